This design comes from an exercise in tuning for small area and a short achievable clock period on the open sky130 flow, not from production work. At most, simulation tests tie the RTL to the original design; equivalence was not proved. The runs stand in the order in which they began. Some may have run side by side, so a run need not build on the results above it, and the first need not be the original design. Some runs may be left out. An edit can pass the tests and still lose a function that they never use. Only the layout flow was run in runs 2 to 8 and 11 to 17; the RTL was not checked for function there. Power figures rest on the tool's default switching activity, not on a simulated workload.

[flow/design.v]
`default_nettype none
package mode_regs_pkg;
    localparam int num_modes = 4;
    localparam int mode_idx_w = 2;
    localparam int addr_w = 8;
    localparam int data_w = 16;
    localparam int mode_base_addr = 4;
    localparam int regs_per_mode = 8;
    localparam int mode_stride = 9;
    localparam int reg_sample_count = 0;
    localparam int reg_line_count = 1;
    localparam int reg_h_front_porch = 2;
    localparam int reg_h_sync_length = 3;
    localparam int reg_h_blank = 4;
    localparam int reg_v_front_porch = 5;
    localparam int reg_v_sync_length = 6;
    localparam int reg_v_blank = 7;
    localparam int reg_valid = 8;
endpackage
`default_nettype wire
`default_nettype none
package video_timing_pkg;
    localparam int val_w = 16;
    localparam int cfg_w = 8 * val_w;
    localparam int cfg_sample_count  = 112;
    localparam int cfg_line_count    = 96;
    localparam int cfg_h_front_porch = 80;
    localparam int cfg_h_sync_length = 64;
    localparam int cfg_h_blank       = 48;
    localparam int cfg_v_front_porch = 32;
    localparam int cfg_v_sync_length = 16;
    localparam int cfg_v_blank       = 0;
    localparam int meas_samples = 16;
    localparam int meas_lines   = 0;
    localparam int tim_h_total_minus_one = 112;
    localparam int tim_v_total_minus_one = 96;
    localparam int tim_h_blank           = 80;
    localparam int tim_h_sync_start      = 64;
    localparam int tim_h_sync_end        = 48;
    localparam int tim_v_blank           = 32;
    localparam int tim_v_sync_start      = 16;
    localparam int tim_v_sync_end        = 0;
    localparam logic [cfg_w-1:0] default_mode = {
        16'd1280,   
        16'd720,    
        16'd110,    
        16'd40,     
        16'd370,    
        16'd5,      
        16'd5,      
        16'd30      
    };
endpackage
`default_nettype wire
`timescale 1ns/100ps
`default_nettype none
module mode_reg_bank (
    input  wire              clk,
    input  wire              rst,
    input  wire              reg_write,
    input  wire [23:0]       reg_wr,
    input  wire              mode_change,
    input  wire [3:0]        mode_match_safe,
    output logic [4*128-1:0] mode_cfgs,
    output logic [3:0]       valid_modes,
    output logic [3:0]       dirty_mode,
    output logic             dirty_modes
);
    wire [mode_regs_pkg::addr_w-1:0] wr_addr = reg_wr[mode_regs_pkg::data_w +: mode_regs_pkg::addr_w];
    wire [mode_regs_pkg::data_w-1:0] wr_data = reg_wr[0 +: mode_regs_pkg::data_w];
    logic [mode_regs_pkg::num_modes-1:0] wr_sel;
    int                   wr_off;
    always_comb begin
        wr_sel = '0;
        wr_off = 0;
        for (int i = 0; i < mode_regs_pkg::num_modes; i++) begin
            if (int'(wr_addr) >= mode_regs_pkg::mode_base_addr + i * mode_regs_pkg::mode_stride &&
                int'(wr_addr) < mode_regs_pkg::mode_base_addr + (i + 1) * mode_regs_pkg::mode_stride) begin
                wr_sel[i] = reg_write;
                wr_off = int'(wr_addr) - (mode_regs_pkg::mode_base_addr + i * mode_regs_pkg::mode_stride);
            end
        end
    end
    always_ff @(posedge clk) begin
        for (int i = 0; i < mode_regs_pkg::num_modes; i++) begin
            if (wr_sel[i] && !valid_modes[i] && wr_off < mode_regs_pkg::regs_per_mode) begin
                case (wr_off)
                    mode_regs_pkg::reg_sample_count:  mode_cfgs[i*video_timing_pkg::cfg_w + video_timing_pkg::cfg_sample_count  +: video_timing_pkg::val_w] <= wr_data;
                    mode_regs_pkg::reg_line_count:    mode_cfgs[i*video_timing_pkg::cfg_w + video_timing_pkg::cfg_line_count    +: video_timing_pkg::val_w] <= wr_data;
                    mode_regs_pkg::reg_h_front_porch: mode_cfgs[i*video_timing_pkg::cfg_w + video_timing_pkg::cfg_h_front_porch +: video_timing_pkg::val_w] <= wr_data;
                    mode_regs_pkg::reg_h_sync_length: mode_cfgs[i*video_timing_pkg::cfg_w + video_timing_pkg::cfg_h_sync_length +: video_timing_pkg::val_w] <= wr_data;
                    mode_regs_pkg::reg_h_blank:       mode_cfgs[i*video_timing_pkg::cfg_w + video_timing_pkg::cfg_h_blank       +: video_timing_pkg::val_w] <= wr_data;
                    mode_regs_pkg::reg_v_front_porch: mode_cfgs[i*video_timing_pkg::cfg_w + video_timing_pkg::cfg_v_front_porch +: video_timing_pkg::val_w] <= wr_data;
                    mode_regs_pkg::reg_v_sync_length: mode_cfgs[i*video_timing_pkg::cfg_w + video_timing_pkg::cfg_v_sync_length +: video_timing_pkg::val_w] <= wr_data;
                    mode_regs_pkg::reg_v_blank:       mode_cfgs[i*video_timing_pkg::cfg_w + video_timing_pkg::cfg_v_blank       +: video_timing_pkg::val_w] <= wr_data;
                    default: ;
                endcase
            end
        end
    end
    always_ff @(posedge clk or posedge rst) begin
        if (rst) begin
            valid_modes <= '0;
            dirty_mode <= '0;
            dirty_modes <= 1'b0;
        end else begin
            for (int i = 0; i < mode_regs_pkg::num_modes; i++) begin
                if (wr_sel[i] && wr_off == mode_regs_pkg::reg_valid) begin
                    valid_modes[i] <= wr_data[0];
                end
                if (wr_sel[i] && wr_off == mode_regs_pkg::reg_valid && wr_data[0]) begin
                    dirty_mode[i] <= 1'b1;
                end else if (mode_change && mode_match_safe[i]) begin
                    dirty_mode[i] <= 1'b0;
                end
            end
            dirty_modes <= |dirty_mode;
        end
    end
endmodule
`default_nettype wire
`timescale 1ns/100ps
`default_nettype none
module mode_matcher (
    input  wire              clk,
    input  wire              rst,
    input  wire              find_mode_req,
    input  wire [31:0]       meas,
    input  wire [4*128-1:0]  mode_cfgs,
    input  wire [3:0]        valid_modes,
    input  wire [3:0]        dirty_mode,
    output logic [3:0]       mode_match_safe,
    output wire              mode_change,
    output wire [127:0]      sel_cfg
);
    logic [mode_regs_pkg::num_modes-1:0]  mode_match;
    logic [mode_regs_pkg::num_modes-1:0]  last_match;
    logic                  find_mode;
    logic [mode_regs_pkg::mode_idx_w-1:0] sel_idx;
    always_ff @(posedge clk or posedge rst) begin
        if (rst) begin
            mode_match <= '0;
            find_mode <= 1'b0;
            last_match <= '0;
        end else begin
            find_mode <= find_mode_req;
            for (int i = 0; i < mode_regs_pkg::num_modes; i++) begin
                mode_match[i] <= valid_modes[i] &&
                                 mode_cfgs[i*video_timing_pkg::cfg_w + video_timing_pkg::cfg_sample_count +: video_timing_pkg::val_w] == meas[video_timing_pkg::meas_samples +: video_timing_pkg::val_w] &&
                                 mode_cfgs[i*video_timing_pkg::cfg_w + video_timing_pkg::cfg_line_count +: video_timing_pkg::val_w] == meas[video_timing_pkg::meas_lines +: video_timing_pkg::val_w];
            end
            if (mode_change) begin
                last_match <= mode_match_safe;
            end
        end
    end
    always_comb begin
        for (int i = 0; i < mode_regs_pkg::num_modes; i++) begin
            mode_match_safe[i] = mode_match[i];
            for (int j = 0; j < i; j++) begin
                if (mode_match[j]) begin
                    mode_match_safe[i] = 1'b0;
                end
            end
        end
    end
    always_comb begin
        sel_idx = '0;
        for (int i = 0; i < mode_regs_pkg::num_modes; i++) begin
            if (mode_match_safe[i]) begin
                sel_idx = sel_idx | mode_regs_pkg::mode_idx_w'(i);
            end
        end
    end
    assign sel_cfg = mode_cfgs[sel_idx*video_timing_pkg::cfg_w +: video_timing_pkg::cfg_w];
    assign mode_change = find_mode && (|mode_match_safe) &&
                         ((|(mode_match_safe ^ last_match)) || dirty_mode[sel_idx]);
endmodule
`default_nettype wire
`timescale 1ns/100ps
`default_nettype none
module timing_calc (
    input  wire           clk,
    input  wire           rst,
    input  wire           mode_change,
    input  wire [127:0]   sel_cfg,
    output logic [127:0]  timing,
    output logic          vid_mode_change
);
    function automatic logic [127:0] calc_timing(input logic [127:0] cfg);
        logic [15:0] sample_count, line_count, h_front_porch, h_sync_length;
        logic [15:0] h_blank, v_front_porch, v_sync_length, v_blank;
        logic [15:0] h_sync_start, v_sync_start;
        sample_count  = cfg[video_timing_pkg::cfg_sample_count  +: 16];
        line_count    = cfg[video_timing_pkg::cfg_line_count    +: 16];
        h_front_porch = cfg[video_timing_pkg::cfg_h_front_porch +: 16];
        h_sync_length = cfg[video_timing_pkg::cfg_h_sync_length +: 16];
        h_blank       = cfg[video_timing_pkg::cfg_h_blank       +: 16];
        v_front_porch = cfg[video_timing_pkg::cfg_v_front_porch +: 16];
        v_sync_length = cfg[video_timing_pkg::cfg_v_sync_length +: 16];
        v_blank       = cfg[video_timing_pkg::cfg_v_blank       +: 16];
        h_sync_start = sample_count + h_front_porch;
        v_sync_start = line_count + v_front_porch;
        calc_timing = {
            16'(sample_count + h_blank - 16'd1),   
            16'(line_count + v_blank - 16'd1),     
            h_blank,                               
            h_sync_start,                          
            16'(h_sync_start + h_sync_length),     
            v_blank,                               
            v_sync_start,                          
            16'(v_sync_start + v_sync_length)      
        };
    endfunction
    wire [127:0] next_timing = calc_timing(sel_cfg);
    always_ff @(posedge clk or posedge rst) begin
        if (rst) begin
            timing <= calc_timing(video_timing_pkg::default_mode);
            vid_mode_change <= 1'b0;
        end else begin
            vid_mode_change <= mode_change;
            if (mode_change) begin
                timing <= next_timing;
            end
        end
    end
endmodule
`default_nettype wire
`timescale 1ns/100ps
`default_nettype none
module mode_banks_top (
    input  wire          clk,
    input  wire          rst,
    input  wire          reg_write,
    input  wire [23:0]   reg_wr,             
    input  wire          find_mode_req,
    input  wire [31:0]   meas,               
    output wire [3:0]    mode_match_safe,
    output wire          dirty_modes,
    output wire          mode_change,
    output wire          vid_mode_change,
    output wire [127:0]  timing
);
    wire [4*128-1:0] mode_cfgs;
    wire [3:0]       valid_modes;
    wire [3:0]       dirty_mode;
    wire [127:0]     sel_cfg;
    mode_reg_bank i_mode_reg_bank (
        .clk             (clk),
        .rst             (rst),
        .reg_write       (reg_write),
        .reg_wr          (reg_wr),
        .mode_change     (mode_change),
        .mode_match_safe (mode_match_safe),
        .mode_cfgs       (mode_cfgs),
        .valid_modes     (valid_modes),
        .dirty_mode      (dirty_mode),
        .dirty_modes     (dirty_modes)
    );
    mode_matcher i_mode_matcher (
        .clk             (clk),
        .rst             (rst),
        .find_mode_req   (find_mode_req),
        .meas            (meas),
        .mode_cfgs       (mode_cfgs),
        .valid_modes     (valid_modes),
        .dirty_mode      (dirty_mode),
        .mode_match_safe (mode_match_safe),
        .mode_change     (mode_change),
        .sel_cfg         (sel_cfg)
    );
    timing_calc i_timing_calc (
        .clk             (clk),
        .rst             (rst),
        .mode_change     (mode_change),
        .sel_cfg         (sel_cfg),
        .timing          (timing),
        .vid_mode_change (vid_mode_change)
    );
endmodule
`default_nettype wire
[flow/run.sh]
#!/bin/bash
# synth_recipe.tcl (not shown) runs the flow's synth.tcl, then flattens the netlist and writes it again
# the make line also repeats each setting of config.mk as NAME=value (left out here)
make -C /OpenROAD-flow-scripts/flow DESIGN_CONFIG=/design/flow/config.mk WORK_HOME=/design/flow/orfs CLKGATE_MAP_FILE= SYNTH_SCRIPT=/design/flow/synth_recipe.tcl finish
[flow/config.mk]
export PLATFORM = sky130hd
export DESIGN_NAME = mode_banks_top
export DESIGN_NICKNAME = mode_banks_top
export VERILOG_FILES = /design/flow/design.v
export SDC_FILE = /design/flow/constraint.sdc
export NUM_CORES = 4
export LEC_CHECK = 0
export CAP_MARGIN = 20
export CORE_MARGIN = 2
export CORE_UTILIZATION = 40
export SLEW_MARGIN = 20
[flow/constraint.sdc]
create_clock -name core_clock -period 5.5 [get_ports {clk}]
set_input_delay 1.1000 -clock core_clock [delete_from_list [all_inputs] [get_ports {clk}]]
set_output_delay 1.1000 -clock core_clock [all_outputs]
set_load 0.01 [all_outputs]
==> run_results.csv, run 1 <==
group,metric,value,unit
outcome,status,"timing/DRC/antenna clean",
drt,vias_per_cell,5.60,
global_routing,overflow,0,
yosys,synth_edf_count,512,
placement,routabilityCongestion,0.894,
setup_path,r2r_cells,22,
setup_path,rrSetupSlack,290,ps
clock_network,cts_hold_buf,0,
yosys,synth_ff_type,"edfxtp_1",
clock_network,cts-buffers-inserted,71,
yosys,synth_area_leaders,"edfxtp_1, dfrtp_1, ha_1",
setup_path,max_stage_delay,430,ps
setup_path,endpoint,"i_timing_calc.timing[15]",
yosys,avgSynthCellArea,11.9,sq um
global_routing,grt_max_degree,166,
power_and_ir_drop,p_per_area,285,nW/um^2
placement,port_buffers,194,
setup_path,reg2reg_from,"i_mode_matcher.mode_match[0]",
global_routing,grt_antenna_before_repair,5,
drt,ant_nets,0,
timing,fin_crit,5210,ps
yosys,synth.cell_area,31600,sq um
timing,hold_viol_final,0,
run,maxCapViolCount,0,
global_routing,grt_usage,0.238,
timing,worst_pin_slew,1170,ps
clock_network,htree_levels,3,
timing,max_freq,0.192,GHz
final_layout,areaGrowthSynthToFinish,19.2,%
die,core-area,78600,sq um
yosys,synthTopCellsByCount,"edfxtp_1, nand2_1, nor2_1",
power_and_ir_drop,p_leak,14.3,nW
clock_network,root_buffer,"clkbuf_16",
clock_network,clkTransAtPathRegs,60,ps
timing,skew,30.2,ps
setup_path,cp_cell_sequence,"inv_1, nand2_1, clkinv_2, buf_4, a221oi_1, a21oi_1, ha_1, nor2b_1, o21ai_0, a21boi_1, o21ai_1, nor2b_1, xnor2_1, ha_1, o21a_1, a21o_1, maj3_1, and3b_1, nor4_2, o41ai_1, xnor2_1, o21ai_0",
die,initial_core_util,0.402,
setup_path,required,5970,ps
drt,dr_wl_met3,8.73,mm
setup_path,r2r_end,"i_timing_calc.timing[15]",
setup_path,worstSetupStartpoint,"i_mode_matcher.mode_match[0]",
drt,drt_iter0_drc,2323,
clock_network,clock-sinks,659,
die,rows,103,
power_and_ir_drop,power,10.8,mW
yosys,synth_cell_types,98,
setup_path,worstPathArrival,5680,ps
hold_path,worstHoldPathType,"flop to flop",
yosys,synth_area_leader_cell,"edfxtp_1",
yosys,yosys.area.top_type_share,0.486,
global_routing,grt_pass1_wl,143,mm
final_layout,stdcell_count,4001,
drt,wl_per_cell,24.6,microns
timing,final.setup.tns,0,ps
die,fp.dieH,285,microns
yosys,syn-instance-count,2659,
power_and_ir_drop,ir_drop,0.226,mV
clock_network,cts.path.max_buffers,3,
yosys,ys_seq_area_frac,0.604,
yosys,synth_most_common_cell,"edfxtp_1",
final_layout,layout-drive-gt1-share,0.121,
global_routing,grt_pass1_vias,21748,
die,ios,195,
setup_path,end_kind,"flop",
clock_network,clk-insertion-delay-late,620,ps
setup_path,critPathMaxFanout,15,
drt,wl_met2,44.9,mm
final_layout,multi_input_area,11400,sq um
setup_path,worstSetupPathType,"flop to flop",
placement,dp.cells,3867,
timing,finalMaxSlewViolations,0,
timing,slew_headroom,0.215,
setup_path,slowest_stage,"dfrtp_1",
die,die_w,285,microns
yosys,synthArstFlopShare,0.223,
drt,drc,0,
final_layout,antennaDiodeCount,0,
die,fp.dieArea,81400,sq um
yosys,ys_ff_latch,659,
timing,setup_violations,0,
drt,drtPass1Iterations,8,
yosys,synth_warnings,3,
drt,route.layer.met1.wl,42.2,mm
final_layout,n_fill_cell,7010,
drt,wl,98.5,mm
timing,timing.final.crit_share,0.947,
drt,via_count,22389,
timing,rsz0062_at_grt,"no",
drt,highest_layer,"met5",
clock_network,cts_tree,"done",
final_layout,nNetsFinal,3080,
placement,dp_hpwl,68.5,mm
final_layout,seqCellArea,19100,sq um
setup_path,cp-start-kind,"flop",
[stage by stage]
stage                     setup slack (ps)  instance area (sq um)  utilization  hold WS, ps
after floorplan                       1.29                  31700            -          450
after global placement                 255                  35200        0.448          454
after detailed placement               241                  35200        0.448          458
after CTS                              235                  37600        0.479          466
after global routing                  2.78                  37700        0.480          490
final                                  293                  37700        0.480          463
[worst min-delay path by stage]
| stage | slack, ps | cells after the start | startpoint | endpoint |
|---|---|---|---|---|
| floorplan | 450 | 1 | i_mode_reg_bank.dirty_mode[2] | i_mode_reg_bank.dirty_modes |
| global placement | 450 | 2 | i_timing_calc.timing[25] | i_timing_calc.timing[25] |
| detailed placement | 460 | 2 | i_timing_calc.timing[25] | i_timing_calc.timing[25] |
| CTS | 470 | 2 | i_timing_calc.timing[16] | i_timing_calc.timing[16] |
| global route | 490 | 2 | i_timing_calc.timing[49] | i_timing_calc.timing[49] |
| finish | 460 | 2 | i_timing_calc.timing[25] | i_timing_calc.timing[25] |
[cells by family after synthesis]
| kind of cell | synth area share |
|---|---|
| AND/OR/NAND/NOR | 0.0996 |
| flip-flops | 0.604 |
| AO/OA/AOI/OAI | 0.127 |
| buffers and inverters | 0.0373 |
| XOR/XNOR | 0.0598 |
| adder cells (fa/ha/maj) | 0.0512 |
| multiplexers | 0.0210 |
[metal layers]
layer  global-route usage  up-vias
li1                     -    10186
met1                0.335    11045
met2                0.371      998
met3               0.0477      158
met4               0.0758        2
met5                    0        -
[cells in the final DEF (no fill, tap or decap), drive strengths merged, types with 7 or more instances in the layout]
master	Yosys	routed
edfxtp	512	512
nand2	365	365
clkdlybuf4s50	0	189
nor2	160	160
xnor2	158	158
o21ai	149	149
inv	144	148
buf	39	123
a21oi	122	122
ha	119	119
dfrtp	100	100
clkbuf	110	87
a221oi	68	68
a31oi	60	60
xor2	50	50
mux2i	47	47
dfstp	47	47
o22ai	35	35
a21o	29	29
nand4	28	28
o221ai	24	24
clkinv	0	24
nor3	23	23
nand3	21	21
o21a	20	20
nor4	18	18
mux2	17	17
a211oi	15	15
and3	14	14
o31ai	14	14
nor2b	13	13
o211ai	13	13
o21bai	12	12
or3	9	9
bufinv	0	9
nor4b	8	8
and2	8	8
nand2b	7	7
a21boi	7	7
[state kept, by name, indices dropped and copies added, names as in the netlist]
register	count
i_mode_reg_bank.mode_cfgs	512
i_timing_calc.timing	128
i_mode_matcher.last_match	4
i_mode_matcher.mode_match	4
i_mode_reg_bank.dirty_mode	4
i_mode_reg_bank.valid_modes	4
i_mode_matcher.find_mode	1
i_mode_reg_bank.dirty_modes	1
i_timing_calc.vid_mode_change	1
[critical path: cells and delay by family, from the launching register on]
kind | cells | cell delay [ps]
fa+ha+maj | 3 | 1040
buf+inv | 3 | 630
xor+xnor | 2 | 340
compound gates | 9 | 1670
flops | 1 | 430
simple gates | 5 | 940
[power by group]
| group | switching, mW | internal [mW] |
|---|---|---|
| sequential | 0.00994 | 5.39 |
| combinational | 0.276 | 0.123 |
| clock | 2.00 | 2.95 |
[timing repair]
action | CTS | global route
setup buffers | 0 | 5
gates resized for setup | 0 | 10
endpoints found under the setup margin | 0 | 8
[layout make-up]
| cell class | instances | area share |
|---|---|---|
| well taps | 1050 | 0.0348 |
| inverters | 144 | 0.0146 |
| clock buffers | 87 | 0.0517 |
| multi-input cells | 1707 | 0.303 |
| clock inverters | 42 | 0.0122 |
| flip-flops and latches | 659 | 0.507 |
| repair buffers | 312 | 0.0771 |
==> run 2: changes to the inputs <==
==> flow/design.v (replaced) <==
`default_nettype none
package mode_regs_pkg;
    localparam int num_modes = 4;
    localparam int mode_idx_w = 2;
    localparam int addr_w = 8;
    localparam int data_w = 16;
    localparam int mode_base_addr = 4;
    localparam int regs_per_mode = 8;
    localparam int mode_stride = 9;
    localparam int reg_sample_count = 0;
    localparam int reg_line_count = 1;
    localparam int reg_h_front_porch = 2;
    localparam int reg_h_sync_length = 3;
    localparam int reg_h_blank = 4;
    localparam int reg_v_front_porch = 5;
    localparam int reg_v_sync_length = 6;
    localparam int reg_v_blank = 7;
    localparam int reg_valid = 8;
endpackage
`default_nettype wire
`default_nettype none
package video_timing_pkg;
    localparam int val_w = 16;
    localparam int cfg_w = 8 * val_w;
    localparam int cfg_sample_count  = 112;
    localparam int cfg_line_count    = 96;
    localparam int cfg_h_front_porch = 80;
    localparam int cfg_h_sync_length = 64;
    localparam int cfg_h_blank       = 48;
    localparam int cfg_v_front_porch = 32;
    localparam int cfg_v_sync_length = 16;
    localparam int cfg_v_blank       = 0;
    localparam int meas_samples = 16;
    localparam int meas_lines   = 0;
    localparam int tim_h_total_minus_one = 112;
    localparam int tim_v_total_minus_one = 96;
    localparam int tim_h_blank           = 80;
    localparam int tim_h_sync_start      = 64;
    localparam int tim_h_sync_end        = 48;
    localparam int tim_v_blank           = 32;
    localparam int tim_v_sync_start      = 16;
    localparam int tim_v_sync_end        = 0;
    localparam logic [cfg_w-1:0] default_mode = {
        16'd1280,   
        16'd720,    
        16'd110,    
        16'd40,     
        16'd370,    
        16'd5,      
        16'd5,      
        16'd30      
    };
endpackage
`default_nettype wire
`timescale 1ns/100ps
`default_nettype none
module mode_banks_top (
    input  wire          clk,
    input  wire          rst,
    input  wire          reg_write,
    input  wire [23:0]   reg_wr,             
    input  wire          find_mode_req,
    input  wire [31:0]   meas,               
    output wire [3:0]    mode_match_safe,
    output wire          dirty_modes,
    output wire          mode_change,
    output wire          vid_mode_change,
    output wire [127:0]  timing
);
    wire [7:0]  wr_addr = reg_wr[23:16];
    wire [15:0] wr_data = reg_wr[15:0];
    logic [4*128-1:0] cfg;
    logic [3:0]       valid;
    logic [3:0]       dirty;
    logic             dirty_q;
    logic [3:0]       sel;        
    logic [3:0]       last;
    logic             change;
    logic             vchange;
    logic [127:0]     tim;
    logic [3:0] hit [9];
    always_comb begin
        for (int m = 0; m < 4; m++) begin
            for (int o = 0; o < 9; o++) begin
                hit[o][m] = reg_write && (wr_addr == 8'(4 + 9 * m + o));
            end
        end
    end
    always_ff @(posedge clk) begin
        for (int m = 0; m < 4; m++) begin
            for (int o = 0; o < 8; o++) begin
                if (hit[o][m] && !valid[m]) begin
                    cfg[m*128 + (7-o)*16 +: 16] <= wr_data;
                end
            end
        end
    end
    logic [3:0] valid_n, dirty_n, match_n, sel_n, last_n, keep_n;
    logic       change_n;
    always_comb begin
        for (int m = 0; m < 4; m++) begin
            valid_n[m] = hit[8][m] ? wr_data[0] : valid[m];
            if (hit[8][m] && wr_data[0]) dirty_n[m] = 1'b1;
            else if (change && sel[m])   dirty_n[m] = 1'b0;
            else                         dirty_n[m] = dirty[m];
            match_n[m] = valid[m] &&
                         cfg[m*128 + 112 +: 16] == meas[31:16] &&
                         cfg[m*128 + 96  +: 16] == meas[15:0];
        end
        sel_n[0] = match_n[0];
        sel_n[1] = match_n[1] && !match_n[0];
        sel_n[2] = match_n[2] && !match_n[1] && !match_n[0];
        sel_n[3] = match_n[3] && !match_n[2] && !match_n[1] && !match_n[0];
        last_n = change ? sel : last;
        keep_n = ~last_n | dirty_n;
        change_n = find_mode_req && |(sel_n & keep_n);
    end
    always_ff @(posedge clk or posedge rst) begin
        if (rst) begin
            valid   <= '0;
            dirty   <= '0;
            dirty_q <= 1'b0;
            sel     <= '0;
            last    <= '0;
            change  <= 1'b0;
            vchange <= 1'b0;
        end else begin
            valid   <= valid_n;
            dirty   <= dirty_n;
            dirty_q <= |dirty;
            sel     <= sel_n;
            last    <= last_n;
            change  <= change_n;
            vchange <= change;
        end
    end
    logic [127:0] c;
    always_comb begin
        c = '0;
        for (int m = 0; m < 4; m++) begin
            c = c | ({128{sel[m]}} & cfg[m*128 +: 128]);
        end
    end
    wire [15:0] sc  = c[112 +: 16];
    wire [15:0] lc  = c[96  +: 16];
    wire [15:0] hfp = c[80  +: 16];
    wire [15:0] hsl = c[64  +: 16];
    wire [15:0] hb  = c[48  +: 16];
    wire [15:0] vfp = c[32  +: 16];
    wire [15:0] vsl = c[16  +: 16];
    wire [15:0] vb  = c[0   +: 16];
    wire [127:0] tim_n = {
        16'(sc + hb - 16'd1),
        16'(lc + vb - 16'd1),
        hb,
        16'(sc + hfp),
        16'(sc + hfp + hsl),
        vb,
        16'(lc + vfp),
        16'(lc + vfp + vsl)
    };
    localparam logic [127:0] tim_rst = {
        16'd1649, 16'd749, 16'd370, 16'd1390, 16'd1430, 16'd30, 16'd725, 16'd730
    };
    always_ff @(posedge clk or posedge rst) begin
        if (rst) begin
            tim <= tim_rst;
        end else if (change) begin
            tim <= tim_n;
        end
    end
    assign mode_match_safe = sel;
    assign dirty_modes     = dirty_q;
    assign mode_change     = change;
    assign vid_mode_change = vchange;
    assign timing          = tim;
endmodule
`default_nettype wire
==> run_results.csv, run 2 <==
group,metric,value,unit
yosys,yosys.area.top_type_share,0.518,
yosys,synth_area_leaders,"edfxtp_1, dfrtp_1, ha_1",
final_layout,antennaDiodeCount,0,
setup_path,critPathMaxFanout,40,
yosys,synth_compound_area_frac,0.122,
setup_path,cp_cell_sequence,"buf_4, a22oi_1, nand2_1, ha_1, o21ai_1, o21a_2, nor2_1, a21oi_1, ha_1, o21ai_0, a21oi_1, o21ai_0, nand2b_1, a221oi_2, o41ai_4, a2111oi_1, or4b_1, nand3_1",
timing,skew,26.2,ps
power_and_ir_drop,p_per_area,298,nW/um^2
yosys,ys_ff_latch,659,
die,fp.dieArea,76400,sq um
global_routing,grt_max_degree,97,
drt,ant_nets,0,
final_layout,largest_register_ffs,512,
drt,drtPass1Iterations,5,
setup_path,cp.buffers_inverters,1,
yosys,synth_comb_area_leader,"compound AO/OA/AOI/OAI gates",
final_layout,final_common_cell,"edfxtp_1",
drt,wl_per_cell,25.1,microns
yosys,yosys.area_share.simple,0.0666,
die,ios,195,
timing,hold_viol_final,0,
yosys,ys_seq_area_frac,0.644,
yosys,synth.area.mux_share,0.0257,
clock_network,clock-sinks,659,
timing,whs,480,ps
final_layout,layout-drive-gt1-share,0.132,
clock_network,root_buffer,"clkbuf_16",
final_layout,layout_common_cells,"edfxtp_1, a22oi_1, clkdlybuf4s50_1",
yosys,synth.cell_area,29700,sq um
yosys,synthArstFlopShare,0.223,
run,maxCapViolCount,0,
drt,vias_per_cell,5.61,
final_layout,top_regs,"cfg: 512 flops, tim: 128 flops",
global_routing,grt_usage,0.223,
final_layout,areaGrowthSynthToFinish,18.8,%
setup_path,end_kind,"flop",
setup_path,max_stage_delay,610,ps
clock_network,clk-insertion-delay-late,630,ps
setup_path,required,6000,ps
yosys,synth_xor_area_frac,0.0600,
final_layout,final_core_util,0.482,
timing,setup_violations,0,
timing,worst_pin_slew,1100,ps
final_layout,nNetsFinal,2601,
yosys,synth_warnings,2,
global_routing,grt_antenna_before_repair,4,
timing,final.setup.tns,0,ps
setup_path,cp_top_family,"compound AO/OA/AOI/OAI gates",
clock_network,cts_tree,"done",
placement,port_buffers,194,
timing,slew_headroom,0.266,
clock_network,clkTransAtPathRegs,60,ps
drt,drt_iter0_drc,1940,
timing,finalMaxSlewViolations,0,
timing,rsz0062_at_grt,"no",
die,fp.dieH,276,microns
setup_path,cp-start-kind,"flop",
yosys,synth_cell_types,72,
drt,drc,0,
placement,routabilityCongestion,0.888,
clock_network,cts-buffers-inserted,72,
power_and_ir_drop,p_leak,13.2,nW
yosys,synth_edf_count,512,
yosys,synthTopCellsByCount,"edfxtp_1, a22oi_1, nand2_1",
clock_network,cts_hold_buf,0,
clock_network,cts_resized,0,
drt,via_count,19249,
yosys,avgSynthCellArea,13.4,sq um
placement,dp_hpwl,59.2,mm
outcome,status,"timing/DRC/antenna clean",
clock_network,cts_setup_buffers,0,
yosys,synth_most_common_cell,"edfxtp_1",
setup_path,slowest_stage,"dfrtp_4",
clock_network,cts.path.max_buffers,3,
global_routing,overflow,0,
hold_path,worstHoldPathType,"flop to flop",
yosys,syn-instance-count,2208,
power_and_ir_drop,ir_drop,0.179,mV
final_layout,top_register,"cfg",
global_routing,grt_pass1_wl,127,mm
timing,fin_crit,5110,ps
die,core-area,73200,sq um
global_routing,grt_pass1_vias,18900,
yosys,synth_area_leader_cell,"edfxtp_1",
clock_network,htree_levels,3,
setup_path,worstPathArrival,5610,ps
die,initial_core_util,0.406,
die,die_w,276,microns
timing,max_freq,0.196,GHz
yosys,synth_ff_type,"edfxtp_1",
drt,wl,86.2,mm
die,rows,99,
timing,timing.final.crit_share,0.929,
yosys,synth_adder_area_share,0.0534,
setup_path,worstSetupPathType,"flop to flop",
[run 2: metrics by stage]
step                instance area (sq um)  power [mW]  setup WS [ps]  cells
finish                              35300        10.5            392   3434
global route                        35300        10.8            115   3434
CTS                                 35300        10.6            414   3434
detailed placement                  32900        5.76            490   3303
global placement                    32900        5.76            601   3303
floorplan                           29700        5.58            489   2208
[run 2: logic make-up after synthesis]
kind of cell    Yosys count
compound gates          498
xor+xnor                201
fa+ha+maj               123
buf+inv                 227
flops                   659
mux                      67
simple gates            433
[run 2: worst paths after layout]
kind / slack [ps] / end / depth (start not counted) / from
max: 390 / tim[63] / 18 / sel[2]
min: 480 / tim[103] / 2 / tim[103]
max reg2reg: 390 / tim[63] / 18 / sel[2]
min reg2reg: 480 / tim[103] / 2 / tim[103]
max in group asynchronous: 3630 / tim[37] / 3 / rst
min in group asynchronous: 910 / tim[51] / 2 / rst
[run 2: final cells by class]
type / instances / area [sq um]
fill: 6402 / 37900
sequential: 659 / 19100
multi-input combinational: 1322 / 9830
timing repair buffer: 242 / 2290
clock buffer: 89 / 1930
tap: 959 / 1200
inverter: 121 / 459
clock inverter: 42 / 415
[run 2: where the power goes]
group	internal (mW)	switching, mW
Sequential	5.39	0.00752
Combinational	0.0750	0.190
Clock	2.84	2.02
Total	8.30	2.21
[run 2: metal layers]
layer  vias to the layer above  GRT usage  share of wire
li1                       8730          -              -
met1                      9704      0.311           0.43
met2                       707      0.359           0.47
met3                       106     0.0354          0.068
met4                         2     0.0682          0.025
met5                         -          0        0.00016
[run 2: worst min-delay path: stages (launching register included)]
cell and delay, ps:
dfstp_2 370, inv_1 40, o21ai_0 70
==> run 3: changes to the inputs <==
--- a/flow/design.v
+++ b/flow/design.v
@@ -149,15 +149,38 @@
     wire [15:0] vfp = c[32  +: 16];
     wire [15:0] vsl = c[16  +: 16];
     wire [15:0] vb  = c[0   +: 16];
+    function automatic logic [15:0] add16(input logic [15:0] a, input logic [15:0] b);
+        logic [15:0] g, p, gg, pp;
+        g = a & b;
+        p = a ^ b;
+        gg = g;
+        pp = p;
+        for (int d = 1; d < 16; d = d * 2) begin
+            for (int i = 15; i >= d; i--) begin
+                gg[i] = gg[i] | (pp[i] & gg[i-d]);
+                pp[i] = pp[i] & pp[i-d];
+            end
+        end
+        add16 = p ^ {gg[14:0], 1'b0};
+    endfunction
+    function automatic logic [15:0] add3(input logic [15:0] a, input logic [15:0] b, input logic [15:0] c);
+        logic [15:0] s, y;
+        s = a ^ b ^ c;
+        y = (a & b) | (a & c) | (b & c);
+        add3 = add16(s, {y[14:0], 1'b0});
+    endfunction
+    function automatic logic [15:0] add_m1(input logic [15:0] a, input logic [15:0] b);
+        add_m1 = add16(~(a ^ b), {a[14:0] | b[14:0], 1'b0});
+    endfunction
     wire [127:0] tim_n = {
-        16'(sc + hb - 16'd1),
-        16'(lc + vb - 16'd1),
+        add_m1(sc, hb),
+        add_m1(lc, vb),
         hb,
-        16'(sc + hfp),
-        16'(sc + hfp + hsl),
+        add16(sc, hfp),
+        add3(sc, hfp, hsl),
         vb,
-        16'(lc + vfp),
-        16'(lc + vfp + vsl)
+        add16(lc, vfp),
+        add3(lc, vfp, vsl)
     };
     localparam logic [127:0] tim_rst = {
         16'd1649, 16'd749, 16'd370, 16'd1390, 16'd1430, 16'd30, 16'd725, 16'd730
--- a/flow/config.mk
+++ b/flow/config.mk
@@ -8,4 +8,5 @@
 export CAP_MARGIN = 20
 export CORE_MARGIN = 2
 export CORE_UTILIZATION = 40
+export SETUP_SLACK_MARGIN = 3.0
 export SLEW_MARGIN = 20
==> run_results.csv, run 3 <==
group,metric,value,unit
drt,vias_per_cell,5.82,
timing,finalMaxSlewViolations,0,
yosys,syn-instance-count,2229,
setup_path,cp_cell_sequence,"buf_12, buf_16, a22oi_1, nand2_2, ha_4, xor2_1, ha_1, or3_1, a311o_1, a31o_1, o221a_1, or4_1, nand3_1",
final_layout,stdcell_count,3754,
power_and_ir_drop,ir_drop,0.271,mV
timing,whs,483,ps
yosys,synth_edf_count,512,
timing,rsz0062_at_grt,"yes",
die,core-area,74300,sq um
timing,max_freq,0.270,GHz
drt,wl_per_cell,28.2,microns
yosys,synth_xor_area_frac,0.0721,
placement,port_buffers,194,
power_and_ir_drop,pwr-share-clk,0.465,
yosys,synth.cell_area,30000,sq um
yosys,synthTopCellsByCount,"edfxtp_1, a22oi_1, nand2_1, xnor2_1, nor2_1",
drt,via_count,21830,
clock_network,htree_levels,3,
power_and_ir_drop,power,10.6,mW
power_and_ir_drop,p_per_area,257,nW/um^2
final_layout,multi_input_area,12800,sq um
setup_path,cp-start-kind,"flop",
yosys,synth_compound_area_frac,0.120,
final_layout,top_regs,"cfg: 512 flops, tim: 128 flops",
yosys,ys_ff_latch,659,
setup_path,reg2reg_from,"sel[0]",
power_and_ir_drop,p_int,8.36,mW
setup_path,worstSetupPathType,"flop to flop",
hold_path,worstHoldPathType,"flop to flop",
yosys,synth_area_leaders,"edfxtp_1, dfrtp_1, a22oi_1",
power_and_ir_drop,switchingPower,2.28,mW
setup_path,slowest_stage,"dfrtp_4",
drt,drtPass1Iterations,6,
final_layout,nNetsFinal,2895,
clock_network,clock-sinks,659,
timing,setup_violations,0,
setup_path,worstPathArrival,4260,ps
yosys,synth_cell_types,66,
die,fp.dieArea,77200,sq um
global_routing,grt_antenna_before_repair,0,
yosys,yosys.area.top_type_share,0.513,
power_and_ir_drop,seq_power_share,0.507,
drt,drc,0,
power_and_ir_drop,switching_share,0.214,
yosys,avgSynthCellArea,13.5,sq um
yosys,yosys.area_share.simple,0.0778,
final_layout,seqCellArea,19100,sq um
yosys,synth_adder_area_share,0.0484,
yosys,synth_comb_area_leader,"compound AO/OA/AOI/OAI gates",
drt,ant_nets,0,
clock_network,cts_tree,"done",
final_layout,areaGrowthSynthToFinish,38.2,%
final_layout,top_register,"cfg",
setup_path,required,6060,ps
final_layout,largest_register_ffs,512,
clock_network,clkTransAtPathRegs,60,ps
hold_path,hold_start,"tim[48]",
global_routing,overflow,0,
drt,wl,106,mm
die,fp.dieH,278,microns
yosys,synth_warnings,2,
timing,slew_headroom,0.323,
placement,dp_hpwl,61.1,mm
die,ios,195,
clock_network,clk-insertion-delay-late,640,ps
outcome,status,"timing/DRC/antenna clean",
timing,fin_crit,3700,ps
yosys,synth_area_leader_cell,"edfxtp_1",
yosys,synthArstFlopShare,0.223,
timing,timing.final.crit_share,0.673,
die,initial_core_util,0.404,
setup_path,critPathMaxFanout,6,
timing,final.setup.tns,0,ps
final_layout,stdcell_area,41400,sq um
placement,place_area,33900,sq um
power_and_ir_drop,comb_power_share,0.028,
setup_path,max_stage_delay,550,ps
final_layout,layout-drive-gt1-share,0.354,
global_routing,grt_pass1_wl,144,mm
placement,routabilityCongestion,0.944,
power_and_ir_drop,p_leak,16.0,nW
clock_network,cts.path.max_buffers,3,
final_layout,n_fill_cell,5979,
timing,skew,34.5,ps
setup_path,worstSetupStartpoint,"sel[0]",
placement,dp.cells,3339,
yosys,synth.area.mux_share,0.0251,
global_routing,grt_pass1_vias,21189,
yosys,synth_ff_type,"edfxtp_1",
clock_network,root_buffer,"clkbuf_16",
die,die_w,278,microns
run,maxCapViolCount,0,
timing,worst_pin_slew,1020,ps
clock_network,cts-buffers-inserted,71,
yosys,synth_most_common_cell,"edfxtp_1",
final_layout,final_common_cell,"edfxtp_1",
global_routing,grt_max_degree,148,
global_routing,grt_usage,0.254,
final_layout,layout_common_cells,"edfxtp_1, buf_4, dlygate4sd2_1",
drt,drt_iter0_drc,2041,
timing,hold_viol_final,0,
setup_path,end_kind,"flop",
yosys,ys_seq_area_frac,0.637,
final_layout,antennaDiodeCount,0,
die,rows,100,
run 3: cell types whose count changed in the layout (fill, tap and decap cells not counted), moves of 59 or more:
cell,previous run,this run
inv_1,119,57
clkdlybuf4s50_1,185,17
a22oi_1,185,113
buf_4,45,166
ha_1,117,56
buf_6,0,59
dlygate4sd2_1,0,114
run 3: worst max-delay path, delay by kind of cell, from the launching register on:
family | cells | cell delay (ps)
flip-flops | 1 | 550
buffers and inverters | 2 | 330
AO/OA/AOI/OAI | 4 | 970
AND/OR/NAND/NOR | 4 | 1030
XOR/XNOR | 1 | 170
adder cells (fa/ha/maj) | 2 | 550
run 3: final timing paths:
path,endpoint,slack [ps],cells past startpoint
hold reg to reg,tim[48],480,2
setup / recovery,tim[15],1800,13
setup reg to reg,tim[15],1800,13
hold / removal,tim[48],480,2
min in group asynchronous,tim[10],1000,3
max in group asynchronous,sel[2],3610,3
run 3: power by group through the flow:
stage	logic, mW	registers, mW	clock network [mW]
floorplan	0.0801	5.49	0
global placement	0.269	5.49	0
detailed placement	0.273	5.49	0
CTS	0.285	5.39	4.99
global route	0.309	5.39	5.19
finish	0.301	5.39	4.95
run 3: area by class of cell:
type / count / area share
clock inverters: 45 / 0.0128
well taps: 969 / 0.0293
clock buffers: 84 / 0.0445
multi-input cells: 1415 / 0.309
inverters: 70 / 0.00649
flip-flops and latches: 659 / 0.462
repair buffers: 512 / 0.136
run 3: layer usage:
metal  up-vias  part of all wire  track usage
li1       9491                 -            -
met5         -           0.00047            0
met2      1095              0.47        0.416
met4         2             0.048        0.101
met1     10951              0.39        0.337
met3       291             0.086       0.0443
run 3: stage by stage:
step           utilization  setup slack (ps)
6_report             0.558              1800
5_1_grt              0.558              1680
4_1_cts              0.528              1860
3_5_place_dp         0.456              1220
3_3_place_gp         0.456              1280
2_1_floorplan            -              1750
run 3: cells by family (layout without fill, tap and decap cells):
family                   after synthesis  after routing
adder cells (fa/ha/maj)              108            108
AO/OA/AOI/OAI                        500            500
buffers and inverters                155            711
flip-flops                           659            659
AND/OR/NAND/NOR                      493            493
multiplexers                          67             67
XOR/XNOR                             247            247
run 3: timing repair:
action / CTS / global route
pin swaps: 115 / 124
gates resized for setup: 510 / 206
hold buffers: 0 / 0
setup buffers: 152 / 106
gates cloned: 10 / 18
setup endpoints to repair: 751 / 549
==> run 4: changes to the inputs <==
--- a/flow/design.v
+++ b/flow/design.v
@@ -149,38 +149,15 @@
     wire [15:0] vfp = c[32  +: 16];
     wire [15:0] vsl = c[16  +: 16];
     wire [15:0] vb  = c[0   +: 16];
-    function automatic logic [15:0] add16(input logic [15:0] a, input logic [15:0] b);
-        logic [15:0] g, p, gg, pp;
-        g = a & b;
-        p = a ^ b;
-        gg = g;
-        pp = p;
-        for (int d = 1; d < 16; d = d * 2) begin
-            for (int i = 15; i >= d; i--) begin
-                gg[i] = gg[i] | (pp[i] & gg[i-d]);
-                pp[i] = pp[i] & pp[i-d];
-            end
-        end
-        add16 = p ^ {gg[14:0], 1'b0};
-    endfunction
-    function automatic logic [15:0] add3(input logic [15:0] a, input logic [15:0] b, input logic [15:0] c);
-        logic [15:0] s, y;
-        s = a ^ b ^ c;
-        y = (a & b) | (a & c) | (b & c);
-        add3 = add16(s, {y[14:0], 1'b0});
-    endfunction
-    function automatic logic [15:0] add_m1(input logic [15:0] a, input logic [15:0] b);
-        add_m1 = add16(~(a ^ b), {a[14:0] | b[14:0], 1'b0});
-    endfunction
     wire [127:0] tim_n = {
-        add_m1(sc, hb),
-        add_m1(lc, vb),
+        16'(sc + hb - 16'd1),
+        16'(lc + vb - 16'd1),
         hb,
-        add16(sc, hfp),
-        add3(sc, hfp, hsl),
+        16'(sc + hfp),
+        16'(sc + hfp + hsl),
         vb,
-        add16(lc, vfp),
-        add3(lc, vfp, vsl)
+        16'(lc + vfp),
+        16'(lc + vfp + vsl)
     };
     localparam logic [127:0] tim_rst = {
         16'd1649, 16'd749, 16'd370, 16'd1390, 16'd1430, 16'd30, 16'd725, 16'd730
==> run_results.csv, run 4 <==
group,metric,value,unit
final_layout,largest_register_ffs,512,
final_layout,nNetsFinal,2873,
timing,rsz0062_at_grt,"yes",
final_layout,stdcell_count,3709,
yosys,syn-instance-count,2208,
global_routing,grt_pass1_wl,143,mm
drt,vias_per_cell,5.72,
setup_path,r2r_end,"tim[60]",
power_and_ir_drop,power,10.6,mW
drt,drc,0,
final_layout,top_regs,"cfg: 512 flops, tim: 128 flops",
final_layout,n_fill_cell,5692,
clock_network,root_buffer,"clkbuf_16",
placement,dp_hpwl,60.3,mm
drt,wl,100,mm
hold_path,worstHoldPathType,"flop to flop",
setup_path,cp-start-kind,"flop",
die,ios,195,
die,fp.dieH,276,microns
hold_path,min_path_cells,2,
yosys,synth_warnings,2,
yosys,synthArstFlopShare,0.223,
setup_path,worstSetupPathType,"flop to flop",
drt,wl_per_cell,27.0,microns
final_layout,areaGrowthSynthToFinish,39.0,%
placement,routabilityCongestion,0.914,
drt,ant_nets,0,
timing,skew,43.3,ps
global_routing,grt_pass1_vias,21297,
final_layout,seqCellArea,19100,sq um
final_layout,multi_input_area,12800,sq um
setup_path,worstPathArrival,4750,ps
placement,port_buffers,194,
drt,drtPass1Iterations,6,
global_routing,grt_antenna_before_repair,4,
clock_network,htree_levels,3,
yosys,synth_edf_count,512,
timing,setup_violations,0,
yosys,synth_most_common_cell,"edfxtp_1",
yosys,synth_area_leaders,"edfxtp_1, dfrtp_1, ha_1",
final_layout,stdcell_area,41300,sq um
clock_network,clk-insertion-delay-late,640,ps
timing,worst_pin_slew,1070,ps
placement,place_area,33600,sq um
setup_path,required,5990,ps
clock_network,clkTransAtPathRegs,60,ps
clock_network,cts-buffers-inserted,74,
placement,place_ws,768,ps
hold_path,hold_start,"tim[103]",
yosys,synth_ff_type,"edfxtp_1",
yosys,ys_ff_latch,659,
setup_path,end_kind,"flop",
clock_network,cts_hold_buf,0,
power_and_ir_drop,p_per_area,256,nW/um^2
timing,hold_viol_final,0,
drt,via_count,21213,
timing,fin_crit,4260,ps
power_and_ir_drop,p_leak,16.2,nW
timing,finalMaxSlewViolations,0,
yosys,synth.cell_area,29700,sq um
final_layout,final_common_cell,"edfxtp_1",
die,die_w,276,microns
setup_path,rrSetupSlack,1240,ps
die,initial_core_util,0.406,
global_routing,overflow,0,
global_routing,grt_max_degree,148,
setup_path,reg2reg_from,"sel[2]",
final_layout,layout-drive-gt1-share,0.376,
run,maxCapViolCount,0,
final_layout,final_core_util,0.564,
final_layout,layout_common_cells,"edfxtp_1, buf_4, a22oi_1",
power_and_ir_drop,ir_drop,0.179,mV
clock_network,clock-sinks,659,
die,fp.dieArea,76400,sq um
die,core-area,73200,sq um
yosys,synthTopCellsByCount,"edfxtp_1, a22oi_1, nand2_1",
final_layout,antennaDiodeCount,0,
setup_path,critPathMaxFanout,6,
yosys,synth_area_leader_cell,"edfxtp_1",
timing,timing.final.crit_share,0.775,
clock_network,cts_tree,"done",
timing,whs,465,ps
placement,dp.cells,3288,
die,rows,99,
timing,slew_headroom,0.285,
yosys,avgSynthCellArea,13.4,sq um
drt,drt_iter0_drc,2100,
timing,final.setup.tns,0,ps
clock_network,cts.path.max_buffers,3,
final_layout,top_register,"cfg",
yosys,synth_cell_types,72,
hold_path,hold_end,"tim[103]",
outcome,status,"timing/DRC/antenna clean",
yosys,ys_seq_area_frac,0.644,
global_routing,grt_usage,0.254,
setup_path,r2r_cells,21,
yosys,yosys.area.top_type_share,0.518,
timing,max_freq,0.235,GHz
timing,setup_slack,1240,ps
[run 4: final cells by class]
cell class | instances | share of cell area
clock buffer | 97 | 0.0494
multi-input combinational | 1322 | 0.309
inverter | 121 | 0.0112
clock inverter | 39 | 0.00879
sequential | 659 | 0.464
timing repair buffer | 512 | 0.128
tap | 959 | 0.0291
[run 4: per-layer routing]
metal | share of wire | up-vias | track usage
met5 | 0.00013 | - | 0
met2 | 0.48 | 901 | 0.411
met1 | 0.41 | 10848 | 0.341
met4 | 0.035 | 2 | 0.100
li1 | - | 9267 | -
met3 | 0.074 | 195 | 0.0423
[run 4: critical path, stage by stage (launching register included)]
cell,delay (ps)
dfrtp_4,450
buf_12,150
buf_16,150
a22oi_2,80
nand2_2,120
ha_4,150
inv_2,40
fa_2,550
inv_4,50
buf_6,110
buf_6,110
fa_2,350
a21o_1,200
a21oi_2,180
nor2b_1,80
o21a_1,220
o41ai_4,380
o41ai_4,110
a21o_1,180
a21oi_2,130
xnor2_1,80
mux2_4,260
[run 4: cell families (layout without fill, tap and decap cells)]
family,after synthesis,in the layout,synth area share
XOR/XNOR,201,201,0.0600
adder cells (fa/ha/maj),123,123,0.0534
buffers and inverters,227,769,0.0287
flip-flops,659,659,0.644
multiplexers,67,67,0.0257
AO/OA/AOI/OAI,498,498,0.122
AND/OR/NAND/NOR,433,433,0.0666
[run 4: power by group]
group	switching, mW	internal [mW]
Sequential	0.00903	5.39
Clock	2.03	2.87
Combinational	0.211	0.0794
Total	2.25	8.33
[run 4: how the worst max path moves through the flow]
stage | to | from | slack, ps
floorplan | tim[13] | sel[0] | 1190
global placement | tim[15] | sel[2] | 830
detailed placement | tim[15] | sel[2] | 770
CTS | tim[14] | sel[0] | 1270
global route | tim[61] | sel[1] | 1160
finish | tim[60] | sel[2] | 1240
[run 4: repair_timing]
action	CTS	global route
gates cloned	10	0
endpoints found under the setup margin	712	269
setup buffers	208	67
pin swaps	158	156
resized for setup	626	213
==> run 5: changes to the inputs <==
--- a/flow/design.v
+++ b/flow/design.v
@@ -54,6 +54,152 @@
 `default_nettype wire
 `timescale 1ns/100ps
 `default_nettype none
+module mb_aoi21 (
+    input  wire a,
+    input  wire b,
+    input  wire c,
+    output wire y
+);
+    assign y = ~(a | (b & c));
+endmodule
+module mb_oai21 (
+    input  wire a,
+    input  wire b,
+    input  wire c,
+    output wire y
+);
+    assign y = ~(a & (b | c));
+endmodule
+module mb_nand2 (
+    input  wire a,
+    input  wire b,
+    output wire y
+);
+    assign y = ~(a & b);
+endmodule
+module mb_nor2 (
+    input  wire a,
+    input  wire b,
+    output wire y
+);
+    assign y = ~(a | b);
+endmodule
+module mb_xor2 (
+    input  wire a,
+    input  wire b,
+    output wire y
+);
+    assign y = a ^ b;
+endmodule
+module mb_xnor2 (
+    input  wire a,
+    input  wire b,
+    output wire y
+);
+    assign y = ~(a ^ b);
+endmodule
+module mb_or2 (
+    input  wire a,
+    input  wire b,
+    output wire y
+);
+    assign y = a | b;
+endmodule
+module mb_fa (
+    input  wire a,
+    input  wire b,
+    input  wire c,
+    output wire s,
+    output wire y
+);
+    assign s = a ^ b ^ c;
+    assign y = (a & b) | (a & c) | (b & c);
+endmodule
+module mb_add16 (
+    input  wire [15:0] a,
+    input  wire [15:0] b,
+    output wire [15:0] s
+);
+    wire [15:0] g [5];
+    wire [15:0] t [5];
+    wire [15:0] p;
+    for (genvar i = 0; i < 16; i++) begin : g_pg
+        mb_nand2 i_g (.a(a[i]), .b(b[i]), .y(g[0][i]));
+        mb_nor2  i_t (.a(a[i]), .b(b[i]), .y(t[0][i]));
+        mb_xor2  i_p (.a(a[i]), .b(b[i]), .y(p[i]));
+    end
+    for (genvar k = 1; k <= 4; k++) begin : g_lvl
+        localparam int D = 1 << (k - 1);
+        for (genvar i = 0; i < 16; i++) begin : g_bit
+            if (i < D) begin : g_done
+                assign g[k][i] = g[k-1][i];
+                assign t[k][i] = t[k-1][i];
+            end else begin : g_cell
+                localparam int PI = k % 2;
+                localparam int NL = $clog2(i - D + 1);
+                localparam int PL = (1 + ((k - 1) < NL ? (k - 1) : NL)) % 2;
+                wire gl = (PL == PI) ? g[k-1][i-D] : ~g[k-1][i-D];
+                if (PI == 0) begin : g_aoi
+                    mb_aoi21 i_g (.a(g[k-1][i]), .b(t[k-1][i]), .c(gl), .y(g[k][i]));
+                    if (i >= 2 * D) begin : g_t
+                        mb_nand2 i_t (.a(t[k-1][i]), .b(t[k-1][i-D]), .y(t[k][i]));
+                    end else begin : g_nt
+                        assign t[k][i] = 1'b0;
+                    end
+                end else begin : g_oai
+                    mb_oai21 i_g (.a(g[k-1][i]), .b(t[k-1][i]), .c(gl), .y(g[k][i]));
+                    if (i >= 2 * D) begin : g_t
+                        mb_nor2 i_t (.a(t[k-1][i]), .b(t[k-1][i-D]), .y(t[k][i]));
+                    end else begin : g_nt
+                        assign t[k][i] = 1'b0;
+                    end
+                end
+            end
+        end
+    end
+    assign s[0] = p[0];
+    for (genvar i = 1; i < 16; i++) begin : g_sum
+        localparam int NL = $clog2(i);
+        if (((1 + NL) % 2) == 0) begin : g_pos
+            mb_xor2  i_s (.a(p[i]), .b(g[4][i-1]), .y(s[i]));
+        end else begin : g_neg
+            mb_xnor2 i_s (.a(p[i]), .b(g[4][i-1]), .y(s[i]));
+        end
+    end
+endmodule
+module timing_calc (
+    input  wire [127:0] cfg,
+    output wire [127:0] tim
+);
+    wire [15:0] sc  = cfg[112 +: 16];
+    wire [15:0] lc  = cfg[96  +: 16];
+    wire [15:0] hfp = cfg[80  +: 16];
+    wire [15:0] hsl = cfg[64  +: 16];
+    wire [15:0] hb  = cfg[48  +: 16];
+    wire [15:0] vfp = cfg[32  +: 16];
+    wire [15:0] vsl = cfg[16  +: 16];
+    wire [15:0] vb  = cfg[0   +: 16];
+    wire [15:0] ht_s, ht_c, vt_s, vt_c, he_s, he_y, ve_s, ve_y;
+    for (genvar i = 0; i < 16; i++) begin : g_csa
+        mb_xnor2 i_hts (.a(sc[i]), .b(hb[i]), .y(ht_s[i]));
+        mb_or2   i_htc (.a(sc[i]), .b(hb[i]), .y(ht_c[i]));
+        mb_xnor2 i_vts (.a(lc[i]), .b(vb[i]), .y(vt_s[i]));
+        mb_or2   i_vtc (.a(lc[i]), .b(vb[i]), .y(vt_c[i]));
+        mb_fa    i_he  (.a(sc[i]), .b(hfp[i]), .c(hsl[i]), .s(he_s[i]), .y(he_y[i]));
+        mb_fa    i_ve  (.a(lc[i]), .b(vfp[i]), .c(vsl[i]), .s(ve_s[i]), .y(ve_y[i]));
+    end
+    wire [15:0] h_total, v_total, h_sync_start, h_sync_end, v_sync_start, v_sync_end;
+    mb_add16 i_ht  (.a(ht_s), .b({ht_c[14:0], 1'b0}),.s(h_total));
+    mb_add16 i_vt  (.a(vt_s), .b({vt_c[14:0], 1'b0}),.s(v_total));
+    mb_add16 i_hss (.a(sc),   .b(hfp),                .s(h_sync_start));
+    mb_add16 i_hse (.a(he_s), .b({he_y[14:0], 1'b0}), .s(h_sync_end));
+    mb_add16 i_vss (.a(lc),   .b(vfp),                .s(v_sync_start));
+    mb_add16 i_vse (.a(ve_s), .b({ve_y[14:0], 1'b0}), .s(v_sync_end));
+    assign tim = {h_total, v_total, hb, h_sync_start, h_sync_end, vb, v_sync_start, v_sync_end};
+endmodule
+`default_nettype wire
+`timescale 1ns/100ps
+`default_nettype none
 module mode_banks_top (
     input  wire          clk,
     input  wire          rst,
@@ -141,24 +287,8 @@
             c = c | ({128{sel[m]}} & cfg[m*128 +: 128]);
         end
     end
-    wire [15:0] sc  = c[112 +: 16];
-    wire [15:0] lc  = c[96  +: 16];
-    wire [15:0] hfp = c[80  +: 16];
-    wire [15:0] hsl = c[64  +: 16];
-    wire [15:0] hb  = c[48  +: 16];
-    wire [15:0] vfp = c[32  +: 16];
-    wire [15:0] vsl = c[16  +: 16];
-    wire [15:0] vb  = c[0   +: 16];
-    wire [127:0] tim_n = {
-        16'(sc + hb - 16'd1),
-        16'(lc + vb - 16'd1),
-        hb,
-        16'(sc + hfp),
-        16'(sc + hfp + hsl),
-        vb,
-        16'(lc + vfp),
-        16'(lc + vfp + vsl)
-    };
+    wire [127:0] tim_n;
+    timing_calc i_timing_calc (.cfg(c), .tim(tim_n));
     localparam logic [127:0] tim_rst = {
         16'd1649, 16'd749, 16'd370, 16'd1390, 16'd1430, 16'd30, 16'd725, 16'd730
     };
--- a/flow/config.mk
+++ b/flow/config.mk
@@ -10,3 +10,5 @@
 export CORE_UTILIZATION = 40
 export SETUP_SLACK_MARGIN = 3.0
 export SLEW_MARGIN = 20
+export SYNTH_HIERARCHICAL = 1
+export SYNTH_MINIMUM_KEEP_SIZE = 0
==> run_results.csv, run 5 <==
group,metric,value,unit
setup_path,required,6000,ps
power_and_ir_drop,p_leak,16.5,nW
yosys,synth_area_leader_cell,"edfxtp_1",
drt,drc,0,
final_layout,largest_register_ffs,512,
final_layout,nNetsFinal,3047,
timing,max_freq,0.330,GHz
final_layout,layout_common_cells,"edfxtp_1, xor2_1, buf_4",
setup_path,worstSetupPathType,"flop to flop",
clock_network,cts_tree,"done",
final_layout,stdcell_area,43500,sq um
power_and_ir_drop,switching_share,0.213,
setup_path,rrSetupSlack,2470,ps
yosys,avgSynthCellArea,12.6,sq um
clock_network,cts-buffers-inserted,73,
final_layout,stdcell_count,4058,
yosys,ys_ff_latch,659,
die,ios,195,
power_and_ir_drop,pwr-share-clk,0.462,
final_layout,top_register,"cfg",
timing,skew,26.9,ps
die,rows,102,
yosys,synth.cell_area,31500,sq um
outcome,status,"timing/DRC/antenna clean",
power_and_ir_drop,comb_power_share,0.028,
yosys,synth_ff_type,"edfxtp_1",
final_layout,areaGrowthSynthToFinish,38.3,%
global_routing,grt_antenna_before_repair,7,
setup_path,worstPathArrival,3520,ps
setup_path,end_kind,"flop",
timing,setup_violations,0,
timing,setup_slack,2470,ps
timing,final.setup.tns,0,ps
placement,place_ws,1440,ps
timing,rsz0062_at_grt,"yes",
timing,timing.final.crit_share,0.550,
global_routing,grt_max_degree,148,
drt,via_count,22307,
power_and_ir_drop,seq_power_share,0.510,
hold_path,worstHoldPathType,"flop to flop",
clock_network,root_buffer,"clkbuf_16",
global_routing,grt_usage,0.243,
yosys,synthTopCellsByCount,"edfxtp_1, nand2_1, a22oi_1",
setup_path,cp-start-kind,"flop",
drt,ant_nets,0,
final_layout,top_regs,"cfg: 512 flops, tim: 128 flops",
power_and_ir_drop,ir_drop,0.216,mV
yosys,synth_most_common_cell,"edfxtp_1",
die,initial_core_util,0.405,
global_routing,grt_pass1_vias,22587,
placement,dp_hpwl,62.2,mm
drt,drt_iter0_drc,2052,
global_routing,overflow,0,
die,core-area,77700,sq um
drt,drtPass1Iterations,5,
clock_network,clock-sinks,659,
die,fp.dieH,284,microns
drt,wl,101,mm
yosys,ys_seq_area_frac,0.607,
placement,routabilityCongestion,0.893,
clock_network,htree_levels,3,
placement,place_area,35300,sq um
power_and_ir_drop,switchingPower,2.25,mW
timing,worst_pin_slew,933,ps
setup_path,critPathMaxFanout,8,
final_layout,layout-drive-gt1-share,0.486,
timing,hold_viol_final,0,
yosys,synthArstFlopShare,0.223,
timing,finalMaxSlewViolations,0,
global_routing,grt_pass1_wl,147,mm
timing,fin_crit,3030,ps
clock_network,clkTransAtPathRegs,60,ps
die,fp.dieArea,80900,sq um
final_layout,final_common_cell,"edfxtp_1",
yosys,syn-instance-count,2500,
clock_network,clk-insertion-delay-late,630,ps
placement,dp.cells,3649,
yosys,synth_warnings,9,
power_and_ir_drop,p_per_area,243,nW/um^2
clock_network,cts.path.max_buffers,3,
yosys,yosys.area.top_type_share,0.489,
drt,wl_per_cell,25.0,microns
die,die_w,284,microns
drt,vias_per_cell,5.50,
power_and_ir_drop,p_int,8.31,mW
yosys,synth_edf_count,512,
placement,port_buffers,194,
run,maxCapViolCount,0,
timing,slew_headroom,0.378,
clock_network,cts_hold_buf,0,
yosys,synth_cell_types,43,
yosys,synth_area_leaders,"edfxtp_1, dfrtp_1, a22oi_1",
run 5: changes by cell type after synthesis, sizes merged, moves of 88 or more:
cell   before  now
o21ai      31  157
nor2      134  235
xor2       67  201
ha        117    0
inv       120   32
nand2     145  303
run 5: per-layer routing:
layer,GRT usage,part of all wire,vias to the layer above
met2,0.387,0.47,832
li1,-,-,10011
met1,0.336,0.42,11298
met3,0.0436,0.074,164
met4,0.0828,0.032,2
met5,0,0.00013,-
run 5: critical path: stages, from the launching register on:
cell,delay (ps)
dfrtp_4,520
buf_12,190
clkbuf_16,190
a22oi_2,210
nand2_4,170
fa_2,640
nor2_4,80
nor2_4,160
nand2_1,140
o21ai_2,150
a21oi_2,50
xnor2_1,130
mux2_2,270
run 5: cell type report:
cell class	count	area, sq um
Clock inverter	48	400
Sequential cell	659	19100
Antenna cell	4	10.0
Inverter	32	124
Tap cell	1040	1300
Multi-Input combinational cell	1704	15500
Clock buffer	86	1970
Fill cell	6203	34200
Timing Repair Buffer	485	5070
run 5: metrics by stage:
step	hold WS [ps]	power (mW)	utilization
final	488	10.6	0.560
after global routing	499	10.9	0.560
after CTS	487	10.7	0.539
after detailed placement	470	5.78	0.455
after floorplan	433	5.59	-
after global placement	470	5.77	0.454
run 5: what timing repair did:
item | in CTS | in global routing
pin swaps | 243 | 176
cloned | 12 | 7
gates resized for setup | 783 | 290
endpoints found under the setup margin | 743 | 512
setup buffers | 189 | 63
run 5: cell families (layout without fill, tap and decap cells):
logic type               Yosys count  after routing  synth area share
AO/OA/AOI/OAI                    542            542             0.122
XOR/XNOR                         346            346            0.0963
multiplexers                     129            129            0.0462
flip-flops                       659            659             0.607
other                              1             12          0.000119
AND/OR/NAND/NOR                  647            647            0.0860
adder cells (fa/ha/maj)           32             32            0.0204
buffers and inverters            144            651            0.0218
run 5: path summary, 6_finish.rpt:
path / from / endpoint / cells past startpoint
setup reg to reg: sel[1] / tim[11] / 12
max in group asynchronous: rst / change / 3
min in group asynchronous: rst / tim[113] / 3
hold / removal: last[0] / last[0] / 2
hold reg to reg: last[0] / last[0] / 2
setup / recovery: sel[1] / tim[11] / 12
run 5: Yosys stat by module, one instance, submodules excluded, excerpt:
module       times used  area, sq um  flops+latches
mb_add16              6         22.5              0
mb_fa                32         20.0              0
mb_nand2            156         3.75              0
mb_nor2             204         3.75              0
mb_oai21            150         5.00              0
mb_or2               30         6.26              0
mb_xnor2             92         8.76              0
mb_xor2             126         8.76              0
timing_calc           1          244              0
run 5: power groups by stage:
stage / combinational (mW) / sequential (mW) / clock (mW)
3_3_place_gp: 0.282 / 5.49 / 0
3_5_place_dp: 0.286 / 5.49 / 0
6_report: 0.299 / 5.39 / 4.88
2_1_floorplan: 0.0991 / 5.49 / 0
4_1_cts: 0.296 / 5.39 / 4.97
5_1_grt: 0.317 / 5.39 / 5.17
==> run 6: changes to the inputs <==
--- a/flow/design.v
+++ b/flow/design.v
@@ -105,6 +105,14 @@
 );
     assign y = a | b;
 endmodule
+module mb_maj3 (
+    input  wire a,
+    input  wire b,
+    input  wire c,
+    output wire y
+);
+    assign y = (a & b) | (a & c) | (b & c);
+endmodule
 module mb_fa (
     input  wire a,
     input  wire b,
@@ -112,8 +120,10 @@
     output wire s,
     output wire y
 );
-    assign s = a ^ b ^ c;
-    assign y = (a & b) | (a & c) | (b & c);
+    wire x;
+    mb_xor2 i_x (.a(a), .b(b), .y(x));
+    mb_xor2 i_s (.a(x), .b(c), .y(s));
+    mb_maj3 i_y (.a(a), .b(b), .c(c), .y(y));
 endmodule
 module mb_add16 (
     input  wire [15:0] a,
@@ -224,6 +234,9 @@
     logic             change;
     logic             vchange;
     logic [127:0]     tim;
+    logic [3:0]       ld;         
+    logic [3:0]       ldx;        
+    logic             hold;       
     logic [3:0] hit [9];
     always_comb begin
         for (int m = 0; m < 4; m++) begin
@@ -232,12 +245,22 @@
             end
         end
     end
-    always_ff @(posedge clk) begin
-        for (int m = 0; m < 4; m++) begin
-            for (int o = 0; o < 8; o++) begin
-                if (hit[o][m] && !valid[m]) begin
-                    cfg[m*128 + (7-o)*16 +: 16] <= wr_data;
-                end
+    for (genvar m = 0; m < 4; m++) begin : g_mode
+        for (genvar o = 0; o < 8; o++) begin : g_field
+            wire        we = hit[o][m] && !valid[m];
+            wire [15:0] d;
+            wire        wn = !we;
+            for (genvar b = 0; b < 16; b++) begin : g_bit
+                mb_hold1 i_hold (
+                    .we  (we),
+                    .wen (wn),
+                    .wd  (wr_data[b]),
+                    .q   (cfg[m*128 + (7-o)*16 + b]),
+                    .d   (d[b])
+                );
+            end
+            always_ff @(posedge clk) begin
+                cfg[m*128 + (7-o)*16 +: 16] <= d;
             end
         end
     end
@@ -270,6 +293,8 @@
             last    <= '0;
             change  <= 1'b0;
             vchange <= 1'b0;
+            ld      <= '0;
+            hold    <= 1'b1;
         end else begin
             valid   <= valid_n;
             dirty   <= dirty_n;
@@ -278,13 +303,19 @@
             last    <= last_n;
             change  <= change_n;
             vchange <= change;
+            ld      <= sel_n & {4{change_n}};
+            hold    <= !change_n;
         end
     end
+    always_ff @(posedge clk) begin
+        ldx <= sel_n & {4{change_n}};
+    end
     logic [127:0] c;
     always_comb begin
         c = '0;
         for (int m = 0; m < 4; m++) begin
-            c = c | ({128{sel[m]}} & cfg[m*128 +: 128]);
+            c[127:64] = c[127:64] | ({64{ld[m]}}  & cfg[m*128 + 64 +: 64]);
+            c[63:0]   = c[63:0]   | ({64{ldx[m]}} & cfg[m*128 +: 64]);
         end
     end
     wire [127:0] tim_n;
@@ -295,7 +326,7 @@
     always_ff @(posedge clk or posedge rst) begin
         if (rst) begin
             tim <= tim_rst;
-        end else if (change) begin
+        end else if (!hold) begin
             tim <= tim_n;
         end
     end
@@ -305,4 +336,13 @@
     assign vid_mode_change = vchange;
     assign timing          = tim;
 endmodule
+module mb_hold1 (
+    input  wire we,
+    input  wire wen,
+    input  wire wd,
+    input  wire q,
+    output wire d
+);
+    assign d = (we & wd) | (wen & q);
+endmodule
 `default_nettype wire
--- a/flow/config.mk
+++ b/flow/config.mk
@@ -8,7 +8,7 @@
 export CAP_MARGIN = 20
 export CORE_MARGIN = 2
 export CORE_UTILIZATION = 40
-export SETUP_SLACK_MARGIN = 3.0
+export SETUP_SLACK_MARGIN = 2.8
 export SLEW_MARGIN = 20
 export SYNTH_HIERARCHICAL = 1
 export SYNTH_MINIMUM_KEEP_SIZE = 0
==> run_results.csv, run 6 <==
group,metric,value,unit
final_layout,stdcell_count,4741,
power_and_ir_drop,p_per_area,250,nW/um^2
setup_path,critPathMaxFanout,6,
die,ios,195,
setup_path,end_kind,"flop",
timing,fin_crit,3080,ps
power_and_ir_drop,comb_power_share,0.051,
yosys,synth.cell_area,31500,sq um
clock_network,htree_levels,3,
setup_path,worstPathArrival,3590,ps
power_and_ir_drop,p_int,8.33,mW
power_and_ir_drop,ir_drop,0.205,mV
clock_network,cts.path.max_buffers,3,
timing,setup_violations,0,
final_layout,layout_common_cells,"a22o_1, dfxtp_1, nand2_1",
yosys,avgSynthCellArea,10.1,sq um
clock_network,clk-insertion-delay-late,640,ps
global_routing,overflow,0,
timing,finalMaxSlewViolations,0,
run,maxCapViolCount,0,
yosys,syn-instance-count,3134,
die,core-area,77700,sq um
drt,drc,0,
setup_path,cp-start-kind,"flop",
drt,vias_per_cell,5.86,
clock_network,root_buffer,"clkbuf_16",
placement,dp_hpwl,69.7,mm
die,fp.dieH,285,microns
final_layout,top_regs,"cfg: 512 flops, tim: 128 flops",
clock_network,cts-buffers-inserted,75,
setup_path,required,6010,ps
power_and_ir_drop,seq_power_share,0.474,
timing,whs,471,ps
timing,hold_viol_final,0,
yosys,synth_warnings,9,
final_layout,largest_register_ffs,512,
die,die_w,285,microns
timing,skew,35.8,ps
timing,worst_pin_slew,1160,ps
final_layout,layout-drive-gt1-share,0.371,
placement,place_area,34500,sq um
drt,wl_per_cell,24.5,microns
global_routing,grt_antenna_before_repair,3,
placement,dp.cells,4298,
final_layout,stdcell_area,43800,sq um
global_routing,grt_usage,0.272,
global_routing,grt_max_degree,153,
placement,routabilityCongestion,0.911,
clock_network,clkTransAtPathRegs,60,ps
die,rows,102,
timing,max_freq,0.325,GHz
power_and_ir_drop,power,10.9,mW
power_and_ir_drop,p_leak,18.8,nW
hold_path,worstHoldPathType,"flop to flop",
timing,rsz0062_at_grt,"yes",
timing,timing.final.crit_share,0.560,
die,fp.dieArea,81100,sq um
power_and_ir_drop,pwr-share-clk,0.474,
final_layout,areaGrowthSynthToFinish,38.8,%
drt,via_count,27759,
timing,slew_headroom,0.226,
timing,final.setup.tns,0,ps
global_routing,grt_pass1_vias,27062,
drt,ant_nets,0,
hold_path,min_path_cells,1,
setup_path,r2r_cells,15,
power_and_ir_drop,switching_share,0.239,
setup_path,worstSetupPathType,"flop to flop",
final_layout,nNetsFinal,3697,
global_routing,grt_pass1_wl,170,mm
final_layout,final_common_cell,"a22o_1",
die,initial_core_util,0.406,
drt,wl,116,mm
final_layout,top_register,"cfg",
placement,port_buffers,194,
clock_network,cts_hold_buf,0,
clock_network,clock-sinks,668,
drt,drtPass1Iterations,6,
drt,drt_iter0_drc,2644,
clock_network,cts_tree,"done",
outcome,status,"timing/DRC/antenna clean",
power_and_ir_drop,switchingPower,2.62,mW
## run 6: timing repair
action	4_1_cts	5_1_grt
cloned	11	5
setup endpoints to repair	641	561
resized for setup	642	334
endpoints found under the hold margin	0	0
pin swaps	186	155
setup buffers	214	72
## run 6: metal layers
layer,GRT usage,up-vias,wire (microns)
li1,-,12542,-
met3,0.0446,269,9680
met2,0.429,1240,53200
met1,0.373,13706,48400
met4,0.106,2,4630
met5,0,-,16
## run 6: critical path: stages (launching register included)
cell and delay (ps):
dfrtp_4 500, buf_8 160, buf_12 150, a22oi_2 190, nand2_4 130, xor2_1 220
xor2_1 230, buf_4 160, buf_4 110, nor2_4 50, nor2_2 190, nand2_1 120
o21ai_1 220, a21oi_2 80, xnor2_1 150, mux2_2 260
## run 6: worst paths after layout
| kind | startpoint | endpoint | slack (ps) |
|---|---|---|---|
| setup reg to reg | ld[1] | tim[60] | 2420 |
| hold reg to reg | cfg[313] | cfg[313] | 470 |
| hold / removal | cfg[313] | cfg[313] | 470 |
| min in group asynchronous | rst | tim[126] | 1070 |
| max in group asynchronous | rst | ld[0] | 3600 |
| setup / recovery | ld[1] | tim[60] | 2420 |
## run 6: metrics by stage
stage	utilization	setup slack, ps
2_1_floorplan	-	2520
3_3_place_gp	0.444	1510
3_5_place_dp	0.444	1520
4_1_cts	0.534	2540
5_1_grt	0.563	2350
6_report	0.563	2420
## run 6: power groups by stage
stage | combinational [mW] | sequential, mW | clock (mW)
after CTS | 0.534 | 5.18 | 5.24
after global routing | 0.594 | 5.21 | 5.46
final | 0.560 | 5.19 | 5.19
after global placement | 0.505 | 5.28 | 0
after floorplan | 0.275 | 5.24 | 0
after detailed placement | 0.513 | 5.27 | 0
## run 6: layout make-up
cell class              instances  area [sq um]
repair inverters                5          32.5
inverters                      65           384
repair buffers                528          5370
clock buffers                 119          2380
fillers                      6439         34000
flip-flops and latches        668         14200
diodes                          2          5.00
well taps                    1040          1300
clock inverters                20           173
multi-input cells            2294         19900
==> run 7: changes to the inputs <==
--- a/flow/config.mk
+++ b/flow/config.mk
@@ -7,7 +7,7 @@
 export LEC_CHECK = 0
 export CAP_MARGIN = 20
 export CORE_MARGIN = 2
-export CORE_UTILIZATION = 40
+export CORE_UTILIZATION = 55
 export SETUP_SLACK_MARGIN = 2.8
 export SLEW_MARGIN = 20
 export SYNTH_HIERARCHICAL = 1
==> run_results.csv, run 7 <==
group,metric,value,unit
drt,drt_iter0_drc,3040,
final_layout,multi_input_area,19900,sq um
timing,setup_violations,0,
final_layout,layout_common_cells,"a22o_1, dfxtp_1, nand2_1",
global_routing,grt_usage,0.361,
clock_network,clk-insertion-delay-late,630,ps
setup_path,reg2reg_from,"ld[2]",
power_and_ir_drop,switching_share,0.235,
setup_path,r2r_end,"tim[62]",
hold_path,hold_end,"cfg[12]",
setup_path,end_kind,"flop",
timing,final.setup.tns,0,ps
final_layout,final_core_util,0.759,
setup_path,r2r_cells,14,
final_layout,top_regs,"cfg: 512 flops, tim: 128 flops",
drt,wl_per_cell,26.0,microns
yosys,syn-instance-count,3134,
clock_network,clkTransAtPathRegs,70,ps
setup_path,cp-start-kind,"flop",
placement,dp_hpwl,69.0,mm
die,core-area,56500,sq um
yosys,synth.cell_area,31500,sq um
hold_path,min_path_cells,1,
hold_path,worstHoldPathType,"flop to flop",
setup_path,worstPathArrival,3660,ps
die,fp.dieArea,59300,sq um
drt,wl,115,mm
timing,timing.final.crit_share,0.573,
clock_network,clock-sinks,668,
timing,worst_pin_slew,1070,ps
setup_path,worstSetupPathType,"flop to flop",
drt,drc,0,
timing,finalMaxSlewViolations,0,
die,fp.dieH,243,microns
setup_path,required,6010,ps
setup_path,rrSetupSlack,2350,ps
placement,place_ws,1490,ps
power_and_ir_drop,p_per_area,250,nW/um^2
timing,setup_slack,2350,ps
yosys,synth_warnings,9,
die,ios,195,
die,rows,87,
placement,routabilityCongestion,0.960,
setup_path,critPathMaxFanout,9,
drt,ant_nets,0,
outcome,status,"timing/DRC/antenna clean",
power_and_ir_drop,switchingPower,2.53,mW
drt,via_count,28671,
placement,port_buffers,194,
global_routing,grt_pass1_wl,165,mm
global_routing,grt_max_degree,129,
clock_network,root_buffer,"clkbuf_16",
clock_network,htree_levels,3,
final_layout,final_common_cell,"a22o_1",
final_layout,largest_register_ffs,512,
die,die_w,243,microns
power_and_ir_drop,power,10.7,mW
power_and_ir_drop,p_int,8.21,mW
timing,max_freq,0.317,GHz
final_layout,n_fill_cell,3713,
final_layout,layout-drive-gt1-share,0.362,
power_and_ir_drop,comb_power_share,0.053,
global_routing,grt_pass1_vias,27394,
timing,fin_crit,3150,ps
timing,skew,32.9,ps
power_and_ir_drop,pwr-share-clk,0.463,
final_layout,areaGrowthSynthToFinish,36.1,%
final_layout,antennaDiodeCount,0,
drt,vias_per_cell,6.49,
drt,drtPass1Iterations,8,
power_and_ir_drop,ir_drop,0.236,mV
die,initial_core_util,0.558,
timing,slew_headroom,0.285,
clock_network,cts.path.max_buffers,3,
run,maxCapViolCount,0,
global_routing,overflow,0,
timing,rsz0062_at_grt,"yes",
clock_network,cts_tree,"done",
hold_path,hold_start,"cfg[12]",
power_and_ir_drop,seq_power_share,0.484,
timing,hold_viol_final,0,
global_routing,grt_antenna_before_repair,2,
final_layout,nNetsFinal,3666,
final_layout,top_register,"cfg",
power_and_ir_drop,p_leak,18.4,nW
yosys,avgSynthCellArea,10.1,sq um
final_layout,seqCellArea,14200,sq um
clock_network,cts-buffers-inserted,72,
[run 7: how the worst max path moves through the flow]
stage / end / slack, ps / start
finish: tim[62] / 2350 / ld[2]
global placement: cfg[62] / 1530 / reg_wr[23]
global route: tim[63] / 2310 / ld[0]
floorplan: change / 2520 / rst
CTS: cfg[318] / 2290 / reg_wr[21]
detailed placement: cfg[257] / 1490 / reg_wr[16]
[run 7: metrics by stage]
step	area, sq um	instances	hold slack [ps]
after global routing	42900	4421	482
after detailed placement	34200	4013	453
after CTS	40600	4344	472
final	42900	4421	471
after global placement	34200	4013	452
after floorplan	31600	3141	433
[run 7: final cells by class]
| class | instances | share of cell area |
|---|---|---|
| Clock buffer | 109 | 0.0508 |
| Clock inverter | 24 | 0.00586 |
| Inverter | 65 | 0.00965 |
| Multi-Input combinational cell | 2295 | 0.464 |
| Sequential cell | 668 | 0.332 |
| Tap cell | 756 | 0.0220 |
| Timing Repair Buffer | 499 | 0.115 |
| Timing Repair inverter | 5 | 0.000875 |
[run 7: critical path, cell delays in order, from the launching register on]
cell and delay [ps]:
dfrtp_4 590, buf_4 200, a22oi_2 210, nand2_4 210
xor2_2 240, xor2_1 310, buf_4 200, nor2_4 50
buf_4 140, o21ai_2 170, a21oi_2 90, o21ai_1 160
a21oi_2 60, xnor2_1 130, mux2_2 260
[run 7: routing by layer]
layer  GRT usage  vias to the layer above  part of all wire
met2       0.551                     1673              0.45
met4       0.181                        2             0.054
met3      0.0670                      373             0.096
met5           0                        -           0.00010
li1            -                    12472                 -
met1       0.492                    14151              0.40
[run 7: what timing repair did]
action                     CTS  global route
hold buffers                 0             0
setup buffers              191            72
pin swaps                  182           162
setup endpoints to repair  670           553
gates cloned                 7             5
gates resized for setup    602           361
[run 7: power groups by stage]
stage / Combinational, mW / Sequential, mW / Clock (mW)
global placement: 0.501 / 5.27 / 0
floorplan: 0.275 / 5.24 / 0
global route: 0.597 / 5.21 / 5.23
CTS: 0.533 / 5.18 / 5.01
finish: 0.569 / 5.19 / 4.98
detailed placement: 0.513 / 5.27 / 0
==> run 8: changes to the inputs <==
--- a/flow/design.v
+++ b/flow/design.v
@@ -146,7 +146,8 @@
                 assign t[k][i] = t[k-1][i];
             end else begin : g_cell
                 localparam int PI = k % 2;
-                localparam int NL = $clog2(i - D + 1);
+                localparam int J = i - D;
+                localparam int NL = J >= 8 ? 4 : J >= 4 ? 3 : J >= 2 ? 2 : J;
                 localparam int PL = (1 + ((k - 1) < NL ? (k - 1) : NL)) % 2;
                 wire gl = (PL == PI) ? g[k-1][i-D] : ~g[k-1][i-D];
                 if (PI == 0) begin : g_aoi
@@ -169,7 +170,8 @@
     end
     assign s[0] = p[0];
     for (genvar i = 1; i < 16; i++) begin : g_sum
-        localparam int NL = $clog2(i);
+        localparam int J = i - 1;
+        localparam int NL = J >= 8 ? 4 : J >= 4 ? 3 : J >= 2 ? 2 : J;
         if (((1 + NL) % 2) == 0) begin : g_pos
             mb_xor2  i_s (.a(p[i]), .b(g[4][i-1]), .y(s[i]));
         end else begin : g_neg
--- a/flow/config.mk
+++ b/flow/config.mk
@@ -7,8 +7,7 @@
 export LEC_CHECK = 0
 export CAP_MARGIN = 20
 export CORE_MARGIN = 2
-export CORE_UTILIZATION = 55
-export SETUP_SLACK_MARGIN = 2.8
+export CORE_UTILIZATION = 40
 export SLEW_MARGIN = 20
 export SYNTH_HIERARCHICAL = 1
 export SYNTH_MINIMUM_KEEP_SIZE = 0
==> run_results.csv, run 8 <==
group,metric,value,unit
outcome,status,"timing/DRC/antenna clean",
final_layout,layout_common_cells,"a22o_1, dfxtp_1, nand2_1",
drt,vias_per_cell,5.74,
timing,finalMaxSlewViolations,0,
clock_network,cts_tree,"done",
global_routing,grt_pass1_wl,155,mm
placement,place_area,34500,sq um
timing,setup_violations,0,
global_routing,grt_antenna_before_repair,1,
drt,via_count,25451,
yosys,avgSynthCellArea,10.1,sq um
hold_path,min_path_cells,1,
final_layout,stdcell_count,4436,
die,ios,195,
die,fp.dieH,285,microns
die,initial_core_util,0.406,
power_and_ir_drop,ir_drop,0.197,mV
drt,drtPass1Iterations,5,
final_layout,stdcell_area,37000,sq um
clock_network,cts_hold_buf,0,
power_and_ir_drop,power,10.9,mW
placement,dp_hpwl,69.9,mm
die,die_w,285,microns
global_routing,grt_usage,0.246,
setup_path,worstPathArrival,4370,ps
global_routing,grt_pass1_vias,24669,
setup_path,end_kind,"flop",
global_routing,grt_max_degree,86,
clock_network,cts_setup_buffers,0,
timing,rsz0062_at_grt,"no",
final_layout,layout-drive-gt1-share,0.153,
final_layout,nNetsFinal,3397,
drt,drc,0,
placement,place_ws,1400,ps
placement,dp.cells,4300,
clock_network,cts-buffers-inserted,75,
final_layout,largest_register_ffs,512,
timing,hold_viol_final,0,
clock_network,cts_resized,0,
yosys,syn-instance-count,3134,
clock_network,clock-sinks,668,
final_layout,antennaDiodeCount,0,
global_routing,overflow,0,
power_and_ir_drop,p_per_area,294,nW/um^2
hold_path,worstHoldPathType,"flop to flop",
timing,setup_slack,1630,ps
setup_path,worstSetupPathType,"flop to flop",
placement,port_buffers,194,
final_layout,top_register,"cfg",
die,rows,102,
drt,wl_per_cell,22.9,microns
yosys,synth.cell_area,31500,sq um
final_layout,areaGrowthSynthToFinish,17.4,%
setup_path,cp-start-kind,"flop",
timing,final.setup.tns,0,ps
final_layout,n_fill_cell,7310,
power_and_ir_drop,p_leak,15.9,nW
placement,routabilityCongestion,0.923,
final_layout,top_regs,"cfg: 512 flops, tim: 128 flops",
timing,timing.final.crit_share,0.704,
setup_path,critPathMaxFanout,40,
timing,skew,19.9,ps
clock_network,clkTransAtPathRegs,60,ps
timing,max_freq,0.258,GHz
setup_path,required,6000,ps
final_layout,final_common_cell,"a22o_1",
run,maxCapViolCount,0,
clock_network,htree_levels,3,
clock_network,cts.path.max_buffers,3,
yosys,synth_warnings,9,
clock_network,root_buffer,"clkbuf_16",
timing,fin_crit,3870,ps
drt,wl,102,mm
drt,ant_nets,0,
clock_network,clk-insertion-delay-late,630,ps
timing,slew_headroom,0.244,
drt,drt_iter0_drc,2320,
timing,worst_pin_slew,1130,ps
die,core-area,77700,sq um
die,fp.dieArea,81100,sq um
setup_path,r2r_cells,12,
==> run 8: final timing paths <==
kind	startpoint	endpoint	slack (ps)
setup / recovery	ld[3]	tim[15]	1630
setup reg to reg	ld[3]	tim[15]	1630
min in group asynchronous	rst	tim[89]	940
hold reg to reg	cfg[175]	cfg[175]	470
max in group asynchronous	rst	ld[3]	3560
hold / removal	cfg[175]	cfg[175]	470
==> run 8: cell type report <==
| cell class | count | area, sq um | area share |
|---|---|---|---|
| well taps | 1040 | 1300 | 0.0352 |
| multi-input cells | 2293 | 16500 | 0.447 |
| clock buffers | 105 | 2150 | 0.0582 |
| inverters | 65 | 249 | 0.00673 |
| flip-flops and latches | 668 | 14200 | 0.384 |
| clock inverters | 31 | 382 | 0.0103 |
| repair buffers | 234 | 2170 | 0.0588 |
==> run 8: metal layers <==
metal | track usage | share of wire | vias up
li1 | - | - | 11946
met1 | 0.347 | 0.46 | 12508
met2 | 0.389 | 0.46 | 851
met3 | 0.0326 | 0.059 | 146
met4 | 0.0775 | 0.029 | 0
met5 | 0 | 0 | -
==> run 8: metrics by stage <==
step                hold WS [ps]  utilization
global route                 479        0.476
global placement             452        0.444
finish                       468        0.476
detailed placement           453        0.444
floorplan                    433            -
CTS                          473        0.476
==> run 8: critical path, stage by stage, from the launching register on <==
cell and delay [ps]:
dfrtp_2 770, buf_4 540, a22oi_1 130, nand2_1 500, xor2_1 210, xor2_1 270, nor2_1 110, nor2_1 260
nand2_1 140, o21ai_1 250, a21oi_2 90, xnor2_1 150, mux2_2 270
==> run 8: where the power goes <==
part	switching, mW	total, mW	internal, mW
registers	0.132	5.18	5.05
logic	0.291	0.515	0.224
clock network	2.09	5.16	3.07
==> run 9: changes to the inputs <==
--- a/flow/design.v
+++ b/flow/design.v
@@ -236,8 +236,7 @@
     logic             change;
     logic             vchange;
     logic [127:0]     tim;
-    logic [3:0]       ld;         
-    logic [3:0]       ldx;        
+    logic [3:0]       ld, ldx, ldn, ldxn;
     logic             hold;       
     logic [3:0] hit [9];
     always_comb begin
@@ -296,6 +295,7 @@
             change  <= 1'b0;
             vchange <= 1'b0;
             ld      <= '0;
+            ldn     <= '1;
             hold    <= 1'b1;
         end else begin
             valid   <= valid_n;
@@ -306,18 +306,25 @@
             change  <= change_n;
             vchange <= change;
             ld      <= sel_n & {4{change_n}};
+            ldn     <= ~(sel_n & {4{change_n}});
             hold    <= !change_n;
         end
     end
     always_ff @(posedge clk) begin
-        ldx <= sel_n & {4{change_n}};
+        ldx  <= sel_n & {4{change_n}};
+        ldxn <= ~(sel_n & {4{change_n}});
     end
     logic [127:0] c;
     always_comb begin
-        c = '0;
+        c[127:96] = '0;
+        c[95:64]  = '0;
+        c[63:32]  = '1;
+        c[31:0]   = '1;
         for (int m = 0; m < 4; m++) begin
-            c[127:64] = c[127:64] | ({64{ld[m]}}  & cfg[m*128 + 64 +: 64]);
-            c[63:0]   = c[63:0]   | ({64{ldx[m]}} & cfg[m*128 +: 64]);
+            c[127:96] = c[127:96] | ({32{ld[m]}}  & cfg[m*128 + 96 +: 32]);
+            c[95:64]  = c[95:64]  | ({32{ldx[m]}} & cfg[m*128 + 64 +: 32]);
+            c[63:32]  = c[63:32]  & ({32{ldn[m]}}  | cfg[m*128 + 32 +: 32]);
+            c[31:0]   = c[31:0]   & ({32{ldxn[m]}} | cfg[m*128 +: 32]);
         end
     end
     wire [127:0] tim_n;
@@ -325,11 +332,22 @@
     localparam logic [127:0] tim_rst = {
         16'd1649, 16'd749, 16'd370, 16'd1390, 16'd1430, 16'd30, 16'd725, 16'd730
     };
+    wire         ld_any = !hold;
+    wire [127:0] tim_d;
+    for (genvar b = 0; b < 128; b++) begin : g_tim
+        mb_hold1 i_hold (
+            .we  (ld_any),
+            .wen (hold),
+            .wd  (tim_n[b]),
+            .q   (tim[b]),
+            .d   (tim_d[b])
+        );
+    end
     always_ff @(posedge clk or posedge rst) begin
         if (rst) begin
             tim <= tim_rst;
-        end else if (!hold) begin
-            tim <= tim_n;
+        end else begin
+            tim <= tim_d;
         end
     end
     assign mode_match_safe = sel;
--- a/flow/config.mk
+++ b/flow/config.mk
@@ -8,6 +8,7 @@
 export CAP_MARGIN = 20
 export CORE_MARGIN = 2
 export CORE_UTILIZATION = 40
+export SETUP_SLACK_MARGIN = 2.8
 export SLEW_MARGIN = 20
 export SYNTH_HIERARCHICAL = 1
 export SYNTH_MINIMUM_KEEP_SIZE = 0
==> run_results.csv, run 9 <==
group,metric,value,unit
timing,rsz0062_at_grt,"yes",
hold_path,min_path_cells,1,
yosys,avgSynthCellArea,9.99,sq um
drt,drtPass1Iterations,5,
timing,setup_violations,0,
timing,slew_headroom,0.256,
timing,worst_pin_slew,1120,ps
global_routing,grt_antenna_before_repair,4,
power_and_ir_drop,p_leak,17.4,nW
timing,finalMaxSlewViolations,0,
final_layout,n_fill_cell,6784,
drt,drt_iter0_drc,2900,
final_layout,layout_common_cells,"a22o_1, dfxtp_1, xor2_1",
yosys,synth_warnings,9,
timing,final.setup.tns,0,ps
setup_path,end_kind,"flop",
hold_path,hold_start,"cfg[133]",
clock_network,root_buffer,"clkbuf_16",
timing,timing.final.crit_share,0.529,
timing,hold_viol_final,0,
power_and_ir_drop,switchingPower,2.51,mW
clock_network,cts_tree,"done",
power_and_ir_drop,p_per_area,261,nW/um^2
timing,skew,30.4,ps
yosys,synth.cell_area,31100,sq um
power_and_ir_drop,seq_power_share,0.480,
setup_path,r2r_cells,13,
clock_network,clk-insertion-delay-late,630,ps
timing,max_freq,0.344,GHz
timing,fin_crit,2910,ps
setup_path,r2r_end,"tim[59]",
final_layout,final_common_cell,"a22o_1",
global_routing,grt_pass1_vias,26107,
power_and_ir_drop,ir_drop,0.196,mV
drt,vias_per_cell,5.91,
power_and_ir_drop,pwr-share-clk,0.478,
outcome,status,"timing/DRC/antenna clean",
setup_path,worstSetupPathType,"flop to flop",
die,fp.dieH,283,microns
final_layout,layout-drive-gt1-share,0.293,
clock_network,cts-buffers-inserted,74,
setup_path,required,5990,ps
die,initial_core_util,0.403,
drt,drc,0,
clock_network,clkTransAtPathRegs,70,ps
placement,dp_hpwl,71.1,mm
die,fp.dieArea,80100,sq um
drt,wl,112,mm
clock_network,cts.path.max_buffers,3,
run,maxCapViolCount,0,
final_layout,largest_register_ffs,512,
placement,routabilityCongestion,0.968,
final_layout,top_register,"cfg",
power_and_ir_drop,switching_share,0.233,
setup_path,reg2reg_from,"ld[3]",
hold_path,worstHoldPathType,"flop to flop",
setup_path,rrSetupSlack,2590,ps
global_routing,grt_usage,0.264,
yosys,syn-instance-count,3118,
timing,whs,468,ps
clock_network,clock-sinks,676,
final_layout,areaGrowthSynthToFinish,32.2,%
die,die_w,283,microns
hold_path,hold_end,"cfg[133]",
setup_path,worstPathArrival,3400,ps
power_and_ir_drop,comb_power_share,0.042,
global_routing,grt_max_degree,87,
final_layout,nNetsFinal,3617,
clock_network,htree_levels,3,
placement,port_buffers,194,
setup_path,cp-start-kind,"flop",
power_and_ir_drop,p_int,8.25,mW
drt,via_count,27534,
drt,wl_per_cell,23.9,microns
global_routing,overflow,0,
setup_path,critPathMaxFanout,5,
die,ios,195,
die,rows,102,
drt,ant_nets,0,
die,core-area,77200,sq um
final_layout,top_regs,"cfg: 512 flops, tim: 128 flops",
global_routing,grt_pass1_wl,165,mm
[run 9: worst max-delay path, cell delays in order, from the launching register on]
cell	delay [ps]
dfrtp_2	440
buf_12	160
buf_12	130
a22oi_2	310
nand2_4	160
xor2_1	190
xor2_1	330
nand2_1	160
o21ai_2	220
a21oi_2	100
o21ai_1	170
a21oi_2	50
xnor2_1	130
a22o_1	220
[run 9: power by group through the flow]
stage / registers [mW] / clock network [mW] / logic [mW]
floorplan: 5.23 / 0 / 0.216
global placement: 5.26 / 0 / 0.426
CTS: 5.16 / 5.19 / 0.436
detailed placement: 5.26 / 0 / 0.432
global route: 5.18 / 5.41 / 0.473
finish: 5.16 / 5.14 / 0.450
[run 9: layout make-up]
cell class / count / area (sq um) / share of cell area
antenna: 6 / 15.0 / 0.000365
clock buffer: 109 / 2190 / 0.0531
clock inverter: 25 / 303 / 0.00736
inverter: 66 / 397 / 0.00964
multi-input combinational: 2296 / 18400 / 0.448
sequential: 676 / 14400 / 0.351
tap: 1040 / 1300 / 0.0316
timing repair buffer: 438 / 4060 / 0.0987
timing repair inverter: 5 / 30.0 / 0.000730
[run 9: repair_timing]
| item | CTS | global route |
|---|---|---|
| gates resized for setup | 461 | 245 |
| endpoints found under the setup margin | 654 | 506 |
| cloned | 5 | 5 |
| hold buffers | 0 | 0 |
| pin swaps | 108 | 76 |
| setup buffers | 154 | 61 |
[run 9: worst max path at each step]
stage          startpoint  endpoint  slack [ps]  cells past startpoint
2_1_floorplan        hold    tim[0]        2380                      2
3_3_place_gp   reg_wr[21]  cfg[325]        1550                      8
3_5_place_dp   reg_wr[21]  cfg[312]        1530                      8
4_1_cts        reg_wr[16]  cfg[421]        2520                      6
5_1_grt             ld[2]   tim[10]        2550                     13
6_report            ld[3]   tim[59]        2590                     13
[run 9: per-layer routing]
metal	routed length, microns	GRT usage	up-vias
met4	4540	0.103	0
met2	49100	0.400	1263
met5	0	0	-
li1	-	-	12555
met3	9180	0.0386	238
met1	48700	0.379	13478
[run 9: per-stage QoR]
stage	std cells	instance area (sq um)	utilization	setup slack, ps	total power [mW]
after floorplan	3125	31300	-	2380	5.45
after global placement	4296	34200	0.443	1550	5.68
after detailed placement	4296	34200	0.443	1530	5.69
after CTS	4589	39500	0.512	2520	10.8
after global routing	4655	41100	0.533	2550	11.1
final	4661	41200	0.533	2590	10.8
==> run 10: changes to the inputs <==
--- a/flow/config.mk
+++ b/flow/config.mk
@@ -8,7 +8,7 @@
 export CAP_MARGIN = 20
 export CORE_MARGIN = 2
 export CORE_UTILIZATION = 40
-export SETUP_SLACK_MARGIN = 2.8
+export SETUP_SLACK_MARGIN = 2.5
 export SLEW_MARGIN = 20
 export SYNTH_HIERARCHICAL = 1
 export SYNTH_MINIMUM_KEEP_SIZE = 0
==> run_results.csv, run 10 <==
group,metric,value,unit
outcome,status,"timing/DRC/antenna clean",
die,initial_core_util,0.403,
final_layout,final_common_cell,"a22o_1",
clock_network,cts_tree,"done",
global_routing,overflow,0,
setup_path,required,5990,ps
setup_path,critPathMaxFanout,10,
die,ios,195,
timing,fin_crit,3050,ps
setup_path,cp_cell_sequence,"buf_6, a22oi_1, nand2_2, xor2_1, xor2_1, nor2_1, nor2_1, nand2_1, nor2_1, a21oi_2, xnor2_1, a22o_1",
final_layout,top_register,"cfg",
global_routing,grt-busiest-layer,"met2",
setup_path,worstPathArrival,3540,ps
setup_path,cp.buffers_inverters,1,
drt,wl_per_cell,23.7,microns
final_layout,largest_register_ffs,512,
global_routing,use_met2,0.395,
global_routing,grt_usage,0.254,
final_layout,stdcell_area,38200,sq um
timing,hold_viol_final,0,
yosys,avgSynthCellArea,9.99,sq um
power_and_ir_drop,p_per_area,284,nW/um^2
final_layout,n_fill_cell,7183,
setup_path,cp-start-kind,"flop",
placement,routabilityCongestion,0.926,
setup_path,end_kind,"flop",
setup_path,reg2reg_from,"ld[2]",
setup_path,r2r_cells,12,
timing,rsz0062_at_grt,"yes",
placement,port_buffers,194,
setup_path,worstSetupStartpoint,"ld[2]",
die,die_w,283,microns
clock_network,clk-insertion-delay-late,630,ps
drt,drc,0,
setup_path,crit_cells,12,
yosys,synth.cell_area,31100,sq um
placement,place_area,34200,sq um
setup_path,worstSetupPathType,"flop to flop",
timing,worst_pin_slew,1130,ps
timing,slew_headroom,0.246,
setup_path,max_stage_delay,570,ps
yosys,syn-instance-count,3118,
hold_path,hold_start,"cfg[154]",
timing,final.setup.tns,0,ps
global_routing,use_met1,0.361,
final_layout,nNetsFinal,3466,
global_routing,grt_pass1_wl,158,mm
global_routing,grt_use_met3,0.0349,
final_layout,areaGrowthSynthToFinish,22.8,%
clock_network,cts-buffers-inserted,75,
timing,timing.final.crit_share,0.554,
power_and_ir_drop,ir_drop,0.227,mV
drt,wl,107,mm
final_layout,layout_common_cells,"a22o_1, dfxtp_1, xor2_1",
final_layout,antennaDiodeCount,0,
yosys,synth_warnings,9,
hold_path,min_path_cells,1,
global_routing,grt_antenna_before_repair,2,
hold_path,worstHoldPathType,"flop to flop",
clock_network,cts.path.max_buffers,3,
clock_network,clkTransAtPathRegs,60,ps
global_routing,grt_pass1_vias,25040,
setup_path,crit_top_cell,"nor2_1",
placement,dp_hpwl,71.2,mm
die,rows,102,
final_layout,top_regs,"cfg: 512 flops, tim: 128 flops",
die,core-area,77200,sq um
drt,drt_iter0_drc,2365,
clock_network,cts_hold_buf,0,
timing,setup_violations,0,
setup_path,cp_top_family,"simple AND/OR/NAND/NOR gates",
final_layout,layout-drive-gt1-share,0.189,
global_routing,grt_max_degree,74,
drt,via_count,26461,
run,maxCapViolCount,0,
timing,setup_slack,2450,ps
setup_path,slowest_stage,"dfrtp_4",
clock_network,htree_levels,3,
power_and_ir_drop,p_leak,15.6,nW
timing,finalMaxSlewViolations,0,
drt,drtPass1Iterations,5,
drt,ant_nets,0,
drt,vias_per_cell,5.87,
timing,skew,22.5,ps
die,fp.dieH,283,microns
placement,place_ws,1300,ps
timing,max_freq,0.328,GHz
clock_network,clock-sinks,676,
die,fp.dieArea,80100,sq um
clock_network,root_buffer,"clkbuf_16",
==> run 10: cell type report <==
class / instances / area, sq um / area share
clock buffer: 111 / 2290 / 0.0599
clock inverter: 27 / 294 / 0.00769
inverter: 66 / 377 / 0.00985
multi-input combinational: 2294 / 16800 / 0.440
sequential: 676 / 14400 / 0.377
tap: 1040 / 1300 / 0.0340
timing repair buffer: 289 / 2710 / 0.0710
timing repair inverter: 4 / 28.8 / 0.000752
==> run 10: through the flow <==
step	hold WS (ps)	total power [mW]	util	std cells
final	468	10.9	0.495	4507
after global routing	481	11.2	0.495	4507
after CTS	472	10.9	0.485	4472
after detailed placement	454	5.69	0.444	4318
after global placement	452	5.68	0.444	4318
after floorplan	434	5.44	-	3125
==> run 10: metal layers <==
metal	share of wire	vias to the layer above	wire length, microns
met4	0.034	4	3580
met2	0.45	970	48000
met3	0.068	174	7210
met5	0.00024	-	26
met1	0.45	13063	48000
li1	-	12250	-
==> run 10: power breakdown <==
group	switching, mW	total, mW	internal (mW)	leakage (nW)
sequential	0.0973	5.16	5.06	6.17
combinational	0.271	0.453	0.182	8.15
clock	2.15	5.25	3.10	1.26
==> run 10: path summary, 6_finish.rpt <==
| check | endpoint | slack (ps) |
|---|---|---|
| min reg2reg | cfg[154] | 470 |
| min in group asynchronous | tim[113] | 750 |
| max in group asynchronous | ld[2] | 3790 |
| max reg2reg | tim[63] | 2450 |
| max | tim[63] | 2450 |
| min | cfg[154] | 470 |
==> run 10: what timing repair did <==
action	4_1_cts	5_1_grt
setup endpoints to repair	548	509
setup buffers	15	32
pin swaps	5	4
gates cloned	1	3
gates resized for setup	148	122
==> run 11: changes to the inputs <==
--- a/flow/design.v
+++ b/flow/design.v
@@ -197,8 +197,8 @@
         mb_or2   i_htc (.a(sc[i]), .b(hb[i]), .y(ht_c[i]));
         mb_xnor2 i_vts (.a(lc[i]), .b(vb[i]), .y(vt_s[i]));
         mb_or2   i_vtc (.a(lc[i]), .b(vb[i]), .y(vt_c[i]));
-        mb_fa    i_he  (.a(sc[i]), .b(hfp[i]), .c(hsl[i]), .s(he_s[i]), .y(he_y[i]));
-        mb_fa    i_ve  (.a(lc[i]), .b(vfp[i]), .c(vsl[i]), .s(ve_s[i]), .y(ve_y[i]));
+        mb_fa    i_he  (.a(hfp[i]), .b(hsl[i]), .c(sc[i]), .s(he_s[i]), .y(he_y[i]));
+        mb_fa    i_ve  (.a(vfp[i]), .b(vsl[i]), .c(lc[i]), .s(ve_s[i]), .y(ve_y[i]));
     end
     wire [15:0] h_total, v_total, h_sync_start, h_sync_end, v_sync_start, v_sync_end;
     mb_add16 i_ht  (.a(ht_s), .b({ht_c[14:0], 1'b0}),.s(h_total));
@@ -267,11 +267,12 @@
     end
     logic [3:0] valid_n, dirty_n, match_n, sel_n, last_n, keep_n;
     logic       change_n;
+    logic [3:0] load_n;
     always_comb begin
         for (int m = 0; m < 4; m++) begin
             valid_n[m] = hit[8][m] ? wr_data[0] : valid[m];
             if (hit[8][m] && wr_data[0]) dirty_n[m] = 1'b1;
-            else if (change && sel[m])   dirty_n[m] = 1'b0;
+            else if (ld[m])              dirty_n[m] = 1'b0;
             else                         dirty_n[m] = dirty[m];
             match_n[m] = valid[m] &&
                          cfg[m*128 + 112 +: 16] == meas[31:16] &&
@@ -281,9 +282,10 @@
         sel_n[1] = match_n[1] && !match_n[0];
         sel_n[2] = match_n[2] && !match_n[1] && !match_n[0];
         sel_n[3] = match_n[3] && !match_n[2] && !match_n[1] && !match_n[0];
-        last_n = change ? sel : last;
+        last_n = hold ? last : ld;
         keep_n = ~last_n | dirty_n;
-        change_n = find_mode_req && |(sel_n & keep_n);
+        load_n   = sel_n & keep_n & {4{find_mode_req}};
+        change_n = |load_n;
     end
     always_ff @(posedge clk or posedge rst) begin
         if (rst) begin
@@ -304,15 +306,15 @@
             sel     <= sel_n;
             last    <= last_n;
             change  <= change_n;
-            vchange <= change;
-            ld      <= sel_n & {4{change_n}};
-            ldn     <= ~(sel_n & {4{change_n}});
+            vchange <= !hold;
+            ld      <= load_n;
+            ldn     <= ~load_n;
             hold    <= !change_n;
         end
     end
     always_ff @(posedge clk) begin
-        ldx  <= sel_n & {4{change_n}};
-        ldxn <= ~(sel_n & {4{change_n}});
+        ldx  <= load_n;
+        ldxn <= ~load_n;
     end
     logic [127:0] c;
     always_comb begin
==> flow/flow/run.sh (new file) <==
#!/bin/bash
# The standard layout, except that the port buffers are buf_2 cells
# rather than the resizer's default pick (a slow delay buffer); repair may
# still resize them. Everything else is the standard flow unchanged.
set -euo pipefail
export BUFFER_PORTS_ARGS="-buffer_cell sky130_fd_sc_hd__buf_2"
bash standard.sh > standard.log 2>&1
==> flow/standard.sh (new file) <==
#!/bin/bash
# synth_recipe.tcl (not shown) runs the flow's synth.tcl, then flattens the netlist and writes it again
# the make line also repeats each setting of config.mk as NAME=value (left out here)
make -C /OpenROAD-flow-scripts/flow DESIGN_CONFIG=/design/flow/config.mk WORK_HOME=/design/flow/orfs CLKGATE_MAP_FILE= SYNTH_SCRIPT=/design/flow/synth_recipe.tcl "${@:-finish}"
removed: flow/run.sh
==> run_results.csv, run 11 <==
group,metric,value,unit
final_layout,nNetsFinal,3436,
global_routing,overflow,0,
drt,wl_per_cell,23.6,microns
power_and_ir_drop,p_int,8.41,mW
outcome,status,"timing/DRC/antenna clean",
clock_network,root_buffer,"clkbuf_16",
global_routing,grt_antenna_before_repair,5,
global_routing,grt_usage,0.254,
final_layout,largest_register_ffs,512,
yosys,synth.cell_area,31200,sq um
placement,port_buffers,194,
global_routing,grt_pass1_wl,158,mm
power_and_ir_drop,p_per_area,293,nW/um^2
drt,drc,0,
setup_path,critPathMaxFanout,17,
timing,worst_pin_slew,1030,ps
setup_path,end_kind,"flop",
setup_path,required,6060,ps
final_layout,top_regs,"cfg: 512 flops, tim: 128 flops",
clock_network,cts-buffers-inserted,76,
power_and_ir_drop,p_leak,16.2,nW
timing,timing.final.crit_share,0.553,
timing,rsz0062_at_grt,"yes",
timing,final.setup.tns,0,ps
clock_network,htree_levels,3,
die,rows,102,
die,fp.dieH,283,microns
power_and_ir_drop,comb_power_share,0.038,
drt,drtPass1Iterations,8,
clock_network,cts.path.max_buffers,3,
drt,vias_per_cell,5.89,
timing,fin_crit,3040,ps
final_layout,top_register,"cfg",
run,maxCapViolCount,0,
drt,wl,106,mm
global_routing,grt_max_degree,96,
clock_network,clk-insertion-delay-late,630,ps
global_routing,grt_pass1_vias,24975,
placement,dp_hpwl,70.3,mm
drt,via_count,26413,
power_and_ir_drop,switching_share,0.228,
timing,max_freq,0.329,GHz
drt,drt_iter0_drc,2537,
placement,place_area,33200,sq um
die,ios,195,
clock_network,cts_tree,"done",
drt,ant_nets,0,
timing,finalMaxSlewViolations,0,
die,die_w,283,microns
hold_path,worstHoldPathType,"input port to async pin",
final_layout,layout_common_cells,"a22o_1, dfxtp_1, xor2_1",
power_and_ir_drop,pwr-share-clk,0.489,
die,fp.dieArea,80200,sq um
yosys,synth_warnings,9,
die,core-area,77300,sq um
die,initial_core_util,0.403,
timing,hold_viol_final,0,
clock_network,cts_hold_buf,0,
power_and_ir_drop,seq_power_share,0.473,
clock_network,clkTransAtPathRegs,60,ps
clock_network,clock-sinks,676,
setup_path,worstSetupPathType,"input port to flop",
final_layout,layout-drive-gt1-share,0.234,
power_and_ir_drop,power,10.9,mW
yosys,avgSynthCellArea,9.99,sq um
final_layout,stdcell_area,37200,sq um
final_layout,areaGrowthSynthToFinish,19.4,%
timing,slew_headroom,0.312,
final_layout,final_common_cell,"a22o_1",
yosys,syn-instance-count,3121,
setup_path,worstPathArrival,3610,ps
setup_path,cp-start-kind,"input port",
placement,routabilityCongestion,0.913,
timing,skew,24.6,ps
power_and_ir_drop,ir_drop,0.217,mV
timing,setup_violations,0,
power_and_ir_drop,switchingPower,2.49,mW
-- run 11: cell type report --
class / instances / area [sq um]
diodes: 8 / 20.0
flip-flops and latches: 676 / 14400
well taps: 1040 / 1300
inverters: 64 / 324
repair buffers: 265 / 1710
multi-input cells: 2293 / 16800
clock inverters: 27 / 333
fillers: 7278 / 40100
clock buffers: 112 / 2290
-- run 11: path summary, 6_finish.rpt --
kind	startpoint	end	slack [ps]	depth (start not counted)
max reg2reg	ld[2]	tim[15]	2550	11
min in group core_clock	cfg[166]	cfg[166]	470	1
min reg2reg	cfg[166]	cfg[166]	470	1
max	reg_wr[22]	cfg[100]	2460	8
max in group asynchronous	rst	ld[0]	4150	3
min	rst	tim[115]	400	2
-- run 11: power by group through the flow --
stage / clock (mW) / sequential [mW] / combinational [mW]
2_1_floorplan: 0 / 5.23 / 0.208
3_3_place_gp: 0 / 5.26 / 0.398
3_5_place_dp: 0 / 5.25 / 0.403
4_1_cts: 5.41 / 5.15 / 0.406
5_1_grt: 5.61 / 5.17 / 0.442
6_report: 5.32 / 5.16 / 0.414
-- run 11: metrics by stage --
step	utilization	cells	setup WS (ps)	hold WS (ps)
4_1_cts	0.468	4436	2330	366
3_5_place_dp	0.430	4287	1680	454
3_3_place_gp	0.430	4287	1730	452
6_report	0.482	4485	2460	403
5_1_grt	0.481	4477	2370	393
2_1_floorplan	-	3128	2290	431
-- run 11: repair_timing --
action	CTS	global route
endpoints found under the setup margin	355	433
resized for setup	67	162
pin swaps	1	13
gates cloned	0	0
setup buffers	10	41
-- run 11: routing by layer --
metal  track usage  wire, microns  vias to the layer above
met2         0.393          47200                     1062
li1              -              -                    12221
met5             0             66                        -
met4        0.0767           2750                       10
met3        0.0456           8580                      162
met1         0.359          47200                    12958
-- run 11: worst max-delay path, stage by stage --
cell and delay [ps]:
buf_2 90, or3b_1 500, or3_1 470, nor2_1 310, nand2_1 120, buf_4 250
inv_1 510, a22o_1 240
==> run 12: changes to the inputs <==
--- a/flow/config.mk
+++ b/flow/config.mk
@@ -8,7 +8,7 @@
 export CAP_MARGIN = 20
 export CORE_MARGIN = 2
 export CORE_UTILIZATION = 40
-export SETUP_SLACK_MARGIN = 2.5
+export SETUP_SLACK_MARGIN = 2.75
 export SLEW_MARGIN = 20
 export SYNTH_HIERARCHICAL = 1
 export SYNTH_MINIMUM_KEEP_SIZE = 0
==> run_results.csv, run 12 <==
group,metric,value,unit
outcome,status,"timing/DRC/antenna clean",
die,initial_core_util,0.403,
clock_network,cts.path.max_buffers,3,
die,die_w,283,microns
power_and_ir_drop,switchingPower,2.49,mW
final_layout,layout-drive-gt1-share,0.346,
drt,vias_per_cell,5.89,
final_layout,top_regs,"cfg: 512 flops, tim: 128 flops",
timing,finalMaxSlewViolations,0,
drt,wl,110,mm
timing,slew_headroom,0.295,
setup_path,required,6030,ps
clock_network,root_buffer,"clkbuf_16",
timing,final.setup.tns,0,ps
drt,drtPass1Iterations,6,
clock_network,cts-buffers-inserted,73,
power_and_ir_drop,comb_power_share,0.040,
final_layout,seqCellArea,14400,sq um
global_routing,overflow,0,
die,rows,102,
clock_network,cts_tree,"done",
clock_network,clock-sinks,676,
die,fp.dieArea,80200,sq um
setup_path,cp-start-kind,"flop",
timing,hold_viol_final,0,
timing,max_freq,0.352,GHz
drt,wl_per_cell,24.0,microns
power_and_ir_drop,seq_power_share,0.482,
power_and_ir_drop,power,10.7,mW
timing,setup_slack,2660,ps
timing,whs,469,ps
setup_path,worstSetupStartpoint,"ldn[2]",
timing,timing.final.crit_share,0.517,
power_and_ir_drop,ir_drop,0.261,mV
timing,rsz0062_at_grt,"yes",
setup_path,rrSetupSlack,2660,ps
timing,fin_crit,2840,ps
yosys,syn-instance-count,3121,
drt,via_count,27100,
setup_path,worstPathArrival,3370,ps
global_routing,grt_usage,0.255,
setup_path,r2r_end,"tim[15]",
drt,drt_iter0_drc,2568,
die,ios,195,
timing,setup_violations,0,
yosys,avgSynthCellArea,9.99,sq um
final_layout,n_fill_cell,6913,
placement,place_ws,1790,ps
final_layout,final_common_cell,"a22o_1",
hold_path,worstHoldPathType,"flop to flop",
global_routing,grt_pass1_vias,25379,
final_layout,top_register,"cfg",
yosys,synth_warnings,9,
final_layout,layout_common_cells,"a22o_1, dfxtp_1, xor2_1",
setup_path,endpoint,"tim[15]",
power_and_ir_drop,switching_share,0.232,
setup_path,worstSetupPathType,"flop to flop",
placement,routabilityCongestion,0.900,
final_layout,largest_register_ffs,512,
timing,worst_pin_slew,1060,ps
setup_path,reg2reg_from,"ldn[2]",
power_and_ir_drop,p_per_area,266,nW/um^2
die,fp.dieH,283,microns
final_layout,nNetsFinal,3555,
global_routing,grt_max_degree,157,
setup_path,end_kind,"flop",
power_and_ir_drop,p_leak,17.4,nW
run,maxCapViolCount,0,
setup_path,critPathMaxFanout,7,
global_routing,grt_antenna_before_repair,7,
global_routing,grt_pass1_wl,160,mm
placement,port_buffers,194,
clock_network,htree_levels,3,
placement,dp_hpwl,69.8,mm
die,core-area,77300,sq um
timing,skew,37.8,ps
setup_path,r2r_cells,12,
yosys,synth.cell_area,31200,sq um
clock_network,clkTransAtPathRegs,60,ps
final_layout,multi_input_area,18800,sq um
drt,drc,0,
drt,ant_nets,0,
power_and_ir_drop,p_int,8.23,mW
power_and_ir_drop,pwr-share-clk,0.478,
clock_network,clk-insertion-delay-late,640,ps
final_layout,areaGrowthSynthToFinish,29.1,%
-- run 12: power groups by stage --
| stage | registers [mW] | clock network (mW) | logic (mW) |
|---|---|---|---|
| floorplan | 5.23 | 0 | 0.217 |
| global placement | 5.26 | 0 | 0.404 |
| detailed placement | 5.26 | 0 | 0.409 |
| CTS | 5.15 | 5.20 | 0.414 |
| global route | 5.18 | 5.42 | 0.458 |
| finish | 5.16 | 5.13 | 0.431 |
-- run 12: through the flow --
step,instance area (sq um),cells,util
after global routing,40200,4596,0.520
after detailed placement,33500,4282,0.433
after floorplan,31600,3128,-
after global placement,33500,4282,0.433
final,40300,4600,0.520
after CTS,37400,4484,0.483
-- run 12: worst min-delay path by stage --
stage                    end  slack [ps]     start  cells past startpoint
floorplan            dirty_q         430  dirty[2]                      1
global placement     cfg[34]         450   cfg[34]                      1
detailed placement  cfg[465]         450  cfg[465]                      1
CTS                 cfg[465]         470  cfg[465]                      1
global route        cfg[192]         480  cfg[192]                      1
finish              cfg[429]         470  cfg[429]                      1
-- run 12: layer usage --
metal | GRT usage | routed length (microns) | share of wire | up-vias
li1 | - | - | - | 12395
met5 | 0 | 35 | 0.00032 | -
met3 | 0.0407 | 7870 | 0.071 | 154
met1 | 0.366 | 48900 | 0.44 | 13482
met4 | 0.0672 | 2370 | 0.021 | 6
met2 | 0.397 | 51300 | 0.46 | 1063
-- run 12: final cells by class --
| cell class | instances | area share |
|---|---|---|
| clock inverter | 27 | 0.00845 |
| inverter | 64 | 0.00973 |
| tap | 1040 | 0.0323 |
| timing repair buffer | 380 | 0.0693 |
| clock buffer | 109 | 0.0533 |
| multi-input combinational | 2297 | 0.467 |
| timing repair inverter | 3 | 0.000777 |
| sequential | 676 | 0.358 |
| antenna | 4 | 0.000249 |
-- run 12: what timing repair did --
item                                    in CTS  in global routing
gates cloned                                 0                  9
endpoints found under the setup margin     369                365
hold buffers                                 0                  0
setup buffers                               66                103
gates resized for setup                    195                433
pin swaps                                   26                160
-- run 12: critical path: stages (launching register included) --
cell	delay (ps)
dfstp_4	680
buf_4	140
o22ai_1	110
nor2_4	250
xor2_2	230
xor2_2	300
nor2_4	110
nor2_4	190
nand2_2	100
o21ai_2	190
a21oi_2	100
xnor2_1	130
a22o_1	200
==> run 13: changes to the inputs <==
--- a/flow/config.mk
+++ b/flow/config.mk
@@ -7,8 +7,9 @@
 export LEC_CHECK = 0
 export CAP_MARGIN = 20
 export CORE_MARGIN = 2
-export CORE_UTILIZATION = 40
-export SETUP_SLACK_MARGIN = 2.75
+export CORE_UTILIZATION = 50
+export PLACE_DENSITY = 0.75
+export SETUP_SLACK_MARGIN = 2.5
 export SLEW_MARGIN = 20
 export SYNTH_HIERARCHICAL = 1
 export SYNTH_MINIMUM_KEEP_SIZE = 0
==> run_results.csv, run 13 <==
group,metric,value,unit
timing,max_freq,0.325,GHz
global_routing,grt_usage,0.296,
drt,ant_nets,0,
placement,port_buffers,194,
hold_path,min_path_cells,1,
timing,final.setup.tns,0,ps
drt,vias_per_cell,6.27,
timing,worst_pin_slew,1040,ps
setup_path,end_kind,"flop",
die,die_w,254,microns
power_and_ir_drop,seq_power_share,0.489,
power_and_ir_drop,switchingPower,2.43,mW
final_layout,largest_register_ffs,512,
timing,fin_crit,3080,ps
timing,slew_headroom,0.305,
global_routing,grt_pass1_vias,25028,
setup_path,cp-start-kind,"input port",
setup_path,r2r_cells,11,
timing,rsz0062_at_grt,"yes",
setup_path,worstPathArrival,3630,ps
die,ios,195,
setup_path,cp_top_family,"simple AND/OR/NAND/NOR gates",
final_layout,multi_input_area,16700,sq um
timing,finalMaxSlewViolations,0,
final_layout,nNetsFinal,3402,
setup_path,worstSetupPathType,"input port to flop",
timing,setup_violations,0,
drt,wl_per_cell,23.3,microns
drt,drc,0,
clock_network,cts_tree,"done",
clock_network,cts.path.max_buffers,3,
die,rows,91,
final_layout,layout-drive-gt1-share,0.216,
yosys,synth_warnings,9,
clock_network,clk-insertion-delay-late,620,ps
clock_network,root_buffer,"clkbuf_16",
hold_path,worstHoldPathType,"flop to flop",
global_routing,grt_antenna_before_repair,6,
power_and_ir_drop,pwr-share-clk,0.473,
drt,drtPass1Iterations,6,
global_routing,grt_pass1_wl,148,mm
power_and_ir_drop,p_leak,15.9,nW
placement,dp_hpwl,65.1,mm
clock_network,htree_levels,3,
clock_network,cts-buffers-inserted,71,
die,fp.dieArea,64400,sq um
setup_path,required,6060,ps
run,maxCapViolCount,0,
yosys,synth.cell_area,31200,sq um
setup_path,critPathMaxFanout,17,
setup_path,cp.buffers_inverters,2,
final_layout,final_common_cell,"a22o_1",
final_layout,top_regs,"cfg: 512 flops, tim: 128 flops",
die,core-area,61700,sq um
final_layout,top_register,"cfg",
timing,timing.final.crit_share,0.560,
final_layout,areaGrowthSynthToFinish,16.5,%
setup_path,cp_cell_sequence,"buf_2, or3b_1, or3_1, nor2_1, nand2_1, clkinvlp_4, a22o_1",
drt,wl,98.8,mm
clock_network,clkTransAtPathRegs,60,ps
timing,hold_viol_final,0,
die,initial_core_util,0.505,
final_layout,seqCellArea,14400,sq um
setup_path,rrSetupSlack,2520,ps
power_and_ir_drop,p_per_area,291,nW/um^2
final_layout,n_fill_cell,5240,
yosys,avgSynthCellArea,9.99,sq um
power_and_ir_drop,switching_share,0.230,
yosys,syn-instance-count,3121,
final_layout,layout_common_cells,"a22o_1, dfxtp_1, xor2_1",
outcome,status,"timing/DRC/antenna clean",
placement,routabilityCongestion,0.951,
placement,place_ws,1720,ps
drt,drt_iter0_drc,2955,
setup_path,slowest_stage,"clkinvlp_4",
global_routing,grt_max_degree,157,
power_and_ir_drop,p_int,8.13,mW
global_routing,overflow,0,
power_and_ir_drop,comb_power_share,0.039,
clock_network,clock-sinks,676,
setup_path,max_stage_delay,530,ps
drt,via_count,26560,
timing,setup_slack,2420,ps
setup_path,crit_cells,7,
power_and_ir_drop,ir_drop,0.219,mV
timing,skew,22.2,ps
die,fp.dieH,254,microns
run 13: worst register-to-register path, stage by stage, from the launching register on:
cell	delay [ps]
dfrtp_4	610
buf_6	230
a22oi_1	200
nand2_1	360
xor2_1	490
nor2_1	100
nor2_1	160
nand2_1	100
o21ai_1	180
a21oi_2	50
xnor2_1	140
a22o_1	240
run 13: area by class of cell:
type,count,area share
Timing Repair Buffer,236,0.0379
Clock inverter,26,0.00682
Clock buffer,103,0.0599
Inverter,64,0.00906
Tap cell,837,0.0288
Multi-Input combinational cell,2293,0.461
Sequential cell,676,0.397
Antenna cell,1,0.0000689
run 13: final timing paths:
path | from | end
min in group asynchronous | rst | vchange
hold / removal | cfg[423] | cfg[423]
max in group asynchronous | rst | ld[0]
setup / recovery | reg_wr[22] | cfg[104]
setup reg to reg | ld[0] | tim[63]
hold reg to reg | cfg[423] | cfg[423]
run 13: per-layer routing:
| metal | part of all wire | track usage | up-vias | wire length (microns) |
|---|---|---|---|---|
| met2 | 0.45 | 0.462 | 1288 | 44500 |
| met3 | 0.094 | 0.0664 | 214 | 9300 |
| li1 | - | - | 12073 | - |
| met5 | 0.00047 | 0 | - | 46 |
| met1 | 0.42 | 0.403 | 12979 | 41700 |
| met4 | 0.033 | 0.108 | 6 | 3310 |
run 13: power by group through the flow:
stage	Clock (mW)	Sequential (mW)	Combinational, mW
3_5_place_dp	0	5.26	0.393
2_1_floorplan	0	5.23	0.208
3_3_place_gp	0	5.25	0.384
5_1_grt	5.21	5.17	0.431
6_report	4.99	5.16	0.407
4_1_cts	5.03	5.16	0.396
run 13: what timing repair did:
action                     CTS  global route
gates resized for setup     54           126
setup endpoints to repair  298           477
hold buffers                 0             0
pin swaps                    2            10
setup buffers                9            14
run 13: metrics by stage:
step,hold slack (ps),utilization,area [sq um],instances,power (mW)
final,471,0.589,36300,4236,10.6
after floorplan,431,-,31300,3128,5.44
after detailed placement,454,0.534,33000,4083,5.65
after global routing,481,0.589,36300,4235,10.8
after CTS,472,0.578,35600,4221,10.6
after global placement,452,0.534,33000,4083,5.64
==> run 14: changes to the inputs <==
--- a/flow/design.v
+++ b/flow/design.v
@@ -238,19 +238,31 @@
     logic [127:0]     tim;
     logic [3:0]       ld, ldx, ldn, ldxn;
     logic             hold;       
+    logic [4:0] hdec;
+    logic [7:0] ldec;
+    always_comb begin
+        for (int h = 0; h < 5; h++) begin
+            hdec[h] = reg_write && (wr_addr[7:3] == 5'(h));
+        end
+        for (int l = 0; l < 8; l++) begin
+            ldec[l] = (wr_addr[2:0] == 3'(l));
+        end
+    end
     logic [3:0] hit [9];
     always_comb begin
         for (int m = 0; m < 4; m++) begin
             for (int o = 0; o < 9; o++) begin
-                hit[o][m] = reg_write && (wr_addr == 8'(4 + 9 * m + o));
+                hit[o][m] = hdec[(4 + 9 * m + o) / 8] && ldec[(4 + 9 * m + o) % 8];
             end
         end
     end
     for (genvar m = 0; m < 4; m++) begin : g_mode
         for (genvar o = 0; o < 8; o++) begin : g_field
-            wire        we = hit[o][m] && !valid[m];
+            localparam int A = 4 + 9 * m + o;
+            wire        we, wn;
             wire [15:0] d;
-            wire        wn = !we;
+            mb_and3  i_we (.a(hdec[A / 8]), .b(ldec[A % 8]), .c(!valid[m]), .y(we));
+            mb_nand3 i_wn (.a(hdec[A / 8]), .b(ldec[A % 8]), .c(!valid[m]), .y(wn));
             for (genvar b = 0; b < 16; b++) begin : g_bit
                 mb_hold1 i_hold (
                     .we  (we),
@@ -265,7 +277,31 @@
             end
         end
     end
-    logic [3:0] valid_n, dirty_n, match_n, sel_n, last_n, keep_n;
+    logic [3:0] match_n;
+    for (genvar m = 0; m < 4; m++) begin : g_cmp
+        wire [31:0] ne0;
+        wire [15:0] eq1;
+        wire [7:0]  ne2;
+        wire [3:0]  eq3;
+        wire [1:0]  ne4;
+        for (genvar i = 0; i < 32; i++) begin : g_x
+            mb_xor2 i_x (.a(cfg[m*128 + 96 + i]), .b(meas[i]), .y(ne0[i]));
+        end
+        for (genvar i = 0; i < 16; i++) begin : g_1
+            mb_nor2 i_r (.a(ne0[2*i]), .b(ne0[2*i+1]), .y(eq1[i]));
+        end
+        for (genvar i = 0; i < 8; i++) begin : g_2
+            mb_nand2 i_r (.a(eq1[2*i]), .b(eq1[2*i+1]), .y(ne2[i]));
+        end
+        for (genvar i = 0; i < 4; i++) begin : g_3
+            mb_nor2 i_r (.a(ne2[2*i]), .b(ne2[2*i+1]), .y(eq3[i]));
+        end
+        for (genvar i = 0; i < 2; i++) begin : g_4
+            mb_nand2 i_r (.a(eq3[2*i]), .b(eq3[2*i+1]), .y(ne4[i]));
+        end
+        mb_nor3 i_m (.a(ne4[0]), .b(ne4[1]), .c(!valid[m]), .y(match_n[m]));
+    end
+    logic [3:0] valid_n, dirty_n, sel_n, last_n, keep_n;
     logic       change_n;
     logic [3:0] load_n;
     always_comb begin
@@ -274,9 +310,6 @@
             if (hit[8][m] && wr_data[0]) dirty_n[m] = 1'b1;
             else if (ld[m])              dirty_n[m] = 1'b0;
             else                         dirty_n[m] = dirty[m];
-            match_n[m] = valid[m] &&
-                         cfg[m*128 + 112 +: 16] == meas[31:16] &&
-                         cfg[m*128 + 96  +: 16] == meas[15:0];
         end
         sel_n[0] = match_n[0];
         sel_n[1] = match_n[1] && !match_n[0];
@@ -358,6 +391,30 @@
     assign vid_mode_change = vchange;
     assign timing          = tim;
 endmodule
+module mb_and3 (
+    input  wire a,
+    input  wire b,
+    input  wire c,
+    output wire y
+);
+    assign y = a & b & c;
+endmodule
+module mb_nand3 (
+    input  wire a,
+    input  wire b,
+    input  wire c,
+    output wire y
+);
+    assign y = ~(a & b & c);
+endmodule
+module mb_nor3 (
+    input  wire a,
+    input  wire b,
+    input  wire c,
+    output wire y
+);
+    assign y = ~(a | b | c);
+endmodule
 module mb_hold1 (
     input  wire we,
     input  wire wen,
--- a/flow/config.mk
+++ b/flow/config.mk
@@ -7,8 +7,7 @@
 export LEC_CHECK = 0
 export CAP_MARGIN = 20
 export CORE_MARGIN = 2
-export CORE_UTILIZATION = 50
-export PLACE_DENSITY = 0.75
+export CORE_UTILIZATION = 40
 export SETUP_SLACK_MARGIN = 2.5
 export SLEW_MARGIN = 20
 export SYNTH_HIERARCHICAL = 1
==> run_results.csv, run 14 <==
group,metric,value,unit
die,fp.dieH,284,microns
final_layout,top_regs,"cfg: 512 flops, tim: 128 flops",
timing,final.setup.tns,0,ps
clock_network,clock-sinks,676,
final_layout,stdcell_area,37300,sq um
setup_path,worstSetupPathType,"input port to flop",
outcome,status,"timing/DRC/antenna clean",
yosys,syn-instance-count,3176,
drt,drtPass1Iterations,5,
power_and_ir_drop,p_leak,16.0,nW
timing,fin_crit,3180,ps
drt,wl_per_cell,22.6,microns
drt,ant_nets,0,
global_routing,grt_pass1_vias,25198,
run,maxCapViolCount,0,
clock_network,cts_tree,"done",
final_layout,top_register,"cfg",
power_and_ir_drop,ir_drop,0.195,mV
yosys,synth_warnings,9,
setup_path,required,5990,ps
global_routing,grt_max_degree,82,
clock_network,cts.path.max_buffers,3,
power_and_ir_drop,p_per_area,287,nW/um^2
setup_path,end_kind,"flop",
die,rows,102,
die,fp.dieArea,80900,sq um
global_routing,grt_usage,0.243,
timing,max_freq,0.314,GHz
power_and_ir_drop,seq_power_share,0.462,
clock_network,clkTransAtPathRegs,60,ps
power_and_ir_drop,comb_power_share,0.026,
hold_path,worstHoldPathType,"flop to flop",
drt,vias_per_cell,5.82,
placement,dp_hpwl,67.5,mm
die,core-area,77600,sq um
final_layout,areaGrowthSynthToFinish,18.6,%
placement,dp.cells,4344,
drt,drt_iter0_drc,2201,
yosys,avgSynthCellArea,9.90,sq um
global_routing,grt_pass1_wl,155,mm
final_layout,layout-drive-gt1-share,0.224,
timing,rsz0062_at_grt,"yes",
die,ios,195,
timing,skew,38.4,ps
die,die_w,284,microns
placement,port_buffers,194,
final_layout,largest_register_ffs,512,
setup_path,worstPathArrival,3670,ps
yosys,synth.cell_area,31500,sq um
power_and_ir_drop,switchingPower,2.35,mW
power_and_ir_drop,p_int,8.35,mW
drt,drc,0,
global_routing,grt_antenna_before_repair,9,
final_layout,final_common_cell,"a22o_1",
clock_network,cts_hold_buf,0,
timing,timing.final.crit_share,0.579,
clock_network,clk-insertion-delay-late,630,ps
placement,place_area,33400,sq um
setup_path,cp-start-kind,"input port",
power_and_ir_drop,switching_share,0.220,
clock_network,root_buffer,"clkbuf_16",
global_routing,overflow,0,
final_layout,nNetsFinal,3454,
final_layout,layout_common_cells,"a22o_1, dfxtp_1, nor2_1",
clock_network,cts-buffers-inserted,75,
final_layout,stdcell_count,4497,
timing,finalMaxSlewViolations,0,
power_and_ir_drop,pwr-share-clk,0.512,
timing,hold_viol_final,0,
clock_network,htree_levels,3,
setup_path,critPathMaxFanout,16,
drt,wl,101,mm
die,initial_core_util,0.405,
drt,via_count,26163,
timing,setup_violations,0,
placement,routabilityCongestion,0.888,
timing,worst_pin_slew,1310,ps
timing,slew_headroom,0.122,
final_layout,final_core_util,0.481,
run 14: power by group through the flow:
| stage | clock, mW | combinational [mW] | sequential, mW |
|---|---|---|---|
| final | 5.48 | 0.276 | 4.94 |
| after global placement | 0 | 0.265 | 5.05 |
| after detailed placement | 0 | 0.267 | 5.05 |
| after global routing | 5.78 | 0.295 | 4.94 |
| after floorplan | 0 | 0.102 | 5.05 |
| after CTS | 5.57 | 0.269 | 4.94 |
run 14: worst max-delay path: stages:
cell	delay [ps]
buf_2	160
nor3b_1	1060
nand3_1	890
a22o_1	440
run 14: worst paths after layout:
check	startpoint	endpoint	slack [ps]	depth (start not counted)
max	reg_wr[16]	cfg[333]	2320	4
min	cfg[181]	cfg[181]	470	1
max reg2reg	ld[1]	tim[13]	2600	11
min reg2reg	cfg[181]	cfg[181]	470	1
max in group asynchronous	rst	tim[97]	3850	3
min in group asynchronous	rst	tim[83]	560	2
run 14: final cells by class:
type	instances	area (sq um)
Clock buffer	107	2180
Sequential cell	676	14400
Clock inverter	31	531
Multi-Input combinational cell	2380	17500
Timing Repair Buffer	225	1250
Tap cell	1040	1300
Inverter	36	143
Antenna cell	2	5.00
Fill cell	7276	40300
run 14: metrics by stage:
stage	setup slack, ps	hold WS [ps]	power, mW
floorplan	2280	424	5.15
global placement	1810	452	5.31
detailed placement	1760	454	5.32
CTS	2450	472	10.8
global route	2320	474	11.0
finish	2320	467	10.7
run 14: layer usage:
layer,global-route usage,part of all wire,vias up
met1,0.345,0.46,12889
li1,-,-,12247
met3,0.0404,0.067,134
met5,0,0.00037,-
met2,0.380,0.45,887
met4,0.0658,0.020,6
run 14: what timing repair did:
action / in CTS / in global routing
endpoints found under the hold margin: 0 / 0
endpoints found under the setup margin: 146 / 481
setup buffers: 5 / 8
resized for setup: 83 / 171
pin swaps: 1 / 6
==> run 15: changes to the inputs <==
--- a/flow/config.mk
+++ b/flow/config.mk
@@ -8,6 +8,8 @@
 export CAP_MARGIN = 20
 export CORE_MARGIN = 2
 export CORE_UTILIZATION = 40
+export CTS_CLUSTER_DIAMETER = 80
+export CTS_CLUSTER_SIZE = 24
 export SETUP_SLACK_MARGIN = 2.5
 export SLEW_MARGIN = 20
 export SYNTH_HIERARCHICAL = 1
==> run_results.csv, run 15 <==
group,metric,value,unit
outcome,status,"timing/DRC/antenna clean",
global_routing,grt_max_degree,82,
timing,rsz0062_at_grt,"yes",
yosys,synth_warnings,9,
final_layout,final_common_cell,"a22o_1",
power_and_ir_drop,comb_power_share,0.032,
global_routing,grt_pass1_vias,24741,
power_and_ir_drop,switching_share,0.243,
drt,drt_iter0_drc,2009,
setup_path,slowest_stage,"nor3b_1",
placement,routabilityCongestion,0.888,
power_and_ir_drop,pwr-share-clk,0.395,
placement,port_buffers,194,
clock_network,clkTransAtPathRegs,100,ps
power_and_ir_drop,power,8.61,mW
global_routing,grt_usage,0.239,
clock_network,cts_hold_buf,0,
die,die_w,284,microns
setup_path,max_stage_delay,1050,ps
timing,skew,40.1,ps
die,rows,102,
power_and_ir_drop,seq_power_share,0.573,
final_layout,nNetsFinal,3430,
power_and_ir_drop,switchingPower,2.09,mW
setup_path,cp-start-kind,"input port",
clock_network,clock-sinks,676,
run,maxCapViolCount,0,
final_layout,top_register,"cfg",
drt,drtPass1Iterations,6,
timing,timing.final.crit_share,0.571,
drt,via_count,25877,
final_layout,largest_register_ffs,512,
clock_network,cts.path.max_buffers,3,
setup_path,worstPathArrival,3640,ps
yosys,avgSynthCellArea,9.90,sq um
timing,worst_pin_slew,1290,ps
setup_path,critPathMaxFanout,16,
final_layout,layout-drive-gt1-share,0.202,
die,ios,195,
final_layout,n_fill_cell,7419,
timing,max_freq,0.318,GHz
timing,slew_headroom,0.135,
power_and_ir_drop,p_leak,15.3,nW
clock_network,root_buffer,"clkbuf_16",
timing,finalMaxSlewViolations,0,
drt,vias_per_cell,5.83,
setup_path,worstSetupPathType,"input port to flop",
timing,setup_violations,0,
timing,hold_viol_final,0,
yosys,synth.cell_area,31500,sq um
global_routing,grt_pass1_wl,153,mm
clock_network,htree_levels,2,
die,core-area,77600,sq um
timing,fin_crit,3140,ps
final_layout,areaGrowthSynthToFinish,13.7,%
clock_network,cts-buffers-inserted,40,
drt,ant_nets,0,
clock_network,clk-insertion-delay-late,620,ps
final_layout,top_regs,"cfg: 512 flops, tim: 128 flops",
global_routing,grt_antenna_before_repair,9,
timing,final.setup.tns,0,ps
die,initial_core_util,0.405,
drt,drc,0,
setup_path,cp_cell_sequence,"buf_2, nor3b_1, nand3_1, a22o_1",
placement,dp_hpwl,67.5,mm
drt,wl_per_cell,22.5,microns
global_routing,overflow,0,
drt,wl,100,mm
yosys,syn-instance-count,3176,
die,fp.dieH,284,microns
setup_path,end_kind,"flop",
clock_network,cts_tree,"done",
die,fp.dieArea,80900,sq um
power_and_ir_drop,p_int,6.52,mW
power_and_ir_drop,ir_drop,0.191,mV
final_layout,layout_common_cells,"a22o_1, dfxtp_1, nor2_1, xor2_1, nand2_1",
hold_path,worstHoldPathType,"flop to flop",
power_and_ir_drop,p_per_area,241,nW/um^2
setup_path,required,6000,ps
## run 15: final cells by class
type / instances / area [sq um] / area share
clock inverters: 18 / 204 / 0.00570
clock buffers: 53 / 1120 / 0.0314
inverters: 36 / 143 / 0.00399
repair buffers: 236 / 1340 / 0.0375
multi-input cells: 2380 / 17200 / 0.481
well taps: 1040 / 1300 / 0.0364
diodes: 3 / 7.51 / 0.000210
flip-flops and latches: 676 / 14400 / 0.403
## run 15: layer usage
layer / wire (microns) / global-route usage / up-vias
li1: - / - / 12173
met1: 46600 / 0.345 / 12753
met2: 45000 / 0.375 / 826
met3: 6670 / 0.0372 / 117
met4: 1800 / 0.0542 / 8
met5: 93 / 0 / -
## run 15: critical path, delay by kind of cell
family,cells,cell delay [ps]
compound gates,1,440
simple gates,2,1930
buf+inv,1,160
## run 15: final timing paths
check                           slack, ps  endpoint  depth (start not counted)       start
worst min register to register        480  cfg[399]                          1    cfg[399]
min in group asynchronous             580   dirty_q                          2         rst
max in group asynchronous            3840   tim[37]                          3         rst
worst max register to register       2580   tim[14]                         11       ld[1]
worst max-delay path                 2360  cfg[326]                          4  reg_wr[16]
worst min-delay path                  480  cfg[399]                          1    cfg[399]
## run 15: metrics by stage
step / setup slack (ps) / cell area, sq um / hold WS (ps) / instances / util
finish: 2360 / 35800 / 476 / 4442 / 0.461
floorplan: 2280 / 31500 / 424 / 3183 / -
global route: 2300 / 35800 / 486 / 4440 / 0.461
global placement: 1810 / 33400 / 452 / 4344 / 0.431
CTS: 2440 / 35000 / 478 / 4421 / 0.451
detailed placement: 1760 / 33400 / 454 / 4344 / 0.431
## run 15: power groups by stage
stage	Sequential, mW	Clock [mW]	Combinational, mW
finish	4.94	3.40	0.275
global route	4.94	3.63	0.295
CTS	4.94	3.48	0.268
detailed placement	5.05	0	0.267
global placement	5.05	0	0.265
floorplan	5.05	0	0.102
## run 15: what timing repair did
item                       in CTS  in global routing
pin swaps                       0                  5
resized for setup              65                142
setup buffers                   6                 18
setup endpoints to repair     162                491
==> run 16: changes to the inputs <==
==> flow/flow/run.sh (replaced) <==
#!/bin/bash
# The standard layout (standard.sh) with two changes:
# - the port buffers are buf_2 cells rather than the resizer's default
#   pick (a slow delay buffer); repair may still resize them;
# - MATCH_CELL_FOOTPRINT=0, so the resizer may size a cell to any drive
#   strength, not only to one with the same footprint.
# Synthesis, floorplan, power grid, CTS and routing are otherwise unchanged.
set -euo pipefail
export BUFFER_PORTS_ARGS="-buffer_cell sky130_fd_sc_hd__buf_2"
sed 's/"${@:-finish}"/MATCH_CELL_FOOTPRINT=0 "${@:-finish}"/' standard.sh > standard_free.sh
grep -q 'MATCH_CELL_FOOTPRINT=0' standard_free.sh
bash standard_free.sh > standard.log 2>&1
--- a/flow/config.mk
+++ b/flow/config.mk
@@ -8,8 +8,6 @@
 export CAP_MARGIN = 20
 export CORE_MARGIN = 2
 export CORE_UTILIZATION = 40
-export CTS_CLUSTER_DIAMETER = 80
-export CTS_CLUSTER_SIZE = 24
 export SETUP_SLACK_MARGIN = 2.5
 export SLEW_MARGIN = 20
 export SYNTH_HIERARCHICAL = 1
==> run_results.csv, run 16 <==
group,metric,value,unit
outcome,status,"timing/DRC/antenna clean",
clock_network,cts.path.max_buffers,3,
global_routing,grt_pass1_wl,154,mm
yosys,syn-instance-count,3176,
power_and_ir_drop,switching_share,0.226,
die,core-area,77600,sq um
final_layout,n_fill_cell,7412,
drt,via_count,25991,
final_layout,seqCellArea,14400,sq um
die,fp.dieH,284,microns
final_layout,areaGrowthSynthToFinish,17.8,%
setup_path,crit_cells,5,
yosys,synth_warnings,9,
final_layout,stdcell_count,4508,
timing,fin_crit,3150,ps
placement,place_ws,1750,ps
die,die_w,284,microns
clock_network,clk-insertion-delay-late,630,ps
drt,drc,0,
power_and_ir_drop,seq_power_share,0.476,
setup_path,cp_top_family,"simple AND/OR/NAND/NOR gates",
clock_network,htree_levels,3,
drt,drt_iter0_drc,2417,
timing,rsz0062_at_grt,"yes",
clock_network,cts_hold_buf,0,
timing,setup_violations,0,
die,fp.dieArea,80900,sq um
global_routing,overflow,0,
power_and_ir_drop,ir_drop,0.212,mV
run,maxCapViolCount,0,
global_routing,use_met1,0.347,
timing,whs,469,ps
setup_path,worstPathArrival,3650,ps
drt,ant_nets,0,
drt,wl_per_cell,22.5,microns
global_routing,grt_pass1_vias,24923,
placement,port_buffers,194,
clock_network,root_buffer,"clkbuf_16",
power_and_ir_drop,p_int,8.04,mW
setup_path,required,6010,ps
final_layout,final_common_cell,"a22o_1",
global_routing,grt_usage,0.241,
setup_path,r2r_cells,11,
clock_network,cts_tree,"done",
placement,place_area,33400,sq um
final_layout,largest_register_ffs,512,
final_layout,nNetsFinal,3464,
setup_path,critPathMaxFanout,16,
die,initial_core_util,0.405,
hold_path,min_path_cells,1,
global_routing,use_met2,0.371,
clock_network,cts-buffers-inserted,75,
global_routing,grt-busiest-layer,"met2",
timing,timing.final.crit_share,0.572,
power_and_ir_drop,p_per_area,280,nW/um^2
timing,setup_slack,2350,ps
setup_path,cp-start-kind,"input port",
final_layout,multi_input_area,17300,sq um
timing,worst_pin_slew,1130,ps
power_and_ir_drop,p_leak,15.9,nW
setup_path,cp.buffers_inverters,1,
clock_network,clkTransAtPathRegs,60,ps
setup_path,cp_cell_sequence,"buf_2, nor4b_4, and2_1, nand3_1, a22o_1",
power_and_ir_drop,pwr-share-clk,0.498,
power_and_ir_drop,switchingPower,2.34,mW
timing,final.setup.tns,0,ps
final_layout,layout-drive-gt1-share,0.216,
drt,vias_per_cell,5.77,
global_routing,grt_max_degree,83,
yosys,avgSynthCellArea,9.90,sq um
final_layout,layout_common_cells,"a22o_1, dfxtp_1, nor2_1",
global_routing,grt_use_met3,0.0440,
placement,routabilityCongestion,0.906,
final_layout,top_regs,"cfg: 512 flops, tim: 128 flops",
global_routing,grt_antenna_before_repair,14,
timing,slew_headroom,0.245,
setup_path,end_kind,"flop",
timing,finalMaxSlewViolations,0,
setup_path,worstSetupPathType,"input port to flop",
yosys,synth.cell_area,31500,sq um
drt,drtPass1Iterations,9,
final_layout,final_core_util,0.477,
die,rows,102,
hold_path,worstHoldPathType,"flop to flop",
setup_path,max_stage_delay,740,ps
setup_path,slowest_stage,"nand3_1",
timing,max_freq,0.318,GHz
final_layout,stdcell_area,37000,sq um
placement,dp.cells,4348,
timing,hold_viol_final,0,
drt,wl,101,mm
timing,skew,24.8,ps
placement,dp_hpwl,67.6,mm
power_and_ir_drop,comb_power_share,0.026,
final_layout,top_register,"cfg",
power_and_ir_drop,power,10.4,mW
clock_network,clock-sinks,676,
die,ios,195,
## run 16: power by group through the flow
stage	logic [mW]	clock network, mW	registers [mW]
6_report	0.274	5.17	4.94
3_3_place_gp	0.265	0	5.05
5_1_grt	0.296	5.45	4.94
2_1_floorplan	0.102	0	5.05
3_5_place_dp	0.267	0	5.05
4_1_cts	0.269	5.24	4.94
## run 16: worst reg2reg max path, delay by kind of cell (launching register included)
family	cells	cell delay [ps]
XOR/XNOR	1	90
buffers and inverters	1	210
flip-flops	1	600
AND/OR/NAND/NOR	2	360
adder cells (fa/ha/maj)	1	430
AO/OA/AOI/OAI	6	1110
## run 16: worst paths after layout
kind | slack, ps | from | to
hold / removal | 470 | cfg[201] | cfg[201]
setup reg to reg | 2580 | ld[0] | tim[63]
setup / recovery | 2350 | reg_wr[21] | cfg[503]
max in group asynchronous | 3870 | rst | tim[38]
hold reg to reg | 470 | cfg[201] | cfg[201]
min in group asynchronous | 550 | rst | dirty_q
## run 16: final cells by class
| cell class | instances | area share |
|---|---|---|
| multi-input cells | 2380 | 0.466 |
| flip-flops and latches | 676 | 0.390 |
| clock buffers | 105 | 0.0583 |
| repair buffers | 235 | 0.0368 |
| well taps | 1040 | 0.0351 |
| clock inverters | 30 | 0.00956 |
| inverters | 36 | 0.00385 |
| diodes | 6 | 0.000405 |
## run 16: per-layer routing
layer  share of wire  up-vias
met4           0.015       12
met5         0.00073        -
met2            0.45      871
met3           0.067       98
met1            0.47    12735
li1                -    12275
## run 16: what timing repair did
item                                    4_1_cts  5_1_grt
setup buffers                                 4       15
gates resized for setup                      75      144
pin swaps                                     0        9
endpoints found under the setup margin      123      459
==> run 17: changes to the inputs <==
--- a/flow/config.mk
+++ b/flow/config.mk
@@ -8,6 +8,8 @@
 export CAP_MARGIN = 20
 export CORE_MARGIN = 2
 export CORE_UTILIZATION = 40
+export CTS_CLUSTER_DIAMETER = 80
+export CTS_CLUSTER_SIZE = 24
 export SETUP_SLACK_MARGIN = 2.5
 export SLEW_MARGIN = 20
 export SYNTH_HIERARCHICAL = 1
==> run_results.csv, run 17 <==
group,metric,value,unit
die,fp.dieArea,80900,sq um
setup_path,required,6000,ps
timing,rsz0062_at_grt,"yes",
power_and_ir_drop,seq_power_share,0.567,
clock_network,clk-insertion-delay-late,610,ps
drt,ant_nets,0,
timing,timing.final.crit_share,0.579,
die,core-area,77600,sq um
global_routing,use_met1,0.341,
run,maxCapViolCount,0,
global_routing,grt_pass1_wl,152,mm
global_routing,grt_pass1_vias,24565,
placement,port_buffers,194,
clock_network,clock-sinks,676,
die,initial_core_util,0.405,
yosys,avgSynthCellArea,9.90,sq um
drt,drtPass1Iterations,5,
final_layout,top_regs,"cfg: 512 flops, tim: 128 flops",
yosys,synth_warnings,9,
global_routing,overflow,0,
global_routing,grt_use_met3,0.0432,
power_and_ir_drop,p_per_area,243,nW/um^2
global_routing,grt_antenna_before_repair,14,
drt,drt_iter0_drc,2317,
clock_network,cts_tree,"done",
yosys,syn-instance-count,3176,
power_and_ir_drop,p_leak,15.3,nW
power_and_ir_drop,switching_share,0.243,
final_layout,layout-drive-gt1-share,0.201,
setup_path,cp_top_family,"simple AND/OR/NAND/NOR gates",
die,die_w,284,microns
drt,wl,101,mm
global_routing,grt_max_degree,83,
die,fp.dieH,284,microns
timing,max_freq,0.314,GHz
timing,slew_headroom,0.260,
clock_network,cts.path.max_buffers,3,
final_layout,largest_register_ffs,512,
timing,fin_crit,3180,ps
clock_network,cts_hold_buf,0,
timing,hold_viol_final,0,
power_and_ir_drop,p_int,6.60,mW
final_layout,layout_common_cells,"a22o_1, dfxtp_1, nor2_1",
drt,via_count,25852,
placement,routabilityCongestion,0.906,
final_layout,areaGrowthSynthToFinish,14.2,%
clock_network,root_buffer,"clkbuf_16",
global_routing,grt-busiest-layer,"met2",
setup_path,critPathMaxFanout,16,
die,ios,195,
drt,wl_per_cell,22.6,microns
final_layout,top_register,"cfg",
setup_path,max_stage_delay,730,ps
global_routing,grt_usage,0.238,
setup_path,worstSetupPathType,"input port to flop",
final_layout,final_common_cell,"a22o_1",
clock_network,clkTransAtPathRegs,90,ps
timing,skew,30.4,ps
power_and_ir_drop,ir_drop,0.199,mV
clock_network,htree_levels,2,
timing,setup_slack,2320,ps
placement,place_ws,1750,ps
placement,dp_hpwl,67.6,mm
drt,drc,0,
clock_network,cts-buffers-inserted,41,
outcome,status,"timing/DRC/antenna clean",
setup_path,cp-start-kind,"input port",
power_and_ir_drop,switchingPower,2.12,mW
timing,setup_violations,0,
setup_path,worstPathArrival,3680,ps
timing,final.setup.tns,0,ps
hold_path,worstHoldPathType,"flop to flop",
global_routing,use_met2,0.362,
timing,finalMaxSlewViolations,0,
drt,vias_per_cell,5.81,
setup_path,slowest_stage,"nand3_1",
final_layout,nNetsFinal,3435,
setup_path,cp_cell_sequence,"buf_2, nor4b_4, and2_1, nand3_1, a22o_1",
power_and_ir_drop,pwr-share-clk,0.401,
die,rows,102,
yosys,synth.cell_area,31500,sq um
power_and_ir_drop,comb_power_share,0.032,
setup_path,cp.buffers_inverters,1,
timing,worst_pin_slew,1110,ps
setup_path,end_kind,"flop",
run 17: cell types whose count changed in the layout (fill, tap and decap cells not counted), sizes merged:
| cell | previous run | this run |
|---|---|---|
| buf | 235 | 240 |
| bufinv | 6 | 1 |
| clkbuf | 105 | 54 |
| clkinv | 18 | 6 |
| clkinvlp | 3 | 2 |
| diode | 6 | 7 |
| inv | 39 | 45 |
run 17: metal layers:
layer	vias to the layer above	part of all wire
met1	12672	0.46
li1	12180	-
met5	-	0.00069
met4	12	0.024
met3	134	0.070
met2	854	0.45
run 17: what timing repair did:
item / in CTS / in global routing
endpoints found under the setup margin: 133 / 496
resized for setup: 72 / 131
pin swaps: 0 / 7
setup buffers: 4 / 20
hold endpoints to repair: 0 / 0
run 17: power groups by stage:
stage	Sequential (mW)	Clock [mW]	Combinational, mW
global route	4.94	3.74	0.297
finish	4.94	3.50	0.276
floorplan	5.05	0	0.102
global placement	5.05	0	0.265
detailed placement	5.05	0	0.267
CTS	4.94	3.57	0.269
run 17: area by class of cell:
cell class                 count  area, sq um
timing repair buffer         240         1410
multi-input combinational   2380        17200
clock buffer                  54         1140
clock inverter                18          268
antenna                        7         17.5
tap                         1040         1300
inverter                      36          143
sequential                   676        14400
fill                        7517        41700
run 17: per-stage QoR:
stage	util	total power, mW	hold WS [ps]	area [sq um]	cells
floorplan	-	5.15	424	31500	3183
global placement	0.431	5.31	453	33400	4348
detailed placement	0.431	5.32	454	33400	4348
CTS	0.452	8.78	480	35100	4424
global route	0.463	8.98	486	35900	4447
finish	0.463	8.71	477	35900	4451
run 17: final timing paths:
kind,startpoint,slack [ps],endpoint,depth (start not counted)
min,cfg[153],480,cfg[153],1
max,reg_wr[21],2320,cfg[293],5
max in group asynchronous,rst,3870,tim[32],3
max reg2reg,ldn[0],2600,tim[10],11
min in group asynchronous,rst,560,tim[113],2
min reg2reg,cfg[153],480,cfg[153],1
==> run 18: changes to the inputs <==
--- a/flow/design.v
+++ b/flow/design.v
@@ -197,8 +197,8 @@
         mb_or2   i_htc (.a(sc[i]), .b(hb[i]), .y(ht_c[i]));
         mb_xnor2 i_vts (.a(lc[i]), .b(vb[i]), .y(vt_s[i]));
         mb_or2   i_vtc (.a(lc[i]), .b(vb[i]), .y(vt_c[i]));
-        mb_fa    i_he  (.a(hfp[i]), .b(hsl[i]), .c(sc[i]), .s(he_s[i]), .y(he_y[i]));
-        mb_fa    i_ve  (.a(vfp[i]), .b(vsl[i]), .c(lc[i]), .s(ve_s[i]), .y(ve_y[i]));
+        mb_fa    i_he  (.a(sc[i]), .b(hfp[i]), .c(hsl[i]), .s(he_s[i]), .y(he_y[i]));
+        mb_fa    i_ve  (.a(lc[i]), .b(vfp[i]), .c(vsl[i]), .s(ve_s[i]), .y(ve_y[i]));
     end
     wire [15:0] h_total, v_total, h_sync_start, h_sync_end, v_sync_start, v_sync_end;
     mb_add16 i_ht  (.a(ht_s), .b({ht_c[14:0], 1'b0}),.s(h_total));
@@ -238,31 +238,19 @@
     logic [127:0]     tim;
     logic [3:0]       ld, ldx, ldn, ldxn;
     logic             hold;       
-    logic [4:0] hdec;
-    logic [7:0] ldec;
-    always_comb begin
-        for (int h = 0; h < 5; h++) begin
-            hdec[h] = reg_write && (wr_addr[7:3] == 5'(h));
-        end
-        for (int l = 0; l < 8; l++) begin
-            ldec[l] = (wr_addr[2:0] == 3'(l));
-        end
-    end
     logic [3:0] hit [9];
     always_comb begin
         for (int m = 0; m < 4; m++) begin
             for (int o = 0; o < 9; o++) begin
-                hit[o][m] = hdec[(4 + 9 * m + o) / 8] && ldec[(4 + 9 * m + o) % 8];
+                hit[o][m] = reg_write && (wr_addr == 8'(4 + 9 * m + o));
             end
         end
     end
     for (genvar m = 0; m < 4; m++) begin : g_mode
         for (genvar o = 0; o < 8; o++) begin : g_field
-            localparam int A = 4 + 9 * m + o;
-            wire        we, wn;
+            wire        we = hit[o][m] && !valid[m];
             wire [15:0] d;
-            mb_and3  i_we (.a(hdec[A / 8]), .b(ldec[A % 8]), .c(!valid[m]), .y(we));
-            mb_nand3 i_wn (.a(hdec[A / 8]), .b(ldec[A % 8]), .c(!valid[m]), .y(wn));
+            wire        wn = !we;
             for (genvar b = 0; b < 16; b++) begin : g_bit
                 mb_hold1 i_hold (
                     .we  (we),
@@ -277,39 +265,17 @@
             end
         end
     end
-    logic [3:0] match_n;
-    for (genvar m = 0; m < 4; m++) begin : g_cmp
-        wire [31:0] ne0;
-        wire [15:0] eq1;
-        wire [7:0]  ne2;
-        wire [3:0]  eq3;
-        wire [1:0]  ne4;
-        for (genvar i = 0; i < 32; i++) begin : g_x
-            mb_xor2 i_x (.a(cfg[m*128 + 96 + i]), .b(meas[i]), .y(ne0[i]));
-        end
-        for (genvar i = 0; i < 16; i++) begin : g_1
-            mb_nor2 i_r (.a(ne0[2*i]), .b(ne0[2*i+1]), .y(eq1[i]));
-        end
-        for (genvar i = 0; i < 8; i++) begin : g_2
-            mb_nand2 i_r (.a(eq1[2*i]), .b(eq1[2*i+1]), .y(ne2[i]));
-        end
-        for (genvar i = 0; i < 4; i++) begin : g_3
-            mb_nor2 i_r (.a(ne2[2*i]), .b(ne2[2*i+1]), .y(eq3[i]));
-        end
-        for (genvar i = 0; i < 2; i++) begin : g_4
-            mb_nand2 i_r (.a(eq3[2*i]), .b(eq3[2*i+1]), .y(ne4[i]));
-        end
-        mb_nor3 i_m (.a(ne4[0]), .b(ne4[1]), .c(!valid[m]), .y(match_n[m]));
-    end
-    logic [3:0] valid_n, dirty_n, sel_n, last_n, keep_n;
+    logic [3:0] valid_n, dirty_n, match_n, sel_n, last_n, keep_n;
     logic       change_n;
-    logic [3:0] load_n;
     always_comb begin
         for (int m = 0; m < 4; m++) begin
             valid_n[m] = hit[8][m] ? wr_data[0] : valid[m];
             if (hit[8][m] && wr_data[0]) dirty_n[m] = 1'b1;
             else if (ld[m])              dirty_n[m] = 1'b0;
             else                         dirty_n[m] = dirty[m];
+            match_n[m] = valid[m] &&
+                         cfg[m*128 + 112 +: 16] == meas[31:16] &&
+                         cfg[m*128 + 96  +: 16] == meas[15:0];
         end
         sel_n[0] = match_n[0];
         sel_n[1] = match_n[1] && !match_n[0];
@@ -317,8 +283,7 @@
         sel_n[3] = match_n[3] && !match_n[2] && !match_n[1] && !match_n[0];
         last_n = hold ? last : ld;
         keep_n = ~last_n | dirty_n;
-        load_n   = sel_n & keep_n & {4{find_mode_req}};
-        change_n = |load_n;
+        change_n = find_mode_req && |(sel_n & keep_n);
     end
     always_ff @(posedge clk or posedge rst) begin
         if (rst) begin
@@ -340,14 +305,14 @@
             last    <= last_n;
             change  <= change_n;
             vchange <= !hold;
-            ld      <= load_n;
-            ldn     <= ~load_n;
+            ld      <= sel_n & {4{change_n}};
+            ldn     <= ~(sel_n & {4{change_n}});
             hold    <= !change_n;
         end
     end
     always_ff @(posedge clk) begin
-        ldx  <= load_n;
-        ldxn <= ~load_n;
+        ldx  <= sel_n & {4{change_n}};
+        ldxn <= ~(sel_n & {4{change_n}});
     end
     logic [127:0] c;
     always_comb begin
@@ -391,30 +356,6 @@
     assign vid_mode_change = vchange;
     assign timing          = tim;
 endmodule
-module mb_and3 (
-    input  wire a,
-    input  wire b,
-    input  wire c,
-    output wire y
-);
-    assign y = a & b & c;
-endmodule
-module mb_nand3 (
-    input  wire a,
-    input  wire b,
-    input  wire c,
-    output wire y
-);
-    assign y = ~(a & b & c);
-endmodule
-module mb_nor3 (
-    input  wire a,
-    input  wire b,
-    input  wire c,
-    output wire y
-);
-    assign y = ~(a | b | c);
-endmodule
 module mb_hold1 (
     input  wire we,
     input  wire wen,
==> flow/flow/run.sh (replaced) <==
#!/bin/bash
# The standard layout, except that the port buffers are buf_2 cells
# rather than the resizer's default pick (a slow delay buffer); repair may
# still resize them. Everything else is the standard flow unchanged.
set -euo pipefail
export BUFFER_PORTS_ARGS="-buffer_cell sky130_fd_sc_hd__buf_2"
bash standard.sh > standard.log 2>&1
--- a/flow/config.mk
+++ b/flow/config.mk
@@ -8,8 +8,6 @@
 export CAP_MARGIN = 20
 export CORE_MARGIN = 2
 export CORE_UTILIZATION = 40
-export CTS_CLUSTER_DIAMETER = 80
-export CTS_CLUSTER_SIZE = 24
 export SETUP_SLACK_MARGIN = 2.5
 export SLEW_MARGIN = 20
 export SYNTH_HIERARCHICAL = 1
==> run_results.csv, run 18 <==
group,metric,value,unit
die,fp.dieArea,80400,sq um
die,initial_core_util,0.404,
final_layout,top_regs,"cfg: 512 flops, tim: 128 flops",
drt,wl,105,mm
clock_network,clk-insertion-delay-late,630,ps
global_routing,overflow,0,
timing,worst_pin_slew,1110,ps
setup_path,worstSetupPathType,"input port to flop",
global_routing,grt-busiest-layer,"met2",
die,fp.dieH,284,microns
hold_path,worstHoldPathType,"flop to flop",
timing,slew_headroom,0.263,
timing,timing.final.crit_share,0.542,
global_routing,grt_usage,0.250,
clock_network,root_buffer,"clkbuf_16",
outcome,status,"timing/DRC/antenna clean",
timing,final.setup.tns,0,ps
placement,place_area,33400,sq um
clock_network,cts_hold_buf,0,
run,maxCapViolCount,0,
final_layout,layout_common_cells,"a22o_1, dfxtp_1, nand2_1",
global_routing,grt_pass1_wl,157,mm
setup_path,critPathMaxFanout,10,
clock_network,cts_tree,"done",
setup_path,required,5950,ps
global_routing,grt_use_met3,0.0426,
placement,place_ws,1790,ps
drt,via_count,26404,
yosys,avgSynthCellArea,9.98,sq um
timing,setup_slack,2520,ps
final_layout,layout-drive-gt1-share,0.238,
yosys,syn-instance-count,3133,
die,ios,195,
clock_network,clkTransAtPathRegs,60,ps
die,core-area,77500,sq um
final_layout,areaGrowthSynthToFinish,19.7,%
power_and_ir_drop,power,11.0,mW
timing,finalMaxSlewViolations,0,
clock_network,cts.path.max_buffers,3,
global_routing,grt_pass1_vias,24903,
yosys,synth_warnings,9,
final_layout,nNetsFinal,3466,
clock_network,htree_levels,3,
die,die_w,284,microns
drt,vias_per_cell,5.85,
clock_network,cts-buffers-inserted,76,
die,rows,102,
placement,port_buffers,194,
final_layout,stdcell_count,4512,
timing,hold_viol_final,0,
final_layout,final_common_cell,"a22o_1",
timing,rsz0062_at_grt,"yes",
timing,setup_violations,0,
yosys,synth.cell_area,31300,sq um
global_routing,use_met1,0.363,
power_and_ir_drop,p_leak,15.9,nW
drt,drc,0,
setup_path,end_kind,"flop",
final_layout,largest_register_ffs,512,
setup_path,worstPathArrival,3440,ps
timing,fin_crit,2980,ps
drt,drtPass1Iterations,6,
global_routing,use_met2,0.384,
drt,drt_iter0_drc,2546,
timing,max_freq,0.335,GHz
placement,routabilityCongestion,0.898,
placement,dp_hpwl,70.4,mm
global_routing,grt_max_degree,106,
power_and_ir_drop,p_per_area,295,nW/um^2
global_routing,grt_antenna_before_repair,6,
setup_path,cp-start-kind,"input port",
placement,dp.cells,4317,
final_layout,n_fill_cell,7214,
timing,skew,26.8,ps
final_layout,stdcell_area,37400,sq um
power_and_ir_drop,ir_drop,0.195,mV
drt,wl_per_cell,23.3,microns
drt,ant_nets,0,
final_layout,top_register,"cfg",
clock_network,clock-sinks,676,
==> run 18: metrics by stage <==
stage               utilization  hold slack, ps
floorplan                     -             434
global placement          0.431             453
detailed placement        0.431             453
CTS                       0.473             472
global route              0.483             479
finish                    0.483             468
==> run 18: worst paths after layout <==
check                      startpoint  cells past startpoint  slack (ps)        to
max                          meas[28]                      8        2520   ldxn[0]
min                          cfg[410]                      1         470  cfg[410]
max reg2reg                     ld[3]                     12        2580   tim[61]
min reg2reg                  cfg[410]                      1         470  cfg[410]
max in group asynchronous         rst                      4        3910   tim[60]
min in group asynchronous         rst                      3         540  tim[114]
==> run 18: final cells by class <==
type	instances	area [sq um]	share of cell area
Sequential cell	676	14400	0.385
Clock buffer	113	2380	0.0636
Antenna cell	4	10.0	0.000267
Multi-Input combinational cell	2292	16900	0.451
Timing Repair Buffer	296	1830	0.0489
Inverter	64	280	0.00749
Tap cell	1040	1300	0.0348
Clock inverter	27	338	0.00903
==> run 18: critical path: stages <==
cell and delay, ps:
buf_2 150, xnor2_1 270, nand4_1 130, nor3_1 790, nor4b_1 380, a221o_2 250
a22o_4 190, nand3_1 170
==> run 18: layer usage <==
metal / share of wire / vias up
met5: 0.00021 / -
met4: 0.022 / 4
met3: 0.082 / 141
met2: 0.44 / 1050
met1: 0.45 / 13002
li1: - / 12207
==> run 18: repair_timing <==
item / CTS / global route
endpoints found under the setup margin: 82 / 219
setup buffers: 22 / 29
pin swaps: 13 / 17
resized for setup: 89 / 125
==> run 18: where the power goes <==
| group | leakage, nW | switching, mW | internal (mW) | total, mW |
|---|---|---|---|---|
| sequential | 6.16 | 0.0998 | 5.06 | 5.16 |
| combinational | 8.43 | 0.249 | 0.169 | 0.418 |
| clock | 1.32 | 2.16 | 3.30 | 5.46 |
| total | 15.9 | 2.51 | 8.53 | 11.0 |
==> run 19: changes to the inputs <==
--- a/flow/config.mk
+++ b/flow/config.mk
@@ -8,6 +8,8 @@
 export CAP_MARGIN = 20
 export CORE_MARGIN = 2
 export CORE_UTILIZATION = 40
+export CTS_CLUSTER_DIAMETER = 80
+export CTS_CLUSTER_SIZE = 24
 export SETUP_SLACK_MARGIN = 2.5
 export SLEW_MARGIN = 20
 export SYNTH_HIERARCHICAL = 1
==> run_results.csv, run 19 <==
group,metric,value,unit
run,maxCapViolCount,0,
clock_network,cts.path.max_buffers,3,
final_layout,top_regs,"cfg: 512 flops, tim: 128 flops",
timing,skew,52.7,ps
setup_path,worstSetupPathType,"input port to flop",
drt,drt_iter0_drc,2564,
final_layout,top_register,"cfg",
final_layout,layout_common_cells,"a22o_1, dfxtp_1, nand2_1",
setup_path,cp_cell_sequence,"buf_2, xor2_1, nor4_1, nand4_1, nor3_4, o2111ai_2, a22o_4, and3_1",
timing,worst_pin_slew,1100,ps
hold_path,min_path_cells,1,
setup_path,cp.buffers_inverters,1,
drt,wl_per_cell,23.3,microns
drt,drc,0,
timing,final.setup.tns,0,ps
die,die_w,284,microns
placement,routabilityCongestion,0.898,
global_routing,grt_antenna_before_repair,6,
global_routing,grt_pass1_vias,24553,
clock_network,clk-insertion-delay-late,630,ps
placement,port_buffers,194,
power_and_ir_drop,p_per_area,252,nW/um^2
setup_path,r2r_cells,11,
setup_path,critPathMaxFanout,10,
clock_network,htree_levels,2,
die,fp.dieArea,80400,sq um
yosys,synth_warnings,9,
hold_path,worstHoldPathType,"flop to flop",
setup_path,crit_cells,8,
die,rows,102,
final_layout,largest_register_ffs,512,
final_layout,seqCellArea,14400,sq um
setup_path,rrSetupSlack,2620,ps
setup_path,cp-start-kind,"input port",
drt,via_count,26107,
yosys,synth.cell_area,31300,sq um
timing,finalMaxSlewViolations,0,
timing,setup_slack,2550,ps
timing,fin_crit,2950,ps
drt,drtPass1Iterations,6,
drt,vias_per_cell,5.87,
die,initial_core_util,0.404,
drt,ant_nets,0,
die,core-area,77500,sq um
final_layout,nNetsFinal,3433,
global_routing,grt_max_degree,106,
power_and_ir_drop,ir_drop,0.182,mV
final_layout,multi_input_area,16800,sq um
drt,wl,104,mm
power_and_ir_drop,p_leak,15.3,nW
setup_path,max_stage_delay,520,ps
clock_network,cts_tree,"done",
final_layout,layout-drive-gt1-share,0.223,
setup_path,required,6010,ps
timing,setup_violations,0,
timing,rsz0062_at_grt,"yes",
timing,slew_headroom,0.268,
final_layout,areaGrowthSynthToFinish,15.4,%
outcome,status,"timing/DRC/antenna clean",
yosys,avgSynthCellArea,9.98,sq um
global_routing,grt_pass1_wl,155,mm
clock_network,root_buffer,"clkbuf_16",
final_layout,final_common_cell,"a22o_1",
setup_path,slowest_stage,"nor3_4",
final_layout,n_fill_cell,7376,
timing,timing.final.crit_share,0.536,
placement,place_ws,1790,ps
setup_path,end_kind,"flop",
setup_path,cp_top_family,"simple AND/OR/NAND/NOR gates",
yosys,syn-instance-count,3133,
setup_path,worstPathArrival,3460,ps
timing,hold_viol_final,0,
clock_network,clock-sinks,676,
power_and_ir_drop,power,9.10,mW
clock_network,cts-buffers-inserted,42,
die,fp.dieH,284,microns
timing,max_freq,0.339,GHz
placement,dp_hpwl,70.4,mm
clock_network,clkTransAtPathRegs,100,ps
global_routing,grt_usage,0.247,
timing,whs,477,ps
global_routing,overflow,0,
die,ios,195,
[run 19: final timing paths]
kind	startpoint	to
min in group asynchronous	rst	tim[114]
min	cfg[195]	cfg[195]
max reg2reg	ld[3]	tim[13]
min reg2reg	cfg[195]	cfg[195]
max in group asynchronous	rst	tim[48]
max	meas[31]	ld[2]
[run 19: layout make-up]
| type | count | area share |
|---|---|---|
| Inverter | 64 | 0.00776 |
| Tap cell | 1040 | 0.0360 |
| Clock buffer | 51 | 0.0306 |
| Clock inverter | 24 | 0.00877 |
| Timing Repair inverter | 1 | 0.000208 |
| Antenna cell | 3 | 0.000208 |
| Multi-Input combinational cell | 2292 | 0.466 |
| Timing Repair Buffer | 296 | 0.0509 |
| Sequential cell | 676 | 0.399 |
[run 19: what timing repair did]
item                       CTS  global route
setup endpoints to repair   83           215
gates resized for setup     81           131
hold buffers                 0             0
setup buffers               22            29
pin swaps                   11            28
gates cloned                 0             1
[run 19: routing by layer]
| metal | global-route usage | up-vias | part of all wire |
|---|---|---|---|
| met5 | 0 | - | 0.00033 |
| met1 | 0.361 | 12883 | 0.46 |
| met4 | 0.0548 | 6 | 0.021 |
| met2 | 0.381 | 967 | 0.44 |
| li1 | - | 12120 | - |
| met3 | 0.0403 | 131 | 0.074 |
[run 19: stage by stage]
stage,instances,cell area [sq um],util
2_1_floorplan,3140,31300,-
3_3_place_gp,4317,33400,0.431
3_5_place_dp,4317,33400,0.431
4_1_cts,4414,35300,0.455
5_1_grt,4444,36100,0.466
6_report,4447,36100,0.466
[run 19: where the power goes]
part / internal (mW) / switching, mW / leakage, nW / total (mW)
clock: 1.59 / 1.94 / 0.684 / 3.53
sequential: 5.06 / 0.100 / 6.16 / 5.16
combinational: 0.169 / 0.248 / 8.41 / 0.417
==> run 20: changes to the inputs <==
--- a/flow/config.mk
+++ b/flow/config.mk
@@ -10,7 +10,7 @@
 export CORE_UTILIZATION = 40
 export CTS_CLUSTER_DIAMETER = 80
 export CTS_CLUSTER_SIZE = 24
-export SETUP_SLACK_MARGIN = 2.5
+export SETUP_SLACK_MARGIN = 2.65
 export SLEW_MARGIN = 20
 export SYNTH_HIERARCHICAL = 1
 export SYNTH_MINIMUM_KEEP_SIZE = 0
==> run_results.csv, run 20 <==
group,metric,value,unit
outcome,status,"timing/DRC/antenna clean",
timing,setup_violations,0,
global_routing,grt_max_degree,78,
clock_network,cts_tree,"done",
timing,finalMaxSlewViolations,0,
setup_path,slowest_stage,"dfrtp_4",
final_layout,nNetsFinal,3500,
setup_path,max_stage_delay,590,ps
clock_network,clock-sinks,676,
clock_network,cts.path.max_buffers,3,
clock_network,cts-buffers-inserted,41,
die,die_w,284,microns
drt,wl,107,mm
final_layout,areaGrowthSynthToFinish,20.1,%
hold_path,worstHoldPathType,"flop to flop",
setup_path,cp.buffers_inverters,1,
global_routing,grt_pass1_vias,24792,
power_and_ir_drop,p_leak,15.9,nW
timing,rsz0062_at_grt,"yes",
setup_path,critPathMaxFanout,8,
setup_path,cp-start-kind,"flop",
final_layout,stdcell_area,37600,sq um
clock_network,clkTransAtPathRegs,100,ps
power_and_ir_drop,p_per_area,242,nW/um^2
clock_network,htree_levels,2,
die,initial_core_util,0.404,
drt,wl_per_cell,23.6,microns
drt,drt_iter0_drc,2689,
setup_path,worstSetupPathType,"flop to flop",
setup_path,cp_top_family,"compound AO/OA/AOI/OAI gates",
timing,skew,34.3,ps
setup_path,end_kind,"flop",
die,ios,195,
placement,port_buffers,194,
setup_path,required,6000,ps
timing,worst_pin_slew,1130,ps
final_layout,top_register,"cfg",
timing,slew_headroom,0.250,
final_layout,top_regs,"cfg: 512 flops, tim: 128 flops",
final_layout,n_fill_cell,7269,
die,fp.dieArea,80400,sq um
final_layout,final_core_util,0.485,
timing,max_freq,0.336,GHz
die,fp.dieH,284,microns
drt,via_count,26392,
yosys,synth_warnings,9,
global_routing,overflow,0,
drt,ant_nets,0,
final_layout,largest_register_ffs,512,
setup_path,worstPathArrival,3480,ps
power_and_ir_drop,ir_drop,0.195,mV
placement,place_area,33400,sq um
drt,vias_per_cell,5.85,
global_routing,grt_usage,0.252,
yosys,syn-instance-count,3133,
timing,final.setup.tns,0,ps
yosys,synth.cell_area,31300,sq um
run,maxCapViolCount,0,
clock_network,root_buffer,"clkbuf_16",
final_layout,layout-drive-gt1-share,0.282,
placement,routabilityCongestion,0.924,
die,core-area,77500,sq um
final_layout,final_common_cell,"a22o_1",
drt,drc,0,
final_layout,layout_common_cells,"a22o_1, dfxtp_1, nand2_1",
setup_path,cp_cell_sequence,"buf_4, a22oi_2, nand2_4, xor2_2, xor2_2, nand2_1, o21ai_2, a21oi_2, o21ai_1, a21oi_2, xnor2_1, a22o_1",
placement,dp_hpwl,70.8,mm
clock_network,cts_hold_buf,0,
drt,drtPass1Iterations,5,
global_routing,grt_antenna_before_repair,5,
clock_network,clk-insertion-delay-late,620,ps
timing,hold_viol_final,0,
timing,fin_crit,2970,ps
timing,timing.final.crit_share,0.541,
global_routing,grt_pass1_wl,157,mm
die,rows,102,
yosys,avgSynthCellArea,9.98,sq um
run 20: worst register-to-register path: stages, from the launching register on:
cell and delay [ps]:
dfrtp_4 590, buf_4 220, a22oi_2 290, nand2_4 170
xor2_2 200, xor2_2 310, nand2_1 190, o21ai_2 230
a21oi_2 100, o21ai_1 170, a21oi_2 50, xnor2_1 150
a22o_1 210
run 20: worst paths after layout:
path / start / end / slack [ps] / cells past startpoint
max in group asynchronous: rst / ld[2] / 3830 / 4
worst max-delay path: ld[2] / tim[15] / 2530 / 12
worst min register to register: cfg[392] / cfg[392] / 480 / 1
worst max register to register: ld[2] / tim[15] / 2530 / 12
min in group asynchronous: rst / tim[83] / 580 / 3
worst min-delay path: cfg[392] / cfg[392] / 480 / 1
run 20: area by class of cell:
class                           instances  area, sq um  share of cell area
Multi-Input combinational cell       2292        17700               0.470
Sequential cell                       676        14400               0.384
Timing Repair Buffer                  365         2480              0.0659
Tap cell                             1040         1300              0.0346
Clock buffer                           53         1120              0.0299
Inverter                               64          317             0.00843
Clock inverter                         17          264             0.00703
Antenna cell                            3         7.51            0.000200
run 20: routing by layer:
layer | vias to the layer above | global-route usage | part of all wire
met1 | 12969 | 0.369 | 0.46
met5 | - | 0 | 0.00022
li1 | 12247 | - | -
met3 | 149 | 0.0516 | 0.081
met2 | 1023 | 0.371 | 0.43
met4 | 4 | 0.0782 | 0.028
run 20: through the flow:
step	hold slack [ps]	power, mW	instances	setup slack (ps)
detailed placement	454	5.67	4313	1550
global placement	452	5.67	4313	1290
CTS	480	9.14	4459	2550
global route	488	9.37	4507	2420
floorplan	434	5.46	3140	2330
finish	477	9.11	4510	2530
run 20: what timing repair did:
action | CTS | global route
setup endpoints to repair | 519 | 438
pin swaps | 44 | 60
setup buffers | 76 | 48
resized for setup | 194 | 216
run 20: power breakdown:
| part | internal [mW] | switching, mW |
|---|---|---|
| logic | 0.170 | 0.259 |
| registers | 5.06 | 0.103 |
| clock network | 1.59 | 1.93 |
| total | 6.82 | 2.29 |
==> run 21: changes to the inputs <==
--- a/flow/config.mk
+++ b/flow/config.mk
@@ -8,9 +8,9 @@
 export CAP_MARGIN = 20
 export CORE_MARGIN = 2
 export CORE_UTILIZATION = 40
-export CTS_CLUSTER_DIAMETER = 80
-export CTS_CLUSTER_SIZE = 24
-export SETUP_SLACK_MARGIN = 2.65
+export CTS_CLUSTER_DIAMETER = 85
+export CTS_CLUSTER_SIZE = 28
+export SETUP_SLACK_MARGIN = 2.5
 export SLEW_MARGIN = 20
 export SYNTH_HIERARCHICAL = 1
 export SYNTH_MINIMUM_KEEP_SIZE = 0
==> run_results.csv, run 21 <==
group,metric,value,unit
outcome,status,"timing/DRC/antenna clean",
placement,dp_hpwl,70.4,mm
drt,drt_iter0_drc,2453,
die,rows,102,
power_and_ir_drop,ir_drop,0.187,mV
final_layout,final_common_cell,"a22o_1",
drt,via_count,26044,
drt,drc,0,
die,die_w,284,microns
die,fp.dieH,284,microns
final_layout,top_regs,"cfg: 512 flops, tim: 128 flops",
setup_path,critPathMaxFanout,4,
setup_path,cp-start-kind,"input port",
setup_path,worstSetupPathType,"input port to flop",
global_routing,grt_pass1_wl,155,mm
placement,port_buffers,194,
drt,ant_nets,0,
global_routing,overflow,0,
clock_network,cts_hold_buf,0,
final_layout,layout_common_cells,"a22o_1, dfxtp_1, xor2_1",
final_layout,layout-drive-gt1-share,0.223,
clock_network,clock-sinks,676,
final_layout,n_fill_cell,7376,
clock_network,cts-buffers-inserted,37,
yosys,avgSynthCellArea,9.98,sq um
timing,max_freq,0.334,GHz
clock_network,cts.path.max_buffers,3,
placement,place_ws,1790,ps
yosys,synth_warnings,9,
hold_path,worstHoldPathType,"flop to flop",
final_layout,stdcell_area,36100,sq um
placement,dp.cells,4317,
clock_network,htree_levels,2,
yosys,synth.cell_area,31300,sq um
drt,drtPass1Iterations,6,
power_and_ir_drop,power,8.92,mW
final_layout,stdcell_count,4444,
timing,skew,38.9,ps
timing,setup_violations,0,
placement,place_area,33400,sq um
clock_network,cts_tree,"done",
setup_path,worstPathArrival,3440,ps
clock_network,clkTransAtPathRegs,110,ps
final_layout,largest_register_ffs,512,
timing,fin_crit,2990,ps
timing,setup_slack,2510,ps
timing,final.setup.tns,0,ps
final_layout,areaGrowthSynthToFinish,15.3,%
timing,timing.final.crit_share,0.544,
drt,wl,104,mm
global_routing,grt_usage,0.246,
timing,slew_headroom,0.258,
die,ios,195,
run,maxCapViolCount,0,
die,core-area,77500,sq um
timing,hold_viol_final,0,
clock_network,root_buffer,"clkbuf_16",
drt,vias_per_cell,5.86,
yosys,syn-instance-count,3133,
placement,routabilityCongestion,0.898,
timing,finalMaxSlewViolations,0,
die,initial_core_util,0.404,
setup_path,end_kind,"flop",
timing,rsz0062_at_grt,"yes",
clock_network,clk-insertion-delay-late,620,ps
drt,wl_per_cell,23.4,microns
final_layout,top_register,"cfg",
timing,worst_pin_slew,1110,ps
global_routing,grt_antenna_before_repair,6,
power_and_ir_drop,p_per_area,247,nW/um^2
die,fp.dieArea,80400,sq um
power_and_ir_drop,p_leak,15.3,nW
global_routing,grt_max_degree,106,
setup_path,required,5940,ps
final_layout,nNetsFinal,3435,
global_routing,grt_pass1_vias,24437,
## run 21: cell count changes in the layout (fill, tap and decap cells not counted), moves of 20 or more
| cell | before | now |
|---|---|---|
| xor2_2 | 34 | 13 |
| xor2_1 | 208 | 231 |
| nor2_1 | 171 | 221 |
| nor2_2 | 78 | 42 |
| o21ai_1 | 104 | 124 |
| nand2_1 | 209 | 230 |
| buf_4 | 144 | 90 |
## run 21: critical path: stages
cell and delay, ps:
buf_2 140, xnor2_1 290, nand4_1 180, nor4_1 630, nand3_1 190, nor2_1 660, nand3_1 240
## run 21: area by class of cell
type                    instances  area, sq um  share of cell area
flip-flops and latches        676        14400               0.400
diodes                          2         5.00            0.000139
well taps                    1040         1300              0.0361
clock buffers                  46         1020              0.0284
clock inverters                20          262             0.00725
repair buffers                303         1930              0.0535
repair inverters                1         7.51            0.000208
inverters                      64          280             0.00777
multi-input cells            2292        16800               0.467
## run 21: repair_timing
item / 4_1_cts / 5_1_grt
endpoints found under the hold margin: 0 / 0
resized for setup: 71 / 141
setup endpoints to repair: 85 / 215
cloned: 0 / 1
pin swaps: 6 / 21
setup buffers: 18 / 40
## run 21: through the flow
stage / hold slack [ps] / util
floorplan: 434 / -
global route: 492 / 0.465
detailed placement: 453 / 0.431
finish: 479 / 0.465
CTS: 481 / 0.453
global placement: 453 / 0.431
## run 21: path summary, 6_finish.rpt
| kind | start | to | slack [ps] | cells past startpoint |
|---|---|---|---|---|
| setup / recovery | meas[8] | ldxn[1] | 2510 | 7 |
| max in group asynchronous | rst | tim[63] | 3890 | 4 |
| hold / removal | cfg[324] | cfg[324] | 480 | 1 |
| hold reg to reg | cfg[324] | cfg[324] | 480 | 1 |
| min in group asynchronous | rst | tim[119] | 540 | 3 |
| setup reg to reg | ld[3] | tim[62] | 2550 | 12 |
## run 21: per-layer routing
layer / track usage / up-vias / part of all wire
li1: - / 12135 / -
met1: 0.362 / 12845 / 0.46
met2: 0.377 / 923 / 0.44
met3: 0.0395 / 135 / 0.072
met4: 0.0593 / 6 / 0.024
met5: 0 / - / 0.00035
## run 21: power breakdown
group	internal, mW	switching [mW]
Clock	1.44	1.91
Combinational	0.169	0.247
Sequential	5.06	0.101
Total	6.67	2.25
==> run 22: changes to the inputs <==
--- a/flow/config.mk
+++ b/flow/config.mk
@@ -8,9 +8,9 @@
 export CAP_MARGIN = 20
 export CORE_MARGIN = 2
 export CORE_UTILIZATION = 40
-export CTS_CLUSTER_DIAMETER = 85
-export CTS_CLUSTER_SIZE = 28
-export SETUP_SLACK_MARGIN = 2.5
+export CTS_CLUSTER_DIAMETER = 80
+export CTS_CLUSTER_SIZE = 24
+export SETUP_SLACK_MARGIN = 2.3
 export SLEW_MARGIN = 20
 export SYNTH_HIERARCHICAL = 1
 export SYNTH_MINIMUM_KEEP_SIZE = 0
==> run_results.csv, run 22 <==
group,metric,value,unit
setup_path,end_kind,"flop",
timing,max_freq,0.322,GHz
die,fp.dieH,284,microns
clock_network,root_buffer,"clkbuf_16",
setup_path,critPathMaxFanout,10,
timing,slew_headroom,0.252,
global_routing,grt_max_degree,78,
clock_network,cts.path.max_buffers,3,
power_and_ir_drop,p_leak,15.0,nW
global_routing,grt_antenna_before_repair,7,
die,fp.dieArea,80400,sq um
drt,drt_iter0_drc,2291,
timing,setup_violations,0,
clock_network,clk-insertion-delay-late,610,ps
global_routing,overflow,0,
drt,drtPass1Iterations,6,
die,ios,195,
drt,ant_nets,0,
timing,timing.final.crit_share,0.564,
drt,vias_per_cell,5.83,
die,die_w,284,microns
timing,hold_viol_final,0,
yosys,avgSynthCellArea,9.98,sq um
clock_network,clkTransAtPathRegs,100,ps
drt,wl,103,mm
drt,drc,0,
final_layout,areaGrowthSynthToFinish,13.1,%
power_and_ir_drop,ir_drop,0.200,mV
final_layout,nNetsFinal,3403,
setup_path,r2r_cells,11,
setup_path,required,6000,ps
final_layout,n_fill_cell,7402,
clock_network,cts_tree,"done",
final_layout,seqCellArea,14400,sq um
final_layout,final_common_cell,"a22o_1",
setup_path,reg2reg_from,"ld[1]",
final_layout,multi_input_area,16400,sq um
final_layout,top_register,"cfg",
final_layout,layout-drive-gt1-share,0.188,
clock_network,clock-sinks,676,
setup_path,cp-start-kind,"input port",
timing,rsz0062_at_grt,"yes",
final_layout,largest_register_ffs,512,
outcome,status,"timing/DRC/antenna clean",
timing,worst_pin_slew,1120,ps
global_routing,grt_usage,0.245,
setup_path,max_stage_delay,740,ps
setup_path,cp_cell_sequence,"buf_2, xnor2_1, nand4_1, nor4_1, nand3_1, a221o_2, a22o_4, and3_1",
timing,whs,476,ps
setup_path,r2r_end,"tim[15]",
placement,place_ws,1680,ps
placement,routabilityCongestion,0.910,
drt,via_count,25758,
timing,setup_slack,2400,ps
yosys,synth_warnings,9,
power_and_ir_drop,p_per_area,256,nW/um^2
timing,finalMaxSlewViolations,0,
clock_network,htree_levels,2,
placement,port_buffers,194,
setup_path,worstSetupPathType,"input port to flop",
setup_path,rrSetupSlack,2420,ps
yosys,syn-instance-count,3133,
hold_path,worstHoldPathType,"flop to flop",
die,core-area,77500,sq um
yosys,synth.cell_area,31300,sq um
setup_path,slowest_stage,"nor4_1",
hold_path,hold_start,"cfg[139]",
drt,wl_per_cell,23.3,microns
timing,fin_crit,3100,ps
timing,skew,27.5,ps
die,initial_core_util,0.404,
run,maxCapViolCount,0,
setup_path,worstPathArrival,3600,ps
placement,dp_hpwl,70.6,mm
clock_network,cts-buffers-inserted,41,
final_layout,top_regs,"cfg: 512 flops, tim: 128 flops",
hold_path,hold_end,"cfg[139]",
global_routing,grt_pass1_vias,24412,
global_routing,grt_pass1_wl,154,mm
die,rows,102,
final_layout,layout_common_cells,"a22o_1, dfxtp_1, nor2_1",
timing,final.setup.tns,0,ps
hold_path,min_path_cells,1,
## run 22: worst max path at each step
stage | from | endpoint | cells after the start
finish | meas[10] | ld[1] | 8
detailed placement | reg_wr[23] | cfg[321] | 8
CTS | ld[0] | tim[15] | 12
global route | ld[1] | tim[15] | 12
global placement | reg_wr[23] | cfg[330] | 8
floorplan | hold | tim[0] | 2
## run 22: through the flow
stage	power [mW]	cells	area, sq um	utilization
after detailed placement	5.67	4324	33500	0.432
final	9.07	4417	35400	0.457
after floorplan	5.46	3140	31300	-
after global routing	9.36	4412	35400	0.456
after global placement	5.67	4324	33500	0.432
after CTS	9.13	4396	34900	0.451
## run 22: worst max-delay path: cells and delay by family
family | cells | cell delay (ps)
simple gates | 4 | 1390
buf+inv | 1 | 150
xor+xnor | 1 | 210
compound gates | 2 | 740
## run 22: layout make-up
type,count,share of cell area
Multi-Input combinational cell,2292,0.464
Sequential cell,676,0.408
Timing Repair Buffer,268,0.0445
Tap cell,1040,0.0368
Clock buffer,53,0.0318
Inverter,64,0.00761
Clock inverter,19,0.00750
Antenna cell,5,0.000354
## run 22: layer usage
layer,wire length [microns],global-route usage
met5,22,0
met4,2630,0.0631
met3,7400,0.0294
met2,45300,0.376
met1,47700,0.363
## run 22: where the power goes
| part | leakage (nW) | switching [mW] | internal, mW |
|---|---|---|---|
| registers | 6.16 | 0.0983 | 5.06 |
| logic | 8.20 | 0.251 | 0.169 |
| clock network | 0.669 | 1.91 | 1.59 |
## run 22: timing repair
| item | in CTS | in global routing |
|---|---|---|
| endpoints found under the setup margin | 67 | 230 |
| setup buffers | 0 | 16 |
| resized for setup | 33 | 69 |
| pin swaps | 0 | 5 |
| hold buffers | 0 | 0 |

[static timing again, ports no longer ideal]
No port has a modelled driver above. Below, the same layouts with a new extraction and two added sets of constraints. Step 1 (the two cells are an assumption about what drives the block):
set clk [get_ports {clk}]
set_driving_cell -lib_cell sky130_fd_sc_hd__clkbuf_16 $clk
set_driving_cell -lib_cell sky130_fd_sc_hd__buf_2 [delete_from_list [all_inputs] $clk]
Step 2 moves the port delays by t, midway between the first and last clock arrival at a register: inputs arrive t later, outputs are due t later. That takes back most of the time a late clock gives input paths. Three values: ideal ports, drivers, drivers and shift; two values: the first two.
run	t, ns	setup slack, ns	cell pins on the clock port's net
run 1	0.667	0.293 / 0.293 / 0.210	1
run 2	0.675	0.392 / 0.392 / 0.392	1
run 3	0.684	1.796 / 1.796 / 1.796	1
run 4	0.684	1.239 / 1.239 / 1.239	1
run 5	0.676	2.474 / 2.474 / 2.364	1
run 6	0.690	2.422 / 2.422 / 2.187	1
run 7	0.676	2.350 / 2.350 / 2.113	1
run 8	0.681	1.625 / 1.625 / 1.320	1
run 9	0.676	2.591 / 2.591 / 2.163	1
run 10	0.675	2.453 / 2.395 / 1.720	1
run 11	0.685	2.457 / 2.500 / 1.815	1
run 12	0.685	2.659 / 2.659 / 2.093	1
run 13	0.669	2.422 / 2.461 / 1.792	1
run 14	0.669	2.317 / 2.269 / 1.599	1
run 15	0.663	2.358 / 2.308 / 1.645	1
run 16	0.680	2.354 / 2.397 / 1.716	1
run 17	0.663	2.315 / 2.363 / 1.700	1
run 18	0.676	2.518 / 2.556 / 1.880	1
run 19	0.673	2.552 / 2.595 / 1.922	1
run 20	0.663	2.527 / 2.527 / 2.067	1
run 21	0.661	2.507 / 2.533 / 1.873	1
run 22	0.659	2.398 / 2.421 / 1.773	1
After both steps every run listed still meets setup and hold. The setup slack of run 10, which loses most, moves by -0.058 ns with the drivers and by -0.733 ns with both steps.
